What follows belongs to an exercise in optimizing a design on an open flow for small area, a short achievable clock period and few clock cycles per item; a production flow would make more cautious choices.
Where RTL was checked, it was by simulation tests only, not by an equivalence proof against the original.
Order is by start time. A run may have started before the one above it ended, and the first run may already hold edits.
Not every run is shown, and edits may drop behaviour that the tests do not exercise.
Function not checked in runs 5 and 15: the RTL went through the layout flow alone.
Power figures rest on the tool's default switching activity, not on a simulated workload.

--- design.v ---
package strassen_pkg;
  typedef enum logic [1:0] {
    IDLE,
    ISSUE,
    DRAIN,
    HOLD
  } state_t;
  localparam logic [2:0] M1 = 3'd0;
  localparam logic [2:0] M2 = 3'd1;
  localparam logic [2:0] M3 = 3'd2;
  localparam logic [2:0] M4 = 3'd3;
  localparam logic [2:0] M5 = 3'd4;
  localparam logic [2:0] M6 = 3'd5;
  localparam logic [2:0] M7 = 3'd6;
  localparam logic [1:0] NOP = 2'b00;
  localparam logic [1:0] ADD = 2'b10;
  localparam logic [1:0] SUB = 2'b11;
  function automatic logic [7:0] acc_ctl(input logic [2:0] idx);
    logic [7:0] r;
    case (idx)
      M1:      r = {ADD, NOP, NOP, ADD};
      M2:      r = {SUB, ADD, NOP, NOP};
      M3:      r = {ADD, NOP, ADD, NOP};
      M4:      r = {NOP, ADD, NOP, ADD};
      M5:      r = {NOP, NOP, ADD, SUB};
      M6:      r = {ADD, NOP, NOP, NOP};
      M7:      r = {NOP, NOP, NOP, ADD};
      default: r = {NOP, NOP, NOP, NOP};
    endcase
    acc_ctl = r;
  endfunction
  function automatic int ow(input int w);
    ow = 2 * w + 1;
  endfunction
endpackage
module strassen_mul_pipe #(
  parameter int EW  = 18,
  parameter int LAT = 2
) (
  input  logic                   clk,
  input  logic                   rst_n,
  input  logic                   in_valid,
  input  logic [2:0]             in_tag,
  input  logic signed [EW-1:0]   x,
  input  logic signed [EW-1:0]   y,
  output logic                   out_valid,
  output logic [2:0]             out_tag,
  output logic signed [2*EW-1:0] p,
  output logic                   busy
);
  logic [LAT-1:0]          vld;
  logic [2:0]              tag  [LAT];
  logic signed [2*EW-1:0]  prod [LAT];
  logic signed [2*EW-1:0]  xe;
  logic signed [2*EW-1:0]  ye;
  assign xe = {{EW{x[EW-1]}}, x};
  assign ye = {{EW{y[EW-1]}}, y};
  always_ff @(posedge clk) begin
    if (!rst_n) begin
      vld <= '0;
    end else begin
      vld[0] <= in_valid;
      for (int i = 1; i < LAT; i++)
        vld[i] <= vld[i-1];
    end
  end
  always_ff @(posedge clk) begin
    tag[0]  <= in_tag;
    prod[0] <= xe * ye;
    for (int i = 1; i < LAT; i++) begin
      tag[i]  <= tag[i-1];
      prod[i] <= prod[i-1];
    end
  end
  assign out_valid = vld[LAT-1];
  assign out_tag   = tag[LAT-1];
  assign p         = prod[LAT-1];
  assign busy      = |vld;
endmodule
module strassen_seq_mac #(
  parameter int WIDTH   = 16,
  parameter int MUL_LAT = 2
) (
  input  logic                       clk,
  input  logic                       rst_n,
  input  logic                       in_valid,
  output logic                       in_ready,
  input  logic [4*WIDTH-1:0]         a_i,
  input  logic [4*WIDTH-1:0]         b_i,
  output logic                       out_valid,
  input  logic                       out_ready,
  output logic [4*(2*WIDTH+1)-1:0]   c_o,
  output logic                       busy
);
  localparam int EW = WIDTH + 2;
  localparam int PW = 2 * EW;
  localparam int AW = 2 * WIDTH + 3;
  localparam int OW = strassen_pkg::ow(WIDTH);
  function automatic logic signed [EW-1:0] ext(input logic [WIDTH-1:0] v);
    ext = {2'b00, v};
  endfunction
  strassen_pkg::state_t state_q;
  strassen_pkg::state_t state_d;
  logic [2:0]          k_q;
  logic [4*WIDTH-1:0]  a_q;
  logic [4*WIDTH-1:0]  b_q;
  logic signed [AW-1:0] acc [4];
  logic accept;
  logic issue;
  logic signed [EW-1:0] a11, a12, a21, a22;
  logic signed [EW-1:0] b11, b12, b21, b22;
  logic signed [EW-1:0] x, y;
  logic                 pv;
  logic [2:0]           ptag;
  logic signed [PW-1:0] p;
  logic                 pipe_busy;
  logic [7:0]           ctl;
  logic signed [AW-1:0] pe;
  logic                 unused_bits;
  assign a11 = ext(a_q[0*WIDTH +: WIDTH]);
  assign a12 = ext(a_q[1*WIDTH +: WIDTH]);
  assign a21 = ext(a_q[2*WIDTH +: WIDTH]);
  assign a22 = ext(a_q[3*WIDTH +: WIDTH]);
  assign b11 = ext(b_q[0*WIDTH +: WIDTH]);
  assign b12 = ext(b_q[1*WIDTH +: WIDTH]);
  assign b21 = ext(b_q[2*WIDTH +: WIDTH]);
  assign b22 = ext(b_q[3*WIDTH +: WIDTH]);
  assign accept = in_valid & in_ready;
  assign busy   = (state_q != strassen_pkg::IDLE);
  always_ff @(posedge clk) begin
    if (!rst_n) state_q <= strassen_pkg::IDLE;
    else        state_q <= state_d;
  end
  always_comb begin
    state_d   = state_q;
    in_ready  = 1'b0;
    out_valid = 1'b0;
    issue     = 1'b0;
    unique case (state_q)
      strassen_pkg::IDLE: begin
        in_ready = 1'b1;
        if (in_valid) state_d = strassen_pkg::ISSUE;
      end
      strassen_pkg::ISSUE: begin
        issue = 1'b1;
        if (k_q == strassen_pkg::M7) state_d = strassen_pkg::DRAIN;
      end
      strassen_pkg::DRAIN: begin
        if (!pipe_busy) state_d = strassen_pkg::HOLD;
      end
      strassen_pkg::HOLD: begin
        out_valid = 1'b1;
        if (out_ready) state_d = strassen_pkg::IDLE;
      end
      default: state_d = strassen_pkg::IDLE;
    endcase
  end
  always_ff @(posedge clk) begin
    if (!rst_n) begin
      k_q <= '0;
      a_q <= '0;
      b_q <= '0;
    end else if (accept) begin
      k_q <= '0;
      a_q <= a_i;
      b_q <= b_i;
    end else if (issue) begin
      k_q <= k_q + 3'd1;
    end
  end
  always_comb begin
    x = '0;
    y = '0;
    case (k_q)
      strassen_pkg::M1: begin x = a11 + a22; y = b11 + b22; end
      strassen_pkg::M2: begin x = a21 + a22; y = b11;       end
      strassen_pkg::M3: begin x = a11;       y = b12 - b22; end
      strassen_pkg::M4: begin x = a22;       y = b21 - b11; end
      strassen_pkg::M5: begin x = a11 + a12; y = b22;       end
      strassen_pkg::M6: begin x = a21 - a11; y = b11 + b12; end
      strassen_pkg::M7: begin x = a12 - a22; y = b21 + b22; end
      default: begin x = '0; y = '0; end
    endcase
  end
  strassen_mul_pipe #(
    .EW  (EW),
    .LAT (MUL_LAT)
  ) u_mul (
    .clk       (clk),
    .rst_n     (rst_n),
    .in_valid  (issue),
    .in_tag    (k_q),
    .x         (x),
    .y         (y),
    .out_valid (pv),
    .out_tag   (ptag),
    .p         (p),
    .busy      (pipe_busy)
  );
  assign ctl = strassen_pkg::acc_ctl(ptag);
  assign pe  = p[AW-1:0];
  always_ff @(posedge clk) begin
    if (!rst_n || accept) begin
      for (int j = 0; j < 4; j++) acc[j] <= '0;
    end else if (pv) begin
      for (int j = 0; j < 4; j++) begin
        if (ctl[2*j+1])
          acc[j] <= ctl[2*j] ? acc[j] - pe : acc[j] + pe;
      end
    end
  end
  always_comb begin
    c_o = '0;
    for (int j = 0; j < 4; j++)
      c_o[j*OW +: OW] = acc[j][OW-1:0];
  end
  assign unused_bits = ^{p[PW-1:AW], acc[0][AW-1:OW], acc[1][AW-1:OW],
                         acc[2][AW-1:OW], acc[3][AW-1:OW]};
endmodule
--- config.mk ---
export PLATFORM = sky130hd
export DESIGN_NAME = strassen_seq_mac
export DESIGN_NICKNAME = strassen_seq_mac
export VERILOG_FILES = /design/flow/design.v
export SDC_FILE = /design/flow/constraint.sdc
export NUM_CORES = 4
export LEC_CHECK = 0
export CAP_MARGIN = 20
export CORE_MARGIN = 2
export CORE_UTILIZATION = 40
export SLEW_MARGIN = 20
--- run.sh ---
#!/bin/bash
# synth_recipe.tcl (not shown) runs the flow's synth.tcl, then flattens the netlist and writes it again
# the make line also repeats each setting of config.mk as NAME=value (left out here)
make -C /OpenROAD-flow-scripts/flow DESIGN_CONFIG=/design/flow/config.mk WORK_HOME=/design/flow/orfs CLKGATE_MAP_FILE= SYNTH_SCRIPT=/design/flow/synth_recipe.tcl finish
--- constraint.sdc ---
create_clock -name core_clock -period 11.0 [get_ports {clk}]
set_input_delay 2.2000 -clock core_clock [delete_from_list [all_inputs] [get_ports {clk}]]
set_output_delay 2.2000 -clock core_clock [all_outputs]
set_load 0.01 [all_outputs]
==> flow_metrics.env, run 1 <==
export IMPL_status="complete, no violations"
export IMPL_p_total_w=0.01201
export IMPL_worstPathRequired_ns=11.48
export IMPL_nets=5627
export IMPL_path_buf_inv=4
export IMPL_synth_area_per_cell_sq_um=7.978
export IMPL_path_class="flop to flop"
export IMPL_port_buffers=266
export IMPL_vias_per_cell=5.373
export IMPL_clockBufferDepth=3
export IMPL_finalInstanceArea_sq_um=42300
export IMPL_drc_errors=0
export IMPL_drv_slew=0
export IMPL_fin_worst_skew_ns=0.03354
export IMPL_die_y_microns=307.9
export IMPL_ios=267
export IMPL_diodes=0
export IMPL_grt_pass1_wl_mm=182.6
export IMPL_power_density_nw_per_um2=283.9
export IMPL_cts_hold_buf=0
export IMPL_dp_hpwl_mm=93.05
export IMPL_use_met2=0.4162
export IMPL_cts_setup_buffers=0
export IMPL_synth_nets=5438
export IMPL_yosys_warnings=5
export IMPL_fillers=9184
export IMPL_dr_first_iter_drc_count=2416
export IMPL_cpPeakStageDelay_ns=0.54
export IMPL_die_area_sq_um=94790
export IMPL_syn_area_sq_um=36940
export IMPL_min_from="u_mul.prod[0][26]"
export IMPL_cts_tree="built"
export IMPL_startpoint_type="flop"
export IMPL_period_share=0.9296
export IMPL_multi_input_area_sq_um=27550
export IMPL_cts_root_buffer="clkbuf_16"
export IMPL_clkSlewWorstSetupHoldPaths_ns=0.07
export IMPL_ant_nets=0
export IMPL_fmax_ghz=0.09779
export IMPL_synth_main_ff_cell="dfxtp_1"
export IMPL_rr_startpoint="k_q[1]"
export IMPL_grt_overflow_total=0
export IMPL_grt_max_degree=86
export IMPL_tns_ns=0
export IMPL_globalRouteMet3Util=0.03140
export IMPL_rsz0062_at_grt="no"
export IMPL_grt_antenna_before_repair=1
export IMPL_top_usage_layer="met2"
export IMPL_netlist_instances=4630
export IMPL_grtUsageTotal=0.2441
export IMPL_hold_viol=0
export IMPL_setup_viol=0
export IMPL_use_met1=0.3166
export IMPL_vdd_ir_drop_max_uv=245.9
export IMPL_regArea_sq_um=6787
export IMPL_end_kind="flop"
export IMPL_synth_edff_count=0
export IMPL_numCtsBuffers=43
export IMPL_routed_wl_mm=115.2
export IMPL_worstPathMaxFanout=18
export IMPL_grt_pass1_vias=32500
export IMPL_synth_cell_types=88
export IMPL_cp_data_arrival_time_ns=10.71
export IMPL_holdWs_ns=0.3210
export IMPL_rrSetupSlack_ns=0.77
export IMPL_tightest_slew_ns=1.084
export IMPL_cpMostUsedCell="fa_1"
export IMPL_maxCapViolCount=0
export IMPL_max_slew_margin=0.2764
export IMPL_wire_per_inst_microns=19.08
export IMPL_vias=32440
export IMPL_cts_resized=0
export IMPL_hold_path_class="flop to flop"
export IMPL_p_leak_nw=18.80
export IMPL_worst_path_max_delay_cell="fa_1"
export IMPL_area_growth_pct=14.51
export IMPL_cp_startpoint="k_q[1]"
export IMPL_drt_pass1_iter_count=7
export IMPL_final_util=0.4622
export IMPL_ys_seq_area_frac=0.1837
export IMPL_insertion_delay_ns=0.60
export IMPL_die_w_microns=307.9
export IMPL_synth_seq_cells=339
export IMPL_placed_area_sq_um=40870
export IMPL_synthArstFlopShare=0
export IMPL_core_sq_um=91520
export IMPL_critical_path_top_delay_family="adder cells"
export IMPL_cts_htree_levels=2
export IMPL_drive_gt1_frac=0.03813
export IMPL_place_congestion=0.9484
export IMPL_start_util=0.4036
export IMPL_rows=111
export IMPL_finalCriticalPeriod_ns=10.23
export IMPL_cts_sinks=339
==> cell type report <==
class                      count  area share
timing repair buffer         325     0.07330
sequential                   339      0.1604
tap                         1186     0.03508
clock buffer                  51     0.02733
multi-input combinational   3589      0.6512
clock inverter                27    0.006389
inverter                     521     0.04623
==> cell families (layout without fill, tap and decap cells) <==
logic type      Yosys count  after routing  synth area share
compound gates         1045           1045            0.1842
xor+xnor                319            319           0.07621
fa+ha+maj               676            676            0.2936
buf+inv                 702            924           0.07181
flops                   339            339            0.1837
mux                      14             14          0.003794
simple gates           1535           1535            0.1866
==> power by group <==
part           total [W]  switching (W)  internal, W
Clock            0.00144       0.000608     0.000831
Combinational    0.00876        0.00533      0.00343
Sequential       0.00181       0.000314      0.00150
==> layer usage <==
layer	wire, microns	part of all wire
met5	0	0
met1	50200	0.44
met2	54010	0.47
met4	4361	0.038
met3	6639	0.058
==> cell usage in the layout, fill, tap and decap left out, drive strengths merged, types with 21 or more instances in the layout <==
cell and count:
nand2b 53, o21bai 28, a21oi 341, a211oi 47, o21a 49, fa 318
buf 60, ha 358, a222oi 21, and2 54, inv 524, nand4 25
nor2b 62, xor2 111, dfxtp 339, nand2 775, nor3 62, o21ai 172
a21o 107, clkbuf 51, or3 37, o211ai 26, a31oi 28, and3 21
nand3 68, a21boi 88, clkdlybuf4s50 265, nor2 308, xnor2 207
==> worst paths after layout <==
kind	to	depth (start not counted)
hold reg to reg	u_mul.prod[1][26]	0
setup / recovery	u_mul.prod[0][32]	39
hold / removal	u_mul.prod[1][26]	0
setup reg to reg	u_mul.prod[0][32]	39
==> state kept, by name, summed over array words and instances, names as in the netlist <==
name,cells
acc,132
u_mul.prod,66
state_q,2
u_mul.tag,6
u_mul.vld,2
a_q,64
b_q,64
k_q,3
==> per-stage QoR <==
stage          instances  setup WS [ns]
2_1_floorplan       4630          1.340
3_3_place_gp        5960         0.8772
3_5_place_dp        5960         0.7647
4_1_cts             6038         0.6975
5_1_grt             6038         0.1668
6_report            6038         0.7739
==> synth_stat cells (67+ instances only) <==
master | number | area, sq um
xor2_1 | 110 | 963.4
xnor2_1 | 207 | 1813
a21o_1 | 107 | 803.3
dfxtp_1 | 339 | 6787
inv_1 | 518 | 1944
clkbuf_1 | 160 | 600.6
fa_1 | 318 | 6366
a21oi_1 | 339 | 1697
o21ai_0 | 166 | 830.8
nor2_1 | 308 | 1156
a21boi_0 | 87 | 653.1
nand3_1 | 67 | 335.3
ha_1 | 358 | 4479
nand2_1 | 774 | 2905
Testbench counts, summed over its fixed seeds: cycles 11,520, items 960.
==> run 2: too many edits to list; what changed since run 1 <==
design.v: 219 -> 3217 lines; modules unchanged: 0
  strassen_mul_pipe: edited, 44 -> 3146 lines, shown in part
  strassen_seq_mac: edited, 140 -> 68 lines
  code outside the modules changed too, not shown
==> module strassen_mul_pipe, changes in run 2, first 90 of 3186 lines <==
@@ -1,44 +1,3146 @@
-module strassen_mul_pipe #(
-  parameter int EW  = 18,
-  parameter int LAT = 2
-) (
-  input  logic                   clk,
-  input  logic                   rst_n,
-  input  logic                   in_valid,
-  input  logic [2:0]             in_tag,
-  input  logic signed [EW-1:0]   x,
-  input  logic signed [EW-1:0]   y,
-  output logic                   out_valid,
-  output logic [2:0]             out_tag,
-  output logic signed [2*EW-1:0] p,
-  output logic                   busy
+module strassen_mul_pipe (
+  input  logic        clk,
+  input  logic        en,
+  input  logic [15:0] a,
+  input  logic [15:0] b,
+  input  logic [15:0] c,
+  input  logic [15:0] d,
+  output logic [32:0] s
 );
-  logic [LAT-1:0]          vld;
-  logic [2:0]              tag  [LAT];
-  logic signed [2*EW-1:0]  prod [LAT];
-  logic signed [2*EW-1:0]  xe;
-  logic signed [2*EW-1:0]  ye;
-  assign xe = {{EW{x[EW-1]}}, x};
-  assign ye = {{EW{y[EW-1]}}, y};
+  logic p1;
+  logic p2;
+  logic p3;
+  logic p4;
+  logic p5;
+  logic p6;
+  logic p7;
+  logic p8;
+  logic p9;
+  logic p10;
+  logic p11;
+  logic p12;
+  logic p13;
+  logic p14;
+  logic p15;
+  logic p16;
+  logic p17;
+  logic p18;
+  logic p19;
+  logic p20;
+  logic p21;
+  logic p22;
+  logic p23;
+  logic p24;
+  logic p25;
+  logic p26;
+  logic p27;
+  logic p28;
+  logic p29;
+  logic p30;
+  logic p31;
+  logic p32;
+  logic p33;
+  logic p34;
+  logic p35;
+  logic p36;
+  logic p37;
+  logic p38;
+  logic p39;
+  logic p40;
+  logic p41;
+  logic p42;
+  logic p43;
+  logic p44;
+  logic p45;
+  logic p46;
+  logic p47;
+  logic p48;
+  logic p49;
+  logic p50;
+  logic p51;
+  logic p52;
+  logic p53;
+  logic p54;
+  logic p55;
+  logic p56;
+  logic p57;
+  logic p58;
+  logic p59;
==> module strassen_seq_mac as of run 2 <==
module strassen_seq_mac #(
  parameter int WIDTH   = 16,
  parameter int MUL_LAT = 2
) (
  input  logic                       clk,
  input  logic                       rst_n,
  input  logic                       in_valid,
  output logic                       in_ready,
  input  logic [4*WIDTH-1:0]         a_i,
  input  logic [4*WIDTH-1:0]         b_i,
  output logic                       out_valid,
  input  logic                       out_ready,
  output logic [4*(2*WIDTH+1)-1:0]   c_o,
  output logic                       busy
);
  localparam int W  = 16;
  localparam int OW = 2 * W + 1;
  logic            sk_v_q, v1_q, v2_q, v3_q;
  logic [4*W-1:0]  sk_a_q, sk_b_q;
  logic [4*W-1:0]  a_q, b_q;
  logic [4*OW-1:0] c_q;
  logic            adv, accept;
  logic [OW-1:0]   c11, c12, c21, c22;
  assign adv       = ~v3_q | out_ready;
  assign in_ready  = ~sk_v_q;
  assign accept    = in_valid & ~sk_v_q;
  assign out_valid = v3_q;
  assign busy      = sk_v_q | v1_q | v2_q | v3_q;
  assign c_o       = c_q;
  always_ff @(posedge clk) begin
    if (!rst_n) begin
      sk_v_q <= 1'b0;
      v1_q   <= 1'b0;
      v2_q   <= 1'b0;
      v3_q   <= 1'b0;
    end else if (adv) begin
      sk_v_q <= 1'b0;
      v1_q   <= sk_v_q | accept;
      v2_q   <= v1_q;
      v3_q   <= v2_q;
    end else begin
      sk_v_q <= sk_v_q | accept;
    end
  end
  always_ff @(posedge clk) begin
    if (!sk_v_q) begin
      sk_a_q <= a_i;
      sk_b_q <= b_i;
    end
  end
  always_ff @(posedge clk) begin
    if (adv) begin
      a_q <= sk_v_q ? sk_a_q : a_i;
      b_q <= sk_v_q ? sk_b_q : b_i;
    end
  end
  strassen_mul_pipe u_c11 (.clk(clk), .en(adv), .a(a_q[0*W +: W]), .b(b_q[0*W +: W]),
                           .c(a_q[1*W +: W]), .d(b_q[2*W +: W]), .s(c11));
  strassen_mul_pipe u_c12 (.clk(clk), .en(adv), .a(a_q[0*W +: W]), .b(b_q[1*W +: W]),
                           .c(a_q[1*W +: W]), .d(b_q[3*W +: W]), .s(c12));
  strassen_mul_pipe u_c21 (.clk(clk), .en(adv), .a(a_q[2*W +: W]), .b(b_q[0*W +: W]),
                           .c(a_q[3*W +: W]), .d(b_q[2*W +: W]), .s(c21));
  strassen_mul_pipe u_c22 (.clk(clk), .en(adv), .a(a_q[2*W +: W]), .b(b_q[1*W +: W]),
                           .c(a_q[3*W +: W]), .d(b_q[3*W +: W]), .s(c22));
  always_ff @(posedge clk) begin
    if (adv) c_q <= {c22, c21, c12, c11};
  end
endmodule
==> flow_metrics.env, run 2 <==
export IMPL_wire_per_inst_microns=23.72
export IMPL_synth_area_per_cell_sq_um=10.88
export IMPL_top_register="c_q"
export IMPL_finalCriticalPeriod_ns=4.738
export IMPL_grtUsageTotal=0.2420
export IMPL_setup_viol=0
export IMPL_startpoint_type="flop"
export IMPL_cts_sinks=880
export IMPL_ys_top_cells_by_count="inv_1, fa_1, and2_1"
export IMPL_hold_viol=0
export IMPL_cts_root_buffer="clkbuf_16"
export IMPL_ios=267
export IMPL_routed_wl_mm=270.8
export IMPL_hold_path_class="flop to flop"
export IMPL_cts_htree_levels=3
export IMPL_nets=10450
export IMPL_start_util=0.4026
export IMPL_cts_tree="built"
export IMPL_rsz0062_at_grt="no"
export IMPL_cts_resized=0
export IMPL_cts_setup_buffers=0
export IMPL_ant_nets=0
export IMPL_die_w_microns=477.3
export IMPL_dpl_worst_slack_ns=5.819
export IMPL_synth_main_ff_cell="edfxtp_1"
export IMPL_fin_worst_skew_ns=0.05259
export IMPL_synth_area_leader_cell="fa_1"
export IMPL_clockBufferDepth=3
export IMPL_clkSlewWorstSetupHoldPaths_ns=0.06
export IMPL_min_from="sk_a_q[37]"
export IMPL_layout_commonest_cell="inv_1"
export IMPL_synth_nets=10360
export IMPL_yosysTopAreaCellShare=0.4013
export IMPL_area_growth_pct=10.72
export IMPL_die_y_microns=477.3
export IMPL_synthTopCellsByArea="fa_1, edfxtp_1, and2_1, inv_1, nand2_1"
export IMPL_drv_slew=0
export IMPL_cts_hold_buf=0
export IMPL_status="complete, no violations"
export IMPL_worstPathMaxFanout=3
export IMPL_cp_startpoint="u_c21.r1331"
export IMPL_end_kind="flop"
export IMPL_cp_data_arrival_time_ns=5.28
export IMPL_fmax_ghz=0.2110
export IMPL_core_sq_um=222500
export IMPL_largest_reg_flops=132
export IMPL_ys_seq_area_frac=0.2802
export IMPL_tightest_slew_ns=1.018
export IMPL_vias=59280
export IMPL_dp_hpwl_mm=176.3
export IMPL_syn_area_sq_um=89590
export IMPL_netlist_instances=8233
export IMPL_tns_ns=0
export IMPL_drive_gt1_frac=0.05439
export IMPL_numCtsBuffers=109
export IMPL_period_share=0.4308
export IMPL_grt_pass1_wl_mm=410.4
export IMPL_vias_per_cell=5.194
export IMPL_maxCapViolCount=0
export IMPL_port_buffers=266
export IMPL_synth_edff_count=748
export IMPL_grt_antenna_before_repair=33
export IMPL_dr_first_iter_drc_count=5518
export IMPL_grt_pass1_vias=65850
export IMPL_grt_max_degree=156
export IMPL_synth_cell_types=67
export IMPL_most_common_layout_cells="inv_1, fa_1, and2_1, nand2_1, edfxtp_1"
export IMPL_die_area_sq_um=227800
export IMPL_drc_errors=0
export IMPL_grt_overflow_total=0
export IMPL_synth_seq_cells=880
export IMPL_path_class="flop to flop"
export IMPL_drt_pass1_iter_count=6
export IMPL_fin_ws_ns=6.262
export IMPL_yosys_warnings=2
export IMPL_synthArstFlopShare=0
export IMPL_rr_startpoint="u_c21.r1331"
export IMPL_place_congestion=0.8636
export IMPL_yosysMostFrequentCell="inv_1"
export IMPL_worstPathRequired_ns=11.55
export IMPL_rows=173
export IMPL_insertion_delay_ns=0.80
export IMPL_max_slew_margin=0.3186
==> run 2: per-layer routing <==
layer  wire, microns  vias to the layer above  GRT usage
li1                -                    24310          -
met1          103200                    30970     0.3140
met2          127500                     3219     0.3903
met3           28100                      769    0.05961
met4           11930                       14    0.09526
met5             100                        -          0
==> run 2: final cells by class <==
| class | count | area, sq um |
|---|---|---|
| fill | 20880 | 123300 |
| multi-input combinational | 4907 | 55310 |
| sequential | 880 | 25110 |
| inverter | 2026 | 7605 |
| timing repair buffer | 404 | 3749 |
| tap | 2975 | 3722 |
| clock buffer | 153 | 3192 |
| clock inverter | 51 | 465.4 |
| antenna | 18 | 45.04 |
==> run 2: cell families after synthesis <==
logic type	Yosys count	share of synthesized area
muxes	129	0.01620
xor gates and xnor gates	112	0.01095
buffers and inverters	2446	0.1025
AOI/OAI and AO/OA	372	0.02730
adders and majority gates	1992	0.4287
DFF	880	0.2802
and+or+nand+nor	2302	0.1342
==> run 2: worst max-delay path, stage by stage (launching register included) <==
cell and delay (ns):
edfxtp_1 0.32, inv_1 0.05, fa_1 0.53, inv_1 0.05
fa_1 0.45, ha_1 0.33, nor2b_1 0.14, o21ai_0 0.32
a21boi_0 0.23, o211a_1 0.35, o311ai_1 0.49, a21oi_1 0.27
o311ai_1 0.54, o21ai_0 0.19, a21o_1 0.20
==> run 2: metrics by stage <==
stage	utilization	instances	instance area (sq um)	hold WS, ns
finish	0.4458	11410	99200	0.4691
detailed placement	0.4292	11190	95500	0.4583
CTS	0.4456	11400	99150	0.4716
global placement	0.4292	11190	95500	0.4529
floorplan	-	8233	89590	0.4461
global route	0.4456	11400	99160	0.4808
==> run 2: worst paths after layout <==
| path | end | slack [ns] | cells past startpoint |
|---|---|---|---|
| worst min-delay path | sk_a_q[37] | 0.47 | 1 |
| worst min register to register | sk_a_q[37] | 0.47 | 1 |
| worst max register to register | c_q[98] | 6.26 | 14 |
| worst max-delay path | c_q[98] | 6.26 | 14 |
Testbench counts for the RTL of run 2, summed over its fixed seeds: cycles 984, items 960.
Power of run 2 is not shown: the default activity estimate is doubtful for this run.
==> run 3: changes to the inputs <==
==> flow/run.sh (new file) <==
#!/bin/bash
# Own layout flow: the standard synthesis, then an inverter clean-up of the
# synthesized netlist (polfix.py: full adders take whichever polarity needs the
# fewest inverters), then the standard layout steps from floorplan to finish.
# MARGIN (ns) asks ORFS's timing repair to aim below the design's period.
set -euo pipefail
W=$(pwd)
R=$W/orfs/results/${FLOW_PLATFORM}/strassen_seq_mac/base
EXTRA=()
if [[ -f flow/extra.txt ]]; then
  while read -r kv; do [[ -n "$kv" ]] && EXTRA+=("$kv"); done < flow/extra.txt
fi
bash standard.sh synth > "$W/synth.log" 2>&1
cp "$R/1_2_yosys.v" "$W/synth_netlist.v"
python3 flow/polfix.py "$W/synth_netlist.v" "$W/polfix_netlist.v" > "$W/polfix.log" 2>&1
cp "$W/polfix_netlist.v" "$R/1_2_yosys.v"
rm -f "$R/1_synth.odb" "$R/1_synth.sdc"
bash standard.sh "${EXTRA[@]}" finish > "$W/layout.log" 2>&1
test -f "$W/out/final.def"
==> flow/extra.txt (new file) <==
SETUP_SLACK_MARGIN=7
==> flow/polfix.py (new file) <==
#!/usr/bin/env python3
"""Inverter clean-up for a Yosys gate netlist (sky130hd), between synthesis and floorplan.

Full adders are self-dual: fa(~a, ~b, ~c) = (~cout, ~sum).  Yosys's extract_fa leaves an
inverter on many adder-to-adder links.  This pass gives each fa cell a polarity (flipped or
not), removes every inverter cell whose output is not a port, and adds back one inverter per
signal whose complement some pin still needs.  Gates with a complementary cell (and2/nand2,
a21o/a21oi, ...) are swapped to that cell when every load wants the complement.
The logic function of every register input and output port is unchanged; registers are not
touched.

usage: polfix.py IN.v OUT.v
"""
import random
import re
import sys

PFX = "sky130_fd_sc_hd__"

# complementary cells: same inputs, output X <-> Y
PAIRS = [
    ("and2", "nand2"), ("and3", "nand3"), ("and4", "nand4"),
    ("or2", "nor2"), ("or3", "nor3"), ("or4", "nor4"),
    ("xor2", "xnor2"), ("xor3", "xnor3"),
    ("a21o", "a21oi"), ("a211o", "a211oi"), ("a2111o", "a2111oi"),
    ("a22o", "a22oi"), ("a221o", "a221oi"), ("a311o", "a311oi"),
    ("a31o", "a31oi"), ("a32o", "a32oi"), ("a41o", "a41oi"),
    ("o21a", "o21ai"), ("o211a", "o211ai"), ("o2111a", "o2111ai"),
    ("o22a", "o22ai"), ("o221a", "o221ai"), ("o311a", "o311ai"),
    ("o31a", "o31ai"), ("o32a", "o32ai"), ("o41a", "o41ai"),
    ("a21bo", "a21boi"), ("o21ba", "o21bai"),
]
SIZES = {
    "and2": [0, 1, 2, 4], "nand2": [1, 2, 4, 8], "and3": [1, 2, 4], "nand3": [1, 2, 4],
    "and4": [1, 2, 4], "nand4": [1, 2, 4], "or2": [0, 1, 2, 4], "nor2": [1, 2, 4, 8],
    "or3": [1, 2, 4], "nor3": [1, 2, 4], "or4": [1, 2, 4], "nor4": [1, 2, 4],
    "xor2": [1, 2, 4], "xnor2": [1, 2, 4], "xor3": [1, 2, 4], "xnor3": [1, 2, 4],
    "a21o": [1, 2, 4], "a21oi": [1, 2, 4], "a211o": [1, 2, 4], "a211oi": [1, 2, 4],
    "a2111o": [1, 2, 4], "a2111oi": [0, 1, 2, 4], "a22o": [1, 2, 4], "a22oi": [1, 2, 4],
    "a221o": [1, 2, 4], "a221oi": [1, 2, 4], "a311o": [1, 2, 4], "a311oi": [1, 2, 4],
    "a31o": [1, 2, 4], "a31oi": [1, 2, 4], "a32o": [1, 2, 4], "a32oi": [1, 2, 4],
    "a41o": [1, 2, 4], "a41oi": [1, 2, 4], "o21a": [1, 2, 4], "o21ai": [0, 1, 2, 4],
    "o211a": [1, 2, 4], "o211ai": [1, 2, 4], "o2111a": [1, 2, 4], "o2111ai": [1, 2, 4],
    "o22a": [1, 2, 4], "o22ai": [1, 2, 4], "o221a": [1, 2, 4], "o221ai": [1, 2, 4],
    "o311a": [1, 2, 4], "o311ai": [0, 1, 2, 4], "o31a": [1, 2, 4], "o31ai": [1, 2, 4],
    "o32a": [1, 2, 4], "o32ai": [1, 2, 4], "o41a": [1, 2, 4], "o41ai": [1, 2, 4],
    "a21bo": [1, 2, 4], "a21boi": [0, 1, 2, 4], "o21ba": [1, 2, 4], "o21bai": [1, 2, 4],
}
COMP = {}
for a, b in PAIRS:
    COMP[a] = b
    COMP[b] = a
OUTPINS = {"X", "Y", "Q", "Q_N", "SUM", "COUT", "HI", "LO"}


def base_size(t):
    m = re.match(r"(\w+?)_(\d+)$", t)
    return m.group(1), int(m.group(2))


def comp_cell(t):
    b, s = base_size(t)
    if b not in COMP:
        return None
    c = COMP[b]
    sizes = SIZES[c]
    s2 = s if s in sizes else min(sizes, key=lambda z: (abs(z - s), -z))
    return f"{c}_{s2}"


def out_pin(b):
    # X for non-inverting cells, Y for inverting ones
    return "Y" if (b.endswith("i") or b.startswith("n") or b == "xnor2" or b == "xnor3"
                   or b in ("a21boi", "o21bai")) else "X"


CELL_RE = re.compile(r"^(\s*)(" + PFX + r"\w+)\s+(\S+)\s*\((.*?)\);\s*$", re.S | re.M)
PIN_RE = re.compile(r"\.(\w+)\(\s*(\\\S+\s|[^()\s][^()]*?)?\s*\)")


def norm(n):
    return n.strip() if n else None


def fmt(n):
    return n + " " if n.startswith("\\") else n


def main():
    src, dst = sys.argv[1], sys.argv[2]
    text = open(src).read()
    mods = text.count("\nmodule ")
    assert mods == 1 or text.startswith("module") , "expects one flat module"

    # ports
    hdr = re.search(r"module\s+\S+\s*\((.*?)\);", text, re.S)
    outports = set()
    for m in re.finditer(r"^\s*output\s+(\[\d+:\d+\]\s*)?(\S+);", text, re.M):
        rng, name = m.group(1), m.group(2)
        if rng:
            hi, lo = map(int, re.findall(r"\d+", rng))
            for i in range(min(hi, lo), max(hi, lo) + 1):
                outports.add(f"{name}[{i}]")
        else:
            outports.add(name)
    if re.search(r"^\s*assign\b", text, re.M):
        # assigns would be loads we cannot see; give up safely
        sys.stderr.write("polfix: netlist has assign statements; copying unchanged\n")
        open(dst, "w").write(text)
        return

    cells = []  # dict(type, name, pins{pin: net}, span)
    for m in CELL_RE.finditer(text):
        pins = {}
        for pm in PIN_RE.finditer(m.group(4)):
            pins[pm.group(1)] = norm(pm.group(2))
        cells.append({"type": m.group(2)[len(PFX):], "name": m.group(3), "pins": pins,
                      "span": m.span(), "indent": m.group(1)})

    drv = {}
    loads = {}
    for ci, c in enumerate(cells):
        for p, n in c["pins"].items():
            if n is None:
                continue
            if p in OUTPINS:
                drv[n] = (ci, p)
            else:
                loads.setdefault(n, []).append((ci, p))

    def is_inv(ci):
        c = cells[ci]
        b, _ = base_size(c["type"])
        return b in ("inv", "clkinv") and c["pins"].get("Y") not in outports

    inv = set(ci for ci in range(len(cells)) if is_inv(ci))

    def resolve(n):
        par = 0
        seen = 0
        while n in drv and drv[n][0] in inv:
            n = cells[drv[n][0]]["pins"]["A"]
            par ^= 1
            seen += 1
            if seen > 1000:
                raise RuntimeError("inverter loop")
        return n, par

    # load pins (non-inverter cells) with their root and parity
    lp = []  # (ci, pin, root, par)
    for ci, c in enumerate(cells):
        if ci in inv:
            continue
        for p, n in c["pins"].items():
            if p in OUTPINS or n is None:
                continue
            r, par = resolve(n)
            lp.append((ci, p, r, par))
    port_roots = {}
    for o in outports:
        r, par = resolve(o)
        if (r, par) != (o, 0):
            port_roots.setdefault(r, set()).add(par)
    for o in outports:
        if o in drv and drv[o][0] not in inv:
            port_roots.setdefault(o, set()).add(0)

    fa = [ci for ci, c in enumerate(cells) if base_size(c["type"])[0] == "fa"]
    x = {ci: 0 for ci in fa}

    def root_cell(r):
        d = drv.get(r)
        return d[0] if d else None

    by_root = {}
    for k, (ci, p, r, par) in enumerate(lp):
        by_root.setdefault(r, []).append(k)
    roots_of_fa = {ci: set() for ci in fa}
    for k, (ci, p, r, par) in enumerate(lp):
        if ci in x:
            roots_of_fa[ci].add(r)
    for ci in fa:
        for p in ("SUM", "COUT"):
            n = cells[ci]["pins"].get(p)
            if n is not None:
                roots_of_fa[ci].add(n)

    def needs(r):
        rc = root_cell(r)
        xr = x.get(rc, 0) if rc is not None else 0
        s = set()
        for k in by_root.get(r, []):
            ci, p, _, par = lp[k]
            s.add(par ^ xr ^ x.get(ci, 0))
        for par in port_roots.get(r, ()):
            s.add(100 + (par ^ xr))  # ports: marker values
        return s

    def cost(r):
        s = needs(r)
        if 101 in s and r in outports:
            return 1000
        pol = set(v % 100 for v in s)
        rc = root_cell(r)
        swappable = rc is not None and comp_cell(cells[rc]["type"]) is not None \
            and r not in outports and not any(v >= 100 for v in s)
        if swappable:
            return 0 if len(pol) <= 1 else 1
        return 1 if 1 in pol else 0

    base_cost = sum(cost(r) for r in by_root) + sum(cost(r) for r in port_roots if r not in by_root)
    rng = random.Random(1)
    total = base_cost
    for it in range(30):
        order = list(fa)
        rng.shuffle(order)
        improved = 0
        for ci in order:
            rs = roots_of_fa[ci]
            before = sum(cost(r) for r in rs)
            x[ci] ^= 1
            after = sum(cost(r) for r in rs)
            if after < before or (after == before and rng.random() < 0.1):
                total += after - before
                if after < before:
                    improved += 1
            else:
                x[ci] ^= 1
        if improved == 0 and it > 3:
            break
    sys.stderr.write(f"polfix: {len(inv)} inverters, {len(fa)} adders; cost {base_cost} -> {total}\n")

    # rebuild
    newpins = {}  # ci -> {pin: net}
    newtype = {}
    extra = []
    wires = []
    allroots = set(by_root) | set(port_roots)
    cnt = 0
    for r in sorted(allroots, key=str):
        rc = root_cell(r)
        xr = x.get(rc, 0) if rc is not None else 0
        s = needs(r)
        pol = set(v % 100 for v in s)
        swap = False
        if rc is not None and comp_cell(cells[rc]["type"]) is not None and r not in outports \
                and not any(v >= 100 for v in s) and pol == {1}:
            swap = True
            t2 = comp_cell(cells[rc]["type"])
            newtype[rc] = t2
            b_old = base_size(cells[rc]["type"])[0]
            po = out_pin(b_old)
            pn = out_pin(base_size(t2)[0])
            assert cells[rc]["pins"].get(po) == r, (cells[rc], r)
            d = newpins.setdefault(rc, dict(cells[rc]["pins"]))
            del d[po]
            d[pn] = r
        invnet = None
        if 1 in pol and not swap:
            cnt += 1
            invnet = f"polfix_n{cnt}"
            wires.append(invnet)
            extra.append(f"  {PFX}inv_1 polfix_i{cnt} (\n    .A({fmt(r)}),\n    .Y({invnet})\n  );")
        for k in by_root.get(r, []):
            ci, p, _, par = lp[k]
            want = par ^ xr ^ x.get(ci, 0)
            if swap:
                want ^= 1
            net = invnet if want else r
            d = newpins.setdefault(ci, dict(cells[ci]["pins"]))
            d[p] = net
    # inverters feeding output ports stay; keep their inputs resolved to the root too
    keep_inv = set()
    for o in outports:
        if o in drv and base_size(cells[drv[o][0]]["type"])[0] in ("inv", "clkinv"):
            keep_inv.add(drv[o][0])

    out = []
    pos = 0
    for ci, c in enumerate(cells):
        a, b = c["span"]
        out.append(text[pos:a])
        pos = b
        if ci in inv:
            continue
        t = newtype.get(ci, c["type"])
        pins = newpins.get(ci, c["pins"])
        body = ",\n".join(f"    .{p}({fmt(n) if n is not None else ''})" for p, n in pins.items())
        out.append(f"{c['indent']}{PFX}{t} {c['name']} (\n{body}\n  );\n")
    tail = text[pos:]
    idx = tail.rfind("endmodule")
    decl = "".join(f"  wire {w};\n" for w in wires)
    out.append(tail[:idx] + decl + "\n".join(extra) + "\n" + tail[idx:])
    res = "".join(out)
    open(dst, "w").write(res)
    sys.stderr.write(f"polfix: inverters now {cnt}, swapped {len(newtype)} gates\n")


if __name__ == "__main__":
    main()
==> standard.sh (new file) <==
#!/bin/bash
# synth_recipe.tcl (not shown) runs the flow's synth.tcl, then flattens the netlist and writes it again
# the make line also repeats each setting of config.mk as NAME=value (left out here)
make -C /OpenROAD-flow-scripts/flow DESIGN_CONFIG=/design/flow/config.mk WORK_HOME=/design/flow/orfs CLKGATE_MAP_FILE= SYNTH_SCRIPT=/design/flow/synth_recipe.tcl "${@:-finish}"
--- a/config.mk
+++ b/config.mk
@@ -5,6 +5,7 @@
 export SDC_FILE = /design/flow/constraint.sdc
 export NUM_CORES = 4
 export LEC_CHECK = 0
+export ABC_CLOCK_PERIOD_IN_PS = 4000
 export CAP_MARGIN = 20
 export CORE_MARGIN = 2
 export CORE_UTILIZATION = 40
removed: run.sh
==> flow_metrics.env, run 3 <==
export IMPL_tns_ns=0
export IMPL_yosys_warnings=2
export IMPL_grt_overflow_total=0
export IMPL_ios=267
export IMPL_most_common_layout_cells="fa_1, and2_1, edfxtp_1, nand2_1, inv_1"
export IMPL_numCtsBuffers=105
export IMPL_fin_worst_skew_ns=0.04175
export IMPL_cts_tree="built"
export IMPL_cp_data_arrival_time_ns=4.59
export IMPL_path_class="flop to flop"
export IMPL_die_y_microns=461.9
export IMPL_drt_pass1_iter_count=6
export IMPL_dp_hpwl_mm=164.5
export IMPL_hold_path_class="flop to flop"
export IMPL_die_w_microns=461.9
export IMPL_cts_root_buffer="clkbuf_16"
export IMPL_largest_reg_flops=132
export IMPL_synth_nets=8610
export IMPL_wire_per_inst_microns=27.83
export IMPL_hold_viol=0
export IMPL_area_growth_pct=14.26
export IMPL_rsz0062_at_grt="yes"
export IMPL_core_sq_um=208900
export IMPL_startpoint_type="flop"
export IMPL_period_share=0.3693
export IMPL_place_congestion=0.8648
export IMPL_cts_htree_levels=3
export IMPL_clkSlewWorstSetupHoldPaths_ns=0.06
export IMPL_grt_pass1_wl_mm=396.5
export IMPL_syn_area_sq_um=83880
export IMPL_grt_pass1_vias=61080
export IMPL_worstPathMaxFanout=5
export IMPL_status="complete, no violations"
export IMPL_port_buffers=266
export IMPL_grtUsageTotal=0.2554
export IMPL_top_register="c_q"
export IMPL_holdPathStages=1
export IMPL_clockBufferDepth=3
export IMPL_ant_nets=0
export IMPL_die_area_sq_um=213400
export IMPL_setup_viol=0
export IMPL_finalCriticalPeriod_ns=4.063
export IMPL_cts_sinks=880
export IMPL_grt_antenna_before_repair=27
export IMPL_maxCapViolCount=0
export IMPL_vias=53800
export IMPL_layout_commonest_cell="fa_1"
export IMPL_dr_first_iter_drc_count=5258
export IMPL_synth_area_per_cell_sq_um=12.93
export IMPL_max_slew_margin=0.3241
export IMPL_insertion_delay_ns=0.79
export IMPL_drive_gt1_frac=0.1018
export IMPL_rr_worst_depth=9
export IMPL_cts_hold_buf=0
export IMPL_grt_max_degree=150
export IMPL_nets=8818
export IMPL_end_kind="flop"
export IMPL_vias_per_cell=5.601
export IMPL_drc_errors=0
export IMPL_drv_slew=0
export IMPL_routed_wl_mm=267.3
export IMPL_tightest_slew_ns=1.014
export IMPL_rows=168
export IMPL_netlist_instances=6486
export IMPL_worstPathRequired_ns=11.53
export IMPL_start_util=0.4015
export IMPL_fmax_ghz=0.2461
[run 3: final timing paths]
kind              start           to  slack [ns]
max reg2reg     a_q[36]  u_c22.r1396        6.94
max             a_q[36]  u_c22.r1396        6.94
min          sk_a_q[63]   sk_a_q[63]        0.47
min reg2reg  sk_a_q[63]   sk_a_q[63]        0.47
[run 3: repair_timing]
action	in CTS	in global routing
endpoints found under the setup margin	355	317
resized for setup	150	173
pin swaps	33	90
setup buffers	59	34
gates cloned	17	7
[run 3: final cells by class]
| type | count | area [sq um] |
|---|---|---|
| Fill cell | 18650 | 113100 |
| Clock buffer | 137 | 2944 |
| Timing Repair Buffer | 521 | 5831 |
| Inverter | 279 | 1047 |
| Antenna cell | 15 | 37.54 |
| Sequential cell | 880 | 25110 |
| Clock inverter | 61 | 683.2 |
| Multi-Input combinational cell | 4907 | 56670 |
| Tap cell | 2805 | 3510 |
[run 3: critical path: stages, from the launching register on]
cell and delay, ns:
edfxtp_1 0.39, buf_6 0.17, bufbuf_16 0.28, and2_1 0.16
fa_1 0.46, fa_2 0.36, fa_1 0.52, fa_2 0.46
fa_1 0.56, fa_2 0.44
[run 3: metal layers]
metal / global-route usage / wire (microns) / vias to the layer above
met3: 0.06397 / 26930 / 1012
met4: 0.1201 / 15770 / 30
met2: 0.4240 / 129400 / 3162
li1: - / - / 21080
met5: 0 / 184 / -
met1: 0.3125 / 95090 / 28510
[run 3: metrics by stage]
stage          cell area [sq um]  std cells    util  worst slack [ns]  hold slack (ns)
6_report                   95840       9605  0.4587             6.937           0.4700
5_1_grt                    95810       9593  0.4585             6.884           0.4811
4_1_cts                    94770       9549  0.4536             6.807           0.4724
3_5_place_dp               89570       9275  0.4287             5.868           0.4569
3_3_place_gp               89570       9275  0.4287             5.945           0.4520
2_1_floorplan              83910       6486       -             6.390           0.4461
Power of run 3 is not shown: the default activity estimate is doubtful for this run.
==> run 4: changes to the inputs <==
--- a/config.mk
+++ b/config.mk
@@ -5,7 +5,6 @@
 export SDC_FILE = /design/flow/constraint.sdc
 export NUM_CORES = 4
 export LEC_CHECK = 0
-export ABC_CLOCK_PERIOD_IN_PS = 4000
 export CAP_MARGIN = 20
 export CORE_MARGIN = 2
 export CORE_UTILIZATION = 40
removed: flow/extra.txt
==> flow_metrics.env, run 4 <==
export IMPL_placed_area_sq_um=89590
export IMPL_cts_htree_levels=3
export IMPL_holdPathEnd="sk_a_q[60]"
export IMPL_tightest_slew_ns=1.034
export IMPL_die_y_microns=461.9
export IMPL_status="complete, no violations"
export IMPL_path_buf_inv=2
export IMPL_start_util=0.4015
export IMPL_cts_sinks=880
export IMPL_hold_viol=0
export IMPL_top_register="c_q"
export IMPL_wire_per_inst_microns=27.31
export IMPL_ios=267
export IMPL_min_from="sk_a_q[60]"
export IMPL_fillers=18970
export IMPL_port_buffers=266
export IMPL_crit_chain="buf_4, nand2_1, fa_1, fa_1, fa_1, fa_1, inv_1, fa_1, fa_1"
export IMPL_place_inst=9277
export IMPL_cpMostUsedCell="fa_1"
export IMPL_grt_pass1_wl_mm=388.8
export IMPL_regArea_sq_um=25110
export IMPL_worstPathMaxFanout=17
export IMPL_rows=168
export IMPL_maxCapViolCount=0
export IMPL_fmax_ghz=0.2135
export IMPL_grtUsageTotal=0.2498
export IMPL_cts_root_buffer="clkbuf_16"
export IMPL_worst_path_max_delay_cell="edfxtp_1"
export IMPL_grt_max_degree=135
export IMPL_netlist_instances=6486
export IMPL_numCtsBuffers=107
export IMPL_tns_ns=0
export IMPL_dr_first_iter_drc_count=4833
export IMPL_grt_overflow_total=0
export IMPL_cpPeakStageDelay_ns=0.90
export IMPL_die_area_sq_um=213400
export IMPL_synth_nets=8610
export IMPL_fin_worst_skew_ns=0.04478
export IMPL_cts_setup_buffers=0
export IMPL_nets=8705
export IMPL_insertion_delay_ns=0.80
export IMPL_vias_per_cell=5.542
export IMPL_multi_input_area_sq_um=56160
export IMPL_r2r_end="u_c21.r1392"
export IMPL_holdPathStages=1
export IMPL_period_share=0.4258
export IMPL_ant_nets=0
export IMPL_vias=52580
export IMPL_drive_gt1_frac=0.07040
export IMPL_hold_path_class="flop to flop"
export IMPL_clockBufferDepth=3
export IMPL_max_slew_margin=0.3106
export IMPL_cp_data_arrival_time_ns=5.19
export IMPL_yosys_warnings=2
export IMPL_drt_pass1_iter_count=6
export IMPL_finalCriticalPeriod_ns=4.684
export IMPL_worstPathRequired_ns=11.51
export IMPL_path_class="flop to flop"
export IMPL_wl_met2_mm=127.0
export IMPL_area_growth_pct=11.18
export IMPL_syn_area_sq_um=83880
export IMPL_synth_area_per_cell_sq_um=12.93
export IMPL_die_w_microns=461.9
export IMPL_layout_cells_non_filler=9487
export IMPL_rr_startpoint="a_q[35]"
export IMPL_routed_wl_mm=259.1
export IMPL_setup_viol=0
export IMPL_cts_resized=0
export IMPL_startpoint_type="flop"
export IMPL_layout_commonest_cell="fa_1"
export IMPL_critical_path_top_delay_family="adder cells"
export IMPL_cts_hold_buf=0
export IMPL_rrSetupSlack_ns=6.32
export IMPL_grt_antenna_before_repair=20
export IMPL_clkSlewWorstSetupHoldPaths_ns=0.07
export IMPL_drc_errors=0
export IMPL_highest_layer="met5"
export IMPL_largest_reg_flops=132
export IMPL_end_kind="flop"
export IMPL_grt_pass1_vias=59610
export IMPL_core_sq_um=208900
export IMPL_rr_worst_depth=9
export IMPL_finalInstanceArea_sq_um=93260
export IMPL_dp_hpwl_mm=166.5
export IMPL_route_met3_wl_mm=24.13
export IMPL_most_common_layout_cells="fa_1, and2_1, edfxtp_1, nand2_1, inv_1"
export IMPL_drv_slew=0
export IMPL_rsz0062_at_grt="no"
export IMPL_place_congestion=0.8733
export IMPL_met1_length_mm=96.11
export IMPL_cts_tree="built"
-- run 4: layer usage --
layer	GRT usage	up-vias
li1	-	20820
met1	0.3146	28090
met2	0.4170	2918
met3	0.05545	744
met4	0.1024	10
met5	0	-
-- run 4: worst max path at each step --
stage             endpoint  depth (start not counted)   startpoint  slack, ns
2_1_floorplan         v3_q                          3    out_ready       2.58
3_3_place_gp        c_q[3]                          4    out_ready       6.26
3_5_place_dp        c_q[0]                          4    out_ready       6.20
4_1_cts               busy                          2       sk_v_q       6.27
5_1_grt            c_q[98]                         12  u_c21.r1331       6.23
6_report       u_c21.r1392                          9      a_q[35]       6.32
-- run 4: area by class of cell --
class / count / area share
Multi-Input combinational cell: 4907 / 0.6022
Sequential cell: 880 / 0.2692
Timing Repair Buffer: 406 / 0.04036
Tap cell: 2805 / 0.03763
Clock buffer: 144 / 0.03386
Inverter: 279 / 0.01123
Clock inverter: 60 / 0.005366
Antenna cell: 6 / 0.0001610
-- run 4: metrics by stage --
step | setup slack (ns) | hold slack (ns) | util
floorplan | 2.579 | 0.4461 | -
global placement | 6.265 | 0.4529 | 0.4288
detailed placement | 6.202 | 0.4586 | 0.4288
CTS | 6.274 | 0.4722 | 0.4463
global route | 6.229 | 0.4823 | 0.4463
finish | 6.316 | 0.4686 | 0.4464
-- run 4: worst register-to-register path, delay by kind of cell (launching register included) --
kind                     cells  cell delay [ns]
buffers and inverters        2             0.47
AND/OR/NAND/NOR              1             0.13
adder cells (fa/ha/maj)      6             2.92
flip-flops                   1             0.90
Power of run 4 is not shown: the default activity estimate is doubtful for this run.
==> run 5: changes to the inputs <==
--- a/design.v
+++ b/design.v
@@ -3165,30 +3165,47 @@
   localparam int W  = 16;
   localparam int OW = 2 * W + 1;
   logic            sk_v_q, v1_q, v2_q, v3_q;
+  logic            sk_v_d, v1_d, v2_d, v3_d;
+  logic            rdy_q, busy_q;
   logic [4*W-1:0]  sk_a_q, sk_b_q;
   logic [4*W-1:0]  a_q, b_q;
   logic [4*OW-1:0] c_q;
   logic            adv, accept;
   logic [OW-1:0]   c11, c12, c21, c22;
   assign adv       = ~v3_q | out_ready;
-  assign in_ready  = ~sk_v_q;
+  assign in_ready  = rdy_q;
   assign accept    = in_valid & ~sk_v_q;
   assign out_valid = v3_q;
-  assign busy      = sk_v_q | v1_q | v2_q | v3_q;
+  assign busy      = busy_q;
   assign c_o       = c_q;
+  always_comb begin
+    if (adv) begin
+      sk_v_d = 1'b0;
+      v1_d   = sk_v_q | accept;
+      v2_d   = v1_q;
+      v3_d   = v2_q;
+    end else begin
+      sk_v_d = sk_v_q | accept;
+      v1_d   = v1_q;
+      v2_d   = v2_q;
+      v3_d   = v3_q;
+    end
+  end
   always_ff @(posedge clk) begin
     if (!rst_n) begin
       sk_v_q <= 1'b0;
       v1_q   <= 1'b0;
       v2_q   <= 1'b0;
       v3_q   <= 1'b0;
-    end else if (adv) begin
-      sk_v_q <= 1'b0;
-      v1_q   <= sk_v_q | accept;
-      v2_q   <= v1_q;
-      v3_q   <= v2_q;
+      rdy_q  <= 1'b1;
+      busy_q <= 1'b0;
     end else begin
-      sk_v_q <= sk_v_q | accept;
+      sk_v_q <= sk_v_d;
+      v1_q   <= v1_d;
+      v2_q   <= v2_d;
+      v3_q   <= v3_d;
+      rdy_q  <= ~sk_v_d;
+      busy_q <= sk_v_d | v1_d | v2_d | v3_d;
     end
   end
   always_ff @(posedge clk) begin
==> flow/extra.txt (new file) <==
SETUP_SLACK_MARGIN=8
--- a/config.mk
+++ b/config.mk
@@ -5,6 +5,7 @@
 export SDC_FILE = /design/flow/constraint.sdc
 export NUM_CORES = 4
 export LEC_CHECK = 0
+export ABC_CLOCK_PERIOD_IN_PS = 4000
 export CAP_MARGIN = 20
 export CORE_MARGIN = 2
 export CORE_UTILIZATION = 40
==> flow_metrics.env, run 5 <==
export IMPL_cts_htree_levels=3
export IMPL_cts_sinks=882
export IMPL_die_area_sq_um=213000
export IMPL_vias=57030
export IMPL_grt_antenna_before_repair=42
export IMPL_fillers=17270
export IMPL_worstPathRequired_ns=11.54
export IMPL_holdPathEnd="sk_a_q[25]"
export IMPL_holdPathStages=1
export IMPL_die_w_microns=461.5
export IMPL_rr_worst_depth=13
export IMPL_dr_first_iter_drc_count=6200
export IMPL_rrSetupSlack_ns=6.90
export IMPL_ios=267
export IMPL_rows=167
export IMPL_most_common_layout_cells="and2_1, fa_1, edfxtp_1, fa_2, nand2_1"
export IMPL_syn_area_sq_um=83720
export IMPL_rsz0062_at_grt="yes"
export IMPL_tightest_slew_ns=1.081
export IMPL_status="complete, no violations"
export IMPL_core_sq_um=207500
export IMPL_grtUsageTotal=0.2898
export IMPL_path_class="flop to flop"
export IMPL_die_y_microns=461.5
export IMPL_hold_viol=0
export IMPL_drc_errors=0
export IMPL_place_congestion=0.8489
export IMPL_drv_slew=0
export IMPL_area_growth_pct=27.09
export IMPL_clkSlewWorstSetupHoldPaths_ns=0.07
export IMPL_numCtsBuffers=104
export IMPL_rr_startpoint="u_c22.r1387"
export IMPL_worstPathMaxFanout=6
export IMPL_cp_data_arrival_time_ns=4.64
export IMPL_startpoint_type="flop"
export IMPL_grt_max_degree=89
export IMPL_hold_path_class="flop to flop"
export IMPL_synth_nets=8554
export IMPL_dp_hpwl_mm=159.9
export IMPL_clockBufferDepth=3
export IMPL_insertion_delay_ns=0.81
export IMPL_drive_gt1_frac=0.3185
export IMPL_ant_nets=0
export IMPL_min_from="sk_a_q[25]"
export IMPL_port_buffers=266
export IMPL_yosys_warnings=2
export IMPL_cts_tree="built"
export IMPL_maxCapViolCount=0
export IMPL_drt_pass1_iter_count=6
export IMPL_grt_pass1_vias=64070
export IMPL_nets=9297
export IMPL_vias_per_cell=5.659
export IMPL_synth_area_per_cell_sq_um=13.02
export IMPL_fin_worst_skew_ns=0.05041
export IMPL_grt_overflow_total=0
export IMPL_cts_root_buffer="clkbuf_16"
export IMPL_routed_wl_mm=306.5
export IMPL_fmax_ghz=0.2439
export IMPL_finalInstanceArea_sq_um=106400
export IMPL_netlist_instances=6430
export IMPL_end_kind="flop"
export IMPL_wire_per_inst_microns=30.41
export IMPL_grt_pass1_wl_mm=438.9
export IMPL_setup_viol=0
export IMPL_start_util=0.4035
export IMPL_placed_area_sq_um=89800
export IMPL_finalCriticalPeriod_ns=4.099
export IMPL_r2r_end="c_q[129]"
export IMPL_max_slew_margin=0.2795
export IMPL_cts_hold_buf=0
export IMPL_largest_reg_flops=132
export IMPL_top_register="c_q"
export IMPL_layout_commonest_cell="and2_1"
export IMPL_period_share=0.3727
## run 5: final cells by class
cell class / instances / area (sq um) / area share
antenna: 30 / 75.07 / 0.0007056
clock buffer: 133 / 2873 / 0.02700
clock inverter: 60 / 701.9 / 0.006597
inverter: 274 / 1032 / 0.009702
multi-input combinational: 4867 / 59880 / 0.5628
sequential: 882 / 25150 / 0.2364
tap: 2788 / 3488 / 0.03279
timing repair buffer: 1043 / 13190 / 0.1240
timing repair inverter: 1 / 5.005 / 0.00004704
## run 5: worst max path at each step
stage                      from  cells after the start  slack, ns           to
finish              u_c22.r1387                     13       6.90     c_q[129]
global placement      out_ready                      5       5.74  u_c11.r1368
detailed placement    out_ready                      5       5.69  u_c11.r1368
floorplan             out_ready                      3      -3.11       a_q[0]
CTS                 u_c22.r1373                     13       6.88     c_q[129]
global route        u_c21.r1329                     14       6.77      c_q[96]
## run 5: stage by stage
step | setup WS (ns) | std cells | utilization | setup TNS (ns) | hold slack (ns)
floorplan | -3.111 | 6430 | - | -2327.35 | 0.4461
global placement | 5.737 | 9212 | 0.4328 | 0 | 0.4510
detailed placement | 5.693 | 9212 | 0.4328 | 0 | 0.4588
CTS | 6.882 | 9878 | 0.4982 | 0 | 0.4721
global route | 6.768 | 10050 | 0.5124 | 0 | 0.4820
finish | 6.901 | 10080 | 0.5128 | 0 | 0.4705
## run 5: critical path, stage by stage, from the launching register on
cell	delay (ns)
edfxtp_1	0.40
fa_1	0.52
fa_1	0.66
ha_4	0.27
o21ai_0	0.17
a21oi_1	0.11
a221oi_2	0.30
a2bb2oi_2	0.21
o31ai_4	0.11
o41ai_4	0.22
buf_4	0.20
o21ai_4	0.08
o31a_1	0.29
a311o_1	0.28
## run 5: timing repair
item                       4_1_cts  5_1_grt
pin swaps                      481      414
gates resized for setup       1917      390
setup buffers                  375      161
setup endpoints to repair     1282      989
cloned                          98        8
## run 5: per-layer routing
metal,GRT usage,wire [microns]
met2,0.4516,141600
met1,0.3430,105900
met4,0.1764,21720
met3,0.1040,37060
met5,0,189
Power of run 5 is not shown: the default activity estimate is doubtful for this run.
==> run 6: changes to the inputs <==
--- a/design.v
+++ b/design.v
@@ -1574,538 +1574,538 @@
   logic c1562;
   logic s1563;
   logic c1564;
-  assign p1 = a[0] & b[0];
-  assign p2 = a[0] & b[1];
-  assign p3 = a[0] & b[2];
-  assign p4 = a[0] & b[3];
-  assign p5 = a[0] & b[4];
-  assign p6 = a[0] & b[5];
-  assign p7 = a[0] & b[6];
-  assign p8 = a[0] & b[7];
-  assign p9 = a[0] & b[8];
-  assign p10 = a[0] & b[9];
-  assign p11 = a[0] & b[10];
-  assign p12 = a[0] & b[11];
-  assign p13 = a[0] & b[12];
-  assign p14 = a[0] & b[13];
-  assign p15 = a[0] & b[14];
-  assign p16 = a[0] & b[15];
-  assign p17 = a[1] & b[0];
-  assign p18 = a[1] & b[1];
-  assign p19 = a[1] & b[2];
-  assign p20 = a[1] & b[3];
-  assign p21 = a[1] & b[4];
-  assign p22 = a[1] & b[5];
-  assign p23 = a[1] & b[6];
-  assign p24 = a[1] & b[7];
-  assign p25 = a[1] & b[8];
-  assign p26 = a[1] & b[9];
-  assign p27 = a[1] & b[10];
-  assign p28 = a[1] & b[11];
-  assign p29 = a[1] & b[12];
-  assign p30 = a[1] & b[13];
-  assign p31 = a[1] & b[14];
-  assign p32 = a[1] & b[15];
-  assign p33 = a[2] & b[0];
-  assign p34 = a[2] & b[1];
-  assign p35 = a[2] & b[2];
-  assign p36 = a[2] & b[3];
-  assign p37 = a[2] & b[4];
-  assign p38 = a[2] & b[5];
-  assign p39 = a[2] & b[6];
-  assign p40 = a[2] & b[7];
-  assign p41 = a[2] & b[8];
-  assign p42 = a[2] & b[9];
-  assign p43 = a[2] & b[10];
-  assign p44 = a[2] & b[11];
-  assign p45 = a[2] & b[12];
-  assign p46 = a[2] & b[13];
-  assign p47 = a[2] & b[14];
-  assign p48 = a[2] & b[15];
-  assign p49 = a[3] & b[0];
-  assign p50 = a[3] & b[1];
-  assign p51 = a[3] & b[2];
-  assign p52 = a[3] & b[3];
-  assign p53 = a[3] & b[4];
-  assign p54 = a[3] & b[5];
-  assign p55 = a[3] & b[6];
-  assign p56 = a[3] & b[7];
-  assign p57 = a[3] & b[8];
-  assign p58 = a[3] & b[9];
-  assign p59 = a[3] & b[10];
-  assign p60 = a[3] & b[11];
-  assign p61 = a[3] & b[12];
-  assign p62 = a[3] & b[13];
-  assign p63 = a[3] & b[14];
-  assign p64 = a[3] & b[15];
-  assign p65 = a[4] & b[0];
-  assign p66 = a[4] & b[1];
-  assign p67 = a[4] & b[2];
-  assign p68 = a[4] & b[3];
-  assign p69 = a[4] & b[4];
-  assign p70 = a[4] & b[5];
-  assign p71 = a[4] & b[6];
-  assign p72 = a[4] & b[7];
-  assign p73 = a[4] & b[8];
-  assign p74 = a[4] & b[9];
-  assign p75 = a[4] & b[10];
-  assign p76 = a[4] & b[11];
-  assign p77 = a[4] & b[12];
-  assign p78 = a[4] & b[13];
-  assign p79 = a[4] & b[14];
-  assign p80 = a[4] & b[15];
-  assign p81 = a[5] & b[0];
-  assign p82 = a[5] & b[1];
-  assign p83 = a[5] & b[2];
-  assign p84 = a[5] & b[3];
-  assign p85 = a[5] & b[4];
-  assign p86 = a[5] & b[5];
-  assign p87 = a[5] & b[6];
-  assign p88 = a[5] & b[7];
-  assign p89 = a[5] & b[8];
-  assign p90 = a[5] & b[9];
-  assign p91 = a[5] & b[10];
-  assign p92 = a[5] & b[11];
-  assign p93 = a[5] & b[12];
-  assign p94 = a[5] & b[13];
-  assign p95 = a[5] & b[14];
-  assign p96 = a[5] & b[15];
-  assign p97 = a[6] & b[0];
-  assign p98 = a[6] & b[1];
-  assign p99 = a[6] & b[2];
-  assign p100 = a[6] & b[3];
-  assign p101 = a[6] & b[4];
-  assign p102 = a[6] & b[5];
-  assign p103 = a[6] & b[6];
-  assign p104 = a[6] & b[7];
-  assign p105 = a[6] & b[8];
-  assign p106 = a[6] & b[9];
-  assign p107 = a[6] & b[10];
-  assign p108 = a[6] & b[11];
-  assign p109 = a[6] & b[12];
-  assign p110 = a[6] & b[13];
-  assign p111 = a[6] & b[14];
-  assign p112 = a[6] & b[15];
-  assign p113 = a[7] & b[0];
-  assign p114 = a[7] & b[1];
-  assign p115 = a[7] & b[2];
-  assign p116 = a[7] & b[3];
-  assign p117 = a[7] & b[4];
-  assign p118 = a[7] & b[5];
-  assign p119 = a[7] & b[6];
-  assign p120 = a[7] & b[7];
-  assign p121 = a[7] & b[8];
-  assign p122 = a[7] & b[9];
-  assign p123 = a[7] & b[10];
-  assign p124 = a[7] & b[11];
-  assign p125 = a[7] & b[12];
-  assign p126 = a[7] & b[13];
-  assign p127 = a[7] & b[14];
-  assign p128 = a[7] & b[15];
-  assign p129 = a[8] & b[0];
-  assign p130 = a[8] & b[1];
-  assign p131 = a[8] & b[2];
-  assign p132 = a[8] & b[3];
-  assign p133 = a[8] & b[4];
-  assign p134 = a[8] & b[5];
-  assign p135 = a[8] & b[6];
-  assign p136 = a[8] & b[7];
-  assign p137 = a[8] & b[8];
-  assign p138 = a[8] & b[9];
-  assign p139 = a[8] & b[10];
-  assign p140 = a[8] & b[11];
-  assign p141 = a[8] & b[12];
-  assign p142 = a[8] & b[13];
-  assign p143 = a[8] & b[14];
-  assign p144 = a[8] & b[15];
-  assign p145 = a[9] & b[0];
-  assign p146 = a[9] & b[1];
-  assign p147 = a[9] & b[2];
-  assign p148 = a[9] & b[3];
-  assign p149 = a[9] & b[4];
-  assign p150 = a[9] & b[5];
-  assign p151 = a[9] & b[6];
-  assign p152 = a[9] & b[7];
-  assign p153 = a[9] & b[8];
-  assign p154 = a[9] & b[9];
-  assign p155 = a[9] & b[10];
-  assign p156 = a[9] & b[11];
-  assign p157 = a[9] & b[12];
-  assign p158 = a[9] & b[13];
-  assign p159 = a[9] & b[14];
-  assign p160 = a[9] & b[15];
-  assign p161 = a[10] & b[0];
-  assign p162 = a[10] & b[1];
-  assign p163 = a[10] & b[2];
-  assign p164 = a[10] & b[3];
-  assign p165 = a[10] & b[4];
-  assign p166 = a[10] & b[5];
-  assign p167 = a[10] & b[6];
-  assign p168 = a[10] & b[7];
-  assign p169 = a[10] & b[8];
-  assign p170 = a[10] & b[9];
-  assign p171 = a[10] & b[10];
-  assign p172 = a[10] & b[11];
-  assign p173 = a[10] & b[12];
-  assign p174 = a[10] & b[13];
-  assign p175 = a[10] & b[14];
-  assign p176 = a[10] & b[15];
-  assign p177 = a[11] & b[0];
-  assign p178 = a[11] & b[1];
-  assign p179 = a[11] & b[2];
-  assign p180 = a[11] & b[3];
-  assign p181 = a[11] & b[4];
-  assign p182 = a[11] & b[5];
-  assign p183 = a[11] & b[6];
-  assign p184 = a[11] & b[7];
-  assign p185 = a[11] & b[8];
-  assign p186 = a[11] & b[9];
-  assign p187 = a[11] & b[10];
-  assign p188 = a[11] & b[11];
-  assign p189 = a[11] & b[12];
-  assign p190 = a[11] & b[13];
-  assign p191 = a[11] & b[14];
-  assign p192 = a[11] & b[15];
-  assign p193 = a[12] & b[0];
-  assign p194 = a[12] & b[1];
-  assign p195 = a[12] & b[2];
-  assign p196 = a[12] & b[3];
-  assign p197 = a[12] & b[4];
-  assign p198 = a[12] & b[5];
-  assign p199 = a[12] & b[6];
-  assign p200 = a[12] & b[7];
-  assign p201 = a[12] & b[8];
-  assign p202 = a[12] & b[9];
-  assign p203 = a[12] & b[10];
-  assign p204 = a[12] & b[11];
-  assign p205 = a[12] & b[12];
-  assign p206 = a[12] & b[13];
-  assign p207 = a[12] & b[14];
-  assign p208 = a[12] & b[15];
-  assign p209 = a[13] & b[0];
-  assign p210 = a[13] & b[1];
-  assign p211 = a[13] & b[2];
-  assign p212 = a[13] & b[3];
-  assign p213 = a[13] & b[4];
-  assign p214 = a[13] & b[5];
-  assign p215 = a[13] & b[6];
-  assign p216 = a[13] & b[7];
-  assign p217 = a[13] & b[8];
-  assign p218 = a[13] & b[9];
-  assign p219 = a[13] & b[10];
-  assign p220 = a[13] & b[11];
-  assign p221 = a[13] & b[12];
-  assign p222 = a[13] & b[13];
-  assign p223 = a[13] & b[14];
-  assign p224 = a[13] & b[15];
-  assign p225 = a[14] & b[0];
-  assign p226 = a[14] & b[1];
-  assign p227 = a[14] & b[2];
-  assign p228 = a[14] & b[3];
-  assign p229 = a[14] & b[4];
-  assign p230 = a[14] & b[5];
-  assign p231 = a[14] & b[6];
-  assign p232 = a[14] & b[7];
-  assign p233 = a[14] & b[8];
-  assign p234 = a[14] & b[9];
-  assign p235 = a[14] & b[10];
-  assign p236 = a[14] & b[11];
-  assign p237 = a[14] & b[12];
-  assign p238 = a[14] & b[13];
-  assign p239 = a[14] & b[14];
-  assign p240 = a[14] & b[15];
-  assign p241 = a[15] & b[0];
-  assign p242 = a[15] & b[1];
-  assign p243 = a[15] & b[2];
-  assign p244 = a[15] & b[3];
-  assign p245 = a[15] & b[4];
-  assign p246 = a[15] & b[5];
-  assign p247 = a[15] & b[6];
-  assign p248 = a[15] & b[7];
-  assign p249 = a[15] & b[8];
-  assign p250 = a[15] & b[9];
-  assign p251 = a[15] & b[10];
-  assign p252 = a[15] & b[11];
-  assign p253 = a[15] & b[12];
-  assign p254 = a[15] & b[13];
-  assign p255 = a[15] & b[14];
-  assign p256 = a[15] & b[15];
-  assign p257 = c[0] & d[0];
-  assign p258 = c[0] & d[1];
-  assign p259 = c[0] & d[2];
-  assign p260 = c[0] & d[3];
-  assign p261 = c[0] & d[4];
-  assign p262 = c[0] & d[5];
-  assign p263 = c[0] & d[6];
-  assign p264 = c[0] & d[7];
-  assign p265 = c[0] & d[8];
-  assign p266 = c[0] & d[9];
-  assign p267 = c[0] & d[10];
-  assign p268 = c[0] & d[11];
-  assign p269 = c[0] & d[12];
-  assign p270 = c[0] & d[13];
-  assign p271 = c[0] & d[14];
-  assign p272 = c[0] & d[15];
-  assign p273 = c[1] & d[0];
-  assign p274 = c[1] & d[1];
-  assign p275 = c[1] & d[2];
-  assign p276 = c[1] & d[3];
-  assign p277 = c[1] & d[4];
-  assign p278 = c[1] & d[5];
-  assign p279 = c[1] & d[6];
-  assign p280 = c[1] & d[7];
-  assign p281 = c[1] & d[8];
-  assign p282 = c[1] & d[9];
-  assign p283 = c[1] & d[10];
-  assign p284 = c[1] & d[11];
-  assign p285 = c[1] & d[12];
-  assign p286 = c[1] & d[13];
-  assign p287 = c[1] & d[14];
-  assign p288 = c[1] & d[15];
-  assign p289 = c[2] & d[0];
-  assign p290 = c[2] & d[1];
-  assign p291 = c[2] & d[2];
-  assign p292 = c[2] & d[3];
-  assign p293 = c[2] & d[4];
-  assign p294 = c[2] & d[5];
-  assign p295 = c[2] & d[6];
-  assign p296 = c[2] & d[7];
-  assign p297 = c[2] & d[8];
-  assign p298 = c[2] & d[9];
-  assign p299 = c[2] & d[10];
-  assign p300 = c[2] & d[11];
-  assign p301 = c[2] & d[12];
-  assign p302 = c[2] & d[13];
-  assign p303 = c[2] & d[14];
-  assign p304 = c[2] & d[15];
-  assign p305 = c[3] & d[0];
-  assign p306 = c[3] & d[1];
-  assign p307 = c[3] & d[2];
-  assign p308 = c[3] & d[3];
-  assign p309 = c[3] & d[4];
-  assign p310 = c[3] & d[5];
-  assign p311 = c[3] & d[6];
-  assign p312 = c[3] & d[7];
-  assign p313 = c[3] & d[8];
-  assign p314 = c[3] & d[9];
-  assign p315 = c[3] & d[10];
-  assign p316 = c[3] & d[11];
-  assign p317 = c[3] & d[12];
-  assign p318 = c[3] & d[13];
-  assign p319 = c[3] & d[14];
-  assign p320 = c[3] & d[15];
-  assign p321 = c[4] & d[0];
-  assign p322 = c[4] & d[1];
-  assign p323 = c[4] & d[2];
-  assign p324 = c[4] & d[3];
-  assign p325 = c[4] & d[4];
-  assign p326 = c[4] & d[5];
-  assign p327 = c[4] & d[6];
-  assign p328 = c[4] & d[7];
-  assign p329 = c[4] & d[8];
-  assign p330 = c[4] & d[9];
-  assign p331 = c[4] & d[10];
-  assign p332 = c[4] & d[11];
-  assign p333 = c[4] & d[12];
-  assign p334 = c[4] & d[13];
-  assign p335 = c[4] & d[14];
-  assign p336 = c[4] & d[15];
-  assign p337 = c[5] & d[0];
-  assign p338 = c[5] & d[1];
-  assign p339 = c[5] & d[2];
-  assign p340 = c[5] & d[3];
-  assign p341 = c[5] & d[4];
-  assign p342 = c[5] & d[5];
-  assign p343 = c[5] & d[6];
-  assign p344 = c[5] & d[7];
-  assign p345 = c[5] & d[8];
-  assign p346 = c[5] & d[9];
-  assign p347 = c[5] & d[10];
-  assign p348 = c[5] & d[11];
-  assign p349 = c[5] & d[12];
-  assign p350 = c[5] & d[13];
-  assign p351 = c[5] & d[14];
-  assign p352 = c[5] & d[15];
-  assign p353 = c[6] & d[0];
-  assign p354 = c[6] & d[1];
-  assign p355 = c[6] & d[2];
-  assign p356 = c[6] & d[3];
-  assign p357 = c[6] & d[4];
-  assign p358 = c[6] & d[5];
-  assign p359 = c[6] & d[6];
-  assign p360 = c[6] & d[7];
-  assign p361 = c[6] & d[8];
-  assign p362 = c[6] & d[9];
-  assign p363 = c[6] & d[10];
-  assign p364 = c[6] & d[11];
-  assign p365 = c[6] & d[12];
-  assign p366 = c[6] & d[13];
-  assign p367 = c[6] & d[14];
-  assign p368 = c[6] & d[15];
-  assign p369 = c[7] & d[0];
-  assign p370 = c[7] & d[1];
-  assign p371 = c[7] & d[2];
-  assign p372 = c[7] & d[3];
-  assign p373 = c[7] & d[4];
-  assign p374 = c[7] & d[5];
-  assign p375 = c[7] & d[6];
-  assign p376 = c[7] & d[7];
-  assign p377 = c[7] & d[8];
-  assign p378 = c[7] & d[9];
-  assign p379 = c[7] & d[10];
-  assign p380 = c[7] & d[11];
-  assign p381 = c[7] & d[12];
-  assign p382 = c[7] & d[13];
-  assign p383 = c[7] & d[14];
-  assign p384 = c[7] & d[15];
-  assign p385 = c[8] & d[0];
-  assign p386 = c[8] & d[1];
-  assign p387 = c[8] & d[2];
-  assign p388 = c[8] & d[3];
-  assign p389 = c[8] & d[4];
-  assign p390 = c[8] & d[5];
-  assign p391 = c[8] & d[6];
-  assign p392 = c[8] & d[7];
-  assign p393 = c[8] & d[8];
-  assign p394 = c[8] & d[9];
-  assign p395 = c[8] & d[10];
-  assign p396 = c[8] & d[11];
-  assign p397 = c[8] & d[12];
-  assign p398 = c[8] & d[13];
-  assign p399 = c[8] & d[14];
-  assign p400 = c[8] & d[15];
-  assign p401 = c[9] & d[0];
-  assign p402 = c[9] & d[1];
-  assign p403 = c[9] & d[2];
-  assign p404 = c[9] & d[3];
-  assign p405 = c[9] & d[4];
-  assign p406 = c[9] & d[5];
-  assign p407 = c[9] & d[6];
-  assign p408 = c[9] & d[7];
-  assign p409 = c[9] & d[8];
-  assign p410 = c[9] & d[9];
-  assign p411 = c[9] & d[10];
-  assign p412 = c[9] & d[11];
-  assign p413 = c[9] & d[12];
-  assign p414 = c[9] & d[13];
-  assign p415 = c[9] & d[14];
-  assign p416 = c[9] & d[15];
-  assign p417 = c[10] & d[0];
-  assign p418 = c[10] & d[1];
-  assign p419 = c[10] & d[2];
-  assign p420 = c[10] & d[3];
-  assign p421 = c[10] & d[4];
-  assign p422 = c[10] & d[5];
-  assign p423 = c[10] & d[6];
-  assign p424 = c[10] & d[7];
-  assign p425 = c[10] & d[8];
-  assign p426 = c[10] & d[9];
-  assign p427 = c[10] & d[10];
-  assign p428 = c[10] & d[11];
-  assign p429 = c[10] & d[12];
-  assign p430 = c[10] & d[13];
-  assign p431 = c[10] & d[14];
-  assign p432 = c[10] & d[15];
-  assign p433 = c[11] & d[0];
-  assign p434 = c[11] & d[1];
-  assign p435 = c[11] & d[2];
-  assign p436 = c[11] & d[3];
-  assign p437 = c[11] & d[4];
-  assign p438 = c[11] & d[5];
-  assign p439 = c[11] & d[6];
-  assign p440 = c[11] & d[7];
-  assign p441 = c[11] & d[8];
-  assign p442 = c[11] & d[9];
-  assign p443 = c[11] & d[10];
-  assign p444 = c[11] & d[11];
-  assign p445 = c[11] & d[12];
-  assign p446 = c[11] & d[13];
-  assign p447 = c[11] & d[14];
-  assign p448 = c[11] & d[15];
-  assign p449 = c[12] & d[0];
-  assign p450 = c[12] & d[1];
-  assign p451 = c[12] & d[2];
-  assign p452 = c[12] & d[3];
-  assign p453 = c[12] & d[4];
-  assign p454 = c[12] & d[5];
-  assign p455 = c[12] & d[6];
-  assign p456 = c[12] & d[7];
-  assign p457 = c[12] & d[8];
-  assign p458 = c[12] & d[9];
-  assign p459 = c[12] & d[10];
-  assign p460 = c[12] & d[11];
-  assign p461 = c[12] & d[12];
-  assign p462 = c[12] & d[13];
-  assign p463 = c[12] & d[14];
-  assign p464 = c[12] & d[15];
-  assign p465 = c[13] & d[0];
-  assign p466 = c[13] & d[1];
-  assign p467 = c[13] & d[2];
-  assign p468 = c[13] & d[3];
-  assign p469 = c[13] & d[4];
-  assign p470 = c[13] & d[5];
-  assign p471 = c[13] & d[6];
-  assign p472 = c[13] & d[7];
-  assign p473 = c[13] & d[8];
-  assign p474 = c[13] & d[9];
-  assign p475 = c[13] & d[10];
-  assign p476 = c[13] & d[11];
-  assign p477 = c[13] & d[12];
-  assign p478 = c[13] & d[13];
-  assign p479 = c[13] & d[14];
-  assign p480 = c[13] & d[15];
-  assign p481 = c[14] & d[0];
-  assign p482 = c[14] & d[1];
-  assign p483 = c[14] & d[2];
-  assign p484 = c[14] & d[3];
-  assign p485 = c[14] & d[4];
-  assign p486 = c[14] & d[5];
-  assign p487 = c[14] & d[6];
-  assign p488 = c[14] & d[7];
-  assign p489 = c[14] & d[8];
-  assign p490 = c[14] & d[9];
-  assign p491 = c[14] & d[10];
-  assign p492 = c[14] & d[11];
-  assign p493 = c[14] & d[12];
-  assign p494 = c[14] & d[13];
-  assign p495 = c[14] & d[14];
-  assign p496 = c[14] & d[15];
-  assign p497 = c[15] & d[0];
-  assign p498 = c[15] & d[1];
-  assign p499 = c[15] & d[2];
-  assign p500 = c[15] & d[3];
-  assign p501 = c[15] & d[4];
-  assign p502 = c[15] & d[5];
-  assign p503 = c[15] & d[6];
-  assign p504 = c[15] & d[7];
-  assign p505 = c[15] & d[8];
-  assign p506 = c[15] & d[9];
-  assign p507 = c[15] & d[10];
-  assign p508 = c[15] & d[11];
-  assign p509 = c[15] & d[12];
-  assign p510 = c[15] & d[13];
-  assign p511 = c[15] & d[14];
-  assign p512 = c[15] & d[15];
+  assign p1 = ~(a[0] & b[0]);
+  assign p2 = ~(a[0] & b[1]);
+  assign p3 = ~(a[0] & b[2]);
+  assign p4 = ~(a[0] & b[3]);
+  assign p5 = ~(a[0] & b[4]);
+  assign p6 = ~(a[0] & b[5]);
+  assign p7 = ~(a[0] & b[6]);
+  assign p8 = ~(a[0] & b[7]);
+  assign p9 = ~(a[0] & b[8]);
+  assign p10 = ~(a[0] & b[9]);
+  assign p11 = ~(a[0] & b[10]);
+  assign p12 = ~(a[0] & b[11]);
+  assign p13 = ~(a[0] & b[12]);
+  assign p14 = ~(a[0] & b[13]);
+  assign p15 = ~(a[0] & b[14]);
+  assign p16 = ~(a[0] & b[15]);
+  assign p17 = ~(a[1] & b[0]);
+  assign p18 = ~(a[1] & b[1]);
+  assign p19 = ~(a[1] & b[2]);
+  assign p20 = ~(a[1] & b[3]);
+  assign p21 = ~(a[1] & b[4]);
+  assign p22 = ~(a[1] & b[5]);
+  assign p23 = ~(a[1] & b[6]);
+  assign p24 = ~(a[1] & b[7]);
+  assign p25 = ~(a[1] & b[8]);
+  assign p26 = ~(a[1] & b[9]);
+  assign p27 = ~(a[1] & b[10]);
+  assign p28 = ~(a[1] & b[11]);
+  assign p29 = ~(a[1] & b[12]);
+  assign p30 = ~(a[1] & b[13]);
+  assign p31 = ~(a[1] & b[14]);
+  assign p32 = ~(a[1] & b[15]);
+  assign p33 = ~(a[2] & b[0]);
+  assign p34 = ~(a[2] & b[1]);
+  assign p35 = ~(a[2] & b[2]);
+  assign p36 = ~(a[2] & b[3]);
+  assign p37 = ~(a[2] & b[4]);
+  assign p38 = ~(a[2] & b[5]);
+  assign p39 = ~(a[2] & b[6]);
+  assign p40 = ~(a[2] & b[7]);
+  assign p41 = ~(a[2] & b[8]);
+  assign p42 = ~(a[2] & b[9]);
+  assign p43 = ~(a[2] & b[10]);
+  assign p44 = ~(a[2] & b[11]);
+  assign p45 = ~(a[2] & b[12]);
+  assign p46 = ~(a[2] & b[13]);
+  assign p47 = ~(a[2] & b[14]);
+  assign p48 = ~(a[2] & b[15]);
+  assign p49 = ~(a[3] & b[0]);
+  assign p50 = ~(a[3] & b[1]);
+  assign p51 = ~(a[3] & b[2]);
+  assign p52 = ~(a[3] & b[3]);
+  assign p53 = ~(a[3] & b[4]);
+  assign p54 = ~(a[3] & b[5]);
+  assign p55 = ~(a[3] & b[6]);
+  assign p56 = ~(a[3] & b[7]);
+  assign p57 = ~(a[3] & b[8]);
+  assign p58 = ~(a[3] & b[9]);
+  assign p59 = ~(a[3] & b[10]);
+  assign p60 = ~(a[3] & b[11]);
+  assign p61 = ~(a[3] & b[12]);
+  assign p62 = ~(a[3] & b[13]);
+  assign p63 = ~(a[3] & b[14]);
+  assign p64 = ~(a[3] & b[15]);
+  assign p65 = ~(a[4] & b[0]);
+  assign p66 = ~(a[4] & b[1]);
+  assign p67 = ~(a[4] & b[2]);
+  assign p68 = ~(a[4] & b[3]);
+  assign p69 = ~(a[4] & b[4]);
+  assign p70 = ~(a[4] & b[5]);
+  assign p71 = ~(a[4] & b[6]);
+  assign p72 = ~(a[4] & b[7]);
+  assign p73 = ~(a[4] & b[8]);
+  assign p74 = ~(a[4] & b[9]);
+  assign p75 = ~(a[4] & b[10]);
+  assign p76 = ~(a[4] & b[11]);
+  assign p77 = ~(a[4] & b[12]);
+  assign p78 = ~(a[4] & b[13]);
+  assign p79 = ~(a[4] & b[14]);
+  assign p80 = ~(a[4] & b[15]);
+  assign p81 = ~(a[5] & b[0]);
+  assign p82 = ~(a[5] & b[1]);
+  assign p83 = ~(a[5] & b[2]);
+  assign p84 = ~(a[5] & b[3]);
+  assign p85 = ~(a[5] & b[4]);
+  assign p86 = ~(a[5] & b[5]);
+  assign p87 = ~(a[5] & b[6]);
+  assign p88 = ~(a[5] & b[7]);
+  assign p89 = ~(a[5] & b[8]);
+  assign p90 = ~(a[5] & b[9]);
+  assign p91 = ~(a[5] & b[10]);
+  assign p92 = ~(a[5] & b[11]);
+  assign p93 = ~(a[5] & b[12]);
+  assign p94 = ~(a[5] & b[13]);
+  assign p95 = ~(a[5] & b[14]);
+  assign p96 = ~(a[5] & b[15]);
+  assign p97 = ~(a[6] & b[0]);
+  assign p98 = ~(a[6] & b[1]);
+  assign p99 = ~(a[6] & b[2]);
+  assign p100 = ~(a[6] & b[3]);
+  assign p101 = ~(a[6] & b[4]);
+  assign p102 = ~(a[6] & b[5]);
+  assign p103 = ~(a[6] & b[6]);
+  assign p104 = ~(a[6] & b[7]);
+  assign p105 = ~(a[6] & b[8]);
+  assign p106 = ~(a[6] & b[9]);
+  assign p107 = ~(a[6] & b[10]);
+  assign p108 = ~(a[6] & b[11]);
+  assign p109 = ~(a[6] & b[12]);
+  assign p110 = ~(a[6] & b[13]);
+  assign p111 = ~(a[6] & b[14]);
+  assign p112 = ~(a[6] & b[15]);
+  assign p113 = ~(a[7] & b[0]);
+  assign p114 = ~(a[7] & b[1]);
+  assign p115 = ~(a[7] & b[2]);
+  assign p116 = ~(a[7] & b[3]);
+  assign p117 = ~(a[7] & b[4]);
+  assign p118 = ~(a[7] & b[5]);
+  assign p119 = ~(a[7] & b[6]);
+  assign p120 = ~(a[7] & b[7]);
+  assign p121 = ~(a[7] & b[8]);
+  assign p122 = ~(a[7] & b[9]);
+  assign p123 = ~(a[7] & b[10]);
+  assign p124 = ~(a[7] & b[11]);
+  assign p125 = ~(a[7] & b[12]);
+  assign p126 = ~(a[7] & b[13]);
+  assign p127 = ~(a[7] & b[14]);
+  assign p128 = ~(a[7] & b[15]);
+  assign p129 = ~(a[8] & b[0]);
+  assign p130 = ~(a[8] & b[1]);
+  assign p131 = ~(a[8] & b[2]);
+  assign p132 = ~(a[8] & b[3]);
+  assign p133 = ~(a[8] & b[4]);
+  assign p134 = ~(a[8] & b[5]);
+  assign p135 = ~(a[8] & b[6]);
+  assign p136 = ~(a[8] & b[7]);
+  assign p137 = ~(a[8] & b[8]);
+  assign p138 = ~(a[8] & b[9]);
+  assign p139 = ~(a[8] & b[10]);
+  assign p140 = ~(a[8] & b[11]);
+  assign p141 = ~(a[8] & b[12]);
+  assign p142 = ~(a[8] & b[13]);
+  assign p143 = ~(a[8] & b[14]);
+  assign p144 = ~(a[8] & b[15]);
+  assign p145 = ~(a[9] & b[0]);
+  assign p146 = ~(a[9] & b[1]);
+  assign p147 = ~(a[9] & b[2]);
+  assign p148 = ~(a[9] & b[3]);
+  assign p149 = ~(a[9] & b[4]);
+  assign p150 = ~(a[9] & b[5]);
+  assign p151 = ~(a[9] & b[6]);
+  assign p152 = ~(a[9] & b[7]);
+  assign p153 = ~(a[9] & b[8]);
+  assign p154 = ~(a[9] & b[9]);
+  assign p155 = ~(a[9] & b[10]);
+  assign p156 = ~(a[9] & b[11]);
+  assign p157 = ~(a[9] & b[12]);
+  assign p158 = ~(a[9] & b[13]);
+  assign p159 = ~(a[9] & b[14]);
+  assign p160 = ~(a[9] & b[15]);
+  assign p161 = ~(a[10] & b[0]);
+  assign p162 = ~(a[10] & b[1]);
+  assign p163 = ~(a[10] & b[2]);
+  assign p164 = ~(a[10] & b[3]);
+  assign p165 = ~(a[10] & b[4]);
+  assign p166 = ~(a[10] & b[5]);
+  assign p167 = ~(a[10] & b[6]);
+  assign p168 = ~(a[10] & b[7]);
+  assign p169 = ~(a[10] & b[8]);
+  assign p170 = ~(a[10] & b[9]);
+  assign p171 = ~(a[10] & b[10]);
+  assign p172 = ~(a[10] & b[11]);
+  assign p173 = ~(a[10] & b[12]);
+  assign p174 = ~(a[10] & b[13]);
+  assign p175 = ~(a[10] & b[14]);
+  assign p176 = ~(a[10] & b[15]);
+  assign p177 = ~(a[11] & b[0]);
+  assign p178 = ~(a[11] & b[1]);
+  assign p179 = ~(a[11] & b[2]);
+  assign p180 = ~(a[11] & b[3]);
+  assign p181 = ~(a[11] & b[4]);
+  assign p182 = ~(a[11] & b[5]);
+  assign p183 = ~(a[11] & b[6]);
+  assign p184 = ~(a[11] & b[7]);
+  assign p185 = ~(a[11] & b[8]);
+  assign p186 = ~(a[11] & b[9]);
+  assign p187 = ~(a[11] & b[10]);
+  assign p188 = ~(a[11] & b[11]);
+  assign p189 = ~(a[11] & b[12]);
+  assign p190 = ~(a[11] & b[13]);
+  assign p191 = ~(a[11] & b[14]);
+  assign p192 = ~(a[11] & b[15]);
+  assign p193 = ~(a[12] & b[0]);
+  assign p194 = ~(a[12] & b[1]);
+  assign p195 = ~(a[12] & b[2]);
+  assign p196 = ~(a[12] & b[3]);
+  assign p197 = ~(a[12] & b[4]);
+  assign p198 = ~(a[12] & b[5]);
+  assign p199 = ~(a[12] & b[6]);
+  assign p200 = ~(a[12] & b[7]);
+  assign p201 = ~(a[12] & b[8]);
+  assign p202 = ~(a[12] & b[9]);
+  assign p203 = ~(a[12] & b[10]);
+  assign p204 = ~(a[12] & b[11]);
+  assign p205 = ~(a[12] & b[12]);
+  assign p206 = ~(a[12] & b[13]);
+  assign p207 = ~(a[12] & b[14]);
+  assign p208 = ~(a[12] & b[15]);
+  assign p209 = ~(a[13] & b[0]);
+  assign p210 = ~(a[13] & b[1]);
+  assign p211 = ~(a[13] & b[2]);
+  assign p212 = ~(a[13] & b[3]);
+  assign p213 = ~(a[13] & b[4]);
+  assign p214 = ~(a[13] & b[5]);
+  assign p215 = ~(a[13] & b[6]);
+  assign p216 = ~(a[13] & b[7]);
+  assign p217 = ~(a[13] & b[8]);
+  assign p218 = ~(a[13] & b[9]);
+  assign p219 = ~(a[13] & b[10]);
+  assign p220 = ~(a[13] & b[11]);
+  assign p221 = ~(a[13] & b[12]);
+  assign p222 = ~(a[13] & b[13]);
+  assign p223 = ~(a[13] & b[14]);
+  assign p224 = ~(a[13] & b[15]);
+  assign p225 = ~(a[14] & b[0]);
+  assign p226 = ~(a[14] & b[1]);
+  assign p227 = ~(a[14] & b[2]);
+  assign p228 = ~(a[14] & b[3]);
+  assign p229 = ~(a[14] & b[4]);
+  assign p230 = ~(a[14] & b[5]);
+  assign p231 = ~(a[14] & b[6]);
+  assign p232 = ~(a[14] & b[7]);
+  assign p233 = ~(a[14] & b[8]);
+  assign p234 = ~(a[14] & b[9]);
+  assign p235 = ~(a[14] & b[10]);
+  assign p236 = ~(a[14] & b[11]);
+  assign p237 = ~(a[14] & b[12]);
+  assign p238 = ~(a[14] & b[13]);
+  assign p239 = ~(a[14] & b[14]);
+  assign p240 = ~(a[14] & b[15]);
+  assign p241 = ~(a[15] & b[0]);
+  assign p242 = ~(a[15] & b[1]);
+  assign p243 = ~(a[15] & b[2]);
+  assign p244 = ~(a[15] & b[3]);
+  assign p245 = ~(a[15] & b[4]);
+  assign p246 = ~(a[15] & b[5]);
+  assign p247 = ~(a[15] & b[6]);
+  assign p248 = ~(a[15] & b[7]);
+  assign p249 = ~(a[15] & b[8]);
+  assign p250 = ~(a[15] & b[9]);
+  assign p251 = ~(a[15] & b[10]);
+  assign p252 = ~(a[15] & b[11]);
+  assign p253 = ~(a[15] & b[12]);
+  assign p254 = ~(a[15] & b[13]);
+  assign p255 = ~(a[15] & b[14]);
+  assign p256 = ~(a[15] & b[15]);
+  assign p257 = ~(c[0] & d[0]);
+  assign p258 = ~(c[0] & d[1]);
+  assign p259 = ~(c[0] & d[2]);
+  assign p260 = ~(c[0] & d[3]);
+  assign p261 = ~(c[0] & d[4]);
+  assign p262 = ~(c[0] & d[5]);
+  assign p263 = ~(c[0] & d[6]);
+  assign p264 = ~(c[0] & d[7]);
+  assign p265 = ~(c[0] & d[8]);
+  assign p266 = ~(c[0] & d[9]);
+  assign p267 = ~(c[0] & d[10]);
+  assign p268 = ~(c[0] & d[11]);
+  assign p269 = ~(c[0] & d[12]);
+  assign p270 = ~(c[0] & d[13]);
+  assign p271 = ~(c[0] & d[14]);
+  assign p272 = ~(c[0] & d[15]);
+  assign p273 = ~(c[1] & d[0]);
+  assign p274 = ~(c[1] & d[1]);
+  assign p275 = ~(c[1] & d[2]);
+  assign p276 = ~(c[1] & d[3]);
+  assign p277 = ~(c[1] & d[4]);
+  assign p278 = ~(c[1] & d[5]);
+  assign p279 = ~(c[1] & d[6]);
+  assign p280 = ~(c[1] & d[7]);
+  assign p281 = ~(c[1] & d[8]);
+  assign p282 = ~(c[1] & d[9]);
+  assign p283 = ~(c[1] & d[10]);
+  assign p284 = ~(c[1] & d[11]);
+  assign p285 = ~(c[1] & d[12]);
+  assign p286 = ~(c[1] & d[13]);
+  assign p287 = ~(c[1] & d[14]);
+  assign p288 = ~(c[1] & d[15]);
+  assign p289 = ~(c[2] & d[0]);
+  assign p290 = ~(c[2] & d[1]);
+  assign p291 = ~(c[2] & d[2]);
+  assign p292 = ~(c[2] & d[3]);
+  assign p293 = ~(c[2] & d[4]);
+  assign p294 = ~(c[2] & d[5]);
+  assign p295 = ~(c[2] & d[6]);
+  assign p296 = ~(c[2] & d[7]);
+  assign p297 = ~(c[2] & d[8]);
+  assign p298 = ~(c[2] & d[9]);
+  assign p299 = ~(c[2] & d[10]);
+  assign p300 = ~(c[2] & d[11]);
+  assign p301 = ~(c[2] & d[12]);
+  assign p302 = ~(c[2] & d[13]);
+  assign p303 = ~(c[2] & d[14]);
+  assign p304 = ~(c[2] & d[15]);
+  assign p305 = ~(c[3] & d[0]);
+  assign p306 = ~(c[3] & d[1]);
+  assign p307 = ~(c[3] & d[2]);
+  assign p308 = ~(c[3] & d[3]);
+  assign p309 = ~(c[3] & d[4]);
+  assign p310 = ~(c[3] & d[5]);
+  assign p311 = ~(c[3] & d[6]);
+  assign p312 = ~(c[3] & d[7]);
+  assign p313 = ~(c[3] & d[8]);
+  assign p314 = ~(c[3] & d[9]);
+  assign p315 = ~(c[3] & d[10]);
+  assign p316 = ~(c[3] & d[11]);
+  assign p317 = ~(c[3] & d[12]);
+  assign p318 = ~(c[3] & d[13]);
+  assign p319 = ~(c[3] & d[14]);
+  assign p320 = ~(c[3] & d[15]);
+  assign p321 = ~(c[4] & d[0]);
+  assign p322 = ~(c[4] & d[1]);
+  assign p323 = ~(c[4] & d[2]);
+  assign p324 = ~(c[4] & d[3]);
+  assign p325 = ~(c[4] & d[4]);
+  assign p326 = ~(c[4] & d[5]);
+  assign p327 = ~(c[4] & d[6]);
+  assign p328 = ~(c[4] & d[7]);
+  assign p329 = ~(c[4] & d[8]);
+  assign p330 = ~(c[4] & d[9]);
+  assign p331 = ~(c[4] & d[10]);
+  assign p332 = ~(c[4] & d[11]);
+  assign p333 = ~(c[4] & d[12]);
+  assign p334 = ~(c[4] & d[13]);
+  assign p335 = ~(c[4] & d[14]);
+  assign p336 = ~(c[4] & d[15]);
+  assign p337 = ~(c[5] & d[0]);
+  assign p338 = ~(c[5] & d[1]);
+  assign p339 = ~(c[5] & d[2]);
+  assign p340 = ~(c[5] & d[3]);
+  assign p341 = ~(c[5] & d[4]);
+  assign p342 = ~(c[5] & d[5]);
+  assign p343 = ~(c[5] & d[6]);
+  assign p344 = ~(c[5] & d[7]);
+  assign p345 = ~(c[5] & d[8]);
+  assign p346 = ~(c[5] & d[9]);
+  assign p347 = ~(c[5] & d[10]);
+  assign p348 = ~(c[5] & d[11]);
+  assign p349 = ~(c[5] & d[12]);
+  assign p350 = ~(c[5] & d[13]);
+  assign p351 = ~(c[5] & d[14]);
+  assign p352 = ~(c[5] & d[15]);
+  assign p353 = ~(c[6] & d[0]);
+  assign p354 = ~(c[6] & d[1]);
+  assign p355 = ~(c[6] & d[2]);
+  assign p356 = ~(c[6] & d[3]);
+  assign p357 = ~(c[6] & d[4]);
+  assign p358 = ~(c[6] & d[5]);
+  assign p359 = ~(c[6] & d[6]);
+  assign p360 = ~(c[6] & d[7]);
+  assign p361 = ~(c[6] & d[8]);
+  assign p362 = ~(c[6] & d[9]);
+  assign p363 = ~(c[6] & d[10]);
+  assign p364 = ~(c[6] & d[11]);
+  assign p365 = ~(c[6] & d[12]);
+  assign p366 = ~(c[6] & d[13]);
+  assign p367 = ~(c[6] & d[14]);
+  assign p368 = ~(c[6] & d[15]);
+  assign p369 = ~(c[7] & d[0]);
+  assign p370 = ~(c[7] & d[1]);
+  assign p371 = ~(c[7] & d[2]);
+  assign p372 = ~(c[7] & d[3]);
+  assign p373 = ~(c[7] & d[4]);
+  assign p374 = ~(c[7] & d[5]);
+  assign p375 = ~(c[7] & d[6]);
+  assign p376 = ~(c[7] & d[7]);
+  assign p377 = ~(c[7] & d[8]);
+  assign p378 = ~(c[7] & d[9]);
+  assign p379 = ~(c[7] & d[10]);
+  assign p380 = ~(c[7] & d[11]);
+  assign p381 = ~(c[7] & d[12]);
+  assign p382 = ~(c[7] & d[13]);
+  assign p383 = ~(c[7] & d[14]);
+  assign p384 = ~(c[7] & d[15]);
+  assign p385 = ~(c[8] & d[0]);
+  assign p386 = ~(c[8] & d[1]);
+  assign p387 = ~(c[8] & d[2]);
+  assign p388 = ~(c[8] & d[3]);
+  assign p389 = ~(c[8] & d[4]);
+  assign p390 = ~(c[8] & d[5]);
+  assign p391 = ~(c[8] & d[6]);
+  assign p392 = ~(c[8] & d[7]);
+  assign p393 = ~(c[8] & d[8]);
+  assign p394 = ~(c[8] & d[9]);
+  assign p395 = ~(c[8] & d[10]);
+  assign p396 = ~(c[8] & d[11]);
+  assign p397 = ~(c[8] & d[12]);
+  assign p398 = ~(c[8] & d[13]);
+  assign p399 = ~(c[8] & d[14]);
+  assign p400 = ~(c[8] & d[15]);
+  assign p401 = ~(c[9] & d[0]);
+  assign p402 = ~(c[9] & d[1]);
+  assign p403 = ~(c[9] & d[2]);
+  assign p404 = ~(c[9] & d[3]);
+  assign p405 = ~(c[9] & d[4]);
+  assign p406 = ~(c[9] & d[5]);
+  assign p407 = ~(c[9] & d[6]);
+  assign p408 = ~(c[9] & d[7]);
+  assign p409 = ~(c[9] & d[8]);
+  assign p410 = ~(c[9] & d[9]);
+  assign p411 = ~(c[9] & d[10]);
+  assign p412 = ~(c[9] & d[11]);
+  assign p413 = ~(c[9] & d[12]);
+  assign p414 = ~(c[9] & d[13]);
+  assign p415 = ~(c[9] & d[14]);
+  assign p416 = ~(c[9] & d[15]);
+  assign p417 = ~(c[10] & d[0]);
+  assign p418 = ~(c[10] & d[1]);
+  assign p419 = ~(c[10] & d[2]);
+  assign p420 = ~(c[10] & d[3]);
+  assign p421 = ~(c[10] & d[4]);
+  assign p422 = ~(c[10] & d[5]);
+  assign p423 = ~(c[10] & d[6]);
+  assign p424 = ~(c[10] & d[7]);
+  assign p425 = ~(c[10] & d[8]);
+  assign p426 = ~(c[10] & d[9]);
+  assign p427 = ~(c[10] & d[10]);
+  assign p428 = ~(c[10] & d[11]);
+  assign p429 = ~(c[10] & d[12]);
+  assign p430 = ~(c[10] & d[13]);
+  assign p431 = ~(c[10] & d[14]);
+  assign p432 = ~(c[10] & d[15]);
+  assign p433 = ~(c[11] & d[0]);
+  assign p434 = ~(c[11] & d[1]);
+  assign p435 = ~(c[11] & d[2]);
+  assign p436 = ~(c[11] & d[3]);
+  assign p437 = ~(c[11] & d[4]);
+  assign p438 = ~(c[11] & d[5]);
+  assign p439 = ~(c[11] & d[6]);
+  assign p440 = ~(c[11] & d[7]);
+  assign p441 = ~(c[11] & d[8]);
+  assign p442 = ~(c[11] & d[9]);
+  assign p443 = ~(c[11] & d[10]);
+  assign p444 = ~(c[11] & d[11]);
+  assign p445 = ~(c[11] & d[12]);
+  assign p446 = ~(c[11] & d[13]);
+  assign p447 = ~(c[11] & d[14]);
+  assign p448 = ~(c[11] & d[15]);
+  assign p449 = ~(c[12] & d[0]);
+  assign p450 = ~(c[12] & d[1]);
+  assign p451 = ~(c[12] & d[2]);
+  assign p452 = ~(c[12] & d[3]);
+  assign p453 = ~(c[12] & d[4]);
+  assign p454 = ~(c[12] & d[5]);
+  assign p455 = ~(c[12] & d[6]);
+  assign p456 = ~(c[12] & d[7]);
+  assign p457 = ~(c[12] & d[8]);
+  assign p458 = ~(c[12] & d[9]);
+  assign p459 = ~(c[12] & d[10]);
+  assign p460 = ~(c[12] & d[11]);
+  assign p461 = ~(c[12] & d[12]);
+  assign p462 = ~(c[12] & d[13]);
+  assign p463 = ~(c[12] & d[14]);
+  assign p464 = ~(c[12] & d[15]);
+  assign p465 = ~(c[13] & d[0]);
+  assign p466 = ~(c[13] & d[1]);
+  assign p467 = ~(c[13] & d[2]);
+  assign p468 = ~(c[13] & d[3]);
+  assign p469 = ~(c[13] & d[4]);
+  assign p470 = ~(c[13] & d[5]);
+  assign p471 = ~(c[13] & d[6]);
+  assign p472 = ~(c[13] & d[7]);
+  assign p473 = ~(c[13] & d[8]);
+  assign p474 = ~(c[13] & d[9]);
+  assign p475 = ~(c[13] & d[10]);
+  assign p476 = ~(c[13] & d[11]);
+  assign p477 = ~(c[13] & d[12]);
+  assign p478 = ~(c[13] & d[13]);
+  assign p479 = ~(c[13] & d[14]);
+  assign p480 = ~(c[13] & d[15]);
+  assign p481 = ~(c[14] & d[0]);
+  assign p482 = ~(c[14] & d[1]);
+  assign p483 = ~(c[14] & d[2]);
+  assign p484 = ~(c[14] & d[3]);
+  assign p485 = ~(c[14] & d[4]);
+  assign p486 = ~(c[14] & d[5]);
+  assign p487 = ~(c[14] & d[6]);
+  assign p488 = ~(c[14] & d[7]);
+  assign p489 = ~(c[14] & d[8]);
+  assign p490 = ~(c[14] & d[9]);
+  assign p491 = ~(c[14] & d[10]);
+  assign p492 = ~(c[14] & d[11]);
+  assign p493 = ~(c[14] & d[12]);
+  assign p494 = ~(c[14] & d[13]);
+  assign p495 = ~(c[14] & d[14]);
+  assign p496 = ~(c[14] & d[15]);
+  assign p497 = ~(c[15] & d[0]);
+  assign p498 = ~(c[15] & d[1]);
+  assign p499 = ~(c[15] & d[2]);
+  assign p500 = ~(c[15] & d[3]);
+  assign p501 = ~(c[15] & d[4]);
+  assign p502 = ~(c[15] & d[5]);
+  assign p503 = ~(c[15] & d[6]);
+  assign p504 = ~(c[15] & d[7]);
+  assign p505 = ~(c[15] & d[8]);
+  assign p506 = ~(c[15] & d[9]);
+  assign p507 = ~(c[15] & d[10]);
+  assign p508 = ~(c[15] & d[11]);
+  assign p509 = ~(c[15] & d[12]);
+  assign p510 = ~(c[15] & d[13]);
+  assign p511 = ~(c[15] & d[14]);
+  assign p512 = ~(c[15] & d[15]);
   assign s513 = p15 ^ p30 ^ p45;
   assign c514 = (p15 & p30) | (p15 & p45) | (p30 & p45);
   assign s515 = p16 ^ p31 ^ p46;
   assign c516 = (p16 & p31) | (p16 & p46) | (p31 & p46);
   assign s517 = p61 ^ p76 ^ p91;
   assign c518 = (p61 & p76) | (p61 & p91) | (p76 & p91);
-  assign s519 = p106 ^ p121;
-  assign c520 = p106 & p121;
+  assign s519 = ~(p106 ^ p121);
+  assign c520 = p106 | p121;
   assign s521 = p32 ^ p47 ^ p62;
   assign c522 = (p32 & p47) | (p32 & p62) | (p47 & p62);
   assign s523 = p77 ^ p92 ^ p107;
   assign c524 = (p77 & p92) | (p77 & p107) | (p92 & p107);
-  assign s525 = p122 ^ p137;
-  assign c526 = p122 & p137;
+  assign s525 = ~(p122 ^ p137);
+  assign c526 = p122 | p137;
   assign s527 = p48 ^ p63 ^ p78;
   assign c528 = (p48 & p63) | (p48 & p78) | (p63 & p78);
-  assign s529 = p93 ^ p108;
-  assign c530 = p93 & p108;
-  assign s531 = p10 ^ p25;
-  assign c532 = p10 & p25;
+  assign s529 = ~(p93 ^ p108);
+  assign c530 = p93 | p108;
+  assign s531 = ~(p10 ^ p25);
+  assign c532 = p10 | p25;
   assign s533 = p11 ^ p26 ^ p41;
   assign c534 = (p11 & p26) | (p11 & p41) | (p26 & p41);
   assign s535 = p56 ^ p71 ^ p86;
@@ -2116,8 +2116,8 @@
   assign c540 = (p57 & p72) | (p57 & p87) | (p72 & p87);
   assign s541 = p102 ^ p117 ^ p132;
   assign c542 = (p102 & p117) | (p102 & p132) | (p117 & p132);
-  assign s543 = p147 ^ p162;
-  assign c544 = p147 & p162;
+  assign s543 = ~(p147 ^ p162);
+  assign c544 = p147 | p162;
   assign s545 = p13 ^ p28 ^ p43;
   assign c546 = (p13 & p28) | (p13 & p43) | (p28 & p43);
   assign s547 = p58 ^ p73 ^ p88;
@@ -2128,8 +2128,8 @@
   assign c552 = (p148 & p163) | (p148 & p178) | (p163 & p178);
   assign s553 = p193 ^ p269 ^ p284;
   assign c554 = (p193 & p269) | (p193 & p284) | (p269 & p284);
-  assign s555 = p299 ^ p314;
-  assign c556 = p299 & p314;
+  assign s555 = ~(p299 ^ p314);
+  assign c556 = p299 | p314;
   assign s557 = p14 ^ p29 ^ p44;
   assign c558 = (p14 & p29) | (p14 & p44) | (p29 & p44);
   assign s559 = p59 ^ p74 ^ p89;
@@ -2144,8 +2144,8 @@
   assign c568 = (p285 & p300) | (p285 & p315) | (p300 & p315);
   assign s569 = p330 ^ p345 ^ p360;
   assign c570 = (p330 & p345) | (p330 & p360) | (p345 & p360);
-  assign s571 = p375 ^ p390;
-  assign c572 = p375 & p390;
+  assign s571 = ~(p375 ^ p390);
+  assign c572 = p375 | p390;
   assign s573 = p60 ^ p75 ^ p90;
   assign c574 = (p60 & p75) | (p60 & p90) | (p75 & p90);
   assign s575 = p105 ^ p120 ^ p135;
@@ -2162,8 +2162,8 @@
   assign c586 = (p361 & p376) | (p361 & p391) | (p376 & p391);
   assign s587 = p406 ^ p421 ^ p436;
   assign c588 = (p406 & p421) | (p406 & p436) | (p421 & p436);
-  assign s589 = p451 ^ p466;
-  assign c590 = p451 & p466;
+  assign s589 = ~(p451 ^ p466);
+  assign c590 = p451 | p466;
   assign s591 = p136 ^ p151 ^ p166;
   assign c592 = (p136 & p151) | (p136 & p166) | (p151 & p166);
   assign s593 = p181 ^ p196 ^ p211;
@@ -2268,8 +2268,8 @@
   assign c692 = (p202 & p217) | (p202 & p232) | (p217 & p232);
   assign s693 = p128 ^ p143 ^ p158;
   assign c694 = (p128 & p143) | (p128 & p158) | (p143 & p158);
-  assign s695 = p7 ^ p22;
-  assign c696 = p7 & p22;
+  assign s695 = ~(p7 ^ p22);
+  assign c696 = p7 | p22;
   assign s697 = p8 ^ p23 ^ p38;
   assign c698 = (p8 & p23) | (p8 & p38) | (p23 & p38);
   assign s699 = p53 ^ p68 ^ p83;
@@ -2280,8 +2280,8 @@
   assign c704 = (p54 & p69) | (p54 & p84) | (p69 & p84);
   assign s705 = p99 ^ p114 ^ p129;
   assign c706 = (p99 & p114) | (p99 & p129) | (p114 & p129);
-  assign s707 = p265 ^ p280;
-  assign c708 = p265 & p280;
+  assign s707 = ~(p265 ^ p280);
+  assign c708 = p265 | p280;
   assign s709 = p40 ^ p55 ^ p70;
   assign c710 = (p40 & p55) | (p40 & p70) | (p55 & p70);
   assign s711 = p85 ^ p100 ^ p115;
@@ -2302,8 +2302,8 @@
   assign c726 = (p327 & p342) | (p327 & p357) | (p342 & p357);
   assign s727 = p372 ^ p387 ^ p402;
   assign c728 = (p372 & p387) | (p372 & p402) | (p387 & p402);
-  assign s729 = p417 ^ c532;
-  assign c730 = p417 & c532;
+  assign s729 = ~(p417 ^ c532);
+  assign c730 = p417 | c532;
   assign s731 = p177 ^ p268 ^ p283;
   assign c732 = (p177 & p268) | (p177 & p283) | (p268 & p283);
   assign s733 = p298 ^ p313 ^ p328;
@@ -2466,8 +2466,8 @@
   assign c890 = (p250 & p416) | (p250 & p431) | (p416 & p431);
   assign s891 = p176 ^ p191 ^ p206;
   assign c892 = (p176 & p191) | (p176 & p206) | (p191 & p206);
-  assign s893 = p5 ^ p20;
-  assign c894 = p5 & p20;
+  assign s893 = ~(p5 ^ p20);
+  assign c894 = p5 | p20;
   assign s895 = p6 ^ p21 ^ p36;
   assign c896 = (p6 & p21) | (p6 & p36) | (p21 & p36);
   assign s897 = p51 ^ p66 ^ p81;
@@ -2484,8 +2484,8 @@
   assign c908 = (p279 & p294) | (p279 & p309) | (p294 & p309);
   assign s909 = p324 ^ p339 ^ p354;
   assign c910 = (p324 & p339) | (p324 & p354) | (p339 & p354);
-  assign s911 = p369 ^ c696;
-  assign c912 = p369 & c696;
+  assign s911 = ~(p369 ^ c696);
+  assign c912 = p369 | c696;
   assign s913 = p295 ^ p310 ^ p325;
   assign c914 = (p295 & p310) | (p295 & p325) | (p310 & p325);
   assign s915 = p340 ^ p355 ^ p370;
@@ -2648,8 +2648,8 @@
   assign c1072 = (p262 & p277) | (p262 & p292) | (p277 & p292);
   assign s1073 = p307 ^ p322 ^ p337;
   assign c1074 = (p307 & p322) | (p307 & p337) | (p322 & p337);
-  assign s1075 = c894 ^ s895;
-  assign c1076 = c894 & s895;
+  assign s1075 = ~(c894 ^ s895);
+  assign c1076 = c894 | s895;
   assign s1077 = p323 ^ p338 ^ p353;
   assign c1078 = (p323 & p338) | (p323 & p353) | (p338 & p353);
   assign s1079 = s695 ^ c896 ^ c898;
@@ -2790,8 +2790,8 @@
   assign c1214 = (p3 & p18) | (p3 & p33) | (p18 & p33);
   assign s1215 = p49 ^ p260 ^ p275;
   assign c1216 = (p49 & p260) | (p49 & p275) | (p260 & p275);
-  assign s1217 = p290 ^ p305;
-  assign c1218 = p290 & p305;
+  assign s1217 = ~(p290 ^ p305);
+  assign c1218 = p290 | p305;
   assign s1219 = p306 ^ p321 ^ s893;
   assign c1220 = (p306 & p321) | (p306 & s893) | (p321 & s893);
   assign s1221 = c1066 ^ s1067 ^ s1069;
@@ -2896,8 +2896,8 @@
   assign c1320 = (p240 & p255) | (p240 & p496) | (p255 & p496);
   assign s1321 = p511 ^ c1210 ^ c1212;
   assign c1322 = (p511 & c1210) | (p511 & c1212) | (c1210 & c1212);
-  assign s1445 = r1325 ^ r1326;
-  assign c1446 = r1325 & r1326;
+  assign s1445 = ~(r1325 ^ r1326);
+  assign c1446 = r1325 | r1326;
   assign s1447 = r1329 ^ r1330 ^ r1331;
   assign c1448 = (r1329 & r1330) | (r1329 & r1331) | (r1330 & r1331);
   assign s1449 = r1333 ^ r1334 ^ r1335;
@@ -2956,8 +2956,8 @@
   assign c1502 = (r1437 & r1438) | (r1437 & r1439) | (r1438 & r1439);
   assign s1503 = r1441 ^ r1442 ^ r1443;
   assign c1504 = (r1441 & r1442) | (r1441 & r1443) | (r1442 & r1443);
-  assign s1505 = r1327 ^ r1328;
-  assign c1506 = r1327 & r1328;
+  assign s1505 = ~(r1327 ^ r1328);
+  assign c1506 = r1327 | r1328;
   assign s1507 = r1332 ^ c1446 ^ s1447;
   assign c1508 = (r1332 & c1446) | (r1332 & s1447) | (c1446 & s1447);
   assign s1509 = r1336 ^ c1448 ^ s1449;
@@ -3143,8 +3143,8 @@
     end
   end
   logic [32:0] x, y;
-  assign x = {1'b0, c1504, c1562, c1560, c1558, c1556, c1554, c1552, c1550, c1548, c1546, c1544, c1542, c1540, c1538, c1536, c1534, c1532, c1530, c1528, c1526, c1524, c1522, c1520, c1518, c1516, c1514, c1512, c1510, c1508, c1506, s1445, r1323};
-  assign y = {1'b0, c1564, s1563, s1561, s1559, s1557, s1555, s1553, s1551, s1549, s1547, s1545, s1543, s1541, s1539, s1537, s1535, s1533, s1531, s1529, s1527, s1525, s1523, s1521, s1519, s1517, s1515, s1513, s1511, s1509, s1507, s1505, r1324};
+  assign x = {1'b0, ~c1504, ~c1562, ~c1560, ~c1558, ~c1556, ~c1554, ~c1552, ~c1550, ~c1548, ~c1546, ~c1544, ~c1542, ~c1540, ~c1538, ~c1536, ~c1534, ~c1532, ~c1530, ~c1528, ~c1526, ~c1524, ~c1522, ~c1520, ~c1518, ~c1516, ~c1514, ~c1512, ~c1510, ~c1508, ~c1506, ~s1445, ~r1323};
+  assign y = {1'b0, ~c1564, ~s1563, ~s1561, ~s1559, ~s1557, ~s1555, ~s1553, ~s1551, ~s1549, ~s1547, ~s1545, ~s1543, ~s1541, ~s1539, ~s1537, ~s1535, ~s1533, ~s1531, ~s1529, ~s1527, ~s1525, ~s1523, ~s1521, ~s1519, ~s1517, ~s1515, ~s1513, ~s1511, ~s1509, ~s1507, ~s1505, ~r1324};
   assign s = x + y;
 endmodule
 module strassen_seq_mac #(
==> flow/run.sh (replaced) <==
#!/bin/bash
# Own layout flow: the standard synthesis, then an inverter clean-up of the
# synthesized netlist (polfix.py: full adders take whichever polarity needs the
# fewest inverters), then the standard layout steps from floorplan to finish.
# flow/extra.txt lists extra make variables, one per line: a setup margin
# (ns) that asks ORFS's timing repair to aim below the design's period, and
# the cell buffer_ports uses for the port buffers.
set -euo pipefail
W=$(pwd)
R=$W/orfs/results/${FLOW_PLATFORM}/strassen_seq_mac/base
EXTRA=()
if [[ -f flow/extra.txt ]]; then
  while read -r kv; do [[ -n "$kv" ]] && EXTRA+=("$kv"); done < flow/extra.txt
fi
bash standard.sh synth > "$W/synth.log" 2>&1
cp "$R/1_2_yosys.v" "$W/synth_netlist.v"
LIB=$(ls "$FLOW_HOME/platforms/$FLOW_PLATFORM/lib/"*tt_025C_1v80.lib | head -1)
python3 flow/polfix.py "$W/synth_netlist.v" "$W/polfix_netlist.v" "$LIB" > "$W/polfix.log" 2>&1
cp "$W/polfix_netlist.v" "$R/1_2_yosys.v"
rm -f "$R/1_synth.odb" "$R/1_synth.sdc"
bash standard.sh "${EXTRA[@]}" finish > "$W/layout.log" 2>&1
test -f "$W/out/final.def"
==> flow/extra.txt (replaced) <==
SETUP_SLACK_MARGIN=7
BUFFER_PORTS_ARGS=-buffer_cell sky130_fd_sc_hd__buf_2
--- a/flow/polfix.py
+++ b/flow/polfix.py
@@ -9,7 +9,9 @@
 The logic function of every register input and output port is unchanged; registers are not
 touched.
 
-usage: polfix.py IN.v OUT.v
+usage: polfix.py IN.v OUT.v [LIBERTY]
+With a liberty file, the choice weighs cell areas (an inverter against a swap of a gate
+for its complement); without one, it counts inverters.
 """
 import random
 import re
@@ -86,8 +88,30 @@
     return n + " " if n.startswith("\\") else n
 
 
+AREA = {}
+
+
+def load_areas(lib):
+    cur = None
+    for line in open(lib):
+        m = re.match(r'\s*cell\s*\(\s*"?' + PFX + r'(\w+)"?\s*\)', line)
+        if m:
+            cur = m.group(1)
+            continue
+        m = re.match(r"\s*area\s*:\s*([0-9.]+)", line)
+        if m and cur and cur not in AREA:
+            AREA[cur] = float(m.group(1))
+
+
+def area(t):
+    return AREA.get(t, 0.0)
+
+
 def main():
     src, dst = sys.argv[1], sys.argv[2]
+    if len(sys.argv) > 3:
+        load_areas(sys.argv[3])
+    INV_COST = area("inv_1") if AREA else 1.0
     text = open(src).read()
     mods = text.count("\nmodule ")
     assert mods == 1 or text.startswith("module") , "expects one flat module"
@@ -205,8 +229,11 @@
         swappable = rc is not None and comp_cell(cells[rc]["type"]) is not None \
             and r not in outports and not any(v >= 100 for v in s)
         if swappable:
-            return 0 if len(pol) <= 1 else 1
-        return 1 if 1 in pol else 0
+            t = cells[rc]["type"]
+            if pol == {1}:
+                return area(comp_cell(t)) - area(t)
+            return 0 if len(pol) <= 1 else INV_COST
+        return INV_COST if 1 in pol else 0
 
     base_cost = sum(cost(r) for r in by_root) + sum(cost(r) for r in port_roots if r not in by_root)
     rng = random.Random(1)
@@ -220,15 +247,15 @@
             before = sum(cost(r) for r in rs)
             x[ci] ^= 1
             after = sum(cost(r) for r in rs)
-            if after < before or (after == before and rng.random() < 0.1):
+            if after < before - 1e-9 or (abs(after - before) < 1e-9 and rng.random() < 0.1):
                 total += after - before
-                if after < before:
+                if after < before - 1e-9:
                     improved += 1
             else:
                 x[ci] ^= 1
         if improved == 0 and it > 3:
             break
-    sys.stderr.write(f"polfix: {len(inv)} inverters, {len(fa)} adders; cost {base_cost} -> {total}\n")
+    sys.stderr.write(f"polfix: {len(inv)} inverters, {len(fa)} adders; cost {base_cost:.1f} -> {total:.1f}\n")
 
     # rebuild
     newpins = {}  # ci -> {pin: net}
--- a/config.mk
+++ b/config.mk
@@ -8,5 +8,6 @@
 export ABC_CLOCK_PERIOD_IN_PS = 4000
 export CAP_MARGIN = 20
 export CORE_MARGIN = 2
-export CORE_UTILIZATION = 40
+export CORE_UTILIZATION = 55
+export PLACE_DENSITY = 0.65
 export SLEW_MARGIN = 20
==> flow_metrics.env, run 6 <==
export IMPL_status="complete, no violations"
export IMPL_drive_gt1_frac=0.1273
export IMPL_rows=140
export IMPL_die_y_microns=387.2
export IMPL_drt_pass1_iter_count=8
export IMPL_synth_nets=8750
export IMPL_ant_nets=0
export IMPL_worstPathMaxFanout=3
export IMPL_core_sq_um=145700
export IMPL_dp_hpwl_mm=152.9
export IMPL_setup_viol=0
export IMPL_diodes=0
export IMPL_area_growth_pct=10.91
export IMPL_fin_worst_skew_ns=0.03600
export IMPL_place_congestion=0.8993
export IMPL_insertion_delay_ns=0.77
export IMPL_startpoint_type="flop"
export IMPL_most_common_layout_cells="nand2_1, fa_1, edfxtp_1, inv_1, buf_2"
export IMPL_netlist_instances=6626
export IMPL_dr_first_iter_drc_count=6129
export IMPL_routed_wl_mm=248.0
export IMPL_fillers=11350
export IMPL_cp_data_arrival_time_ns=4.51
export IMPL_worstPathRequired_ns=11.48
export IMPL_place_inst=8531
export IMPL_final_util=0.6148
export IMPL_grt_pass1_wl_mm=369.3
export IMPL_grt_overflow_total=0
export IMPL_cts_root_buffer="clkbuf_16"
export IMPL_grt_pass1_vias=60590
export IMPL_cts_tree="built"
export IMPL_cts_sinks=882
export IMPL_hold_viol=0
export IMPL_max_slew_margin=0.2687
export IMPL_end_kind="flop"
export IMPL_vias_per_cell=6.202
export IMPL_start_util=0.5543
export IMPL_grtUsageTotal=0.3317
export IMPL_syn_area_sq_um=80780
export IMPL_clkSlewWorstSetupHoldPaths_ns=0.06
export IMPL_port_buffers=266
export IMPL_holdWs_ns=0.4704
export IMPL_synth_area_per_cell_sq_um=12.19
export IMPL_finalCriticalPeriod_ns=4.022
export IMPL_layout_cells_non_filler=8813
export IMPL_ios=267
export IMPL_drc_errors=0
export IMPL_top_register="c_q"
export IMPL_fmax_ghz=0.2486
export IMPL_grt_max_degree=182
export IMPL_tightest_slew_ns=1.097
export IMPL_nets=8934
export IMPL_maxCapViolCount=0
export IMPL_hold_path_class="flop to flop"
export IMPL_vias=54650
export IMPL_cts_htree_levels=3
export IMPL_period_share=0.3657
export IMPL_wire_per_inst_microns=28.13
export IMPL_drv_slew=0
export IMPL_dpl_worst_slack_ns=6.264
export IMPL_numCtsBuffers=102
export IMPL_layout_commonest_cell="nand2_1"
export IMPL_die_area_sq_um=150000
export IMPL_rsz0062_at_grt="yes"
export IMPL_die_w_microns=387.2
export IMPL_largest_reg_flops=132
export IMPL_clockBufferDepth=3
export IMPL_grt_antenna_before_repair=4
export IMPL_path_class="flop to flop"
export IMPL_yosys_warnings=2
export IMPL_fin_ws_ns=6.978
run 6: metal layers:
| metal | up-vias | track usage | routed length (microns) |
|---|---|---|---|
| met1 | 28020 | 0.4318 | 86460 |
| met4 | 10 | 0.1518 | 14520 |
| met3 | 1079 | 0.1136 | 36260 |
| met5 | - | 0.0009569 | 181 |
| li1 | 21290 | - | - |
| met2 | 4250 | 0.5060 | 110500 |
run 6: final timing paths:
path | endpoint | startpoint | slack, ns | cells past startpoint
worst max register to register | c_q[28] | u_c11.r1329 | 6.98 | 13
worst max-delay path | c_q[28] | u_c11.r1329 | 6.98 | 13
worst min register to register | sk_b_q[17] | sk_b_q[17] | 0.47 | 1
worst min-delay path | sk_b_q[17] | sk_b_q[17] | 0.47 | 1
run 6: repair_timing:
item,4_1_cts,5_1_grt
pin swaps,22,29
gates cloned,0,24
resized for setup,107,104
setup buffers,11,57
setup endpoints to repair,141,246
hold buffers,0,0
run 6: layout make-up:
| cell class | instances | area [sq um] | share of cell area |
|---|---|---|---|
| multi-input cells | 4923 | 53040 | 0.5920 |
| flip-flops and latches | 882 | 25150 | 0.2807 |
| well taps | 1917 | 2399 | 0.02677 |
| clock buffers | 143 | 3090 | 0.03449 |
| inverters | 407 | 1531 | 0.01709 |
| repair buffers | 494 | 3970 | 0.04431 |
| clock inverters | 47 | 415.4 | 0.004636 |
run 6: critical path, stage by stage (launching register included):
cell	delay, ns
edfxtp_1	0.40
fa_2	0.59
inv_2	0.04
fa_2	0.56
ha_4	0.22
nand2b_4	0.08
a211oi_4	0.06
o41a_1	0.47
a31o_4	0.29
a211o_4	0.32
a221o_1	0.36
buf_4	0.15
a21oi_2	0.12
xnor2_1	0.10
run 6: per-stage QoR:
step | cell area (sq um) | setup TNS, ns
after floorplan | 80790 | -2327.35
after global placement | 84040 | 0
after detailed placement | 84040 | 0
after CTS | 88140 | 0
after global routing | 89600 | 0
final | 89600 | 0
Testbench counts for the RTL of run 6, summed over its fixed seeds: cycles 984, items 960.
Power of run 6 is not shown: the default activity estimate is doubtful for this run.
==> run 7: changes to the inputs <==
--- a/config.mk
+++ b/config.mk
@@ -8,6 +8,5 @@
 export ABC_CLOCK_PERIOD_IN_PS = 4000
 export CAP_MARGIN = 20
 export CORE_MARGIN = 2
-export CORE_UTILIZATION = 55
-export PLACE_DENSITY = 0.65
+export CORE_UTILIZATION = 40
 export SLEW_MARGIN = 20
==> flow_metrics.env, run 7 <==
export IMPL_status="complete, no violations"
export IMPL_grt_pass1_wl_mm=384.5
export IMPL_cts_htree_levels=3
export IMPL_clockBufferDepth=3
export IMPL_die_y_microns=453.4
export IMPL_worst_path_max_delay_cell="fa_1"
export IMPL_grt_overflow_total=0
export IMPL_fin_worst_skew_ns=0.04072
export IMPL_maxCapViolCount=0
export IMPL_most_common_layout_cells="nand2_1, fa_1, edfxtp_1, inv_1, buf_2"
export IMPL_max_slew_margin=0.1776
export IMPL_end_kind="flop"
export IMPL_cpMostUsedCell="fa_1"
export IMPL_vias_per_cell=5.695
export IMPL_drt_pass1_iter_count=6
export IMPL_grt_antenna_before_repair=9
export IMPL_rrSetupSlack_ns=7.00
export IMPL_rr_worst_depth=7
export IMPL_core_sq_um=200300
export IMPL_crit_chain="buf_4, nand2_1, fa_1, fa_1, fa_1, fa_1, fa_1"
export IMPL_numCtsBuffers=104
export IMPL_yosys_warnings=2
export IMPL_startpoint_type="flop"
export IMPL_synth_nets=8750
export IMPL_drive_gt1_frac=0.1293
export IMPL_start_util=0.4034
export IMPL_top_register="c_q"
export IMPL_period_share=0.3635
export IMPL_tightest_slew_ns=1.234
export IMPL_syn_area_sq_um=80780
export IMPL_netlist_instances=6626
export IMPL_cp_data_arrival_time_ns=4.52
export IMPL_worstPathMaxFanout=32
export IMPL_worstPathRequired_ns=11.53
export IMPL_r2r_end="u_c11.r1392"
export IMPL_setup_viol=0
export IMPL_path_class="flop to flop"
export IMPL_routed_wl_mm=259.5
export IMPL_layout_commonest_cell="nand2_1"
export IMPL_clkSlewWorstSetupHoldPaths_ns=0.06
export IMPL_largest_reg_flops=132
export IMPL_port_buffers=266
export IMPL_holdWs_ns=0.4695
export IMPL_cts_tree="built"
export IMPL_hold_viol=0
export IMPL_fmax_ghz=0.2501
export IMPL_finalCriticalPeriod_ns=3.998
export IMPL_drc_errors=0
export IMPL_die_area_sq_um=205600
export IMPL_hold_path_class="flop to flop"
export IMPL_grtUsageTotal=0.2531
export IMPL_cp_startpoint="b_q[7]"
export IMPL_cts_sinks=882
export IMPL_cts_hold_buf=0
export IMPL_crit_end="u_c11.r1392"
export IMPL_synth_area_per_cell_sq_um=12.19
export IMPL_vias=54430
export IMPL_place_congestion=0.8709
export IMPL_die_w_microns=453.4
export IMPL_nets=8931
export IMPL_grt_max_degree=175
export IMPL_ant_nets=0
export IMPL_rsz0062_at_grt="yes"
export IMPL_drv_slew=0
export IMPL_dp_hpwl_mm=161.9
export IMPL_grt_pass1_vias=61170
export IMPL_min_from="sk_a_q[3]"
export IMPL_cts_root_buffer="clkbuf_16"
export IMPL_insertion_delay_ns=0.81
export IMPL_rows=164
export IMPL_cpPeakStageDelay_ns=0.61
export IMPL_wire_per_inst_microns=27.15
export IMPL_rr_startpoint="b_q[7]"
export IMPL_dr_first_iter_drc_count=5129
export IMPL_area_growth_pct=12.45
export IMPL_ios=267
run 7: cell types whose count changed in the layout (fill, tap and decap cells not counted), moves of 4 or more:
cell       before  now
clkbuf_1       15   19
bufinv_16       3    9
bufbuf_16       0    6
inv_4           6    1
clkbuf_16     137  130
buf_4         148  143
buf_6          19   24
run 7: timing repair:
item                                    CTS  global route
endpoints found under the setup margin  563           367
resized for setup                       115           106
pin swaps                                28            27
setup buffers                            20            42
gates cloned                              7            17
run 7: worst min path at each step:
stage                      end  slack, ns  cells after the start
global placement    sk_b_q[37]       0.45                      1
floorplan            sk_a_q[0]       0.45                      1
global route        sk_b_q[40]       0.48                      1
finish               sk_a_q[3]       0.47                      1
CTS                  sk_a_q[3]       0.47                      1
detailed placement  sk_a_q[26]       0.46                      1
run 7: final cells by class:
class / count / area (sq um)
fillers: 18100 / 109400
multi-input cells: 4923 / 53140
flip-flops and latches: 882 / 25150
repair buffers: 488 / 3936
well taps: 2656 / 3323
clock buffers: 152 / 3166
inverters: 407 / 1531
clock inverters: 46 / 584.3
repair inverters: 1 / 5.005
diodes: 1 / 2.502
run 7: critical path: cells and delay by family (launching register included):
family	cells	cell delay, ns
AND/OR/NAND/NOR	1	0.19
adder cells (fa/ha/maj)	5	2.65
flip-flops	1	0.34
buffers and inverters	1	0.53
run 7: through the flow:
step | TNS (ns) | area [sq um] | worst slack, ns | util | std cells
3_5_place_dp | 0 | 84970 | 5.693 | 0.4243 | 9271
6_report | 0 | 90840 | 7.002 | 0.4536 | 9556
5_1_grt | 0 | 90830 | 6.889 | 0.4536 | 9555
3_3_place_gp | 0 | 84970 | 5.796 | 0.4243 | 9271
2_1_floorplan | -2327.35 | 80790 | -3.111 | - | 6626
4_1_cts | 0 | 89650 | 6.938 | 0.4477 | 9496
run 7: per-layer routing:
| layer | global-route usage | up-vias | part of all wire |
|---|---|---|---|
| li1 | - | 21300 | - |
| met3 | 0.06617 | 1171 | 0.12 |
| met2 | 0.4061 | 3769 | 0.46 |
| met5 | 0 | - | 0.00040 |
| met4 | 0.1334 | 16 | 0.069 |
| met1 | 0.3149 | 28170 | 0.35 |
Power of run 7 is not shown: the default activity estimate is doubtful for this run.
==> run 8: changes to the inputs <==
--- a/config.mk
+++ b/config.mk
@@ -8,5 +8,7 @@
 export ABC_CLOCK_PERIOD_IN_PS = 4000
 export CAP_MARGIN = 20
 export CORE_MARGIN = 2
-export CORE_UTILIZATION = 40
+export CORE_UTILIZATION = 55
+export CTS_BUF_LIST = sky130_fd_sc_hd__clkbuf_8
+export PLACE_DENSITY = 0.65
 export SLEW_MARGIN = 20
==> flow_metrics.env, run 8 <==
export IMPL_status="complete, no violations"
export IMPL_end_kind="flop"
export IMPL_netlist_instances=6626
export IMPL_grt_pass1_vias=61160
export IMPL_numCtsBuffers=160
export IMPL_ios=267
export IMPL_start_util=0.5543
export IMPL_nets=9015
export IMPL_rows=140
export IMPL_cts_htree_levels=4
export IMPL_tightest_slew_ns=1.111
export IMPL_startpoint_type="flop"
export IMPL_regArea_sq_um=25150
export IMPL_dp_hpwl_mm=152.9
export IMPL_rr_worst_depth=13
export IMPL_grt_pass1_wl_mm=371.7
export IMPL_area_growth_pct=11.09
export IMPL_die_area_sq_um=150000
export IMPL_hold_path_class="flop to flop"
export IMPL_fmax_ghz=0.2452
export IMPL_largest_reg_flops=132
export IMPL_clkSlewWorstSetupHoldPaths_ns=0.06
export IMPL_path_class="flop to flop"
export IMPL_vias_per_cell=6.178
export IMPL_worstPathMaxFanout=4
export IMPL_insertion_delay_ns=0.96
export IMPL_die_y_microns=387.2
export IMPL_rsz0062_at_grt="yes"
export IMPL_syn_area_sq_um=80780
export IMPL_holdPathStages=1
export IMPL_drt_pass1_iter_count=7
export IMPL_worstPathRequired_ns=11.64
export IMPL_place_inst=8531
export IMPL_period_share=0.3707
export IMPL_setup_viol=0
export IMPL_routed_wl_mm=249.5
export IMPL_top_register="c_q"
export IMPL_dr_first_iter_drc_count=6523
export IMPL_vias=55290
export IMPL_core_sq_um=145700
export IMPL_rrSetupSlack_ns=6.92
export IMPL_ant_nets=0
export IMPL_drive_gt1_frac=0.1365
export IMPL_fillers=11410
export IMPL_layout_cells_non_filler=8949
export IMPL_clockBufferDepth=3
export IMPL_drc_errors=0
export IMPL_grt_max_degree=182
export IMPL_most_common_layout_cells="nand2_1, fa_1, edfxtp_1, inv_1, buf_2"
export IMPL_port_buffers=266
export IMPL_drv_slew=0
export IMPL_grtUsageTotal=0.3348
export IMPL_die_w_microns=387.2
export IMPL_fin_worst_skew_ns=0.05911
export IMPL_finalCriticalPeriod_ns=4.078
export IMPL_place_congestion=0.8993
export IMPL_multi_input_area_sq_um=53040
export IMPL_max_slew_margin=0.2590
export IMPL_cts_sinks=882
export IMPL_yosys_warnings=2
export IMPL_grt_overflow_total=0
export IMPL_grt_antenna_before_repair=10
export IMPL_synth_area_per_cell_sq_um=12.19
export IMPL_cp_data_arrival_time_ns=4.72
export IMPL_hold_viol=0
export IMPL_maxCapViolCount=0
export IMPL_synth_nets=8750
export IMPL_cts_root_buffer="clkbuf_8"
export IMPL_cts_tree="built"
export IMPL_cts_hold_buf=0
export IMPL_wire_per_inst_microns=27.88
export IMPL_layout_commonest_cell="nand2_1"
==> run 8: metrics by stage <==
| step | area (sq um) | hold slack [ns] | setup TNS, ns | util | setup WS, ns |
|---|---|---|---|---|---|
| 6_report | 89740 | 0.4693 | 0 | 0.6157 | 6.922 |
| 3_3_place_gp | 84040 | 0.4518 | 0 | 0.5766 | 6.321 |
| 3_5_place_dp | 84040 | 0.4556 | 0 | 0.5766 | 6.264 |
| 2_1_floorplan | 80790 | 0.4461 | -2327.35 | - | -3.111 |
| 4_1_cts | 88280 | 0.4724 | 0 | 0.6057 | 6.929 |
| 5_1_grt | 89730 | 0.4847 | 0 | 0.6157 | 6.796 |
==> run 8: final cells by class <==
| type | instances | area share |
|---|---|---|
| Antenna cell | 5 | 0.0001394 |
| Clock buffer | 181 | 0.02776 |
| Clock inverter | 117 | 0.009941 |
| Inverter | 407 | 0.01707 |
| Multi-Input combinational cell | 4923 | 0.5911 |
| Sequential cell | 882 | 0.2802 |
| Tap cell | 1917 | 0.02673 |
| Timing Repair Buffer | 517 | 0.04707 |
==> run 8: routing by layer <==
| metal | up-vias | global-route usage | routed length [microns] |
|---|---|---|---|
| met4 | 14 | 0.1599 | 12860 |
| met5 | - | 0.01053 | 245 |
| li1 | 21510 | - | - |
| met1 | 28380 | 0.4347 | 87930 |
| met3 | 1052 | 0.1144 | 36470 |
| met2 | 4332 | 0.5079 | 112000 |
==> run 8: what timing repair did <==
action / in CTS / in global routing
pin swaps: 22 / 27
setup buffers: 18 / 72
setup endpoints to repair: 145 / 87
cloned: 6 / 19
resized for setup: 110 / 101
==> run 8: path summary, 6_finish.rpt <==
kind / to / startpoint
worst max-delay path: c_q[28] / u_c11.r1347
worst min-delay path: sk_a_q[30] / sk_a_q[30]
worst min register to register: sk_a_q[30] / sk_a_q[30]
worst max register to register: c_q[28] / u_c11.r1347
==> run 8: critical path, stage by stage (launching register included) <==
cell,delay (ns)
edfxtp_1,0.40
fa_1,0.50
fa_1,0.50
inv_2,0.05
ha_4,0.24
a21oi_4,0.15
nand2_2,0.07
o41a_1,0.51
a31o_4,0.29
a211o_4,0.34
a221o_1,0.36
buf_4,0.15
a21oi_2,0.12
xnor2_1,0.10
Power of run 8 is not shown: the default activity estimate is doubtful for this run.
==> run 9: changes to the inputs <==
--- a/config.mk
+++ b/config.mk
@@ -8,7 +8,7 @@
 export ABC_CLOCK_PERIOD_IN_PS = 4000
 export CAP_MARGIN = 20
 export CORE_MARGIN = 2
-export CORE_UTILIZATION = 55
+export CORE_UTILIZATION = 65
 export CTS_BUF_LIST = sky130_fd_sc_hd__clkbuf_8
-export PLACE_DENSITY = 0.65
+export PLACE_DENSITY = 0.75
 export SLEW_MARGIN = 20
==> flow_metrics.env, run 9 <==
export IMPL_top_register="c_q"
export IMPL_cts_hold_buf=0
export IMPL_startpoint_type="flop"
export IMPL_period_share=0.3741
export IMPL_yosys_warnings=2
export IMPL_worstPathMaxFanout=4
export IMPL_wire_per_inst_microns=28.27
export IMPL_fin_worst_skew_ns=0.08478
export IMPL_grt_max_degree=184
export IMPL_path_class="flop to flop"
export IMPL_rrSetupSlack_ns=6.88
export IMPL_layout_commonest_cell="nand2_1"
export IMPL_grt_pass1_wl_mm=365.2
export IMPL_place_inst=8251
export IMPL_vias=56730
export IMPL_max_slew_margin=0.2685
export IMPL_start_util=0.6542
export IMPL_rows=129
export IMPL_cts_root_buffer="clkbuf_8"
export IMPL_ant_nets=0
export IMPL_synth_nets=8750
export IMPL_drc_errors=0
export IMPL_clockBufferDepth=3
export IMPL_r2r_end="c_q[32]"
export IMPL_drv_slew=0
export IMPL_grt_pass1_vias=62760
export IMPL_status="complete, no violations"
export IMPL_clkSlewWorstSetupHoldPaths_ns=0.06
export IMPL_synth_area_per_cell_sq_um=12.19
export IMPL_die_y_microns=356.5
export IMPL_multi_input_area_sq_um=52910
export IMPL_end_kind="flop"
export IMPL_hold_viol=0
export IMPL_worstPathRequired_ns=11.67
export IMPL_cp_startpoint="u_c11.r1347"
export IMPL_holdPathStages=1
export IMPL_die_w_microns=356.5
export IMPL_cts_sinks=882
export IMPL_layout_cells_non_filler=8648
export IMPL_port_buffers=266
export IMPL_cts_tree="built"
export IMPL_die_area_sq_um=127100
export IMPL_fillers=8083
export IMPL_ios=267
export IMPL_fmax_ghz=0.2430
export IMPL_routed_wl_mm=244.5
export IMPL_insertion_delay_ns=0.98
export IMPL_regArea_sq_um=25150
export IMPL_hold_path_class="flop to flop"
export IMPL_dp_hpwl_mm=149.1
export IMPL_rsz0062_at_grt="yes"
export IMPL_finalCriticalPeriod_ns=4.115
export IMPL_dr_first_iter_drc_count=7100
export IMPL_nets=8993
export IMPL_tightest_slew_ns=1.097
export IMPL_grtUsageTotal=0.3927
export IMPL_drive_gt1_frac=0.1285
export IMPL_grt_antenna_before_repair=11
export IMPL_place_congestion=0.8981
export IMPL_crit_end="c_q[32]"
export IMPL_vias_per_cell=6.560
export IMPL_cts_htree_levels=4
export IMPL_area_growth_pct=9.961
export IMPL_largest_reg_flops=132
export IMPL_netlist_instances=6626
export IMPL_maxCapViolCount=0
export IMPL_cp_data_arrival_time_ns=4.79
export IMPL_rr_startpoint="u_c11.r1347"
export IMPL_numCtsBuffers=154
export IMPL_most_common_layout_cells="nand2_1, fa_1, edfxtp_1, inv_1, buf_2"
export IMPL_core_sq_um=123500
export IMPL_rr_worst_depth=12
export IMPL_drt_pass1_iter_count=7
export IMPL_setup_viol=0
export IMPL_syn_area_sq_um=80780
export IMPL_grt_overflow_total=0
==> run 9: cell types whose count changed in the layout (fill, tap and decap cells not counted), moves of 4 or more <==
| cell | previous run | this run |
|---|---|---|
| ha_1 | 183 | 191 |
| clkinv_1 | 20 | 24 |
| buf_4 | 160 | 140 |
| a31oi_2 | 5 | 1 |
| diode_2 | 5 | 14 |
| buf_6 | 31 | 39 |
| bufinv_16 | 12 | 8 |
| inv_1 | 454 | 458 |
| ha_4 | 7 | 1 |
| clkbuf_8 | 184 | 165 |
==> run 9: layout make-up <==
class / instances / share of cell area
well taps: 1637 / 0.02306
inverters: 407 / 0.01724
flip-flops and latches: 882 / 0.2831
repair buffers: 499 / 0.04585
repair inverters: 2 / 0.0001127
clock inverters: 119 / 0.009071
multi-input cells: 4923 / 0.5956
clock buffers: 165 / 0.02557
diodes: 14 / 0.0003944
==> run 9: metrics by stage <==
| step | TNS (ns) | setup WS, ns | util | instance area (sq um) | hold WS (ns) |
|---|---|---|---|---|---|
| floorplan | -2327.35 | -3.111 | - | 80790 | 0.4461 |
| global placement | 0 | 5.576 | 0.6777 | 83670 | 0.4520 |
| detailed placement | 0 | 5.476 | 0.6777 | 83670 | 0.4561 |
| CTS | 0 | 6.887 | 0.7091 | 87550 | 0.4725 |
| global route | 0 | 6.805 | 0.7193 | 88810 | 0.4840 |
| finish | 0 | 6.885 | 0.7194 | 88830 | 0.4695 |
==> run 9: worst min path at each step <==
stage	start	end	slack (ns)
2_1_floorplan	sk_a_q[0]	sk_a_q[0]	0.45
3_3_place_gp	sk_a_q[40]	sk_a_q[40]	0.45
3_5_place_dp	sk_a_q[61]	sk_a_q[61]	0.46
4_1_cts	sk_a_q[23]	sk_a_q[23]	0.47
5_1_grt	sk_a_q[23]	sk_a_q[23]	0.48
6_report	sk_a_q[10]	sk_a_q[10]	0.47
==> run 9: worst max-delay path, cell delays in order, from the launching register on <==
cell and delay [ns]:
edfxtp_1 0.40, fa_1 0.52, fa_1 0.55, inv_2 0.05, ha_4 0.25, a21oi_4 0.12
nand2_1 0.07, o41a_1 0.51, a31o_4 0.28, a211o_4 0.35, a221o_1 0.37, a221oi_2 0.24
o21bai_1 0.10
==> run 9: per-layer routing <==
layer  share of wire  vias up  GRT usage
met5         0.00088        -   0.005185
met4           0.085       18     0.2518
met3            0.16     1858     0.1579
met2            0.44     5199     0.5834
met1            0.31    28180     0.4815
li1                -    21480          -
==> run 9: repair_timing <==
item	in CTS	in global routing
setup buffers	22	49
setup endpoints to repair	512	82
gates cloned	8	19
resized for setup	94	91
pin swaps	6	25
Power of run 9 is not shown: the default activity estimate is doubtful for this run.
==> run 10: changes to the inputs <==
--- a/flow/polfix.py
+++ b/flow/polfix.py
@@ -209,13 +209,42 @@
             if n is not None:
                 roots_of_fa[ci].add(n)
 
-    def needs(r):
+    # half adders: with both inputs inverted, sum is unchanged and the carry is a NOR,
+    # so such a half adder becomes xor2 + nor2 (the same area) fed by the true signals
+    partner = {}
+    ha_k = {}
+    for k, (ci, p, r, par) in enumerate(lp):
+        if base_size(cells[ci]["type"])[0] == "ha" and p in ("A", "B"):
+            ha_k.setdefault(ci, {})[p] = k
+    for ci, d in ha_k.items():
+        if "A" in d and "B" in d:
+            partner[d["A"]] = d["B"]
+            partner[d["B"]] = d["A"]
+    for ci in fa:
+        extra_roots = set()
+        for r in roots_of_fa[ci]:
+            for k in by_root.get(r, []):
+                if k in partner:
+                    extra_roots.add(lp[partner[k]][2])
+        roots_of_fa[ci] |= extra_roots
+
+    def want(k):
+        ci, p, r, par = lp[k]
         rc = root_cell(r)
         xr = x.get(rc, 0) if rc is not None else 0
+        return par ^ xr ^ x.get(ci, 0)
+
+    def absorbed(k):
+        return k in partner and want(k) == 1 and want(partner[k]) == 1
+
+    def needs(r):
         s = set()
+        rc = root_cell(r)
+        xr = x.get(rc, 0) if rc is not None else 0
         for k in by_root.get(r, []):
-            ci, p, _, par = lp[k]
-            s.add(par ^ xr ^ x.get(ci, 0))
+            if absorbed(k):
+                continue
+            s.add(want(k))
         for par in port_roots.get(r, ()):
             s.add(100 + (par ^ xr))  # ports: marker values
         return s
@@ -260,6 +289,7 @@
     # rebuild
     newpins = {}  # ci -> {pin: net}
     newtype = {}
+    split_ha = set()
     extra = []
     wires = []
     allroots = set(by_root) | set(port_roots)
@@ -290,10 +320,15 @@
             extra.append(f"  {PFX}inv_1 polfix_i{cnt} (\n    .A({fmt(r)}),\n    .Y({invnet})\n  );")
         for k in by_root.get(r, []):
             ci, p, _, par = lp[k]
-            want = par ^ xr ^ x.get(ci, 0)
+            if absorbed(k):
+                split_ha.add(ci)
+                d = newpins.setdefault(ci, dict(cells[ci]["pins"]))
+                d[p] = r
+                continue
+            w = want(k)
             if swap:
-                want ^= 1
-            net = invnet if want else r
+                w ^= 1
+            net = invnet if w else r
             d = newpins.setdefault(ci, dict(cells[ci]["pins"]))
             d[p] = net
     # inverters feeding output ports stay; keep their inputs resolved to the root too
@@ -312,6 +347,15 @@
             continue
         t = newtype.get(ci, c["type"])
         pins = newpins.get(ci, c["pins"])
+        if ci in split_ha:
+            a_, b_ = fmt(pins["A"]), fmt(pins["B"])
+            if pins.get("SUM"):
+                out.append(f"{c['indent']}{PFX}xor2_1 {c['name']}_x (\n    .A({a_}),\n    .B({b_}),\n"
+                           f"    .X({fmt(pins['SUM'])})\n  );\n")
+            if pins.get("COUT"):
+                out.append(f"{c['indent']}{PFX}nor2_1 {c['name']}_n (\n    .A({a_}),\n    .B({b_}),\n"
+                           f"    .Y({fmt(pins['COUT'])})\n  );\n")
+            continue
         body = ",\n".join(f"    .{p}({fmt(n) if n is not None else ''})" for p, n in pins.items())
         out.append(f"{c['indent']}{PFX}{t} {c['name']} (\n{body}\n  );\n")
     tail = text[pos:]
@@ -320,7 +364,8 @@
     out.append(tail[:idx] + decl + "\n".join(extra) + "\n" + tail[idx:])
     res = "".join(out)
     open(dst, "w").write(res)
-    sys.stderr.write(f"polfix: inverters now {cnt}, swapped {len(newtype)} gates\n")
+    sys.stderr.write(f"polfix: inverters now {cnt}, swapped {len(newtype)} gates, "
+                     f"split {len(split_ha)} half adders\n")
 
 
 if __name__ == "__main__":
--- a/config.mk
+++ b/config.mk
@@ -8,7 +8,6 @@
 export ABC_CLOCK_PERIOD_IN_PS = 4000
 export CAP_MARGIN = 20
 export CORE_MARGIN = 2
-export CORE_UTILIZATION = 65
-export CTS_BUF_LIST = sky130_fd_sc_hd__clkbuf_8
-export PLACE_DENSITY = 0.75
+export CORE_UTILIZATION = 55
+export PLACE_DENSITY = 0.65
 export SLEW_MARGIN = 20
==> flow_metrics.env, run 10 <==
export IMPL_status="complete, no violations"
export IMPL_tns_ns=0
export IMPL_hold_path_class="flop to flop"
export IMPL_numCtsBuffers=100
export IMPL_routed_wl_mm=244.7
export IMPL_rsz0062_at_grt="yes"
export IMPL_rows=139
export IMPL_synth_nets=8498
export IMPL_regArea_sq_um=25150
export IMPL_grt_pass1_wl_mm=361.9
export IMPL_top_register="c_q"
export IMPL_vias_per_cell=6.260
export IMPL_cts_tree="built"
export IMPL_layout_commonest_cell="nand2_1"
export IMPL_drive_gt1_frac=0.1276
export IMPL_place_congestion=0.8949
export IMPL_cp_data_arrival_time_ns=4.51
export IMPL_ios=267
export IMPL_clockBufferDepth=3
export IMPL_tightest_slew_ns=1.027
export IMPL_cts_hold_buf=0
export IMPL_nets=8666
export IMPL_drc_errors=0
export IMPL_path_class="flop to flop"
export IMPL_startpoint_type="flop"
export IMPL_grt_pass1_vias=59800
export IMPL_setup_viol=0
export IMPL_vias=54220
export IMPL_finalCriticalPeriod_ns=3.999
export IMPL_max_slew_margin=0.3152
export IMPL_die_area_sq_um=148200
export IMPL_grt_antenna_before_repair=18
export IMPL_area_growth_pct=11.05
export IMPL_clkSlewWorstSetupHoldPaths_ns=0.06
export IMPL_wire_per_inst_microns=28.25
export IMPL_most_common_layout_cells="nand2_1, fa_1, edfxtp_1, buf_2, nor2_1"
export IMPL_cts_htree_levels=3
export IMPL_multi_input_area_sq_um=53180
export IMPL_cts_root_buffer="clkbuf_16"
export IMPL_worstPathMaxFanout=3
export IMPL_grt_max_degree=169
export IMPL_final_util=0.6164
export IMPL_hold_viol=0
export IMPL_die_y_microns=385.0
export IMPL_syn_area_sq_um=79840
export IMPL_core_sq_um=143800
export IMPL_fmax_ghz=0.2500
export IMPL_yosys_warnings=2
export IMPL_die_w_microns=385.0
export IMPL_dp_hpwl_mm=150.2
export IMPL_largest_reg_flops=132
export IMPL_insertion_delay_ns=0.78
export IMPL_dr_first_iter_drc_count=6253
export IMPL_synth_area_per_cell_sq_um=12.28
export IMPL_cts_sinks=882
export IMPL_ant_nets=0
export IMPL_period_share=0.3636
export IMPL_maxCapViolCount=0
export IMPL_end_kind="flop"
export IMPL_grt_overflow_total=0
export IMPL_grtUsageTotal=0.3335
export IMPL_fin_worst_skew_ns=0.03739
export IMPL_drv_slew=0
export IMPL_drt_pass1_iter_count=7
export IMPL_worstPathRequired_ns=11.51
export IMPL_netlist_instances=6502
export IMPL_start_util=0.5551
export IMPL_fillers=11090
export IMPL_port_buffers=266
## run 10: changes by cell type in the layout (fill, tap and decap cells not counted), moves of 7 or more
cell,delta
inv_1,-304
nor2_1,+126
clkinv_1,-15
clkbuf_16,+105
clkbuf_8,-153
buf_4,-9
clkbuf_1,+20
xor2_2,+29
inv_6,+7
ha_1,-124
xor2_1,+94
buf_6,-14
diode_2,-12
## run 10: routing by layer
metal	track usage	routed length [microns]
met5	0.004873	243
met3	0.1140	35820
met2	0.5089	109300
met4	0.1563	15760
met1	0.4323	83580
## run 10: cell type report
type	instances	share of cell area
Tap cell	1903	0.02686
Multi-Input combinational cell	5051	0.5999
Inverter	155	0.006605
Sequential cell	882	0.2837
Clock buffer	134	0.03163
Clock inverter	55	0.007113
Antenna cell	2	0.00005645
Timing Repair Buffer	480	0.04423
## run 10: path summary, 6_finish.rpt
path	start	end	slack [ns]	cells past startpoint
worst max register to register	u_c11.r1333	c_q[32]	7.00	11
worst max-delay path	u_c11.r1333	c_q[32]	7.00	11
worst min-delay path	sk_b_q[37]	sk_b_q[37]	0.47	1
worst min register to register	sk_b_q[37]	sk_b_q[37]	0.47	1
## run 10: what timing repair did
action,4_1_cts,5_1_grt
setup buffers,8,43
pin swaps,17,23
resized for setup,108,100
endpoints found under the setup margin,140,119
gates cloned,5,21
## run 10: metrics by stage
stage                     hold slack [ns]  instance area (sq um)  std cells  setup WS (ns)
final                              0.4692                  88660       8662          7.001
after global routing               0.4831                  88660       8661          6.896
after CTS                          0.4734                  87260       8596          7.000
after detailed placement           0.4561                  83070       8394          5.682
after global placement             0.4521                  83070       8394          5.781
after floorplan                    0.4461                  79840       6502         -3.111
## run 10: worst max-delay path, cell delays in order (launching register included)
cell	delay, ns
edfxtp_1	0.41
fa_2	0.60
fa_2	0.47
xor2_2	0.18
o21ai_1	0.16
a211oi_2	0.08
o41a_1	0.48
a31o_4	0.30
a211o_4	0.35
a221o_1	0.35
a221oi_2	0.27
o21bai_1	0.08
Power of run 10 is not shown: the default activity estimate is doubtful for this run.
==> run 11: changes to the inputs <==
==> flow/extra.txt (replaced) <==
SETUP_SLACK_MARGIN=7.3
BUFFER_PORTS_ARGS=-buffer_cell sky130_fd_sc_hd__buf_2
==> flow_metrics.env, run 11 <==
export IMPL_rows=139
export IMPL_grt_pass1_vias=61020
export IMPL_cts_hold_buf=0
export IMPL_grtUsageTotal=0.3547
export IMPL_port_buffers=266
export IMPL_die_y_microns=385.0
export IMPL_place_congestion=0.9077
export IMPL_grt_pass1_wl_mm=380.6
export IMPL_numCtsBuffers=102
export IMPL_die_w_microns=385.0
export IMPL_start_util=0.5551
export IMPL_clockBufferDepth=3
export IMPL_cts_htree_levels=3
export IMPL_grt_antenna_before_repair=15
export IMPL_place_inst=8396
export IMPL_failing_step="5_2_route"
export IMPL_run_stop_error="[ERROR DRT-1231] Pin _14745_/A does not have access point"
export IMPL_grt_max_degree=148
export IMPL_syn_area_sq_um=79840
export IMPL_placed_area_sq_um=83130
export IMPL_yosys_warnings=2
export IMPL_ios=267
export IMPL_synth_area_per_cell_sq_um=12.28
export IMPL_status="stopped before the end"
export IMPL_dp_hpwl_mm=151.9
export IMPL_synth_nets=8498
export IMPL_worst_endpoint_kind="register data pin"
export IMPL_grt_overflow_total=0
export IMPL_worstEndpointGrtRepair="c_q[30]$_DFFE_PN_/D"
export IMPL_netlist_instances=6502
export IMPL_cts_root_buffer="clkbuf_16"
==> run 11: what timing repair did <==
item,CTS,global route
pin swaps,133,178
gates resized for setup,377,415
gates cloned,30,26
setup endpoints to repair,946,393
setup buffers,138,160
==> run 11: worst min path at each step <==
stage	start	endpoint	slack, ns	cells past startpoint
detailed placement	sk_b_q[33]	sk_b_q[33]	0.46	1
global placement	sk_a_q[31]	sk_a_q[31]	0.45	1
global route	sk_b_q[27]	sk_b_q[27]	0.48	1
floorplan	sk_a_q[0]	sk_a_q[0]	0.45	1
CTS	sk_b_q[33]	sk_b_q[33]	0.47	1
==> run 11: layer usage <==
metal	global-route usage
met1	0.4489
met2	0.5317
met3	0.1410
met4	0.1799
met5	0.006823
==> run 11: stage by stage <==
step	hold slack, ns	TNS [ns]	setup WS (ns)	utilization
after floorplan	0.4461	-2327.35	-3.111	-
after global placement	0.4513	0	5.574	0.5780
after detailed placement	0.4585	0	5.536	0.5780
after CTS	0.4722	0	7.008	0.6284
after global routing	0.4833	0	6.873	0.6523
==> run 12: changes to the inputs <==
==> flow/extra.txt (replaced) <==
SETUP_SLACK_MARGIN=7
BUFFER_PORTS_ARGS=-buffer_cell sky130_fd_sc_hd__buf_2
--- a/config.mk
+++ b/config.mk
@@ -9,5 +9,7 @@
 export CAP_MARGIN = 20
 export CORE_MARGIN = 2
 export CORE_UTILIZATION = 55
+export CTS_CLUSTER_DIAMETER = 120
+export CTS_CLUSTER_SIZE = 24
 export PLACE_DENSITY = 0.65
 export SLEW_MARGIN = 20
==> flow_metrics.env, run 12 <==
export IMPL_tightest_slew_ns=1.113
export IMPL_numCtsBuffers=48
export IMPL_drc_errors=0
export IMPL_yosys_warnings=2
export IMPL_max_slew_margin=0.2579
export IMPL_worstPathRequired_ns=11.42
export IMPL_die_w_microns=385.0
export IMPL_maxCapViolCount=0
export IMPL_path_class="flop to flop"
export IMPL_hold_path_class="flop to flop"
export IMPL_cts_root_buffer="clkbuf_16"
export IMPL_nets=8620
export IMPL_place_congestion=0.8949
export IMPL_largest_reg_flops=132
export IMPL_grtUsageTotal=0.3317
export IMPL_drv_slew=0
export IMPL_dr_first_iter_drc_count=6167
export IMPL_final_util=0.6036
export IMPL_tns_ns=0
export IMPL_core_sq_um=143800
export IMPL_start_util=0.5551
export IMPL_crit_chain="buf_4, nand2_1, fa_1, fa_1, fa_1, fa_1, fa_1"
export IMPL_end_kind="flop"
export IMPL_synth_area_per_cell_sq_um=12.28
export IMPL_setup_viol=0
export IMPL_die_y_microns=385.0
export IMPL_grt_antenna_before_repair=17
export IMPL_wire_per_inst_microns=28.32
export IMPL_ios=267
export IMPL_vias=53680
export IMPL_syn_area_sq_um=79840
export IMPL_clockBufferDepth=3
export IMPL_status="complete, no violations"
export IMPL_finalCriticalPeriod_ns=4.003
export IMPL_top_register="c_q"
export IMPL_hold_viol=0
export IMPL_synth_nets=8498
export IMPL_drive_gt1_frac=0.1159
export IMPL_vias_per_cell=6.267
export IMPL_insertion_delay_ns=0.72
export IMPL_rrSetupSlack_ns=7.00
export IMPL_finalInstanceArea_sq_um=86810
export IMPL_grt_max_degree=169
export IMPL_fillers=11300
export IMPL_dp_hpwl_mm=150.2
export IMPL_cts_hold_buf=0
export IMPL_area_growth_pct=8.734
export IMPL_die_area_sq_um=148200
export IMPL_worstPathMaxFanout=32
export IMPL_ant_nets=0
export IMPL_startpoint_type="flop"
export IMPL_clkSlewWorstSetupHoldPaths_ns=0.09
export IMPL_worst_path_max_delay_cell="fa_1"
export IMPL_layout_commonest_cell="nand2_1"
export IMPL_netlist_instances=6502
export IMPL_cts_htree_levels=2
export IMPL_cts_tree="built"
export IMPL_period_share=0.3639
export IMPL_cpPeakStageDelay_ns=0.61
export IMPL_fin_worst_skew_ns=0.06359
export IMPL_fmax_ghz=0.2498
export IMPL_routed_wl_mm=242.6
export IMPL_multi_input_area_sq_um=53150
export IMPL_most_common_layout_cells="nand2_1, fa_1, edfxtp_1, buf_2, nor2_1"
export IMPL_regArea_sq_um=25150
export IMPL_placed_area_sq_um=83070
export IMPL_grt_overflow_total=0
export IMPL_cts_sinks=882
export IMPL_rsz0062_at_grt="yes"
export IMPL_rows=139
export IMPL_grt_pass1_wl_mm=360.4
export IMPL_drt_pass1_iter_count=6
export IMPL_grt_pass1_vias=59180
export IMPL_cp_data_arrival_time_ns=4.43
export IMPL_cpMostUsedCell="fa_1"
export IMPL_port_buffers=266
[run 12: worst paths after layout]
kind,from,endpoint,cells past startpoint
worst max-delay path,a_q[11],u_c12.r1384,7
worst min-delay path,sk_b_q[59],sk_b_q[59],1
worst min register to register,sk_b_q[59],sk_b_q[59],1
worst max register to register,a_q[11],u_c12.r1384,7
[run 12: what timing repair did]
item / CTS / global route
cloned: 8 / 19
gates resized for setup: 113 / 97
pin swaps: 19 / 21
setup buffers: 15 / 41
endpoints found under the setup margin: 140 / 124
[run 12: metal layers]
| metal | routed length, microns | share of wire | vias up | global-route usage |
|---|---|---|---|---|
| met5 | 295 | 0.0012 | - | 0 |
| met4 | 14450 | 0.060 | 26 | 0.1515 |
| met3 | 34810 | 0.14 | 1103 | 0.1137 |
| met2 | 109100 | 0.45 | 4156 | 0.5062 |
| met1 | 83900 | 0.35 | 27550 | 0.4320 |
| li1 | - | - | 20850 | - |
[run 12: final cells by class]
| class | instances | area share |
|---|---|---|
| diodes | 2 | 0.00005765 |
| multi-input cells | 5051 | 0.6123 |
| clock buffers | 73 | 0.01516 |
| inverters | 155 | 0.006745 |
| repair buffers | 486 | 0.04624 |
| clock inverters | 14 | 0.002364 |
| well taps | 1903 | 0.02743 |
| flip-flops and latches | 882 | 0.2897 |
[run 12: metrics by stage]
step,std cells,worst slack [ns],hold slack [ns]
floorplan,6502,-3.111,0.4461
global placement,8394,5.781,0.4521
detailed placement,8394,5.682,0.4561
CTS,8504,7.001,0.4814
global route,8565,6.892,0.4924
finish,8566,6.997,0.4795
[run 12: critical path, delay by kind of cell, from the launching register on]
family        cells  cell delay (ns)
fa+ha+maj         5             2.59
buf+inv           1             0.57
flops             1             0.33
simple gates      1             0.20
Power of run 12 is not shown: the default activity estimate is doubtful for this run.
==> run 13: changes to the inputs <==
--- a/config.mk
+++ b/config.mk
@@ -5,7 +5,7 @@
 export SDC_FILE = /design/flow/constraint.sdc
 export NUM_CORES = 4
 export LEC_CHECK = 0
-export ABC_CLOCK_PERIOD_IN_PS = 4000
+export ABC_CLOCK_PERIOD_IN_PS = 3000
 export CAP_MARGIN = 20
 export CORE_MARGIN = 2
 export CORE_UTILIZATION = 55
==> flow_metrics.env, run 13 <==
export IMPL_drt_pass1_iter_count=6
export IMPL_highest_layer="met5"
export IMPL_maxCapViolCount=0
export IMPL_grt_pass1_vias=59180
export IMPL_path_class="flop to flop"
export IMPL_drv_slew=0
export IMPL_grtUsageTotal=0.3317
export IMPL_cp_data_arrival_time_ns=4.43
export IMPL_worstPathRequired_ns=11.42
export IMPL_yosys_warnings=2
export IMPL_die_area_sq_um=148200
export IMPL_route_met3_wl_mm=34.81
export IMPL_cpPeakStageDelay_ns=0.61
export IMPL_max_slew_margin=0.2579
export IMPL_grt_overflow_total=0
export IMPL_period_share=0.3639
export IMPL_grt_antenna_before_repair=17
export IMPL_cts_sinks=882
export IMPL_finalCriticalPeriod_ns=4.003
export IMPL_fin_worst_skew_ns=0.06359
export IMPL_end_kind="flop"
export IMPL_drc_errors=0
export IMPL_drive_gt1_frac=0.1159
export IMPL_place_congestion=0.8949
export IMPL_status="complete, no violations"
export IMPL_core_sq_um=143800
export IMPL_layout_cells_non_filler=8566
export IMPL_area_growth_pct=8.734
export IMPL_cts_htree_levels=2
export IMPL_ant_nets=0
export IMPL_ios=267
export IMPL_die_w_microns=385.0
export IMPL_start_util=0.5551
export IMPL_cts_root_buffer="clkbuf_16"
export IMPL_insertion_delay_ns=0.72
export IMPL_grt_max_degree=169
export IMPL_clkSlewWorstSetupHoldPaths_ns=0.09
export IMPL_setup_viol=0
export IMPL_grt_pass1_wl_mm=360.4
export IMPL_tightest_slew_ns=1.113
export IMPL_cp_startpoint="a_q[11]"
export IMPL_rows=139
export IMPL_hold_viol=0
export IMPL_largest_reg_flops=132
export IMPL_worst_path_max_delay_cell="fa_1"
export IMPL_syn_area_sq_um=79840
export IMPL_vias=53680
export IMPL_rsz0062_at_grt="yes"
export IMPL_most_common_layout_cells="nand2_1, fa_1, edfxtp_1, buf_2, nor2_1"
export IMPL_cpMostUsedCell="fa_1"
export IMPL_wl_met2_mm=109.1
export IMPL_startpoint_type="flop"
export IMPL_worstPathMaxFanout=32
export IMPL_hold_path_class="flop to flop"
export IMPL_nets=8620
export IMPL_die_y_microns=385.0
export IMPL_layout_commonest_cell="nand2_1"
export IMPL_place_inst=8394
export IMPL_min_from="sk_b_q[59]"
export IMPL_top_register="c_q"
export IMPL_port_buffers=266
export IMPL_dp_hpwl_mm=150.2
export IMPL_vias_per_cell=6.267
export IMPL_numCtsBuffers=48
export IMPL_rr_startpoint="a_q[11]"
export IMPL_fmax_ghz=0.2498
export IMPL_clockBufferDepth=3
export IMPL_fillers=11300
export IMPL_synth_area_per_cell_sq_um=12.28
export IMPL_synth_nets=8498
export IMPL_met1_length_mm=83.90
export IMPL_routed_wl_mm=242.6
export IMPL_netlist_instances=6502
export IMPL_wire_per_inst_microns=28.32
export IMPL_dr_first_iter_drc_count=6167
export IMPL_crit_chain="buf_4, nand2_1, fa_1, fa_1, fa_1, fa_1, fa_1"
export IMPL_cts_tree="built"
[run 13: cell counts in the layout (fill, tap and decap cells not counted)]
No cell type changed its count.
[run 13: critical path: cells and delay by family, from the launching register on]
kind                       cells  cell delay [ns]
adders and majority gates      5             2.59
buffers and inverters          1             0.57
DFF                            1             0.33
and+or+nand+nor                1             0.20
[run 13: what timing repair did]
action | 4_1_cts | 5_1_grt
cloned | 8 | 19
gates resized for setup | 113 | 97
setup buffers | 15 | 41
pin swaps | 19 | 21
endpoints found under the setup margin | 140 | 124
hold buffers | 0 | 0
[run 13: layout make-up]
cell class / count / area (sq um) / share of cell area
Antenna cell: 2 / 5.005 / 0.00005765
Clock buffer: 73 / 1316 / 0.01516
Clock inverter: 14 / 205.2 / 0.002364
Inverter: 155 / 585.6 / 0.006745
Multi-Input combinational cell: 5051 / 53150 / 0.6123
Sequential cell: 882 / 25150 / 0.2897
Tap cell: 1903 / 2381 / 0.02743
Timing Repair Buffer: 486 / 4014 / 0.04624
[run 13: final timing paths]
| kind | endpoint | depth (start not counted) | slack, ns |
|---|---|---|---|
| worst max-delay path | u_c12.r1384 | 7 | 7.00 |
| worst min-delay path | sk_b_q[59] | 1 | 0.48 |
| worst max register to register | u_c12.r1384 | 7 | 7.00 |
| worst min register to register | sk_b_q[59] | 1 | 0.48 |
[run 13: per-layer routing]
layer | vias up | track usage
li1 | 20850 | -
met1 | 27550 | 0.4320
met2 | 4156 | 0.5062
met3 | 1103 | 0.1137
met4 | 26 | 0.1515
met5 | - | 0
[run 13: per-stage QoR]
stage | worst slack, ns | utilization | setup TNS [ns] | area (sq um) | hold WS (ns)
floorplan | -3.111 | - | -2327.35 | 79840 | 0.4461
global placement | 5.781 | 0.5775 | 0 | 83070 | 0.4521
detailed placement | 5.682 | 0.5775 | 0 | 83070 | 0.4561
CTS | 7.001 | 0.5945 | 0 | 85510 | 0.4814
global route | 6.892 | 0.6035 | 0 | 86810 | 0.4924
finish | 6.997 | 0.6036 | 0 | 86810 | 0.4795
Power of run 13 is not shown: the default activity estimate is doubtful for this run.
==> run 14: changes to the inputs <==
==> flow/extra.txt (replaced) <==
SETUP_SLACK_MARGIN=7.1
BUFFER_PORTS_ARGS=-buffer_cell sky130_fd_sc_hd__buf_1
==> config.mk (replaced) <==
export PLATFORM = sky130hd
export DESIGN_NAME = strassen_seq_mac
export DESIGN_NICKNAME = strassen_seq_mac
export VERILOG_FILES = /design/flow/design.v
export SDC_FILE = /design/flow/constraint.sdc
export NUM_CORES = 4
export LEC_CHECK = 0
export ABC_CLOCK_PERIOD_IN_PS = 4000
export CAP_MARGIN = 20
export CORE_MARGIN = 2
export CORE_UTILIZATION = 55
export CTS_CLUSTER_DIAMETER = 130
export CTS_CLUSTER_SIZE = 27
export PLACE_DENSITY = 0.65
export SLEW_MARGIN = 20
==> flow_metrics.env, run 14 <==
export IMPL_largest_reg_flops=132
export IMPL_tns_ns=0
export IMPL_grt_pass1_vias=60050
export IMPL_rows=139
export IMPL_grt_overflow_total=0
export IMPL_synth_area_per_cell_sq_um=12.28
export IMPL_period_share=0.3702
export IMPL_max_slew_margin=0.1470
export IMPL_clockBufferDepth=3
export IMPL_holdWs_ns=0.4802
export IMPL_maxCapViolCount=0
export IMPL_layout_commonest_cell="nand2_1"
export IMPL_status="complete, no violations"
export IMPL_hold_path_class="flop to flop"
export IMPL_fin_worst_skew_ns=0.02987
export IMPL_drive_gt1_frac=0.1022
export IMPL_worstPathRequired_ns=11.44
export IMPL_syn_area_sq_um=79840
export IMPL_area_growth_pct=10.22
export IMPL_placed_area_sq_um=82740
export IMPL_netlist_instances=6502
export IMPL_setup_viol=0
export IMPL_top_usage_layer="met2"
export IMPL_worstPathMaxFanout=4
export IMPL_nets=8713
export IMPL_grt_pass1_wl_mm=369.4
export IMPL_top_register="c_q"
export IMPL_numCtsBuffers=41
export IMPL_worst_path_max_delay_cell="fa_2"
export IMPL_cts_tree="built"
export IMPL_fmax_ghz=0.2456
export IMPL_place_congestion=0.8737
export IMPL_cpMostUsedCell="fa_2"
export IMPL_cpPeakStageDelay_ns=0.58
export IMPL_rrSetupSlack_ns=6.93
export IMPL_ios=267
export IMPL_dp_hpwl_mm=151.2
export IMPL_cts_hold_buf=0
export IMPL_wire_per_inst_microns=28.53
export IMPL_ant_nets=0
export IMPL_cp_data_arrival_time_ns=4.51
export IMPL_vias=54680
export IMPL_startpoint_type="flop"
export IMPL_routed_wl_mm=247.0
export IMPL_most_common_layout_cells="nand2_1, fa_1, edfxtp_1, buf_1, nor2_1"
export IMPL_cts_htree_levels=2
export IMPL_grtUsageTotal=0.3395
export IMPL_end_kind="flop"
export IMPL_finalInstanceArea_sq_um=88000
export IMPL_hold_viol=0
export IMPL_tightest_slew_ns=1.279
export IMPL_grt_max_degree=172
export IMPL_vias_per_cell=6.315
export IMPL_die_w_microns=385.0
export IMPL_drt_pass1_iter_count=8
export IMPL_insertion_delay_ns=0.70
export IMPL_finalCriticalPeriod_ns=4.072
export IMPL_layout_cells_non_filler=8659
export IMPL_crit_chain="buf_12, buf_12, nand2_1, fa_1, fa_2, fa_2, fa_1, fa_2, fa_2"
export IMPL_rsz0062_at_grt="yes"
export IMPL_fillers=11200
export IMPL_start_util=0.5551
export IMPL_die_y_microns=385.0
export IMPL_dr_first_iter_drc_count=6323
export IMPL_path_class="flop to flop"
export IMPL_drv_slew=0
export IMPL_use_met1=0.4460
export IMPL_die_area_sq_um=148200
export IMPL_globalRouteMet3Util=0.1107
export IMPL_cts_sinks=882
export IMPL_clkSlewWorstSetupHoldPaths_ns=0.12
export IMPL_grt_antenna_before_repair=10
export IMPL_port_buffers=266
export IMPL_yosys_warnings=2
export IMPL_use_met2=0.5201
export IMPL_cts_root_buffer="clkbuf_16"
export IMPL_place_inst=8395
export IMPL_drc_errors=0
export IMPL_core_sq_um=143800
export IMPL_synth_nets=8498
==> run 14: path summary, 6_finish.rpt <==
kind                                  from          end  depth (start not counted)
worst max-delay path               b_q[13]  u_c21.r1388                          9
worst min-delay path            sk_a_q[45]   sk_a_q[45]                          1
worst max register to register     b_q[13]  u_c21.r1388                          9
worst min register to register  sk_a_q[45]   sk_a_q[45]                          1
==> run 14: repair_timing <==
| action | in CTS | in global routing |
|---|---|---|
| hold endpoints to repair | 0 | 0 |
| setup buffers | 46 | 105 |
| pin swaps | 56 | 97 |
| gates cloned | 19 | 12 |
| gates resized for setup | 193 | 214 |
| setup endpoints to repair | 598 | 454 |
==> run 14: routing by layer <==
metal,routed length [microns],up-vias
met3,35720,1135
met2,110600,4305
met1,85870,28190
met5,79,-
li1,-,21040
met4,14720,12
==> run 14: worst max-delay path: cells and delay by family (launching register included) <==
family                   cells  cell delay (ns)
adder cells (fa/ha/maj)      6             2.89
buffers and inverters        2             0.33
flip-flops                   1             0.51
AND/OR/NAND/NOR              1             0.07
==> run 14: area by class of cell <==
cell class | instances | area, sq um | area share
clock buffer | 66 | 1184 | 0.01345
antenna | 6 | 15.01 | 0.0001706
timing repair buffer | 586 | 4938 | 0.05612
clock inverter | 10 | 115.1 | 0.001308
tap | 1903 | 2381 | 0.02706
sequential | 882 | 25150 | 0.2858
multi-input combinational | 5051 | 53630 | 0.6095
inverter | 155 | 585.6 | 0.006654
==> run 14: through the flow <==
stage	util	worst slack, ns
after global placement	0.5753	6.251
after floorplan	-	-3.111
after global routing	0.6117	6.884
final	0.6118	6.928
after CTS	0.5970	6.985
after detailed placement	0.5753	6.174
Power of run 14 is not shown: the default activity estimate is doubtful for this run.
==> run 15: changes to the inputs <==
--- a/design.v
+++ b/design.v
@@ -1222,116 +1222,116 @@
   logic c1210;
   logic s1211;
   logic c1212;
-  logic s1213;
-  logic c1214;
-  logic s1215;
-  logic c1216;
-  logic s1217;
-  logic c1218;
-  logic s1219;
-  logic c1220;
-  logic s1221;
-  logic c1222;
-  logic s1223;
-  logic c1224;
-  logic s1225;
-  logic c1226;
-  logic s1227;
-  logic c1228;
-  logic s1229;
-  logic c1230;
-  logic s1231;
-  logic c1232;
-  logic s1233;
-  logic c1234;
-  logic s1235;
-  logic c1236;
-  logic s1237;
-  logic c1238;
-  logic s1239;
-  logic c1240;
-  logic s1241;
-  logic c1242;
-  logic s1243;
-  logic c1244;
-  logic s1245;
-  logic c1246;
-  logic s1247;
-  logic c1248;
-  logic s1249;
-  logic c1250;
-  logic s1251;
-  logic c1252;
-  logic s1253;
-  logic c1254;
-  logic s1255;
-  logic c1256;
-  logic s1257;
-  logic c1258;
-  logic s1259;
-  logic c1260;
-  logic s1261;
-  logic c1262;
-  logic s1263;
-  logic c1264;
-  logic s1265;
-  logic c1266;
-  logic s1267;
-  logic c1268;
-  logic s1269;
-  logic c1270;
-  logic s1271;
-  logic c1272;
-  logic s1273;
-  logic c1274;
-  logic s1275;
-  logic c1276;
-  logic s1277;
-  logic c1278;
-  logic s1279;
-  logic c1280;
-  logic s1281;
-  logic c1282;
-  logic s1283;
-  logic c1284;
-  logic s1285;
-  logic c1286;
-  logic s1287;
-  logic c1288;
-  logic s1289;
-  logic c1290;
-  logic s1291;
-  logic c1292;
-  logic s1293;
-  logic c1294;
-  logic s1295;
-  logic c1296;
-  logic s1297;
-  logic c1298;
-  logic s1299;
-  logic c1300;
-  logic s1301;
-  logic c1302;
-  logic s1303;
-  logic c1304;
-  logic s1305;
-  logic c1306;
-  logic s1307;
-  logic c1308;
-  logic s1309;
-  logic c1310;
-  logic s1311;
-  logic c1312;
-  logic s1313;
-  logic c1314;
-  logic s1315;
-  logic c1316;
-  logic s1317;
-  logic c1318;
-  logic s1319;
-  logic c1320;
-  logic s1321;
-  logic c1322;
+  logic r1213;
+  logic r1214;
+  logic r1215;
+  logic r1216;
+  logic r1217;
+  logic r1218;
+  logic r1219;
+  logic r1220;
+  logic r1221;
+  logic r1222;
+  logic r1223;
+  logic r1224;
+  logic r1225;
+  logic r1226;
+  logic r1227;
+  logic r1228;
+  logic r1229;
+  logic r1230;
+  logic r1231;
+  logic r1232;
+  logic r1233;
+  logic r1234;
+  logic r1235;
+  logic r1236;
+  logic r1237;
+  logic r1238;
+  logic r1239;
+  logic r1240;
+  logic r1241;
+  logic r1242;
+  logic r1243;
+  logic r1244;
+  logic r1245;
+  logic r1246;
+  logic r1247;
+  logic r1248;
+  logic r1249;
+  logic r1250;
+  logic r1251;
+  logic r1252;
+  logic r1253;
+  logic r1254;
+  logic r1255;
+  logic r1256;
+  logic r1257;
+  logic r1258;
+  logic r1259;
+  logic r1260;
+  logic r1261;
+  logic r1262;
+  logic r1263;
+  logic r1264;
+  logic r1265;
+  logic r1266;
+  logic r1267;
+  logic r1268;
+  logic r1269;
+  logic r1270;
+  logic r1271;
+  logic r1272;
+  logic r1273;
+  logic r1274;
+  logic r1275;
+  logic r1276;
+  logic r1277;
+  logic r1278;
+  logic r1279;
+  logic r1280;
+  logic r1281;
+  logic r1282;
+  logic r1283;
+  logic r1284;
+  logic r1285;
+  logic r1286;
+  logic r1287;
+  logic r1288;
+  logic r1289;
+  logic r1290;
+  logic r1291;
+  logic r1292;
+  logic r1293;
+  logic r1294;
+  logic r1295;
+  logic r1296;
+  logic r1297;
+  logic r1298;
+  logic r1299;
+  logic r1300;
+  logic r1301;
+  logic r1302;
+  logic r1303;
+  logic r1304;
+  logic r1305;
+  logic r1306;
+  logic r1307;
+  logic r1308;
+  logic r1309;
+  logic r1310;
+  logic r1311;
+  logic r1312;
+  logic r1313;
+  logic r1314;
+  logic r1315;
+  logic r1316;
+  logic r1317;
+  logic r1318;
+  logic r1319;
+  logic r1320;
+  logic r1321;
+  logic r1322;
   logic r1323;
   logic r1324;
   logic r1325;
@@ -1398,62 +1398,62 @@
   logic r1386;
   logic r1387;
   logic r1388;
-  logic r1389;
-  logic r1390;
-  logic r1391;
-  logic r1392;
-  logic r1393;
-  logic r1394;
-  logic r1395;
-  logic r1396;
-  logic r1397;
-  logic r1398;
-  logic r1399;
-  logic r1400;
-  logic r1401;
-  logic r1402;
-  logic r1403;
-  logic r1404;
-  logic r1405;
-  logic r1406;
-  logic r1407;
-  logic r1408;
-  logic r1409;
-  logic r1410;
-  logic r1411;
-  logic r1412;
-  logic r1413;
-  logic r1414;
-  logic r1415;
-  logic r1416;
-  logic r1417;
-  logic r1418;
-  logic r1419;
-  logic r1420;
-  logic r1421;
-  logic r1422;
-  logic r1423;
-  logic r1424;
-  logic r1425;
-  logic r1426;
-  logic r1427;
-  logic r1428;
-  logic r1429;
-  logic r1430;
-  logic r1431;
-  logic r1432;
-  logic r1433;
-  logic r1434;
-  logic r1435;
-  logic r1436;
-  logic r1437;
-  logic r1438;
-  logic r1439;
-  logic r1440;
-  logic r1441;
-  logic r1442;
-  logic r1443;
-  logic r1444;
+  logic s1389;
+  logic c1390;
+  logic s1391;
+  logic c1392;
+  logic s1393;
+  logic c1394;
+  logic s1395;
+  logic c1396;
+  logic s1397;
+  logic c1398;
+  logic s1399;
+  logic c1400;
+  logic s1401;
+  logic c1402;
+  logic s1403;
+  logic c1404;
+  logic s1405;
+  logic c1406;
+  logic s1407;
+  logic c1408;
+  logic s1409;
+  logic c1410;
+  logic s1411;
+  logic c1412;
+  logic s1413;
+  logic c1414;
+  logic s1415;
+  logic c1416;
+  logic s1417;
+  logic c1418;
+  logic s1419;
+  logic c1420;
+  logic s1421;
+  logic c1422;
+  logic s1423;
+  logic c1424;
+  logic s1425;
+  logic c1426;
+  logic s1427;
+  logic c1428;
+  logic s1429;
+  logic c1430;
+  logic s1431;
+  logic c1432;
+  logic s1433;
+  logic c1434;
+  logic s1435;
+  logic c1436;
+  logic s1437;
+  logic c1438;
+  logic s1439;
+  logic c1440;
+  logic s1441;
+  logic c1442;
+  logic s1443;
+  logic c1444;
   logic s1445;
   logic c1446;
   logic s1447;
@@ -1574,6 +1574,60 @@
   logic c1562;
   logic s1563;
   logic c1564;
+  logic s1565;
+  logic c1566;
+  logic s1567;
+  logic c1568;
+  logic s1569;
+  logic c1570;
+  logic s1571;
+  logic c1572;
+  logic s1573;
+  logic c1574;
+  logic s1575;
+  logic c1576;
+  logic s1577;
+  logic c1578;
+  logic s1579;
+  logic c1580;
+  logic s1581;
+  logic c1582;
+  logic s1583;
+  logic c1584;
+  logic s1585;
+  logic c1586;
+  logic s1587;
+  logic c1588;
+  logic s1589;
+  logic c1590;
+  logic s1591;
+  logic c1592;
+  logic s1593;
+  logic c1594;
+  logic s1595;
+  logic c1596;
+  logic s1597;
+  logic c1598;
+  logic s1599;
+  logic c1600;
+  logic s1601;
+  logic c1602;
+  logic s1603;
+  logic c1604;
+  logic s1605;
+  logic c1606;
+  logic s1607;
+  logic c1608;
+  logic s1609;
+  logic c1610;
+  logic s1611;
+  logic c1612;
+  logic s1613;
+  logic c1614;
+  logic s1615;
+  logic c1616;
+  logic s1617;
+  logic c1618;
   assign p1 = ~(a[0] & b[0]);
   assign p2 = ~(a[0] & b[1]);
   assign p3 = ~(a[0] & b[2]);
@@ -2786,365 +2840,419 @@
   assign c1210 = (p224 & p239) | (p224 & p254) | (p239 & p254);
   assign s1211 = p480 ^ p495 ^ p510;
   assign c1212 = (p480 & p495) | (p480 & p510) | (p495 & p510);
-  assign s1213 = p3 ^ p18 ^ p33;
-  assign c1214 = (p3 & p18) | (p3 & p33) | (p18 & p33);
-  assign s1215 = p49 ^ p260 ^ p275;
-  assign c1216 = (p49 & p260) | (p49 & p275) | (p260 & p275);
-  assign s1217 = ~(p290 ^ p305);
-  assign c1218 = p290 | p305;
-  assign s1219 = p306 ^ p321 ^ s893;
-  assign c1220 = (p306 & p321) | (p306 & s893) | (p321 & s893);
-  assign s1221 = c1066 ^ s1067 ^ s1069;
-  assign c1222 = (c1066 & s1067) | (c1066 & s1069) | (s1067 & s1069);
-  assign s1223 = s897 ^ c1068 ^ c1070;
-  assign c1224 = (s897 & c1068) | (s897 & c1070) | (c1068 & c1070);
-  assign s1225 = s1071 ^ s1073 ^ s1075;
-  assign c1226 = (s1071 & s1073) | (s1071 & s1075) | (s1073 & s1075);
-  assign s1227 = c1072 ^ c1074 ^ c1076;
-  assign c1228 = (c1072 & c1074) | (c1072 & c1076) | (c1074 & c1076);
-  assign s1229 = s1077 ^ s1079 ^ s1081;
-  assign c1230 = (s1077 & s1079) | (s1077 & s1081) | (s1079 & s1081);
-  assign s1231 = c1078 ^ c1080 ^ c1082;
-  assign c1232 = (c1078 & c1080) | (c1078 & c1082) | (c1080 & c1082);
-  assign s1233 = s1083 ^ s1085 ^ s1087;
-  assign c1234 = (s1083 & s1085) | (s1083 & s1087) | (s1085 & s1087);
-  assign s1235 = c1084 ^ c1086 ^ c1088;
-  assign c1236 = (c1084 & c1086) | (c1084 & c1088) | (c1086 & c1088);
-  assign s1237 = s1089 ^ s1091 ^ s1093;
-  assign c1238 = (s1089 & s1091) | (s1089 & s1093) | (s1091 & s1093);
-  assign s1239 = c1090 ^ c1092 ^ c1094;
-  assign c1240 = (c1090 & c1092) | (c1090 & c1094) | (c1092 & c1094);
-  assign s1241 = s1095 ^ s1097 ^ s1099;
-  assign c1242 = (s1095 & s1097) | (s1095 & s1099) | (s1097 & s1099);
-  assign s1243 = c1096 ^ c1098 ^ c1100;
-  assign c1244 = (c1096 & c1098) | (c1096 & c1100) | (c1098 & c1100);
-  assign s1245 = s1101 ^ s1103 ^ s1105;
-  assign c1246 = (s1101 & s1103) | (s1101 & s1105) | (s1103 & s1105);
-  assign s1247 = c1102 ^ c1104 ^ c1106;
-  assign c1248 = (c1102 & c1104) | (c1102 & c1106) | (c1104 & c1106);
-  assign s1249 = s1107 ^ s1109 ^ s1111;
-  assign c1250 = (s1107 & s1109) | (s1107 & s1111) | (s1109 & s1111);
-  assign s1251 = c1108 ^ c1110 ^ c1112;
-  assign c1252 = (c1108 & c1110) | (c1108 & c1112) | (c1110 & c1112);
-  assign s1253 = s1113 ^ s1115 ^ s1117;
-  assign c1254 = (s1113 & s1115) | (s1113 & s1117) | (s1115 & s1117);
-  assign s1255 = c1114 ^ c1116 ^ c1118;
-  assign c1256 = (c1114 & c1116) | (c1114 & c1118) | (c1116 & c1118);
-  assign s1257 = s1119 ^ s1121 ^ s1123;
-  assign c1258 = (s1119 & s1121) | (s1119 & s1123) | (s1121 & s1123);
-  assign s1259 = c1120 ^ c1122 ^ c1124;
-  assign c1260 = (c1120 & c1122) | (c1120 & c1124) | (c1122 & c1124);
-  assign s1261 = s1125 ^ s1127 ^ s1129;
-  assign c1262 = (s1125 & s1127) | (s1125 & s1129) | (s1127 & s1129);
-  assign s1263 = c1126 ^ c1128 ^ c1130;
-  assign c1264 = (c1126 & c1128) | (c1126 & c1130) | (c1128 & c1130);
-  assign s1265 = s1131 ^ s1133 ^ s1135;
-  assign c1266 = (s1131 & s1133) | (s1131 & s1135) | (s1133 & s1135);
-  assign s1267 = c1132 ^ c1134 ^ c1136;
-  assign c1268 = (c1132 & c1134) | (c1132 & c1136) | (c1134 & c1136);
-  assign s1269 = s1137 ^ s1139 ^ s1141;
-  assign c1270 = (s1137 & s1139) | (s1137 & s1141) | (s1139 & s1141);
-  assign s1271 = c1138 ^ c1140 ^ c1142;
-  assign c1272 = (c1138 & c1140) | (c1138 & c1142) | (c1140 & c1142);
-  assign s1273 = s1143 ^ s1145 ^ s1147;
-  assign c1274 = (s1143 & s1145) | (s1143 & s1147) | (s1145 & s1147);
-  assign s1275 = c1144 ^ c1146 ^ c1148;
-  assign c1276 = (c1144 & c1146) | (c1144 & c1148) | (c1146 & c1148);
-  assign s1277 = s1149 ^ s1151 ^ s1153;
-  assign c1278 = (s1149 & s1151) | (s1149 & s1153) | (s1151 & s1153);
-  assign s1279 = c1150 ^ c1152 ^ c1154;
-  assign c1280 = (c1150 & c1152) | (c1150 & c1154) | (c1152 & c1154);
-  assign s1281 = s1155 ^ s1157 ^ s1159;
-  assign c1282 = (s1155 & s1157) | (s1155 & s1159) | (s1157 & s1159);
-  assign s1283 = c1156 ^ c1158 ^ c1160;
-  assign c1284 = (c1156 & c1158) | (c1156 & c1160) | (c1158 & c1160);
-  assign s1285 = s1161 ^ s1163 ^ s1165;
-  assign c1286 = (s1161 & s1163) | (s1161 & s1165) | (s1163 & s1165);
-  assign s1287 = c1162 ^ c1164 ^ c1166;
-  assign c1288 = (c1162 & c1164) | (c1162 & c1166) | (c1164 & c1166);
-  assign s1289 = s1167 ^ s1169 ^ s1171;
-  assign c1290 = (s1167 & s1169) | (s1167 & s1171) | (s1169 & s1171);
-  assign s1291 = c1168 ^ c1170 ^ c1172;
-  assign c1292 = (c1168 & c1170) | (c1168 & c1172) | (c1170 & c1172);
-  assign s1293 = s1173 ^ s1175 ^ s1177;
-  assign c1294 = (s1173 & s1175) | (s1173 & s1177) | (s1175 & s1177);
-  assign s1295 = c1174 ^ c1176 ^ c1178;
-  assign c1296 = (c1174 & c1176) | (c1174 & c1178) | (c1176 & c1178);
-  assign s1297 = s1179 ^ s1181 ^ s1183;
-  assign c1298 = (s1179 & s1181) | (s1179 & s1183) | (s1181 & s1183);
-  assign s1299 = c1180 ^ c1182 ^ c1184;
-  assign c1300 = (c1180 & c1182) | (c1180 & c1184) | (c1182 & c1184);
-  assign s1301 = s1185 ^ s1187 ^ s1189;
-  assign c1302 = (s1185 & s1187) | (s1185 & s1189) | (s1187 & s1189);
-  assign s1303 = c1186 ^ c1188 ^ c1190;
-  assign c1304 = (c1186 & c1188) | (c1186 & c1190) | (c1188 & c1190);
-  assign s1305 = s1191 ^ s1193 ^ s1195;
-  assign c1306 = (s1191 & s1193) | (s1191 & s1195) | (s1193 & s1195);
-  assign s1307 = c1192 ^ c1194 ^ c1196;
-  assign c1308 = (c1192 & c1194) | (c1192 & c1196) | (c1194 & c1196);
-  assign s1309 = s1197 ^ s1199 ^ s1201;
-  assign c1310 = (s1197 & s1199) | (s1197 & s1201) | (s1199 & s1201);
-  assign s1311 = c1198 ^ c1200 ^ c1202;
-  assign c1312 = (c1198 & c1200) | (c1198 & c1202) | (c1200 & c1202);
-  assign s1313 = s1203 ^ s1205 ^ s1207;
-  assign c1314 = (s1203 & s1205) | (s1203 & s1207) | (s1205 & s1207);
-  assign s1315 = c1064 ^ c1204 ^ c1206;
-  assign c1316 = (c1064 & c1204) | (c1064 & c1206) | (c1204 & c1206);
-  assign s1317 = c1208 ^ s1209 ^ s1211;
-  assign c1318 = (c1208 & s1209) | (c1208 & s1211) | (s1209 & s1211);
-  assign s1319 = p240 ^ p255 ^ p496;
-  assign c1320 = (p240 & p255) | (p240 & p496) | (p255 & p496);
-  assign s1321 = p511 ^ c1210 ^ c1212;
-  assign c1322 = (p511 & c1210) | (p511 & c1212) | (c1210 & c1212);
-  assign s1445 = ~(r1325 ^ r1326);
-  assign c1446 = r1325 | r1326;
-  assign s1447 = r1329 ^ r1330 ^ r1331;
-  assign c1448 = (r1329 & r1330) | (r1329 & r1331) | (r1330 & r1331);
-  assign s1449 = r1333 ^ r1334 ^ r1335;
-  assign c1450 = (r1333 & r1334) | (r1333 & r1335) | (r1334 & r1335);
-  assign s1451 = r1337 ^ r1338 ^ r1339;
-  assign c1452 = (r1337 & r1338) | (r1337 & r1339) | (r1338 & r1339);
-  assign s1453 = r1341 ^ r1342 ^ r1343;
-  assign c1454 = (r1341 & r1342) | (r1341 & r1343) | (r1342 & r1343);
-  assign s1455 = r1345 ^ r1346 ^ r1347;
-  assign c1456 = (r1345 & r1346) | (r1345 & r1347) | (r1346 & r1347);
-  assign s1457 = r1349 ^ r1350 ^ r1351;
-  assign c1458 = (r1349 & r1350) | (r1349 & r1351) | (r1350 & r1351);
-  assign s1459 = r1353 ^ r1354 ^ r1355;
-  assign c1460 = (r1353 & r1354) | (r1353 & r1355) | (r1354 & r1355);
-  assign s1461 = r1357 ^ r1358 ^ r1359;
-  assign c1462 = (r1357 & r1358) | (r1357 & r1359) | (r1358 & r1359);
-  assign s1463 = r1361 ^ r1362 ^ r1363;
-  assign c1464 = (r1361 & r1362) | (r1361 & r1363) | (r1362 & r1363);
-  assign s1465 = r1365 ^ r1366 ^ r1367;
-  assign c1466 = (r1365 & r1366) | (r1365 & r1367) | (r1366 & r1367);
-  assign s1467 = r1369 ^ r1370 ^ r1371;
-  assign c1468 = (r1369 & r1370) | (r1369 & r1371) | (r1370 & r1371);
-  assign s1469 = r1373 ^ r1374 ^ r1375;
-  assign c1470 = (r1373 & r1374) | (r1373 & r1375) | (r1374 & r1375);
-  assign s1471 = r1377 ^ r1378 ^ r1379;
-  assign c1472 = (r1377 & r1378) | (r1377 & r1379) | (r1378 & r1379);
-  assign s1473 = r1381 ^ r1382 ^ r1383;
-  assign c1474 = (r1381 & r1382) | (r1381 & r1383) | (r1382 & r1383);
-  assign s1475 = r1385 ^ r1386 ^ r1387;
-  assign c1476 = (r1385 & r1386) | (r1385 & r1387) | (r1386 & r1387);
-  assign s1477 = r1389 ^ r1390 ^ r1391;
-  assign c1478 = (r1389 & r1390) | (r1389 & r1391) | (r1390 & r1391);
-  assign s1479 = r1393 ^ r1394 ^ r1395;
-  assign c1480 = (r1393 & r1394) | (r1393 & r1395) | (r1394 & r1395);
-  assign s1481 = r1397 ^ r1398 ^ r1399;
-  assign c1482 = (r1397 & r1398) | (r1397 & r1399) | (r1398 & r1399);
-  assign s1483 = r1401 ^ r1402 ^ r1403;
-  assign c1484 = (r1401 & r1402) | (r1401 & r1403) | (r1402 & r1403);
-  assign s1485 = r1405 ^ r1406 ^ r1407;
-  assign c1486 = (r1405 & r1406) | (r1405 & r1407) | (r1406 & r1407);
-  assign s1487 = r1409 ^ r1410 ^ r1411;
-  assign c1488 = (r1409 & r1410) | (r1409 & r1411) | (r1410 & r1411);
-  assign s1489 = r1413 ^ r1414 ^ r1415;
-  assign c1490 = (r1413 & r1414) | (r1413 & r1415) | (r1414 & r1415);
-  assign s1491 = r1417 ^ r1418 ^ r1419;
-  assign c1492 = (r1417 & r1418) | (r1417 & r1419) | (r1418 & r1419);
-  assign s1493 = r1421 ^ r1422 ^ r1423;
-  assign c1494 = (r1421 & r1422) | (r1421 & r1423) | (r1422 & r1423);
-  assign s1495 = r1425 ^ r1426 ^ r1427;
-  assign c1496 = (r1425 & r1426) | (r1425 & r1427) | (r1426 & r1427);
-  assign s1497 = r1429 ^ r1430 ^ r1431;
-  assign c1498 = (r1429 & r1430) | (r1429 & r1431) | (r1430 & r1431);
-  assign s1499 = r1433 ^ r1434 ^ r1435;
-  assign c1500 = (r1433 & r1434) | (r1433 & r1435) | (r1434 & r1435);
-  assign s1501 = r1437 ^ r1438 ^ r1439;
-  assign c1502 = (r1437 & r1438) | (r1437 & r1439) | (r1438 & r1439);
-  assign s1503 = r1441 ^ r1442 ^ r1443;
-  assign c1504 = (r1441 & r1442) | (r1441 & r1443) | (r1442 & r1443);
-  assign s1505 = ~(r1327 ^ r1328);
-  assign c1506 = r1327 | r1328;
-  assign s1507 = r1332 ^ c1446 ^ s1447;
-  assign c1508 = (r1332 & c1446) | (r1332 & s1447) | (c1446 & s1447);
-  assign s1509 = r1336 ^ c1448 ^ s1449;
-  assign c1510 = (r1336 & c1448) | (r1336 & s1449) | (c1448 & s1449);
-  assign s1511 = r1340 ^ c1450 ^ s1451;
-  assign c1512 = (r1340 & c1450) | (r1340 & s1451) | (c1450 & s1451);
-  assign s1513 = r1344 ^ c1452 ^ s1453;
-  assign c1514 = (r1344 & c1452) | (r1344 & s1453) | (c1452 & s1453);
-  assign s1515 = r1348 ^ c1454 ^ s1455;
-  assign c1516 = (r1348 & c1454) | (r1348 & s1455) | (c1454 & s1455);
-  assign s1517 = r1352 ^ c1456 ^ s1457;
-  assign c1518 = (r1352 & c1456) | (r1352 & s1457) | (c1456 & s1457);
-  assign s1519 = r1356 ^ c1458 ^ s1459;
-  assign c1520 = (r1356 & c1458) | (r1356 & s1459) | (c1458 & s1459);
-  assign s1521 = r1360 ^ c1460 ^ s1461;
-  assign c1522 = (r1360 & c1460) | (r1360 & s1461) | (c1460 & s1461);
-  assign s1523 = r1364 ^ c1462 ^ s1463;
-  assign c1524 = (r1364 & c1462) | (r1364 & s1463) | (c1462 & s1463);
-  assign s1525 = r1368 ^ c1464 ^ s1465;
-  assign c1526 = (r1368 & c1464) | (r1368 & s1465) | (c1464 & s1465);
-  assign s1527 = r1372 ^ c1466 ^ s1467;
-  assign c1528 = (r1372 & c1466) | (r1372 & s1467) | (c1466 & s1467);
-  assign s1529 = r1376 ^ c1468 ^ s1469;
-  assign c1530 = (r1376 & c1468) | (r1376 & s1469) | (c1468 & s1469);
-  assign s1531 = r1380 ^ c1470 ^ s1471;
-  assign c1532 = (r1380 & c1470) | (r1380 & s1471) | (c1470 & s1471);
-  assign s1533 = r1384 ^ c1472 ^ s1473;
-  assign c1534 = (r1384 & c1472) | (r1384 & s1473) | (c1472 & s1473);
-  assign s1535 = r1388 ^ c1474 ^ s1475;
-  assign c1536 = (r1388 & c1474) | (r1388 & s1475) | (c1474 & s1475);
-  assign s1537 = r1392 ^ c1476 ^ s1477;
-  assign c1538 = (r1392 & c1476) | (r1392 & s1477) | (c1476 & s1477);
-  assign s1539 = r1396 ^ c1478 ^ s1479;
-  assign c1540 = (r1396 & c1478) | (r1396 & s1479) | (c1478 & s1479);
-  assign s1541 = r1400 ^ c1480 ^ s1481;
-  assign c1542 = (r1400 & c1480) | (r1400 & s1481) | (c1480 & s1481);
-  assign s1543 = r1404 ^ c1482 ^ s1483;
-  assign c1544 = (r1404 & c1482) | (r1404 & s1483) | (c1482 & s1483);
-  assign s1545 = r1408 ^ c1484 ^ s1485;
-  assign c1546 = (r1408 & c1484) | (r1408 & s1485) | (c1484 & s1485);
-  assign s1547 = r1412 ^ c1486 ^ s1487;
-  assign c1548 = (r1412 & c1486) | (r1412 & s1487) | (c1486 & s1487);
-  assign s1549 = r1416 ^ c1488 ^ s1489;
-  assign c1550 = (r1416 & c1488) | (r1416 & s1489) | (c1488 & s1489);
-  assign s1551 = r1420 ^ c1490 ^ s1491;
-  assign c1552 = (r1420 & c1490) | (r1420 & s1491) | (c1490 & s1491);
-  assign s1553 = r1424 ^ c1492 ^ s1493;
-  assign c1554 = (r1424 & c1492) | (r1424 & s1493) | (c1492 & s1493);
-  assign s1555 = r1428 ^ c1494 ^ s1495;
-  assign c1556 = (r1428 & c1494) | (r1428 & s1495) | (c1494 & s1495);
-  assign s1557 = r1432 ^ c1496 ^ s1497;
-  assign c1558 = (r1432 & c1496) | (r1432 & s1497) | (c1496 & s1497);
-  assign s1559 = r1436 ^ c1498 ^ s1499;
-  assign c1560 = (r1436 & c1498) | (r1436 & s1499) | (c1498 & s1499);
-  assign s1561 = r1440 ^ c1500 ^ s1501;
-  assign c1562 = (r1440 & c1500) | (r1440 & s1501) | (c1500 & s1501);
-  assign s1563 = r1444 ^ c1502 ^ s1503;
-  assign c1564 = (r1444 & c1502) | (r1444 & s1503) | (c1502 & s1503);
+  assign s1389 = r1219 ^ r1220 ^ r1221;
+  assign c1390 = (r1219 & r1220) | (r1219 & r1221) | (r1220 & r1221);
+  assign s1391 = r1225 ^ r1226 ^ r1227;
+  assign c1392 = (r1225 & r1226) | (r1225 & r1227) | (r1226 & r1227);
+  assign s1393 = ~(r1228 ^ r1229);
+  assign c1394 = r1228 | r1229;
+  assign s1395 = r1231 ^ r1232 ^ r1233;
+  assign c1396 = (r1231 & r1232) | (r1231 & r1233) | (r1232 & r1233);
+  assign s1397 = r1234 ^ r1235 ^ r1236;
+  assign c1398 = (r1234 & r1235) | (r1234 & r1236) | (r1235 & r1236);
+  assign s1399 = r1237 ^ r1238 ^ r1239;
+  assign c1400 = (r1237 & r1238) | (r1237 & r1239) | (r1238 & r1239);
+  assign s1401 = r1240 ^ r1241 ^ r1242;
+  assign c1402 = (r1240 & r1241) | (r1240 & r1242) | (r1241 & r1242);
+  assign s1403 = r1243 ^ r1244 ^ r1245;
+  assign c1404 = (r1243 & r1244) | (r1243 & r1245) | (r1244 & r1245);
+  assign s1405 = r1246 ^ r1247 ^ r1248;
+  assign c1406 = (r1246 & r1247) | (r1246 & r1248) | (r1247 & r1248);
+  assign s1407 = r1249 ^ r1250 ^ r1251;
+  assign c1408 = (r1249 & r1250) | (r1249 & r1251) | (r1250 & r1251);
+  assign s1409 = r1252 ^ r1253 ^ r1254;
+  assign c1410 = (r1252 & r1253) | (r1252 & r1254) | (r1253 & r1254);
+  assign s1411 = r1255 ^ r1256 ^ r1257;
+  assign c1412 = (r1255 & r1256) | (r1255 & r1257) | (r1256 & r1257);
+  assign s1413 = r1258 ^ r1259 ^ r1260;
+  assign c1414 = (r1258 & r1259) | (r1258 & r1260) | (r1259 & r1260);
+  assign s1415 = r1261 ^ r1262 ^ r1263;
+  assign c1416 = (r1261 & r1262) | (r1261 & r1263) | (r1262 & r1263);
+  assign s1417 = r1264 ^ r1265 ^ r1266;
+  assign c1418 = (r1264 & r1265) | (r1264 & r1266) | (r1265 & r1266);
+  assign s1419 = r1267 ^ r1268 ^ r1269;
+  assign c1420 = (r1267 & r1268) | (r1267 & r1269) | (r1268 & r1269);
+  assign s1421 = r1270 ^ r1271 ^ r1272;
+  assign c1422 = (r1270 & r1271) | (r1270 & r1272) | (r1271 & r1272);
+  assign s1423 = r1273 ^ r1274 ^ r1275;
+  assign c1424 = (r1273 & r1274) | (r1273 & r1275) | (r1274 & r1275);
+  assign s1425 = r1276 ^ r1277 ^ r1278;
+  assign c1426 = (r1276 & r1277) | (r1276 & r1278) | (r1277 & r1278);
+  assign s1427 = r1279 ^ r1280 ^ r1281;
+  assign c1428 = (r1279 & r1280) | (r1279 & r1281) | (r1280 & r1281);
+  assign s1429 = r1282 ^ r1283 ^ r1284;
+  assign c1430 = (r1282 & r1283) | (r1282 & r1284) | (r1283 & r1284);
+  assign s1431 = r1285 ^ r1286 ^ r1287;
+  assign c1432 = (r1285 & r1286) | (r1285 & r1287) | (r1286 & r1287);
+  assign s1433 = r1288 ^ r1289 ^ r1290;
+  assign c1434 = (r1288 & r1289) | (r1288 & r1290) | (r1289 & r1290);
+  assign s1435 = r1291 ^ r1292 ^ r1293;
+  assign c1436 = (r1291 & r1292) | (r1291 & r1293) | (r1292 & r1293);
+  assign s1437 = r1294 ^ r1295 ^ r1296;
+  assign c1438 = (r1294 & r1295) | (r1294 & r1296) | (r1295 & r1296);
+  assign s1439 = r1297 ^ r1298 ^ r1299;
+  assign c1440 = (r1297 & r1298) | (r1297 & r1299) | (r1298 & r1299);
+  assign s1441 = r1300 ^ r1301 ^ r1302;
+  assign c1442 = (r1300 & r1301) | (r1300 & r1302) | (r1301 & r1302);
+  assign s1443 = r1303 ^ r1304 ^ r1305;
+  assign c1444 = (r1303 & r1304) | (r1303 & r1305) | (r1304 & r1305);
+  assign s1445 = r1306 ^ r1307 ^ r1308;
+  assign c1446 = (r1306 & r1307) | (r1306 & r1308) | (r1307 & r1308);
+  assign s1447 = r1309 ^ r1310 ^ r1311;
+  assign c1448 = (r1309 & r1310) | (r1309 & r1311) | (r1310 & r1311);
+  assign s1449 = r1312 ^ r1313 ^ r1314;
+  assign c1450 = (r1312 & r1313) | (r1312 & r1314) | (r1313 & r1314);
+  assign s1451 = r1315 ^ r1316 ^ r1317;
+  assign c1452 = (r1315 & r1316) | (r1315 & r1317) | (r1316 & r1317);
+  assign s1453 = r1318 ^ r1319 ^ r1320;
+  assign c1454 = (r1318 & r1319) | (r1318 & r1320) | (r1319 & r1320);
+  assign s1455 = r1321 ^ r1322 ^ r1323;
+  assign c1456 = (r1321 & r1322) | (r1321 & r1323) | (r1322 & r1323);
+  assign s1457 = r1324 ^ r1325 ^ r1326;
+  assign c1458 = (r1324 & r1325) | (r1324 & r1326) | (r1325 & r1326);
+  assign s1459 = r1327 ^ r1328 ^ r1329;
+  assign c1460 = (r1327 & r1328) | (r1327 & r1329) | (r1328 & r1329);
+  assign s1461 = r1330 ^ r1331 ^ r1332;
+  assign c1462 = (r1330 & r1331) | (r1330 & r1332) | (r1331 & r1332);
+  assign s1463 = r1333 ^ r1334 ^ r1335;
+  assign c1464 = (r1333 & r1334) | (r1333 & r1335) | (r1334 & r1335);
+  assign s1465 = r1336 ^ r1337 ^ r1338;
+  assign c1466 = (r1336 & r1337) | (r1336 & r1338) | (r1337 & r1338);
+  assign s1467 = r1339 ^ r1340 ^ r1341;
+  assign c1468 = (r1339 & r1340) | (r1339 & r1341) | (r1340 & r1341);
+  assign s1469 = r1342 ^ r1343 ^ r1344;
+  assign c1470 = (r1342 & r1343) | (r1342 & r1344) | (r1343 & r1344);
+  assign s1471 = r1345 ^ r1346 ^ r1347;
+  assign c1472 = (r1345 & r1346) | (r1345 & r1347) | (r1346 & r1347);
+  assign s1473 = r1348 ^ r1349 ^ r1350;
+  assign c1474 = (r1348 & r1349) | (r1348 & r1350) | (r1349 & r1350);
+  assign s1475 = r1351 ^ r1352 ^ r1353;
+  assign c1476 = (r1351 & r1352) | (r1351 & r1353) | (r1352 & r1353);
+  assign s1477 = r1354 ^ r1355 ^ r1356;
+  assign c1478 = (r1354 & r1355) | (r1354 & r1356) | (r1355 & r1356);
+  assign s1479 = r1357 ^ r1358 ^ r1359;
+  assign c1480 = (r1357 & r1358) | (r1357 & r1359) | (r1358 & r1359);
+  assign s1481 = r1360 ^ r1361 ^ r1362;
+  assign c1482 = (r1360 & r1361) | (r1360 & r1362) | (r1361 & r1362);
+  assign s1483 = r1363 ^ r1364 ^ r1365;
+  assign c1484 = (r1363 & r1364) | (r1363 & r1365) | (r1364 & r1365);
+  assign s1485 = r1366 ^ r1367 ^ r1368;
+  assign c1486 = (r1366 & r1367) | (r1366 & r1368) | (r1367 & r1368);
+  assign s1487 = r1369 ^ r1370 ^ r1371;
+  assign c1488 = (r1369 & r1370) | (r1369 & r1371) | (r1370 & r1371);
+  assign s1489 = r1372 ^ r1373 ^ r1374;
+  assign c1490 = (r1372 & r1373) | (r1372 & r1374) | (r1373 & r1374);
+  assign s1491 = r1375 ^ r1376 ^ r1377;
+  assign c1492 = (r1375 & r1376) | (r1375 & r1377) | (r1376 & r1377);
+  assign s1493 = r1378 ^ r1379 ^ r1380;
+  assign c1494 = (r1378 & r1379) | (r1378 & r1380) | (r1379 & r1380);
+  assign s1495 = r1381 ^ r1382 ^ r1383;
+  assign c1496 = (r1381 & r1382) | (r1381 & r1383) | (r1382 & r1383);
+  assign s1497 = r1384 ^ r1385 ^ r1386;
+  assign c1498 = (r1384 & r1385) | (r1384 & r1386) | (r1385 & r1386);
+  assign s1499 = ~(r1215 ^ r1216);
+  assign c1500 = r1215 | r1216;
+  assign s1501 = r1222 ^ r1223 ^ r1224;
+  assign c1502 = (r1222 & r1223) | (r1222 & r1224) | (r1223 & r1224);
+  assign s1503 = r1230 ^ c1390 ^ s1391;
+  assign c1504 = (r1230 & c1390) | (r1230 & s1391) | (c1390 & s1391);
+  assign s1505 = c1392 ^ c1394 ^ s1395;
+  assign c1506 = (c1392 & c1394) | (c1392 & s1395) | (c1394 & s1395);
+  assign s1507 = c1396 ^ c1398 ^ s1399;
+  assign c1508 = (c1396 & c1398) | (c1396 & s1399) | (c1398 & s1399);
+  assign s1509 = c1400 ^ c1402 ^ s1403;
+  assign c1510 = (c1400 & c1402) | (c1400 & s1403) | (c1402 & s1403);
+  assign s1511 = c1404 ^ c1406 ^ s1407;
+  assign c1512 = (c1404 & c1406) | (c1404 & s1407) | (c1406 & s1407);
+  assign s1513 = c1408 ^ c1410 ^ s1411;
+  assign c1514 = (c1408 & c1410) | (c1408 & s1411) | (c1410 & s1411);
+  assign s1515 = c1412 ^ c1414 ^ s1415;
+  assign c1516 = (c1412 & c1414) | (c1412 & s1415) | (c1414 & s1415);
+  assign s1517 = c1416 ^ c1418 ^ s1419;
+  assign c1518 = (c1416 & c1418) | (c1416 & s1419) | (c1418 & s1419);
+  assign s1519 = c1420 ^ c1422 ^ s1423;
+  assign c1520 = (c1420 & c1422) | (c1420 & s1423) | (c1422 & s1423);
+  assign s1521 = c1424 ^ c1426 ^ s1427;
+  assign c1522 = (c1424 & c1426) | (c1424 & s1427) | (c1426 & s1427);
+  assign s1523 = c1428 ^ c1430 ^ s1431;
+  assign c1524 = (c1428 & c1430) | (c1428 & s1431) | (c1430 & s1431);
+  assign s1525 = c1432 ^ c1434 ^ s1435;
+  assign c1526 = (c1432 & c1434) | (c1432 & s1435) | (c1434 & s1435);
+  assign s1527 = c1436 ^ c1438 ^ s1439;
+  assign c1528 = (c1436 & c1438) | (c1436 & s1439) | (c1438 & s1439);
+  assign s1529 = c1440 ^ c1442 ^ s1443;
+  assign c1530 = (c1440 & c1442) | (c1440 & s1443) | (c1442 & s1443);
+  assign s1531 = c1444 ^ c1446 ^ s1447;
+  assign c1532 = (c1444 & c1446) | (c1444 & s1447) | (c1446 & s1447);
+  assign s1533 = c1448 ^ c1450 ^ s1451;
+  assign c1534 = (c1448 & c1450) | (c1448 & s1451) | (c1450 & s1451);
+  assign s1535 = c1452 ^ c1454 ^ s1455;
+  assign c1536 = (c1452 & c1454) | (c1452 & s1455) | (c1454 & s1455);
+  assign s1537 = c1456 ^ c1458 ^ s1459;
+  assign c1538 = (c1456 & c1458) | (c1456 & s1459) | (c1458 & s1459);
+  assign s1539 = c1460 ^ c1462 ^ s1463;
+  assign c1540 = (c1460 & c1462) | (c1460 & s1463) | (c1462 & s1463);
+  assign s1541 = c1464 ^ c1466 ^ s1467;
+  assign c1542 = (c1464 & c1466) | (c1464 & s1467) | (c1466 & s1467);
+  assign s1543 = c1468 ^ c1470 ^ s1471;
+  assign c1544 = (c1468 & c1470) | (c1468 & s1471) | (c1470 & s1471);
+  assign s1545 = c1472 ^ c1474 ^ s1475;
+  assign c1546 = (c1472 & c1474) | (c1472 & s1475) | (c1474 & s1475);
+  assign s1547 = c1476 ^ c1478 ^ s1479;
+  assign c1548 = (c1476 & c1478) | (c1476 & s1479) | (c1478 & s1479);
+  assign s1549 = c1480 ^ c1482 ^ s1483;
+  assign c1550 = (c1480 & c1482) | (c1480 & s1483) | (c1482 & s1483);
+  assign s1551 = c1484 ^ c1486 ^ s1487;
+  assign c1552 = (c1484 & c1486) | (c1484 & s1487) | (c1486 & s1487);
+  assign s1553 = c1488 ^ c1490 ^ s1491;
+  assign c1554 = (c1488 & c1490) | (c1488 & s1491) | (c1490 & s1491);
+  assign s1555 = c1492 ^ c1494 ^ s1495;
+  assign c1556 = (c1492 & c1494) | (c1492 & s1495) | (c1494 & s1495);
+  assign s1557 = r1387 ^ r1388 ^ c1496;
+  assign c1558 = (r1387 & r1388) | (r1387 & c1496) | (r1388 & c1496);
+  assign s1559 = ~(r1217 ^ r1218);
+  assign c1560 = r1217 | r1218;
+  assign s1561 = s1389 ^ c1500 ^ s1501;
+  assign c1562 = (s1389 & c1500) | (s1389 & s1501) | (c1500 & s1501);
+  assign s1563 = s1393 ^ c1502 ^ s1503;
+  assign c1564 = (s1393 & c1502) | (s1393 & s1503) | (c1502 & s1503);
+  assign s1565 = s1397 ^ c1504 ^ s1505;
+  assign c1566 = (s1397 & c1504) | (s1397 & s1505) | (c1504 & s1505);
+  assign s1567 = s1401 ^ c1506 ^ s1507;
+  assign c1568 = (s1401 & c1506) | (s1401 & s1507) | (c1506 & s1507);
+  assign s1569 = s1405 ^ c1508 ^ s1509;
+  assign c1570 = (s1405 & c1508) | (s1405 & s1509) | (c1508 & s1509);
+  assign s1571 = s1409 ^ c1510 ^ s1511;
+  assign c1572 = (s1409 & c1510) | (s1409 & s1511) | (c1510 & s1511);
+  assign s1573 = s1413 ^ c1512 ^ s1513;
+  assign c1574 = (s1413 & c1512) | (s1413 & s1513) | (c1512 & s1513);
+  assign s1575 = s1417 ^ c1514 ^ s1515;
+  assign c1576 = (s1417 & c1514) | (s1417 & s1515) | (c1514 & s1515);
+  assign s1577 = s1421 ^ c1516 ^ s1517;
+  assign c1578 = (s1421 & c1516) | (s1421 & s1517) | (c1516 & s1517);
+  assign s1579 = s1425 ^ c1518 ^ s1519;
+  assign c1580 = (s1425 & c1518) | (s1425 & s1519) | (c1518 & s1519);
+  assign s1581 = s1429 ^ c1520 ^ s1521;
+  assign c1582 = (s1429 & c1520) | (s1429 & s1521) | (c1520 & s1521);
+  assign s1583 = s1433 ^ c1522 ^ s1523;
+  assign c1584 = (s1433 & c1522) | (s1433 & s1523) | (c1522 & s1523);
+  assign s1585 = s1437 ^ c1524 ^ s1525;
+  assign c1586 = (s1437 & c1524) | (s1437 & s1525) | (c1524 & s1525);
+  assign s1587 = s1441 ^ c1526 ^ s1527;
+  assign c1588 = (s1441 & c1526) | (s1441 & s1527) | (c1526 & s1527);
+  assign s1589 = s1445 ^ c1528 ^ s1529;
+  assign c1590 = (s1445 & c1528) | (s1445 & s1529) | (c1528 & s1529);
+  assign s1591 = s1449 ^ c1530 ^ s1531;
+  assign c1592 = (s1449 & c1530) | (s1449 & s1531) | (c1530 & s1531);
+  assign s1593 = s1453 ^ c1532 ^ s1533;
+  assign c1594 = (s1453 & c1532) | (s1453 & s1533) | (c1532 & s1533);
+  assign s1595 = s1457 ^ c1534 ^ s1535;
+  assign c1596 = (s1457 & c1534) | (s1457 & s1535) | (c1534 & s1535);
+  assign s1597 = s1461 ^ c1536 ^ s1537;
+  assign c1598 = (s1461 & c1536) | (s1461 & s1537) | (c1536 & s1537);
+  assign s1599 = s1465 ^ c1538 ^ s1539;
+  assign c1600 = (s1465 & c1538) | (s1465 & s1539) | (c1538 & s1539);
+  assign s1601 = s1469 ^ c1540 ^ s1541;
+  assign c1602 = (s1469 & c1540) | (s1469 & s1541) | (c1540 & s1541);
+  assign s1603 = s1473 ^ c1542 ^ s1543;
+  assign c1604 = (s1473 & c1542) | (s1473 & s1543) | (c1542 & s1543);
+  assign s1605 = s1477 ^ c1544 ^ s1545;
+  assign c1606 = (s1477 & c1544) | (s1477 & s1545) | (c1544 & s1545);
+  assign s1607 = s1481 ^ c1546 ^ s1547;
+  assign c1608 = (s1481 & c1546) | (s1481 & s1547) | (c1546 & s1547);
+  assign s1609 = s1485 ^ c1548 ^ s1549;
+  assign c1610 = (s1485 & c1548) | (s1485 & s1549) | (c1548 & s1549);
+  assign s1611 = s1489 ^ c1550 ^ s1551;
+  assign c1612 = (s1489 & c1550) | (s1489 & s1551) | (c1550 & s1551);
+  assign s1613 = s1493 ^ c1552 ^ s1553;
+  assign c1614 = (s1493 & c1552) | (s1493 & s1553) | (c1552 & s1553);
+  assign s1615 = s1497 ^ c1554 ^ s1555;
+  assign c1616 = (s1497 & c1554) | (s1497 & s1555) | (c1554 & s1555);
+  assign s1617 = c1498 ^ c1556 ^ s1557;
+  assign c1618 = (c1498 & c1556) | (c1498 & s1557) | (c1556 & s1557);
   always_ff @(posedge clk) begin
     if (en) begin
-      r1323 <= p1;
-      r1324 <= p257;
-      r1325 <= p2;
-      r1326 <= p17;
-      r1327 <= p258;
-      r1328 <= p273;
-      r1329 <= p259;
-      r1330 <= p274;
-      r1331 <= p289;
-      r1332 <= s1213;
-      r1333 <= s1065;
-      r1334 <= c1214;
-      r1335 <= s1215;
-      r1336 <= s1217;
-      r1337 <= c1216;
-      r1338 <= c1218;
-      r1339 <= s1219;
-      r1340 <= s1221;
-      r1341 <= c1220;
-      r1342 <= c1222;
-      r1343 <= s1223;
-      r1344 <= s1225;
-      r1345 <= c1224;
-      r1346 <= c1226;
-      r1347 <= s1227;
-      r1348 <= s1229;
-      r1349 <= c1228;
-      r1350 <= c1230;
-      r1351 <= s1231;
-      r1352 <= s1233;
-      r1353 <= c1232;
-      r1354 <= c1234;
-      r1355 <= s1235;
-      r1356 <= s1237;
-      r1357 <= c1236;
-      r1358 <= c1238;
-      r1359 <= s1239;
-      r1360 <= s1241;
-      r1361 <= c1240;
-      r1362 <= c1242;
-      r1363 <= s1243;
-      r1364 <= s1245;
-      r1365 <= c1244;
-      r1366 <= c1246;
-      r1367 <= s1247;
-      r1368 <= s1249;
-      r1369 <= c1248;
-      r1370 <= c1250;
-      r1371 <= s1251;
-      r1372 <= s1253;
-      r1373 <= c1252;
-      r1374 <= c1254;
-      r1375 <= s1255;
-      r1376 <= s1257;
-      r1377 <= c1256;
-      r1378 <= c1258;
-      r1379 <= s1259;
-      r1380 <= s1261;
-      r1381 <= c1260;
-      r1382 <= c1262;
-      r1383 <= s1263;
-      r1384 <= s1265;
-      r1385 <= c1264;
-      r1386 <= c1266;
-      r1387 <= s1267;
-      r1388 <= s1269;
-      r1389 <= c1268;
-      r1390 <= c1270;
-      r1391 <= s1271;
-      r1392 <= s1273;
-      r1393 <= c1272;
-      r1394 <= c1274;
-      r1395 <= s1275;
-      r1396 <= s1277;
-      r1397 <= c1276;
-      r1398 <= c1278;
-      r1399 <= s1279;
-      r1400 <= s1281;
-      r1401 <= c1280;
-      r1402 <= c1282;
-      r1403 <= s1283;
-      r1404 <= s1285;
-      r1405 <= c1284;
-      r1406 <= c1286;
-      r1407 <= s1287;
-      r1408 <= s1289;
-      r1409 <= c1288;
-      r1410 <= c1290;
-      r1411 <= s1291;
-      r1412 <= s1293;
-      r1413 <= c1292;
-      r1414 <= c1294;
-      r1415 <= s1295;
-      r1416 <= s1297;
-      r1417 <= c1296;
-      r1418 <= c1298;
-      r1419 <= s1299;
-      r1420 <= s1301;
-      r1421 <= c1300;
-      r1422 <= c1302;
-      r1423 <= s1303;
-      r1424 <= s1305;
-      r1425 <= c1304;
-      r1426 <= c1306;
-      r1427 <= s1307;
-      r1428 <= s1309;
-      r1429 <= c1308;
-      r1430 <= c1310;
-      r1431 <= s1311;
-      r1432 <= s1313;
-      r1433 <= c1312;
-      r1434 <= c1314;
-      r1435 <= s1315;
-      r1436 <= s1317;
-      r1437 <= c1316;
-      r1438 <= c1318;
-      r1439 <= s1319;
-      r1440 <= s1321;
-      r1441 <= p256;
-      r1442 <= p512;
-      r1443 <= c1320;
-      r1444 <= c1322;
+      r1213 <= p1;
+      r1214 <= p257;
+      r1215 <= p2;
+      r1216 <= p17;
+      r1217 <= p258;
+      r1218 <= p273;
+      r1219 <= p3;
+      r1220 <= p18;
+      r1221 <= p33;
+      r1222 <= p259;
+      r1223 <= p274;
+      r1224 <= p289;
+      r1225 <= p49;
+      r1226 <= p260;
+      r1227 <= p275;
+      r1228 <= p290;
+      r1229 <= p305;
+      r1230 <= s1065;
+      r1231 <= p306;
+      r1232 <= p321;
+      r1233 <= s893;
+      r1234 <= c1066;
+      r1235 <= s1067;
+      r1236 <= s1069;
+      r1237 <= s897;
+      r1238 <= c1068;
+      r1239 <= c1070;
+      r1240 <= s1071;
+      r1241 <= s1073;
+      r1242 <= s1075;
+      r1243 <= c1072;
+      r1244 <= c1074;
+      r1245 <= c1076;
+      r1246 <= s1077;
+      r1247 <= s1079;
+      r1248 <= s1081;
+      r1249 <= c1078;
+      r1250 <= c1080;
+      r1251 <= c1082;
+      r1252 <= s1083;
+      r1253 <= s1085;
+      r1254 <= s1087;
+      r1255 <= c1084;
+      r1256 <= c1086;
+      r1257 <= c1088;
+      r1258 <= s1089;
+      r1259 <= s1091;
+      r1260 <= s1093;
+      r1261 <= c1090;
+      r1262 <= c1092;
+      r1263 <= c1094;
+      r1264 <= s1095;
+      r1265 <= s1097;
+      r1266 <= s1099;
+      r1267 <= c1096;
+      r1268 <= c1098;
+      r1269 <= c1100;
+      r1270 <= s1101;
+      r1271 <= s1103;
+      r1272 <= s1105;
+      r1273 <= c1102;
+      r1274 <= c1104;
+      r1275 <= c1106;
+      r1276 <= s1107;
+      r1277 <= s1109;
+      r1278 <= s1111;
+      r1279 <= c1108;
+      r1280 <= c1110;
+      r1281 <= c1112;
+      r1282 <= s1113;
+      r1283 <= s1115;
+      r1284 <= s1117;
+      r1285 <= c1114;
+      r1286 <= c1116;
+      r1287 <= c1118;
+      r1288 <= s1119;
+      r1289 <= s1121;
+      r1290 <= s1123;
+      r1291 <= c1120;
+      r1292 <= c1122;
+      r1293 <= c1124;
+      r1294 <= s1125;
+      r1295 <= s1127;
+      r1296 <= s1129;
+      r1297 <= c1126;
+      r1298 <= c1128;
+      r1299 <= c1130;
+      r1300 <= s1131;
+      r1301 <= s1133;
+      r1302 <= s1135;
+      r1303 <= c1132;
+      r1304 <= c1134;
+      r1305 <= c1136;
+      r1306 <= s1137;
+      r1307 <= s1139;
+      r1308 <= s1141;
+      r1309 <= c1138;
+      r1310 <= c1140;
+      r1311 <= c1142;
+      r1312 <= s1143;
+      r1313 <= s1145;
+      r1314 <= s1147;
+      r1315 <= c1144;
+      r1316 <= c1146;
+      r1317 <= c1148;
+      r1318 <= s1149;
+      r1319 <= s1151;
+      r1320 <= s1153;
+      r1321 <= c1150;
+      r1322 <= c1152;
+      r1323 <= c1154;
+      r1324 <= s1155;
+      r1325 <= s1157;
+      r1326 <= s1159;
+      r1327 <= c1156;
+      r1328 <= c1158;
+      r1329 <= c1160;
+      r1330 <= s1161;
+      r1331 <= s1163;
+      r1332 <= s1165;
+      r1333 <= c1162;
+      r1334 <= c1164;
+      r1335 <= c1166;
+      r1336 <= s1167;
+      r1337 <= s1169;
+      r1338 <= s1171;
+      r1339 <= c1168;
+      r1340 <= c1170;
+      r1341 <= c1172;
+      r1342 <= s1173;
+      r1343 <= s1175;
+      r1344 <= s1177;
+      r1345 <= c1174;
+      r1346 <= c1176;
+      r1347 <= c1178;
+      r1348 <= s1179;
+      r1349 <= s1181;
+      r1350 <= s1183;
+      r1351 <= c1180;
+      r1352 <= c1182;
+      r1353 <= c1184;
+      r1354 <= s1185;
+      r1355 <= s1187;
+      r1356 <= s1189;
+      r1357 <= c1186;
+      r1358 <= c1188;
+      r1359 <= c1190;
+      r1360 <= s1191;
+      r1361 <= s1193;
+      r1362 <= s1195;
+      r1363 <= c1192;
+      r1364 <= c1194;
+      r1365 <= c1196;
+      r1366 <= s1197;
+      r1367 <= s1199;
+      r1368 <= s1201;
+      r1369 <= c1198;
+      r1370 <= c1200;
+      r1371 <= c1202;
+      r1372 <= s1203;
+      r1373 <= s1205;
+      r1374 <= s1207;
+      r1375 <= c1064;
+      r1376 <= c1204;
+      r1377 <= c1206;
+      r1378 <= c1208;
+      r1379 <= s1209;
+      r1380 <= s1211;
+      r1381 <= p240;
+      r1382 <= p255;
+      r1383 <= p496;
+      r1384 <= p511;
+      r1385 <= c1210;
+      r1386 <= c1212;
+      r1387 <= p256;
+      r1388 <= p512;
     end
   end
   logic [32:0] x, y;
-  assign x = {1'b0, ~c1504, ~c1562, ~c1560, ~c1558, ~c1556, ~c1554, ~c1552, ~c1550, ~c1548, ~c1546, ~c1544, ~c1542, ~c1540, ~c1538, ~c1536, ~c1534, ~c1532, ~c1530, ~c1528, ~c1526, ~c1524, ~c1522, ~c1520, ~c1518, ~c1516, ~c1514, ~c1512, ~c1510, ~c1508, ~c1506, ~s1445, ~r1323};
-  assign y = {1'b0, ~c1564, ~s1563, ~s1561, ~s1559, ~s1557, ~s1555, ~s1553, ~s1551, ~s1549, ~s1547, ~s1545, ~s1543, ~s1541, ~s1539, ~s1537, ~s1535, ~s1533, ~s1531, ~s1529, ~s1527, ~s1525, ~s1523, ~s1521, ~s1519, ~s1517, ~s1515, ~s1513, ~s1511, ~s1509, ~s1507, ~s1505, ~r1324};
+  assign x = {1'b0, ~c1558, ~c1616, ~c1614, ~c1612, ~c1610, ~c1608, ~c1606, ~c1604, ~c1602, ~c1600, ~c1598, ~c1596, ~c1594, ~c1592, ~c1590, ~c1588, ~c1586, ~c1584, ~c1582, ~c1580, ~c1578, ~c1576, ~c1574, ~c1572, ~c1570, ~c1568, ~c1566, ~c1564, ~c1562, ~c1560, ~s1499, ~r1213};
+  assign y = {1'b0, ~c1618, ~s1617, ~s1615, ~s1613, ~s1611, ~s1609, ~s1607, ~s1605, ~s1603, ~s1601, ~s1599, ~s1597, ~s1595, ~s1593, ~s1591, ~s1589, ~s1587, ~s1585, ~s1583, ~s1581, ~s1579, ~s1577, ~s1575, ~s1573, ~s1571, ~s1569, ~s1567, ~s1565, ~s1563, ~s1561, ~s1559, ~r1214};
   assign s = x + y;
 endmodule
 module strassen_seq_mac #(
==> flow/extra.txt (replaced) <==
SETUP_SLACK_MARGIN=7
BUFFER_PORTS_ARGS=-buffer_cell sky130_fd_sc_hd__buf_2
--- a/config.mk
+++ b/config.mk
@@ -9,7 +9,7 @@
 export CAP_MARGIN = 20
 export CORE_MARGIN = 2
 export CORE_UTILIZATION = 55
-export CTS_CLUSTER_DIAMETER = 130
-export CTS_CLUSTER_SIZE = 27
+export CTS_CLUSTER_DIAMETER = 120
+export CTS_CLUSTER_SIZE = 24
 export PLACE_DENSITY = 0.65
 export SLEW_MARGIN = 20
==> flow_metrics.env, run 15 <==
export IMPL_core_sq_um=156000
export IMPL_period_share=0.4157
export IMPL_cp_data_arrival_time_ns=5.03
export IMPL_fmax_ghz=0.2187
export IMPL_cts_root_buffer="clkbuf_16"
export IMPL_fin_worst_skew_ns=0.03891
export IMPL_insertion_delay_ns=0.72
export IMPL_grt_pass1_vias=61570
export IMPL_maxCapViolCount=0
export IMPL_status="complete, no violations"
export IMPL_grt_antenna_before_repair=3
export IMPL_numCtsBuffers=54
export IMPL_grt_overflow_total=0
export IMPL_drt_pass1_iter_count=6
export IMPL_synth_nets=8716
export IMPL_rrSetupSlack_ns=6.43
export IMPL_grt_pass1_wl_mm=378.1
export IMPL_place_inst=8766
export IMPL_layout_cells_non_filler=8993
export IMPL_grt_max_degree=176
export IMPL_cts_sinks=1098
export IMPL_wire_per_inst_microns=28.06
export IMPL_die_y_microns=400.0
export IMPL_fillers=12220
export IMPL_cts_hold_buf=0
export IMPL_port_buffers=266
export IMPL_cpPeakStageDelay_ns=0.58
export IMPL_syn_area_sq_um=86270
export IMPL_top_register="c_q"
export IMPL_wl_met2_mm=114.3
export IMPL_clkSlewWorstSetupHoldPaths_ns=0.10
export IMPL_highest_layer="met5"
export IMPL_path_class="flop to flop"
export IMPL_vias=55900
export IMPL_dp_hpwl_mm=158.9
export IMPL_routed_wl_mm=252.4
export IMPL_rsz0062_at_grt="yes"
export IMPL_start_util=0.5529
export IMPL_die_area_sq_um=160000
export IMPL_grtUsageTotal=0.3236
export IMPL_tightest_slew_ns=1.162
export IMPL_ant_nets=0
export IMPL_drc_errors=0
export IMPL_met1_length_mm=92.26
export IMPL_drive_gt1_frac=0.1473
export IMPL_worst_path_max_delay_cell="fa_1"
export IMPL_cpMostUsedCell="and2_4"
export IMPL_max_slew_margin=0.2253
export IMPL_worstPathMaxFanout=3
export IMPL_ios=267
export IMPL_place_congestion=0.8844
export IMPL_setup_viol=0
export IMPL_end_kind="flop"
export IMPL_cts_tree="built"
export IMPL_area_growth_pct=9.464
export IMPL_layout_commonest_cell="nand2_1"
export IMPL_dr_first_iter_drc_count=5874
export IMPL_cts_htree_levels=2
export IMPL_most_common_layout_cells="nand2_1, fa_1, edfxtp_1, buf_2, buf_4"
export IMPL_finalCriticalPeriod_ns=4.573
export IMPL_hold_viol=0
export IMPL_route_met3_wl_mm=32.73
export IMPL_startpoint_type="flop"
export IMPL_vias_per_cell=6.215
export IMPL_hold_path_class="flop to flop"
export IMPL_crit_chain="fa_1, fa_1, fa_2, xor2_4, and2_4, and3_4, and2_4, a31oi_4, and2_4, o211ai_4, a221o_1, a311o_1, a311o_1"
export IMPL_rows=145
export IMPL_clockBufferDepth=3
export IMPL_nets=8880
export IMPL_worstPathRequired_ns=11.46
export IMPL_netlist_instances=6724
export IMPL_synth_area_per_cell_sq_um=12.83
export IMPL_largest_reg_flops=132
export IMPL_drv_slew=0
export IMPL_yosys_warnings=2
export IMPL_die_w_microns=400.0
[run 15: final timing paths]
path	startpoint	end	cells after the start
worst max-delay path	u_c12.r1267	c_q[65]	13
worst min-delay path	sk_a_q[7]	sk_a_q[7]	1
worst max register to register	u_c12.r1267	c_q[65]	13
worst min register to register	sk_a_q[7]	sk_a_q[7]	1
[run 15: area by class of cell]
class / count / area (sq um) / area share
flip-flops and latches: 1098 / 31630 / 0.3350
well taps: 2058 / 2575 / 0.02727
multi-input cells: 5047 / 54530 / 0.5775
clock buffers: 88 / 1500 / 0.01589
inverters: 155 / 585.6 / 0.006201
clock inverters: 11 / 108.9 / 0.001153
repair inverters: 2 / 10.01 / 0.0001060
diodes: 4 / 10.01 / 0.0001060
repair buffers: 530 / 3471 / 0.03676
[run 15: routing by layer]
layer,global-route usage,vias to the layer above
met5,0.0009080,-
met4,0.1384,6
met3,0.1008,822
met2,0.4857,3999
met1,0.4411,29340
li1,-,21730
[run 15: critical path: cells and delay by family, from the launching register on]
| kind | cells | cell delay [ns] |
|---|---|---|
| simple gates | 4 | 0.72 |
| fa+ha+maj | 3 | 1.60 |
| compound gates | 5 | 1.40 |
| flops | 1 | 0.42 |
| xor+xnor | 1 | 0.18 |
[run 15: what timing repair did]
action	4_1_cts	5_1_grt
setup endpoints to repair	975	84
gates cloned	2	0
hold endpoints to repair	0	0
setup buffers	70	51
pin swaps	117	122
resized for setup	231	174
[run 15: per-stage QoR]
step	cell area, sq um	hold WS [ns]	util	worst slack, ns	setup TNS (ns)
after global placement	89730	0.4520	0.5751	5.731	0
after CTS	93090	0.4809	0.5967	6.425	0
after floorplan	86300	0.4461	-	-6.376	-6146.16
final	94430	0.4785	0.6052	6.427	0
after global routing	94420	0.4884	0.6052	6.304	0
after detailed placement	89730	0.4557	0.5751	5.614	0
Power of run 15 is left out: the tool's default activity adds up to more than one toggle a clock period on the data nets, which glitch-free logic cannot reach.
==> run 16: changes to the inputs <==
==> design.v: back to that of run 6 <==
--- a/config.mk
+++ b/config.mk
@@ -8,8 +8,8 @@
 export ABC_CLOCK_PERIOD_IN_PS = 4000
 export CAP_MARGIN = 20
 export CORE_MARGIN = 2
-export CORE_UTILIZATION = 55
+export CORE_UTILIZATION = 60
 export CTS_CLUSTER_DIAMETER = 120
 export CTS_CLUSTER_SIZE = 24
-export PLACE_DENSITY = 0.65
+export PLACE_DENSITY = 0.7
 export SLEW_MARGIN = 20
==> flow_metrics.env, run 16 <==
export IMPL_insertion_delay_ns=0.69
export IMPL_hold_path_class="flop to flop"
export IMPL_rsz0062_at_grt="yes"
export IMPL_rows=133
export IMPL_ios=267
export IMPL_end_kind="flop"
export IMPL_layout_cells_non_filler=8412
export IMPL_holdPathStages=1
export IMPL_place_congestion=0.9119
export IMPL_cts_sinks=882
export IMPL_setup_viol=0
export IMPL_cts_hold_buf=0
export IMPL_dp_hpwl_mm=149.5
export IMPL_wire_per_inst_microns=28.36
export IMPL_startpoint_type="flop"
export IMPL_status="complete, no violations"
export IMPL_crit_chain="buf_4, nand2_1, fa_1, fa_1, fa_1, fa_1, fa_1"
export IMPL_die_y_microns=368.8
export IMPL_yosys_warnings=2
export IMPL_finalCriticalPeriod_ns=4.017
export IMPL_drt_pass1_iter_count=10
export IMPL_place_inst=8247
export IMPL_max_slew_margin=0.1783
export IMPL_drv_slew=0
export IMPL_die_w_microns=368.8
export IMPL_netlist_instances=6502
export IMPL_vias=54070
export IMPL_cts_htree_levels=2
export IMPL_die_area_sq_um=136000
export IMPL_fmax_ghz=0.2489
export IMPL_grt_pass1_vias=59450
export IMPL_drive_gt1_frac=0.1163
export IMPL_start_util=0.6058
export IMPL_worst_path_max_delay_cell="fa_1"
export IMPL_routed_wl_mm=238.5
export IMPL_worstPathMaxFanout=31
export IMPL_syn_area_sq_um=79840
export IMPL_area_growth_pct=8.027
export IMPL_dr_first_iter_drc_count=6402
export IMPL_hold_viol=0
export IMPL_vias_per_cell=6.428
export IMPL_largest_reg_flops=132
export IMPL_cts_tree="built"
export IMPL_grt_max_degree=184
export IMPL_top_register="c_q"
export IMPL_rr_worst_depth=7
export IMPL_synth_area_per_cell_sq_um=12.28
export IMPL_cpMostUsedCell="fa_1"
export IMPL_cpPeakStageDelay_ns=0.64
export IMPL_port_buffers=266
export IMPL_clockBufferDepth=3
export IMPL_core_sq_um=131800
export IMPL_path_class="flop to flop"
export IMPL_holdWs_ns=0.4777
export IMPL_most_common_layout_cells="nand2_1, fa_1, edfxtp_1, buf_2, nor2_1"
export IMPL_layout_commonest_cell="nand2_1"
export IMPL_grt_pass1_wl_mm=356.4
export IMPL_cp_data_arrival_time_ns=4.44
export IMPL_fin_worst_skew_ns=0.03071
export IMPL_fillers=9787
export IMPL_synth_nets=8498
export IMPL_tightest_slew_ns=1.232
export IMPL_maxCapViolCount=0
export IMPL_grt_antenna_before_repair=12
export IMPL_regArea_sq_um=25150
export IMPL_grt_overflow_total=0
export IMPL_multi_input_area_sq_um=53170
export IMPL_worstPathRequired_ns=11.43
export IMPL_numCtsBuffers=46
export IMPL_period_share=0.3652
export IMPL_ant_nets=0
export IMPL_cts_root_buffer="clkbuf_16"
export IMPL_drc_errors=0
export IMPL_clkSlewWorstSetupHoldPaths_ns=0.10
export IMPL_grtUsageTotal=0.3540
export IMPL_nets=8614
-- run 16: path summary, 6_finish.rpt --
| kind | from | endpoint | slack [ns] |
|---|---|---|---|
| worst max-delay path | a_q[25] | u_c12.r1388 | 6.98 |
| worst min-delay path | sk_a_q[23] | sk_a_q[23] | 0.48 |
| worst max register to register | a_q[25] | u_c12.r1388 | 6.98 |
| worst min register to register | sk_a_q[23] | sk_a_q[23] | 0.48 |
-- run 16: what timing repair did --
| action | in CTS | in global routing |
|---|---|---|
| setup buffers | 11 | 46 |
| endpoints found under the setup margin | 522 | 354 |
| gates resized for setup | 78 | 138 |
| gates cloned | 1 | 20 |
| pin swaps | 23 | 45 |
-- run 16: worst max-delay path: cells and delay by family, from the launching register on --
family	cells	cell delay, ns
fa+ha+maj	5	2.54
buf+inv	1	0.60
flops	1	0.39
simple gates	1	0.20
-- run 16: layout make-up --
class                           count  area share
Inverter                          155    0.006790
Clock inverter                     13    0.001581
Timing Repair inverter              1  0.00005803
Timing Repair Buffer              481     0.04312
Tap cell                         1755     0.02546
Multi-Input combinational cell   5051      0.6165
Clock buffer                       72     0.01484
Antenna cell                        2  0.00005803
Sequential cell                   882      0.2916
-- run 16: metrics by stage --
| step | cell area, sq um | worst slack (ns) | TNS, ns | utilization |
|---|---|---|---|---|
| 3_5_place_dp | 82880 | 5.973 | 0 | 0.6288 |
| 5_1_grt | 86240 | 6.891 | 0 | 0.6543 |
| 2_1_floorplan | 79840 | -3.111 | -2327.35 | - |
| 3_3_place_gp | 82880 | 5.946 | 0 | 0.6288 |
| 6_report | 86250 | 6.983 | 0 | 0.6544 |
| 4_1_cts | 84790 | 6.974 | 0 | 0.6433 |
-- run 16: per-layer routing --
| metal | vias up | part of all wire | track usage |
|---|---|---|---|
| met4 | 26 | 0.067 | 0.1732 |
| met5 | - | 0.00080 | 0.001425 |
| li1 | 20830 | - | - |
| met2 | 4390 | 0.44 | 0.5369 |
| met3 | 1300 | 0.15 | 0.1197 |
| met1 | 27530 | 0.34 | 0.4614 |
Testbench counts for the RTL of run 16, summed over its fixed seeds: cycles 984, items 960.
Power of run 16 is not shown: the default activity estimate is doubtful for this run.
==> run 17: changes to the inputs <==
==> flow/extra.txt (replaced) <==
SETUP_SLACK_MARGIN=6.9
BUFFER_PORTS_ARGS=-buffer_cell sky130_fd_sc_hd__buf_2
--- a/config.mk
+++ b/config.mk
@@ -8,8 +8,8 @@
 export ABC_CLOCK_PERIOD_IN_PS = 4000
 export CAP_MARGIN = 20
 export CORE_MARGIN = 2
-export CORE_UTILIZATION = 60
+export CORE_UTILIZATION = 55
 export CTS_CLUSTER_DIAMETER = 120
 export CTS_CLUSTER_SIZE = 24
-export PLACE_DENSITY = 0.7
+export PLACE_DENSITY = 0.65
 export SLEW_MARGIN = 20
==> flow_metrics.env, run 17 <==
export IMPL_grt_pass1_vias=58880
export IMPL_cts_sinks=882
export IMPL_netlist_instances=6502
export IMPL_startpoint_type="flop"
export IMPL_drive_gt1_frac=0.1056
export IMPL_cts_htree_levels=2
export IMPL_hold_viol=0
export IMPL_vias=53340
export IMPL_synth_area_per_cell_sq_um=12.28
export IMPL_synth_nets=8498
export IMPL_clockBufferDepth=3
export IMPL_worstPathMaxFanout=3
export IMPL_core_sq_um=143800
export IMPL_drv_slew=0
export IMPL_ios=267
export IMPL_cts_root_buffer="clkbuf_16"
export IMPL_tightest_slew_ns=1.067
export IMPL_maxCapViolCount=0
export IMPL_grtUsageTotal=0.3281
export IMPL_finalInstanceArea_sq_um=85820
export IMPL_placed_area_sq_um=83070
export IMPL_largest_reg_flops=132
export IMPL_rows=139
export IMPL_path_class="flop to flop"
export IMPL_area_growth_pct=7.497
export IMPL_nets=8567
export IMPL_insertion_delay_ns=0.72
export IMPL_fin_worst_skew_ns=0.06196
export IMPL_max_slew_margin=0.2884
export IMPL_die_w_microns=385.0
export IMPL_most_common_layout_cells="nand2_1, fa_1, edfxtp_1, buf_2, nor2_1"
export IMPL_cp_data_arrival_time_ns=4.56
export IMPL_yosys_warnings=2
export IMPL_fillers=11400
export IMPL_vias_per_cell=6.265
export IMPL_fmax_ghz=0.2443
export IMPL_rsz0062_at_grt="yes"
export IMPL_grt_max_degree=169
export IMPL_clkSlewWorstSetupHoldPaths_ns=0.09
export IMPL_layout_commonest_cell="nand2_1"
export IMPL_cts_hold_buf=0
export IMPL_die_y_microns=385.0
export IMPL_hold_path_class="flop to flop"
export IMPL_ant_nets=0
export IMPL_rrSetupSlack_ns=6.91
export IMPL_grt_pass1_wl_mm=357.3
export IMPL_numCtsBuffers=48
export IMPL_multi_input_area_sq_um=52990
export IMPL_routed_wl_mm=237.5
export IMPL_regArea_sq_um=25150
export IMPL_top_register="c_q"
export IMPL_grt_overflow_total=0
export IMPL_wire_per_inst_microns=27.89
export IMPL_syn_area_sq_um=79840
export IMPL_grt_antenna_before_repair=17
export IMPL_die_area_sq_um=148200
export IMPL_place_congestion=0.8949
export IMPL_dp_hpwl_mm=150.2
export IMPL_start_util=0.5551
export IMPL_cts_tree="built"
export IMPL_setup_viol=0
export IMPL_drc_errors=0
export IMPL_dr_first_iter_drc_count=5885
export IMPL_end_kind="flop"
export IMPL_period_share=0.3722
export IMPL_port_buffers=266
export IMPL_worstPathRequired_ns=11.47
export IMPL_drt_pass1_iter_count=7
export IMPL_finalCriticalPeriod_ns=4.094
export IMPL_status="complete, no violations"
run 17: changes by cell type in the layout (fill, tap and decap cells not counted), moves of 4 or more:
cell	change
buf_4	-24
buf_6	-17
clkbuf_16	-7
fa_1	+9
fa_2	-9
o21ai_1	+4
o21ai_2	-4
xor2_1	+9
xor2_2	-6
run 17: cell type report:
type                    count  share of cell area
multi-input cells        5051              0.6174
flip-flops and latches    882              0.2930
repair buffers            433             0.03718
well taps                1903             0.02774
clock buffers              73             0.01534
inverters                 155            0.006823
clock inverters            14            0.002391
diodes                      3          0.00008747
run 17: through the flow:
step / util / setup TNS, ns / instances / setup slack, ns / hold WS [ns]
floorplan: - / -2327.35 / 6502 / -3.111 / 0.4461
detailed placement: 0.5775 / 0 / 8394 / 5.682 / 0.4561
finish: 0.5967 / 0 / 8514 / 6.906 / 0.4794
CTS: 0.5903 / 0 / 8482 / 6.901 / 0.4814
global placement: 0.5775 / 0 / 8394 / 5.781 / 0.4521
global route: 0.5967 / 0 / 8512 / 6.796 / 0.4924
run 17: what timing repair did:
| item | CTS | global route |
|---|---|---|
| setup endpoints to repair | 92 | 111 |
| pin swaps | 1 | 30 |
| setup buffers | 0 | 19 |
| gates cloned | 1 | 10 |
| resized for setup | 55 | 124 |
run 17: per-layer routing:
layer / up-vias / GRT usage / share of wire
met5: - / 0.0006498 / 0.0015
met4: 29 / 0.1502 / 0.058
met3: 1087 / 0.1065 / 0.14
met2: 4039 / 0.5033 / 0.45
met1: 27440 / 0.4287 / 0.35
li1: 20750 / - / -
run 17: worst paths after layout:
check / to / cells past startpoint / from
worst min register to register: sk_a_q[26] / 1 / sk_a_q[26]
worst max-delay path: c_q[32] / 11 / u_c11.r1333
worst min-delay path: sk_a_q[26] / 1 / sk_a_q[26]
worst max register to register: c_q[32] / 11 / u_c11.r1333
run 17: worst max-delay path, cell delays in order (launching register included):
cell and delay (ns):
edfxtp_1 0.42, fa_2 0.60, fa_1 0.47, xor2_2 0.19, o21ai_1 0.17, a211oi_2 0.07
o41a_1 0.48, a31o_4 0.31, a211o_4 0.34, a221o_1 0.38, a221oi_2 0.30, o21bai_1 0.10
Power of run 17 is not shown: the default activity estimate is doubtful for this run.

==> afterwards: timing with drivers on the ports <==
In the flow no input, the clock included, has a driving cell. The finished layouts below were timed again as built, in two steps. Step 1 (the two cells are an assumption about what drives the block):
set clk [get_ports {clk}]
set_driving_cell -lib_cell sky130_fd_sc_hd__clkbuf_16 $clk
set_driving_cell -lib_cell sky130_fd_sc_hd__buf_2 [delete_from_list [all_inputs] $clk]
Step 2 times the ports against the registers' clock, not the clock port: input delays grow and output delays shrink by t, the midpoint of the rising clock arrivals with the driver on. Slacks: ideal / step 1 / step 2; pairs: ideal / step 1.
run	t (ns)	slack for setup (ns)	worst hold slack (ns)	worst setup path at the end	pins driven straight from the clock port
run 1	0.652	0.774 / 0.774 / 0.774	0.321 / 0.321 / 0.321	register to register	1
run 2	0.869	6.262 / 6.262 / 5.834	0.469 / 0.469 / 0.469	input to register	1
run 3	0.861	6.937 / 6.937 / 6.340	0.470 / 0.470 / 0.470	input to register	1
run 4	0.864	6.316 / 6.284 / 6.106	0.469 / 0.469 / 0.469	input to register	1
run 5	0.873	6.901 / 6.901 / 6.901	0.471 / 0.471 / 0.471	register to register	1
run 6	0.830	6.978 / 6.978 / 6.383	0.470 / 0.470 / 0.470	input to register	1
run 7	0.874	7.002 / 7.002 / 6.275	0.469 / 0.469 / 0.469	input to register	1
run 8	1.004	6.922 / 6.922 / 6.169	0.469 / 0.469 / 0.469	input to register	1
run 9	1.021	6.885 / 6.885 / 6.196	0.469 / 0.469 / 0.469	input to register	1
run 10	0.839	7.001 / 7.001 / 6.378	0.469 / 0.469 / 0.469	input to register	1
run 12	0.774	6.997 / 6.997 / 6.536	0.480 / 0.480 / 0.480	input to register	1
run 13	0.774	6.997 / 6.997 / 6.536	0.480 / 0.480 / 0.480	input to register	1
run 14	0.761	6.928 / 6.928 / 6.522	0.480 / 0.480 / 0.480	input to register	1
run 15	0.793	6.427 / 6.427 / 6.396	0.478 / 0.478 / 0.478	input to register	1
run 16	0.760	6.983 / 6.983 / 6.399	0.478 / 0.478 / 0.478	input to register	1
run 17	0.772	6.906 / 6.906 / 6.369	0.479 / 0.479 / 0.479	input to register	1
After both steps every run listed still meets setup and hold. The setup slack of run 8, which loses most, moves by 0.000 ns with the drivers and by -0.753 ns with both steps.
